This is an optimization exercise on Yosys and OpenROAD, whose aim is small area and a short achievable clock period, not a production implementation.
Only simulation tests tie the RTL to the original design; equivalence was not proved.
The runs stand in the order in which they began. Some may have run side by side, so a run need not build on the results above it, and the first need not be the original design.
Not every run is shown, and edits may drop behaviour that the tests do not exercise.
No driver is modelled on the clock port, so clocking that relies on it looks cheaper here than on a real chip.
Power figures rest on the tool's default switching activity, not on a simulated workload.

[run.sh]
#!/bin/bash
# synth_recipe.tcl (not shown) runs the flow's synth.tcl, then flattens the netlist and writes it again
# the make line also repeats each setting of config.mk as NAME=value (left out here)
make -C /OpenROAD-flow-scripts/flow DESIGN_CONFIG=/design/flow/config.mk WORK_HOME=/design/flow/orfs CLKGATE_MAP_FILE= SYNTH_SCRIPT=/design/flow/synth_recipe.tcl finish
[config.mk]
export PLATFORM = sky130hd
export DESIGN_NAME = coef_grad_bank
export DESIGN_NICKNAME = coef_grad_bank
export VERILOG_FILES = /design/flow/design.v
export SDC_FILE = /design/flow/constraint.sdc
export NUM_CORES = 4
export LEC_CHECK = 0
export CAP_MARGIN = 20
export CELL_PAD_IN_SITES_DETAIL_PLACEMENT = 1
export CELL_PAD_IN_SITES_GLOBAL_PLACEMENT = 1
export CORE_MARGIN = 2
export CORE_UTILIZATION = 30
export PLACE_DENSITY = 0.5
export SLEW_MARGIN = 35
[design.v]
module coef_grad_bank #(
  parameter int NC    = 99,
  parameter int N     = 16,
  parameter int G     = 4,
  parameter int LR_SH = 3
) (
  input  logic            clk,
  input  logic            rst,
  input  logic [NC-1:0]   bp_we,
  input  logic            dtb,
  input  logic [NC*N-1:0] grad_in,
  output logic [N-1:0]    bus_out,
  output logic            bus_en,
  output logic [15:0]     samples,
  output logic            save_done,
  output logic            onehot_err
);
  localparam int A  = N + G;
  localparam int IW = (NC > 1) ? $clog2(NC) : 1;
  logic signed [A-1:0] acc [NC];
  logic [IW-1:0]       sel;
  logic                any_we;
  logic                one_hot;
  logic signed [A-1:0] shifted;
  logic                fits;
  logic [N-1:0]        rd_val;
  always_comb begin
    sel = '0;
    for (int k = 0; k < NC; k++)
      if (bp_we[k]) sel = IW'(k);
  end
  assign any_we  = |bp_we;
  assign one_hot = any_we &&
                   ((bp_we & (bp_we - NC'(1))) == '0);
  assign shifted = acc[sel] >>> LR_SH;
  assign fits = (&shifted[A-1:N-1]) || ~(|shifted[A-1:N-1]);
  always_comb begin
    if (fits)
      rd_val = shifted[N-1:0];
    else if (shifted[A-1])
      rd_val = {1'b1, {(N-1){1'b0}}};
    else
      rd_val = {1'b0, {(N-1){1'b1}}};
  end
  always_ff @(posedge clk or negedge rst) begin
    if (!rst) begin
      for (int k = 0; k < NC; k++)
        acc[k] <= '0;
    end else begin
      for (int k = 0; k < NC; k++) begin
        if (!dtb && bp_we[k])
          acc[k] <= acc[k] + {{G{grad_in[k*N+N-1]}}, grad_in[k*N +: N]};
        else if (dtb && one_hot && bp_we[k])
          acc[k] <= '0;
      end
    end
  end
  always_ff @(posedge clk or negedge rst) begin
    if (!rst) begin
      bus_out    <= '0;
      bus_en     <= 1'b0;
      samples    <= '0;
      save_done  <= 1'b0;
      onehot_err <= 1'b0;
    end else begin
      unique case (1'b1)
        !dtb: begin
          bus_en    <= 1'b0;
          save_done <= 1'b0;
          if (any_we && samples != 16'hFFFF)
            samples <= samples + 16'd1;
        end
        dtb && one_hot: begin
          bus_out   <= rd_val;
          bus_en    <= 1'b1;
          save_done <= bp_we[NC-1];
          if (bp_we[NC-1])
            samples <= '0;
        end
        dtb && any_we && !one_hot: begin
          bus_out    <= '0;
          bus_en     <= 1'b0;
          save_done  <= 1'b0;
          onehot_err <= 1'b1;
        end
        default: begin
          bus_en    <= 1'b0;
          save_done <= 1'b0;
        end
      endcase
    end
  end
endmodule
[constraint.sdc]
create_clock -name core_clock -period 10.5 [get_ports {clk}]
set_input_delay 2.1000 -clock core_clock [delete_from_list [all_inputs] [get_ports {clk}]]
set_output_delay 2.1000 -clock core_clock [all_outputs]
set_load 0.01 [all_outputs]
==> impl_metrics.env, run 1 <==
export IMPL_outcome="no timing/DRC/antenna violations"
export IMPL_pin_count_of_the_biggest_net_entering_global_routing=140
export IMPL_io_pins=1721
export IMPL_cts_root_buffer="sky130_fd_sc_hd__clkbuf_16"
export IMPL_cp_data_arrival_time_ps=10030
export IMPL_clock_sinks=2015
export IMPL_grt_usage_pct=40.0
export IMPL_netlist_instances=17998
export IMPL_max_cap_viol=0
export IMPL_setup_violations=0
export IMPL_tritoncts_num_buffers=293
export IMPL_timing_slew_headroom_pct=23.9
export IMPL_rr_endpoint="bus_out[10]"
export IMPL_critPathLaunch="bp_we[44]"
export IMPL_worst_hold_path_type="reg -> reg"
export IMPL_yosys_register_bits=2015
export IMPL_floorplan_die_width_um=740
export IMPL_detail_route_wirelength_mm=1140
export IMPL_total_iterations_of_the_first_detailed_routing_run=10
export IMPL_vias_in_the_first_global_route=163116
export IMPL_regToRegStartpoint="acc[79][19]"
export IMPL_ctsResizeCount=0
export IMPL_worst_setup_path_start_kind="input port"
export IMPL_insertion_delay_ps=1010
export IMPL_route_detailed_wl_per_inst_um=41.1
export IMPL_power_per_cell_area_nw_per_um2=304
export IMPL_p_leak_nw=89.3
export IMPL_design_area_sq_um=204000
export IMPL_synth_edff_count=0
export IMPL_utilization_pct=37.7
export IMPL_detail_route_iter0_violations=17814
export IMPL_yosys_cell_types_count=95
export IMPL_async_reset_ff_share_pct=100
export IMPL_cts_hold_fix_bufs=0
export IMPL_path_class="in -> reg"
export IMPL_syn_area_sq_um=163000
export IMPL_synthTopCellsByArea="sky130_fd_sc_hd__dfrtp_1, sky130_fd_sc_hd__ha_1, sky130_fd_sc_hd__a22o_1"
export IMPL_ctsHtreeMaxLevel=5
export IMPL_final_nets=23692
export IMPL_yosys_warns=2
export IMPL_numPortBuffers=1720
export IMPL_cts_tree="built"
export IMPL_seq_area_frac_synth_pct=31.0
export IMPL_endpoint_kind="register"
export IMPL_syn_num_nets=21665
export IMPL_dpl_instance_area_sq_um=193000
export IMPL_clock_fmax_mhz=109
export IMPL_ant_nets=0
export IMPL_critPathMaxFanout=27
export IMPL_yosys_area_top_type_share_pct=31.0
export IMPL_fin_worst_hold_slack_ps=485
export IMPL_min_period_ps=9190
export IMPL_timing_worst_slew_pin_value_ps=1140
export IMPL_die_area_sq_um=548000
export IMPL_buffers_inserted_by_post_cts_timing_repair=0
export IMPL_final_min_period_over_clock_period_pct=87.6
export IMPL_num_vias=167399
export IMPL_grt_first_pass_wirelength_mm=1500
export IMPL_syn_area_per_cell_sq_um=9.03
export IMPL_layout_cells_most_common_list="sky130_fd_sc_hd__dfrtp_1, sky130_fd_sc_hd__ha_1, sky130_fd_sc_hd__clkdlybuf4s50_1"
export IMPL_clk_pin_slew_ps=50
export IMPL_dp_hpwl_mm=959
export IMPL_dieHeight_um=740
export IMPL_setup_tns_ps=0
export IMPL_final_hold_violation_count=0
export IMPL_mostFrequentLayoutCell="sky130_fd_sc_hd__dfrtp_1"
export IMPL_synth_flop_cell="sky130_fd_sc_hd__dfrtp_1"
export IMPL_crit_path_to="bus_out[10]"
export IMPL_timing_max_transition_violations_final=0
export IMPL_clock_skew_ps=74.3
export IMPL_cp_data_required_time_ps=11340
export IMPL_floorplan_core_area_sq_um=540000
export IMPL_ctsLongestPathBuffers=4
export IMPL_cell_type_contributing_the_most_total_cell_area_after_synthesis="sky130_fd_sc_hd__dfrtp_1"
export IMPL_regToRegSetupSlack_ps=5250
export IMPL_final_layout_size_suffix_gt1_share_pct=7.53
export IMPL_vdd_ir_drop_worst_uv=135
export IMPL_rows=270
export IMPL_number_of_antenna_violations_at_the_first_check_in_global_routing=284
export IMPL_gp_routability_congestion=1.07
export IMPL_post_route_drc_count=0
export IMPL_globalRouteOverflowTotal=0
export IMPL_grt_setup_unrepaired="false"
export IMPL_worst_r2r_path_depth=11
export IMPL_via_per_inst=6.07
export IMPL_area_growth_syn_to_layout_pct=25.2
export IMPL_start_util_pct=30.1
==> cell usage after synthesis (all sizes together) (286+ instances only) <==
master and instances:
dfrtp 2015, ha 1882, a22o 1391, nand2 1286, a21oi 1217, o21ai 1156, xnor2 1151, nor2 1075
inv 755, o21bai 610, nor3 606, xor2 532, clkbuf 523, nand3 423, a21o 291, a22oi 286
==> worst min path at each step <==
stage,end,depth (start not counted),startpoint
6_report,acc[2][2],2,acc[2][2]
5_1_grt,onehot_err,1,onehot_err
3_5_place_dp,onehot_err,1,onehot_err
2_1_floorplan,acc[16][2],2,acc[16][2]
4_1_cts,onehot_err,1,onehot_err
3_3_place_gp,acc[53][2],2,acc[53][2]
==> worst max-delay path, stage by stage <==
cell	delay, ps
sky130_fd_sc_hd__clkdlybuf4s50_1	930
sky130_fd_sc_hd__or4_1	730
sky130_fd_sc_hd__o311ai_0	140
sky130_fd_sc_hd__a21oi_1	170
sky130_fd_sc_hd__a2111oi_0	560
sky130_fd_sc_hd__o21ai_0	450
sky130_fd_sc_hd__and3_4	490
sky130_fd_sc_hd__o22ai_4	510
sky130_fd_sc_hd__buf_4	420
sky130_fd_sc_hd__nor2_4	190
sky130_fd_sc_hd__buf_16	210
sky130_fd_sc_hd__a22oi_1	860
sky130_fd_sc_hd__o211ai_1	460
sky130_fd_sc_hd__nor4_1	640
sky130_fd_sc_hd__buf_4	270
sky130_fd_sc_hd__nand3_1	90
sky130_fd_sc_hd__o211a_2	290
sky130_fd_sc_hd__a221o_1	390
==> flip-flops by register name (all words and copies together), names as in the netlist <==
name,flops
acc,1980
bus_en,1
bus_out,16
onehot_err,1
samples,16
save_done,1
==> layer usage <==
| metal | track usage, % | part of all wire (%) |
|---|---|---|
| met5 | 0.0874 | 0.086 |
| met1 | 50.8 | 41 |
| met3 | 10.0 | 8.6 |
| met4 | 28.6 | 8.6 |
| met2 | 59.1 | 42 |
==> area by class of cell <==
type                       count  area, sq um
clock buffer                 429         8630
inverter                     755         2830
tap                         7208         9020
timing repair buffer        2353        22400
clock inverter                88         1280
multi-input combinational  14607       109000
sequential                  2015        50400
antenna                      143          358
fill                       61674       337000
==> through the flow <==
step                setup slack, ps  instances  power, W
finish                         1310      27598    0.0618
floorplan                      4140      17998    0.0372
global route                   1580      27506    0.0656
detailed placement              683      26929    0.0504
global placement               -409      26892    0.0499
CTS                            1670      27446    0.0614
==> report_power, final <==
part / internal [W] / leakage (nW) / switching [W]
Sequential: 0.0112 / 25.0 / 0.00872
Clock: 0.00624 / 4.88 / 0.00446
Combinational: 0.0144 / 59.5 / 0.0167
Total: 0.0319 / 89.3 / 0.0299
==> kinds of logic after synthesis <==
family / share of synthesized area, %
buf+inv: 3.26
simple gates: 12.9
compound gates: 27.9
mux: 0.168
fa+ha+maj: 15.7
flops: 31.0
xor+xnor: 9.06
==> run 2: changes to the inputs <==
==> design.v (replaced) <==
module coef_grad_bank #(
  parameter int NC    = 99,
  parameter int N     = 16,
  parameter int G     = 4,
  parameter int LR_SH = 3
) (
  input  logic            clk,
  input  logic            rst,
  input  logic [NC-1:0]   bp_we,
  input  logic            dtb,
  input  logic [NC*N-1:0] grad_in,
  output logic [N-1:0]    bus_out,
  output logic            bus_en,
  output logic [15:0]     samples,
  output logic            save_done,
  output logic            onehot_err
);
  localparam int A  = N + G;
  localparam int NCB = 3;
  localparam int CP0 = 5;
  localparam int CP1 = 10;
  localparam int CP2 = 15;
  logic any_we, many_we, one_hot;
  always_comb begin
    logic [127:0] an, mn;
    an = '0; mn = '0;
    an[NC-1:0] = bp_we;
    for (int w = 64; w >= 1; w = w / 2) begin
      for (int i = 0; i < w; i++) begin
        mn[i] = mn[2*i] | mn[2*i+1] | (an[2*i] & an[2*i+1]);
        an[i] = an[2*i] | an[2*i+1];
      end
    end
    any_we  = an[0];
    many_we = mn[0];
  end
  assign one_hot = any_we & ~many_we;
  logic [A-1:0]   sq [NC];    
  logic [NCB-1:0] cq [NC];    
  logic [NC-1:0]  vq;         
  for (genvar k = 0; k < NC; k++) begin : g_acc
    logic [A-1:0]   s_q;
    logic [NCB-1:0] c_q;
    logic           v_q;
    logic [A-1:0]   a, b, sum;
    logic [NCB-1:0] ci, co;
    logic [A:0]     cy;
    logic           we;
    assign we = ~dtb & bp_we[k];
    assign a  = s_q & {A{v_q}};
    assign ci = c_q & {NCB{v_q}};
    assign b  = {{G{grad_in[k*N+N-1]}}, grad_in[k*N +: N]} & {A{we}};
    always_comb begin
      cy[0] = 1'b0;
      co    = '0;
      for (int i = 0; i < A; i++) begin
        logic c;
        if (i == CP0)      c = ci[0];
        else if (i == CP1) c = ci[1];
        else if (i == CP2) c = ci[2];
        else               c = cy[i];
        sum[i]  = a[i] ^ b[i] ^ c;
        cy[i+1] = (a[i] & b[i]) | (a[i] & c) | (b[i] & c);
        if (i + 1 == CP0) co[0] = cy[i+1];
        if (i + 1 == CP1) co[1] = cy[i+1];
        if (i + 1 == CP2) co[2] = cy[i+1];
      end
    end
    always_ff @(posedge clk) begin
      s_q <= sum;
      c_q <= co;
    end
    always_ff @(posedge clk or negedge rst) begin
      if (!rst) v_q <= 1'b0;
      else      v_q <= ~(dtb & bp_we[k] & one_hot);
    end
    assign sq[k] = s_q;
    assign cq[k] = c_q;
    assign vq[k] = v_q;
  end
  logic [A-1:0]   rs0, rs;
  logic [NCB-1:0] rc0, rc;
  logic           rv;
  always_comb begin
    rs0 = '0;
    rc0 = '0;
    for (int k = 0; k < NC; k++) begin
      rs0 = rs0 | (sq[k] & {A{bp_we[k]}});
      rc0 = rc0 | (cq[k] & {NCB{bp_we[k]}});
    end
  end
  assign rv = |(vq & bp_we);
  assign rs = rs0 & {A{rv}};
  assign rc = rc0 & {NCB{rv}};
  logic signed [A-1:0] val, shifted;
  logic                fits;
  logic [N-1:0]        rd_val;
  assign val = rs + (A'(rc[0]) << CP0) + (A'(rc[1]) << CP1) + (A'(rc[2]) << CP2);
  assign shifted = val >>> LR_SH;
  assign fits = (&shifted[A-1:N-1]) || ~(|shifted[A-1:N-1]);
  always_comb begin
    if (fits)
      rd_val = shifted[N-1:0];
    else if (shifted[A-1])
      rd_val = {1'b1, {(N-1){1'b0}}};
    else
      rd_val = {1'b0, {(N-1){1'b1}}};
  end
  always_ff @(posedge clk or negedge rst) begin
    if (!rst) begin
      bus_out    <= '0;
      bus_en     <= 1'b0;
      samples    <= '0;
      save_done  <= 1'b0;
      onehot_err <= 1'b0;
    end else begin
      bus_en    <= dtb & one_hot;
      save_done <= dtb & one_hot & bp_we[NC-1];
      if (!dtb) begin
        if (any_we && samples != 16'hFFFF)
          samples <= samples + 16'd1;
      end else if (any_we) begin
        bus_out <= one_hot ? rd_val : '0;
        if (many_we)
          onehot_err <= 1'b1;
        else if (bp_we[NC-1])
          samples <= '0;
      end
    end
  end
endmodule
==> impl_metrics.env, run 2 <==
export IMPL_io_pins=1721
export IMPL_tritoncts_num_buffers=296
export IMPL_power_report_internal_total_w=0.0272
export IMPL_largest_register="g_acc.s_q"
export IMPL_final_fill_count=46964
export IMPL_regToRegSetupSlack_ps=3630
export IMPL_final_layout_size_suffix_gt1_share_pct=9.04
export IMPL_cts_hold_fix_bufs=0
export IMPL_seq_area_frac_synth_pct=37.8
export IMPL_ctsHtreeMaxLevel=5
export IMPL_vias_in_the_first_global_route=115781
export IMPL_synthTopCellsByArea="sky130_fd_sc_hd__dfxtp_1, sky130_fd_sc_hd__fa_1, sky130_fd_sc_hd__and2_1"
export IMPL_final_hold_violation_count=0
export IMPL_grt_setup_unrepaired="false"
export IMPL_start_util_pct=30.1
export IMPL_rows=241
export IMPL_setup_ws_ps=2410
export IMPL_sw_frac_of_total_pct=51.5
export IMPL_regToRegStartpoint="g_acc[15].v_q"
export IMPL_worst_hold_path_type="reg -> reg"
export IMPL_number_of_antenna_violations_at_the_first_check_in_global_routing=459
export IMPL_timing_worst_slew_pin_value_ps=1260
export IMPL_min_period_ps=8090
export IMPL_power_per_cell_area_nw_per_um2=336
export IMPL_syn_num_nets=15502
export IMPL_globalRouteOverflowTotal=0
export IMPL_endpoint_kind="register"
export IMPL_timing_max_transition_violations_final=0
export IMPL_setup_violations=0
export IMPL_gp_routability_congestion=1.13
export IMPL_clock_power_share_pct=19.2
export IMPL_grt_first_pass_wirelength_mm=1410
export IMPL_design_area_sq_um=167000
export IMPL_post_route_drc_count=0
export IMPL_yosys_area_top_type_share_pct=35.2
export IMPL_pin_count_of_the_biggest_net_entering_global_routing=50
export IMPL_layout_cells_most_common_list="sky130_fd_sc_hd__and2_1, sky130_fd_sc_hd__dfxtp_1, sky130_fd_sc_hd__fa_1"
export IMPL_dp_hpwl_mm=1010
export IMPL_ctsResizeCount=0
export IMPL_cts_root_buffer="sky130_fd_sc_hd__clkbuf_16"
export IMPL_syn_area_sq_um=130000
export IMPL_synth_most_common_cell="sky130_fd_sc_hd__and2_1"
export IMPL_final_min_period_over_clock_period_pct=77.0
export IMPL_path_class="in -> reg"
export IMPL_cp_data_arrival_time_ps=8870
export IMPL_clock_sinks=2411
export IMPL_grt_usage_pct=52.3
export IMPL_power_combinational_fraction_pct=31.5
export IMPL_timing_slew_headroom_pct=15.7
export IMPL_cp_data_required_time_ps=11280
export IMPL_vdd_ir_drop_worst_uv=160
export IMPL_cell_type_contributing_the_most_total_cell_area_after_synthesis="sky130_fd_sc_hd__dfxtp_1"
export IMPL_synth_cells_most_frequent="sky130_fd_sc_hd__and2_1, sky130_fd_sc_hd__dfxtp_1, sky130_fd_sc_hd__fa_1, sky130_fd_sc_hd__inv_1, sky130_fd_sc_hd__nand2_1"
export IMPL_yosys_warns=3
export IMPL_via_per_inst=5.79
export IMPL_report_power_total_w=0.0560
export IMPL_worst_setup_path_start_kind="input port"
export IMPL_numPortBuffers=1720
export IMPL_max_cap_viol=0
export IMPL_syn_area_per_cell_sq_um=10.9
export IMPL_dr_max_layer_used="met5"
export IMPL_ant_nets=0
export IMPL_area_growth_syn_to_layout_pct=28.8
export IMPL_wl_met1_mm=424
export IMPL_critPathLaunch="bp_we[15]"
export IMPL_async_reset_ff_share_pct=5.56
export IMPL_seq_power_share_pct=49.3
export IMPL_num_vias=117009
export IMPL_setup_tns_ps=0
export IMPL_synth_edff_count=0
export IMPL_flip_flop_count_of_the_largest_register_all_copies_and_words_added=1980
export IMPL_critPathMaxFanout=22
export IMPL_pre_cts_ws_ps=1650
export IMPL_buffers_inserted_by_post_cts_timing_repair=0
export IMPL_mostFrequentLayoutCell="sky130_fd_sc_hd__and2_1"
export IMPL_insertion_delay_ps=1010
export IMPL_route_detailed_wl_per_inst_um=57.7
export IMPL_utilization_pct=38.8
export IMPL_clock_skew_ps=93.5
export IMPL_die_area_sq_um=437000
export IMPL_floorplan_core_area_sq_um=430000
export IMPL_yosys_register_bits=2411
export IMPL_final_nets=17414
export IMPL_total_iterations_of_the_first_detailed_routing_run=6
export IMPL_floorplan_die_width_um=661
export IMPL_clock_fmax_mhz=124
export IMPL_worst_hold_startpoint="g_acc[26].s_q[0]"
export IMPL_synth_flop_cell="sky130_fd_sc_hd__dfxtp_1"
export IMPL_clk_pin_slew_ps=50
export IMPL_outcome="no timing/DRC/antenna violations"
export IMPL_power_net_switching_w=0.0289
export IMPL_ctsLongestPathBuffers=4
export IMPL_netlist_instances=11930
export IMPL_detail_route_wirelength_mm=1170
export IMPL_dpl_instance_area_sq_um=156000
export IMPL_detail_route_iter0_violations=16441
export IMPL_cts_tree="built"
export IMPL_detailroute_wirelength_met2_mm=475
export IMPL_yosys_cell_types_count=67
export IMPL_dieHeight_um=661
export IMPL_p_leak_nw=71.8
export IMPL_met3_length_mm=135
==> run 2: layout make-up <==
class	instances	area, sq um	area share [%]
multi-input combinational	7701	74400	44.6
sequential	2411	49000	29.4
timing repair buffer	2239	21000	12.6
clock buffer	433	8600	5.15
tap	5710	7140	4.28
inverter	1193	4480	2.68
clock inverter	90	1150	0.691
antenna	429	1070	0.643
==> run 2: kinds of logic after synthesis <==
group,count (synthesis),share of synthesized area [%]
mux,2,0.0261
buf+inv,1818,5.44
fa+ha+maj,1888,28.6
flops,2411,37.8
xor+xnor,220,1.51
simple gates,4439,19.2
compound gates,1152,7.45
==> run 2: path summary, 6_finish.rpt <==
path                            cells past startpoint               end
worst max-delay path                               15        bus_out[0]
worst min-delay path                                2  g_acc[26].s_q[0]
worst max register to register                     15        bus_out[0]
worst min register to register                      2  g_acc[26].s_q[0]
max in group asynchronous                           3     g_acc[89].v_q
min in group asynchronous                           1     g_acc[39].v_q
==> run 2: worst max-delay path, stage by stage <==
cell	delay (ps)
sky130_fd_sc_hd__clkdlybuf4s50_1	900
sky130_fd_sc_hd__a22o_1	450
sky130_fd_sc_hd__a221oi_1	590
sky130_fd_sc_hd__nand4_1	340
sky130_fd_sc_hd__or4_4	740
sky130_fd_sc_hd__nor4_4	340
sky130_fd_sc_hd__buf_4	460
sky130_fd_sc_hd__a21oi_1	240
sky130_fd_sc_hd__ha_1	560
sky130_fd_sc_hd__or4b_2	630
sky130_fd_sc_hd__and4b_1	330
sky130_fd_sc_hd__mux2i_4	90
sky130_fd_sc_hd__nand4b_4	160
sky130_fd_sc_hd__xor2_2	710
sky130_fd_sc_hd__a22oi_1	170
==> run 2: power by group through the flow <==
stage	combinational, W	clock [W]	sequential, W
after floorplan	0.00959	0	0.0153
after global placement	0.0155	0	0.0262
after detailed placement	0.0167	0	0.0262
after CTS	0.0170	0.0108	0.0261
after global routing	0.0189	0.0111	0.0261
final	0.0177	0.0108	0.0276
==> run 2: stage by stage <==
step / hold WS (ps) / instances
3_5_place_dp: 539 / 19248
6_report: 554 / 20206
4_1_cts: 555 / 19771
5_1_grt: 567 / 19981
3_3_place_gp: 528 / 19207
2_1_floorplan: 493 / 11930
==> run 2: routing by layer <==
| layer | track usage, % | vias up |
|---|---|---|
| li1 | - | 42098 |
| met1 | 60.0 | 62195 |
| met2 | 73.1 | 9639 |
| met3 | 21.6 | 2967 |
| met4 | 49.5 | 110 |
| met5 | 0 | - |
==> run 3: changes to the inputs <==
==> design.v (replaced) <==
module coef_grad_bank #(
  parameter int NC    = 99,
  parameter int N     = 16,
  parameter int G     = 4,
  parameter int LR_SH = 3
) (
  input  logic            clk,
  input  logic            rst,
  input  logic [NC-1:0]   bp_we,
  input  logic            dtb,
  input  logic [NC*N-1:0] grad_in,
  output logic [N-1:0]    bus_out,
  output logic            bus_en,
  output logic [15:0]     samples,
  output logic            save_done,
  output logic            onehot_err
);
  localparam int A = N + G;
  localparam logic [A-1:0] CBM = A'((1 << 5) | (1 << 10) | (1 << 15));
  logic any_we, many_we, one_hot;
  always_comb begin
    logic [127:0] an, mn;
    an = '0; mn = '0;
    an[NC-1:0] = bp_we;
    for (int w = 64; w >= 1; w = w / 2) begin
      for (int i = 0; i < w; i++) begin
        mn[i] = mn[2*i] | mn[2*i+1] | (an[2*i] & an[2*i+1]);
        an[i] = an[2*i] | an[2*i+1];
      end
    end
    any_we  = an[0];
    many_we = mn[0];
  end
  assign one_hot = any_we & ~many_we;
  logic [A-1:0] sq [NC];    
  logic [A-1:0] cq [NC];    
  logic [NC-1:0] vq;        
  for (genvar k = 0; k < NC; k++) begin : g_acc
    logic [A-1:0] s_q, c_q;
    logic         v_q;
    logic [A-1:0] a, b, c, sum, cy;
    assign a = s_q & {A{v_q}};
    assign b = {{G{grad_in[k*N+N-1]}}, grad_in[k*N +: N]} & {A{bp_we[k] & ~dtb}};
    always_comb begin
      for (int i = 0; i < A; i++) begin
        if (i == 0)      c[i] = 1'b0;
        else if (CBM[i]) c[i] = c_q[i] & v_q;
        else             c[i] = cy[i-1];
        sum[i] = a[i] ^ b[i] ^ c[i];
        cy[i]  = (a[i] & b[i]) | (a[i] & c[i]) | (b[i] & c[i]);
      end
    end
    always_ff @(posedge clk) begin
      s_q <= sum;
      for (int i = 1; i < A; i++)
        if (CBM[i]) c_q[i] <= cy[i-1];
    end
    always_ff @(posedge clk or negedge rst) begin
      if (!rst) v_q <= 1'b0;
      else      v_q <= ~(dtb & bp_we[k] & one_hot);
    end
    assign sq[k] = s_q;
    assign cq[k] = c_q & CBM;
    assign vq[k] = v_q;
  end
  logic [A-1:0] rs, rc;
  logic         rv;
  always_comb begin
    rs = '0;
    rc = '0;
    for (int k = 0; k < NC; k++) begin
      rs = rs | (sq[k] & {A{bp_we[k]}});
      rc = rc | (cq[k] & {A{bp_we[k]}});
    end
  end
  assign rv = |(vq & bp_we);
  logic [A-1:0] val;
  logic [N-1:0] rd_val;
  assign val = rs + (rc & CBM);
  always_comb begin
    if (val[A-1] == val[A-2])
      rd_val = val[A-2:LR_SH];
    else if (val[A-1])
      rd_val = {1'b1, {(N-1){1'b0}}};
    else
      rd_val = {1'b0, {(N-1){1'b1}}};
  end
  always_ff @(posedge clk or negedge rst) begin
    if (!rst) begin
      bus_out    <= '0;
      bus_en     <= 1'b0;
      samples    <= '0;
      save_done  <= 1'b0;
      onehot_err <= 1'b0;
    end else begin
      bus_en    <= dtb & one_hot;
      save_done <= dtb & one_hot & bp_we[NC-1];
      if (!dtb) begin
        if (any_we && samples != 16'hFFFF)
          samples <= samples + 16'd1;
      end else if (any_we) begin
        bus_out <= (rv & ~many_we) ? rd_val : '0;
        if (many_we)
          onehot_err <= 1'b1;
        else if (bp_we[NC-1])
          samples <= '0;
      end
    end
  end
endmodule
--- a/config.mk
+++ b/config.mk
@@ -10,5 +10,7 @@
 export CELL_PAD_IN_SITES_GLOBAL_PLACEMENT = 1
 export CORE_MARGIN = 2
-export CORE_UTILIZATION = 30
-export PLACE_DENSITY = 0.5
+export CORE_UTILIZATION = 55
+export CTS_CLUSTER_DIAMETER = 80
+export CTS_CLUSTER_SIZE = 24
+export PLACE_DENSITY = 0.65
 export SLEW_MARGIN = 35
==> impl_metrics.env, run 3 <==
export IMPL_rows=178
export IMPL_floorplan_die_width_um=490
export IMPL_dieHeight_um=490
export IMPL_cts_root_buffer="sky130_fd_sc_hd__clkbuf_16"
export IMPL_io_pins=1721
export IMPL_async_reset_ff_share_pct=5.56
export IMPL_syn_num_nets=15513
export IMPL_yosys_cell_types_count=63
export IMPL_clock_sinks=2411
export IMPL_yosys_warns=3
export IMPL_ctsResizeCount=0
export IMPL_yosys_register_bits=2411
export IMPL_first_error="[ERROR GRT-0116] Global routing finished with congestion. Check the congestion regions in the DRC Viewer."
export IMPL_buffers_inserted_by_post_cts_timing_repair=0
export IMPL_dp_hpwl_mm=692
export IMPL_yosys_area_top_type_share_pct=35.1
export IMPL_globalRouteOverflowTotal=4432
export IMPL_synth_cells_most_frequent="sky130_fd_sc_hd__and2_1, sky130_fd_sc_hd__dfxtp_1, sky130_fd_sc_hd__fa_1, sky130_fd_sc_hd__inv_1, sky130_fd_sc_hd__nand2_1"
export IMPL_synth_most_common_cell="sky130_fd_sc_hd__and2_1"
export IMPL_vias_in_the_first_global_route=141406
export IMPL_synth_edff_count=0
export IMPL_cts_hold_fix_bufs=0
export IMPL_synth_flop_cell="sky130_fd_sc_hd__dfxtp_1"
export IMPL_seq_area_frac_synth_pct=37.7
export IMPL_gp_routability_congestion=1.76
export IMPL_ctsLongestPathBuffers=3
export IMPL_cell_type_contributing_the_most_total_cell_area_after_synthesis="sky130_fd_sc_hd__dfxtp_1"
export IMPL_ctsHtreeMaxLevel=4
export IMPL_syn_area_per_cell_sq_um=10.9
export IMPL_grt_usage_pct=84.6
export IMPL_synth_fa_ha_area_share_pct=28.5
export IMPL_synth_xor_area_share_pct=1.50
export IMPL_numPortBuffers=1720
export IMPL_syn_area_sq_um=130000
export IMPL_failed_stage="global routing (5_1_grt)"
export IMPL_netlist_instances=11941
export IMPL_synth_comb_area_leader="adder cells"
export IMPL_grt_first_pass_wirelength_mm=1380
export IMPL_tritoncts_num_buffers=140
export IMPL_synth_compound_gate_area_share_pct=7.24
export IMPL_outcome="aborted with a tool error"
export IMPL_synthTopCellsByArea="sky130_fd_sc_hd__dfxtp_1, sky130_fd_sc_hd__fa_1, sky130_fd_sc_hd__and2_1"
export IMPL_start_util_pct=55.2
export IMPL_post_synth_mux_area_share_pct=0.0193
export IMPL_synth_simple_area_share_pct=19.4
export IMPL_pin_count_of_the_biggest_net_entering_global_routing=67
run 3: cell types whose count changed after synthesis, moves of 24 or more:
cell                       delta
sky130_fd_sc_hd__a22oi_1    +116
sky130_fd_sc_hd__clkbuf_1    -36
sky130_fd_sc_hd__nand3_1     +35
sky130_fd_sc_hd__nor4_1      -30
sky130_fd_sc_hd__a221oi_1    -47
sky130_fd_sc_hd__a22o_1      -56
sky130_fd_sc_hd__nor3_1      +24
run 3: layer usage:
layer	track usage, %	overflow
met1	83.6	806
met2	98.7	1981
met3	73.7	704
met4	82.0	855
met5	52.0	86
run 3: power groups by stage:
| stage | combinational, W | sequential [W] | clock [W] |
|---|---|---|---|
| detailed placement | 0.0157 | 0.0213 | 0 |
| CTS | 0.0161 | 0.0212 | 0.00650 |
| floorplan | 0.00958 | 0.0153 | 0 |
| global placement | 0.0139 | 0.0212 | 0 |
run 3: stage by stage:
step / cells / area, sq um / power (W) / setup slack, ps / util [%]
2_1_floorplan: 11941 / 130000 / 0.0249 / 5050 / -
3_3_place_gp: 16404 / 150000 / 0.0350 / 3400 / 63.8
3_5_place_dp: 16441 / 150000 / 0.0370 / 3440 / 63.9
4_1_cts: 16695 / 155000 / 0.0438 / 4270 / 66.0
run 3: cells by family after synthesis:
group | after synthesis
adders and majority gates | 1888
buffers and inverters | 1820
and+or+nand+nor | 4460
muxes | 2
xor gates and xnor gates | 223
DFF | 2411
AOI/OAI and AO/OA | 1137
run 3: worst max-delay path by stage:
stage	start	to	slack, ps
3_3_place_gp	bp_we[95]	bus_out[9]	3400
4_1_cts	bp_we[52]	bus_out[8]	4270
3_5_place_dp	bp_we[52]	samples[0]	3440
2_1_floorplan	bp_we[38]	g_acc[38].s_q[14]	5050
==> run 4: changes to the inputs <==
==> flow/run.sh (new file) <==
#!/bin/bash
set -o pipefail
export PRE_GLOBAL_PLACE_TCL=$PWD/flow/pre_global_place.tcl
bash standard.sh > standard_flow.log 2>&1
st=$?
tail -40 standard_flow.log
exit $st
==> flow/pre_global_place.tcl (new file) <==
# Buffer every input and output port here with the smallest buffer, then tell
# global_place.tcl not to buffer them again.
if { !$::env(DONT_BUFFER_PORTS) } {
  buffer_ports -buffer_cell sky130_fd_sc_hd__buf_1
  set ::env(DONT_BUFFER_PORTS) 1
}
==> standard.sh (new file) <==
#!/bin/bash
# synth_recipe.tcl (not shown) runs the flow's synth.tcl, then flattens the netlist and writes it again
# the make line also repeats each setting of config.mk as NAME=value (left out here)
make -C /OpenROAD-flow-scripts/flow DESIGN_CONFIG=/design/flow/config.mk WORK_HOME=/design/flow/orfs CLKGATE_MAP_FILE= SYNTH_SCRIPT=/design/flow/synth_recipe.tcl "${@:-finish}"
removed: run.sh
==> impl_metrics.env, run 4 <==
export IMPL_place_detailed_instances=14636
export IMPL_outcome="aborted with a tool error"
export IMPL_cell_type_contributing_the_most_total_cell_area_after_synthesis="sky130_fd_sc_hd__dfxtp_1"
export IMPL_vias_in_the_first_global_route=120638
export IMPL_pin_count_of_the_biggest_net_entering_global_routing=135
export IMPL_yosys_cell_types_count=63
export IMPL_dp_hpwl_mm=724
export IMPL_tritoncts_num_buffers=136
export IMPL_rows=178
export IMPL_ctsResizeCount=0
export IMPL_synth_most_common_cell="sky130_fd_sc_hd__and2_1"
export IMPL_floorplan_die_width_um=490
export IMPL_start_util_pct=55.2
export IMPL_buffers_inserted_by_post_cts_timing_repair=0
export IMPL_synthTopCellsByArea="sky130_fd_sc_hd__dfxtp_1, sky130_fd_sc_hd__fa_1, sky130_fd_sc_hd__and2_1"
export IMPL_netlist_instances=11941
export IMPL_io_pins=1721
export IMPL_numPortBuffers=1621
export IMPL_yosys_area_top_type_share_pct=35.1
export IMPL_first_error="[ERROR GRT-0116] Global routing finished with congestion. Check the congestion regions in the DRC Viewer."
export IMPL_failed_stage="global routing (5_1_grt)"
export IMPL_synth_flop_cell="sky130_fd_sc_hd__dfxtp_1"
export IMPL_yosys_register_bits=2411
export IMPL_synth_cells_most_frequent="sky130_fd_sc_hd__and2_1, sky130_fd_sc_hd__dfxtp_1, sky130_fd_sc_hd__fa_1, sky130_fd_sc_hd__inv_1, sky130_fd_sc_hd__nand2_1"
export IMPL_yosys_warns=3
export IMPL_ctsLongestPathBuffers=3
export IMPL_synth_edff_count=0
export IMPL_globalRouteOverflowTotal=4
export IMPL_seq_area_frac_synth_pct=37.7
export IMPL_gp_routability_congestion=1.36
export IMPL_clock_sinks=2411
export IMPL_grt_usage_pct=78.8
export IMPL_syn_num_nets=15513
export IMPL_syn_area_per_cell_sq_um=10.9
export IMPL_async_reset_ff_share_pct=5.56
export IMPL_cts_hold_fix_bufs=0
export IMPL_grt_first_pass_wirelength_mm=1220
export IMPL_cts_root_buffer="sky130_fd_sc_hd__clkbuf_16"
export IMPL_dieHeight_um=490
export IMPL_syn_area_sq_um=130000
export IMPL_ctsHtreeMaxLevel=4
-- run 4: cell counts after synthesis --
No cell type changed its count.
-- run 4: per-stage QoR --
stage | setup slack (ps) | cell area [sq um]
2_1_floorplan | 5050 | 130000
3_3_place_gp | 3410 | 132000
3_5_place_dp | 3900 | 132000
4_1_cts | 4750 | 137000
-- run 4: worst min path at each step --
stage | startpoint | end | slack (ps) | depth (start not counted)
floorplan | onehot_err | onehot_err | 490 | 1
global placement | onehot_err | onehot_err | 510 | 1
detailed placement | onehot_err | onehot_err | 520 | 1
CTS | g_acc[5].s_q[0] | g_acc[5].s_q[0] | 570 | 2
-- run 4: cells by family after synthesis --
family	synth area share, %
xor+xnor	1.50
buf+inv	5.60
compound gates	7.24
fa+ha+maj	28.5
flops	37.7
simple gates	19.4
mux	0.0193
-- run 4: per-layer routing --
layer	GRT usage (%)	overflow
met2	93.3	3
met4	82.9	1
met3	63.9	0
met5	41.4	0
met1	77.6	0
-- run 4: power groups by stage --
stage | Sequential, W | Combinational, W | Clock (W)
detailed placement | 0.0229 | 0.0146 | 0
global placement | 0.0228 | 0.0128 | 0
floorplan | 0.0153 | 0.00958 | 0
CTS | 0.0228 | 0.0153 | 0.00623
==> run 5: changes to the inputs <==
==> flow/run.sh (replaced) <==
#!/bin/bash
export PRE_GLOBAL_PLACE_TCL=$PWD/flow/pre_global_place.tcl
bash standard.sh > standard_flow.log 2>&1
st=$?
tail -40 standard_flow.log
exit $st
==> flow/pre_global_place.tcl (replaced) <==
# Make the buffer_ports call in global_place.tcl use the smallest buffer.
if { [info procs my_orig_buffer_ports] eq "" } {
  rename buffer_ports my_orig_buffer_ports
  proc buffer_ports { args } {
    my_orig_buffer_ports -buffer_cell sky130_fd_sc_hd__buf_1 {*}$args
  }
}
--- a/config.mk
+++ b/config.mk
@@ -10,7 +10,7 @@
 export CELL_PAD_IN_SITES_GLOBAL_PLACEMENT = 1
 export CORE_MARGIN = 2
-export CORE_UTILIZATION = 55
+export CORE_UTILIZATION = 40
 export CTS_CLUSTER_DIAMETER = 80
 export CTS_CLUSTER_SIZE = 24
-export PLACE_DENSITY = 0.65
+export PLACE_DENSITY = 0.55
 export SLEW_MARGIN = 35
==> impl_metrics.env, run 5 <==
export IMPL_numPortBuffers=1720
export IMPL_synth_simple_area_share_pct=19.4
export IMPL_final_layout_size_suffix_gt1_share_pct=7.41
export IMPL_netlist_instances=11941
export IMPL_detail_route_wirelength_mm=1070
export IMPL_syn_area_per_cell_sq_um=10.9
export IMPL_clock_fmax_mhz=136
export IMPL_mostFrequentLayoutCell="sky130_fd_sc_hd__and2_1"
export IMPL_yosys_cell_types_count=63
export IMPL_timing_slew_headroom_pct=-2.02
export IMPL_post_synth_mux_area_share_pct=0.0193
export IMPL_final_min_period_over_clock_period_pct=70.1
export IMPL_whs_path_depth=1
export IMPL_floorplan_core_area_sq_um=323000
export IMPL_start_util_pct=40.1
export IMPL_ant_nets=0
export IMPL_layout_cells_most_common_list="sky130_fd_sc_hd__and2_1, sky130_fd_sc_hd__dfxtp_1, sky130_fd_sc_hd__fa_1"
export IMPL_vdd_ir_drop_worst_uv=236
export IMPL_critPathMaxFanout=14
export IMPL_endpoint_kind="register"
export IMPL_yosys_register_bits=2411
export IMPL_die_area_sq_um=329000
export IMPL_floorplan_die_width_um=574
export IMPL_insertion_delay_ps=970
export IMPL_setup_ws_ps=3140
export IMPL_via_per_inst=6.62
export IMPL_globalRouteOverflowTotal=0
export IMPL_setup_tns_ps=0
export IMPL_timing_max_transition_violations_final=9
export IMPL_clk_pin_slew_ps=80
export IMPL_grt_setup_unrepaired="false"
export IMPL_number_of_antenna_violations_at_the_first_check_in_global_routing=451
export IMPL_post_route_drc_count=0
export IMPL_worst_hold_path_type="reg -> reg"
export IMPL_total_iterations_of_the_first_detailed_routing_run=8
export IMPL_final_nets=17237
export IMPL_worst_setup_path_start_kind="input port"
export IMPL_synthTopCellsByArea="sky130_fd_sc_hd__dfxtp_1, sky130_fd_sc_hd__fa_1, sky130_fd_sc_hd__and2_1"
export IMPL_outcome="failed layout checks"
export IMPL_seq_area_frac_synth_pct=37.7
export IMPL_regToRegSetupSlack_ps=4410
export IMPL_regToRegStartpoint="g_acc[98].s_q[10]"
export IMPL_synth_compound_gate_area_share_pct=7.24
export IMPL_vias_in_the_first_global_route=118333
export IMPL_synth_comb_area_leader="adder cells"
export IMPL_whs_endpoint="bus_out[3]"
export IMPL_rows=209
export IMPL_dieHeight_um=574
export IMPL_gp_routability_congestion=1.24
export IMPL_register_area_sq_um=49000
export IMPL_syn_num_nets=15513
export IMPL_cp_data_arrival_time_ps=8200
export IMPL_min_period_ps=7360
export IMPL_multi_input_area_sq_um=74300
export IMPL_ctsResizeCount=0
export IMPL_pre_cts_ws_ps=2760
export IMPL_final_fill_count=35695
export IMPL_route_detailed_wl_per_inst_um=57.5
export IMPL_synth_edff_count=0
export IMPL_path_class="in -> reg"
export IMPL_num_vias=122924
export IMPL_worst_r2r_path_depth=13
export IMPL_dp_hpwl_mm=894
export IMPL_yosys_area_top_type_share_pct=35.1
export IMPL_timing_worst_slew_pin_value_ps=1530
export IMPL_syn_area_sq_um=130000
export IMPL_area_growth_syn_to_layout_pct=15.3
export IMPL_violatedChecks="slew limit"
export IMPL_pin_count_of_the_biggest_net_entering_global_routing=55
export IMPL_dpl_instance_area_sq_um=143000
export IMPL_synth_flop_cell="sky130_fd_sc_hd__dfxtp_1"
export IMPL_synth_xor_area_share_pct=1.50
export IMPL_clock_skew_ps=70.5
export IMPL_cts_hold_fix_bufs=0
export IMPL_synth_cells_most_frequent="sky130_fd_sc_hd__and2_1, sky130_fd_sc_hd__dfxtp_1, sky130_fd_sc_hd__fa_1, sky130_fd_sc_hd__inv_1, sky130_fd_sc_hd__nand2_1"
export IMPL_ctsHtreeMaxLevel=4
export IMPL_max_cap_viol=0
export IMPL_worst_hold_startpoint="bus_out[3]"
export IMPL_p_leak_nw=64.8
export IMPL_synth_most_common_cell="sky130_fd_sc_hd__and2_1"
export IMPL_io_pins=1721
export IMPL_flip_flop_count_of_the_largest_register_all_copies_and_words_added=1980
export IMPL_cts_tree="built"
export IMPL_detail_route_iter0_violations=19536
export IMPL_setup_violations=0
export IMPL_final_hold_violation_count=0
export IMPL_grt_usage_pct=63.1
export IMPL_synth_fa_ha_area_share_pct=28.5
export IMPL_largest_register="g_acc.s_q"
export IMPL_grt_first_pass_wirelength_mm=1310
export IMPL_cell_type_contributing_the_most_total_cell_area_after_synthesis="sky130_fd_sc_hd__dfxtp_1"
export IMPL_buffers_inserted_by_post_cts_timing_repair=0
export IMPL_tritoncts_num_buffers=147
export IMPL_design_area_sq_um=150000
export IMPL_clock_sinks=2411
export IMPL_ctsLongestPathBuffers=4
export IMPL_yosys_warns=3
export IMPL_cts_root_buffer="sky130_fd_sc_hd__clkbuf_16"
export IMPL_cp_data_required_time_ps=11340
export IMPL_async_reset_ff_share_pct=5.56
export IMPL_power_per_cell_area_nw_per_um2=347
export IMPL_rr_endpoint="bus_out[11]"
run 5: cell counts after synthesis:
No cell type changed its count.
run 5: metal layers:
layer  up-vias  part of all wire, %  global-route usage, %  wire length, um
li1      41713                    -                      -                -
met2     13044                   38                   82.8           410000
met1     63439                   33                   64.9           349000
met3      4584                   16                   40.1           167000
met4       144                   13                   65.7           137000
met5         -                 0.40                   9.42             4230
run 5: final cells by class:
class	instances	share of cell area (%)
diodes	490	0.819
clock buffers	177	2.61
clock inverters	73	0.659
inverters	1194	3.00
multi-input cells	7710	49.7
flip-flops and latches	2411	32.7
well taps	4325	3.62
repair buffers	2201	6.91
run 5: worst max path at each step:
stage | start | end | slack (ps) | cells after the start
after floorplan | bp_we[38] | g_acc[38].s_q[14] | 5050 | 13
after global placement | bp_we[38] | bus_out[14] | 2050 | 14
after detailed placement | bp_we[98] | bus_out[11] | 2760 | 15
after CTS | bp_we[98] | bus_out[11] | 3670 | 15
after global routing | bp_we[98] | bus_out[11] | 3390 | 16
final | bp_we[50] | bus_out[11] | 3140 | 14
run 5: report_power, final:
group	internal, W	switching, W
registers	0.0138	0.0136
logic	0.00700	0.0108
clock network	0.00298	0.00387
run 5: cells by family after synthesis:
logic type / after synthesis
and+or+nand+nor: 4460
DFF: 2411
adders and majority gates: 1888
buffers and inverters: 1820
AOI/OAI and AO/OA: 1137
xor gates and xnor gates: 223
muxes: 2
run 5: worst max-delay path, stage by stage:
cell and delay [ps]:
sky130_fd_sc_hd__clkbuf_2 590, sky130_fd_sc_hd__a22oi_1 840, sky130_fd_sc_hd__buf_4 220, sky130_fd_sc_hd__nand4_1 400, sky130_fd_sc_hd__buf_6 350, sky130_fd_sc_hd__nor4_2 650, sky130_fd_sc_hd__nand3_1 210, sky130_fd_sc_hd__ha_1 500
sky130_fd_sc_hd__o21ai_2 140, sky130_fd_sc_hd__o41ai_2 860, sky130_fd_sc_hd__nand3_4 240, sky130_fd_sc_hd__a211o_1 380, sky130_fd_sc_hd__a21oi_2 460, sky130_fd_sc_hd__a221o_1 210
run 5: metrics by stage:
step | utilization [%] | hold WS [ps] | instances | power, W
after detailed placement | 44.3 | 522 | 17820 | 0.0412
after global routing | 46.1 | 579 | 18321 | 0.0511
after global placement | 44.1 | 526 | 17789 | 0.0396
after floorplan | - | 493 | 11941 | 0.0249
final | 46.3 | 545 | 18581 | 0.0520
after CTS | 45.8 | 539 | 18070 | 0.0482
==> run 6: changes to the inputs <==
--- a/config.mk
+++ b/config.mk
@@ -14,3 +14,4 @@
 export CTS_CLUSTER_SIZE = 24
 export PLACE_DENSITY = 0.55
+export SETUP_SLACK_MARGIN = 5.0
 export SLEW_MARGIN = 35
==> impl_metrics.env, run 6 <==
export IMPL_endpoint_kind="register"
export IMPL_final_min_period_over_clock_period_pct=55.8
export IMPL_critPathMaxFanout=14
export IMPL_timing_worst_slew_pin_value_ps=1710
export IMPL_die_area_sq_um=329000
export IMPL_total_iterations_of_the_first_detailed_routing_run=10
export IMPL_worst_path_largest_cell_delay_ps=620
export IMPL_final_layout_size_suffix_gt1_share_pct=8.00
export IMPL_cell_occurring_most_often_along_the_worst_timing_path="sky130_fd_sc_hd__nand3_1"
export IMPL_gp_routability_congestion=1.24
export IMPL_max_cap_viol=1
export IMPL_regToRegStartpoint="g_acc[98].s_q[10]"
export IMPL_timing_critical_path_cells="clkbuf_2, a22o_2, a221oi_1, buf_4, nand3_1, nor3_1, nand3_1, nand2_4, a41oi_4, a21boi_4, buf_12, a221o_1"
export IMPL_timing_max_transition_violations_final=4
export IMPL_mostFrequentLayoutCell="sky130_fd_sc_hd__and2_1"
export IMPL_cts_tree="built"
export IMPL_worst_hold_startpoint="bus_out[3]"
export IMPL_worst_setup_path_start_kind="input port"
export IMPL_layout_cells_most_common_list="sky130_fd_sc_hd__and2_1, sky130_fd_sc_hd__dfxtp_1, sky130_fd_sc_hd__fa_1"
export IMPL_cts_hold_fix_bufs=0
export IMPL_syn_area_per_cell_sq_um=10.9
export IMPL_seq_area_frac_synth_pct=37.7
export IMPL_clock_fmax_mhz=171
export IMPL_area_growth_syn_to_layout_pct=16.0
export IMPL_final_hold_violation_count=0
export IMPL_globalRouteOverflowTotal=0
export IMPL_cp_data_required_time_ps=11320
export IMPL_numPortBuffers=1720
export IMPL_setup_violations=0
export IMPL_dieHeight_um=574
export IMPL_ctsHtreeMaxLevel=4
export IMPL_ctsLongestPathBuffers=4
export IMPL_syn_num_nets=15513
export IMPL_vdd_ir_drop_worst_uv=177
export IMPL_cp_data_arrival_time_ps=6670
export IMPL_outcome="failed layout checks"
export IMPL_whs_endpoint="bus_out[3]"
export IMPL_detail_route_wirelength_mm=1060
export IMPL_regToRegSetupSlack_ps=5700
export IMPL_path_class="in -> reg"
export IMPL_yosys_area_top_type_share_pct=35.1
export IMPL_setup_tns_ps=0
export IMPL_yosys_cell_types_count=63
export IMPL_vias_in_the_first_global_route=118215
export IMPL_via_per_inst=6.64
export IMPL_fin_worst_hold_slack_ps=547
export IMPL_yosys_register_bits=2411
export IMPL_pin_count_of_the_biggest_net_entering_global_routing=55
export IMPL_violatedChecks="capacitance limit, slew limit"
export IMPL_insertion_delay_ps=980
export IMPL_largest_register="g_acc.s_q"
export IMPL_dp_hpwl_mm=894
export IMPL_clk_pin_slew_ps=80
export IMPL_p_leak_nw=65.2
export IMPL_utilization_pct=46.5
export IMPL_syn_area_sq_um=130000
export IMPL_tritoncts_num_buffers=147
export IMPL_floorplan_die_width_um=574
export IMPL_detail_route_iter0_violations=19767
export IMPL_grt_first_pass_wirelength_mm=1310
export IMPL_yosys_warns=3
export IMPL_worst_hold_path_type="reg -> reg"
export IMPL_grt_setup_unrepaired="false"
export IMPL_clock_sinks=2411
export IMPL_async_reset_ff_share_pct=5.56
export IMPL_start_util_pct=40.1
export IMPL_flip_flop_count_of_the_largest_register_all_copies_and_words_added=1980
export IMPL_power_per_cell_area_nw_per_um2=345
export IMPL_ant_nets=0
export IMPL_worst_r2r_path_depth=13
export IMPL_critical_path_slowest_cell="sky130_fd_sc_hd__a22o_2"
export IMPL_min_period_ps=5850
export IMPL_post_route_drc_count=0
export IMPL_io_pins=1721
export IMPL_num_vias=123165
export IMPL_netlist_instances=11941
export IMPL_rows=209
export IMPL_floorplan_core_area_sq_um=323000
export IMPL_setup_ws_ps=4650
export IMPL_critPathLaunch="bp_we[14]"
export IMPL_synth_cells_most_frequent="sky130_fd_sc_hd__and2_1, sky130_fd_sc_hd__dfxtp_1, sky130_fd_sc_hd__fa_1, sky130_fd_sc_hd__inv_1, sky130_fd_sc_hd__nand2_1"
export IMPL_synth_flop_cell="sky130_fd_sc_hd__dfxtp_1"
export IMPL_route_detailed_wl_per_inst_um=57.3
export IMPL_rr_endpoint="bus_out[1]"
export IMPL_cts_root_buffer="sky130_fd_sc_hd__clkbuf_16"
export IMPL_cell_type_contributing_the_most_total_cell_area_after_synthesis="sky130_fd_sc_hd__dfxtp_1"
export IMPL_final_nets=17266
export IMPL_clock_skew_ps=60.5
export IMPL_pre_cts_ws_ps=2760
export IMPL_timing_slew_headroom_pct=-14.2
export IMPL_number_of_antenna_violations_at_the_first_check_in_global_routing=433
export IMPL_synthTopCellsByArea="sky130_fd_sc_hd__dfxtp_1, sky130_fd_sc_hd__fa_1, sky130_fd_sc_hd__and2_1"
export IMPL_synth_edff_count=0
export IMPL_grt_usage_pct=63.1
export IMPL_whs_path_depth=1
export IMPL_synth_most_common_cell="sky130_fd_sc_hd__and2_1"
-- run 6: cell counts after synthesis --
Identical to the previous run, type by type.
-- run 6: cell type report --
class,count,area [sq um]
diodes,438,1100
fillers,35532,173000
inverters,1194,4480
clock buffers,177,3910
repair buffers,2230,10900
flip-flops and latches,2411,49000
clock inverters,73,986
multi-input cells,7710,74800
well taps,4325,5410
-- run 6: timing repair --
item                       in CTS  in global routing
setup endpoints to repair     120                102
setup buffers                  16                 10
resized for setup              91                 76
pin swaps                      17                 31
-- run 6: report_power, final --
group	switching [W]	total (W)	internal, W	leakage [nW]
Sequential	0.0135	0.0273	0.0138	20.5
Combinational	0.0107	0.0177	0.00702	42.4
Clock	0.00387	0.00684	0.00298	2.35
-- run 6: worst max path at each step --
stage,slack (ps),cells after the start,endpoint
4_1_cts,5000,14,bus_out[11]
6_report,4650,12,bus_out[14]
2_1_floorplan,5050,13,g_acc[38].s_q[14]
5_1_grt,4860,15,bus_out[1]
3_3_place_gp,2050,14,bus_out[14]
3_5_place_dp,2760,15,bus_out[11]
-- run 6: layer usage --
metal	up-vias	track usage, %	part of all wire, %
met1	63420	65.9	33
met2	13401	82.8	38
li1	41696	-	-
met4	108	66.2	13
met5	-	8.57	0.29
met3	4540	38.4	16
-- run 6: logic make-up (layout without fill, tap and decap cells) --
logic type	count (synthesis)	after routing	synth area share, %
and+or+nand+nor	4460	4460	19.4
xor gates and xnor gates	223	223	1.50
muxes	2	2	0.0193
other	0	438	0
buffers and inverters	1820	3674	5.60
DFF	2411	2411	37.7
adders and majority gates	1888	1888	28.5
AOI/OAI and AO/OA	1137	1137	7.24
-- run 6: critical path, delay by kind of cell --
kind | cells | cell delay [ps]
AO/OA/AOI/OAI | 5 | 1780
buffers and inverters | 3 | 920
AND/OR/NAND/NOR | 4 | 1800
-- run 6: stage by stage --
step | std cells | total power, W | instance area, sq um
global route | 18287 | 0.0510 | 150000
detailed placement | 17820 | 0.0412 | 143000
global placement | 17789 | 0.0396 | 143000
floorplan | 11941 | 0.0249 | 130000
CTS | 18086 | 0.0482 | 149000
finish | 18558 | 0.0519 | 151000
==> run 7: changes to the inputs <==
--- a/design.v
+++ b/design.v
@@ -17,5 +17,5 @@
 );
   localparam int A = N + G;
-  localparam logic [A-1:0] CBM = A'((1 << 5) | (1 << 10) | (1 << 15));
+  localparam logic [A-1:0] CBM = A'((1 << 4) | (1 << 8) | (1 << 12) | (1 << 16));
   logic any_we, many_we, one_hot;
   always_comb begin
@@ -33,34 +33,34 @@
   end
   assign one_hot = any_we & ~many_we;
-  logic [A-1:0] sq [NC];    
-  logic [A-1:0] cq [NC];    
-  logic [NC-1:0] vq;        
+  logic [A-1:0]  nsq [NC];   
+  logic [A-1:0]  ncq [NC];   
+  logic [NC-1:0] nvq;        
   for (genvar k = 0; k < NC; k++) begin : g_acc
-    logic [A-1:0] s_q, c_q;
-    logic         v_q;
-    logic [A-1:0] a, b, c, sum, cy;
-    assign a = s_q & {A{v_q}};
-    assign b = {{G{grad_in[k*N+N-1]}}, grad_in[k*N +: N]} & {A{bp_we[k] & ~dtb}};
+    logic [A-1:0] ns_q, nc_q;
+    logic         nv_q;
+    logic [A-1:0] na, nb, nc, nsum, ncy;
+    assign na = ns_q | {A{nv_q}};
+    assign nb = ~({{G{grad_in[k*N+N-1]}}, grad_in[k*N +: N]} & {A{bp_we[k] & ~dtb}});
     always_comb begin
       for (int i = 0; i < A; i++) begin
-        if (i == 0)      c[i] = 1'b0;
-        else if (CBM[i]) c[i] = c_q[i] & v_q;
-        else             c[i] = cy[i-1];
-        sum[i] = a[i] ^ b[i] ^ c[i];
-        cy[i]  = (a[i] & b[i]) | (a[i] & c[i]) | (b[i] & c[i]);
+        if (i == 0)      nc[i] = 1'b1;
+        else if (CBM[i]) nc[i] = nc_q[i] | nv_q;
+        else             nc[i] = ncy[i-1];
+        nsum[i] = na[i] ^ nb[i] ^ nc[i];
+        ncy[i]  = (na[i] & nb[i]) | (na[i] & nc[i]) | (nb[i] & nc[i]);
       end
     end
     always_ff @(posedge clk) begin
-      s_q <= sum;
+      ns_q <= nsum;
       for (int i = 1; i < A; i++)
-        if (CBM[i]) c_q[i] <= cy[i-1];
+        if (CBM[i]) nc_q[i] <= ncy[i-1];
     end
     always_ff @(posedge clk or negedge rst) begin
-      if (!rst) v_q <= 1'b0;
-      else      v_q <= ~(dtb & bp_we[k] & one_hot);
+      if (!rst) nv_q <= 1'b1;
+      else      nv_q <= dtb & bp_we[k] & one_hot;
     end
-    assign sq[k] = s_q;
-    assign cq[k] = c_q & CBM;
-    assign vq[k] = v_q;
+    assign nsq[k] = ns_q;
+    assign ncq[k] = nc_q | ~CBM;
+    assign nvq[k] = nv_q;
   end
   logic [A-1:0] rs, rc;
@@ -70,9 +70,9 @@
     rc = '0;
     for (int k = 0; k < NC; k++) begin
-      rs = rs | (sq[k] & {A{bp_we[k]}});
-      rc = rc | (cq[k] & {A{bp_we[k]}});
+      rs = rs | (~nsq[k] & {A{bp_we[k]}});
+      rc = rc | (~ncq[k] & {A{bp_we[k]}});
     end
   end
-  assign rv = |(vq & bp_we);
+  assign rv = |(~nvq & bp_we);
   logic [A-1:0] val;
   logic [N-1:0] rd_val;
--- a/config.mk
+++ b/config.mk
@@ -6,12 +6,12 @@
 export NUM_CORES = 4
 export LEC_CHECK = 0
-export CAP_MARGIN = 20
+export CAP_MARGIN = 40
 export CELL_PAD_IN_SITES_DETAIL_PLACEMENT = 1
 export CELL_PAD_IN_SITES_GLOBAL_PLACEMENT = 1
 export CORE_MARGIN = 2
-export CORE_UTILIZATION = 40
+export CORE_UTILIZATION = 35
 export CTS_CLUSTER_DIAMETER = 80
 export CTS_CLUSTER_SIZE = 24
-export PLACE_DENSITY = 0.55
+export PLACE_DENSITY = 0.5
 export SETUP_SLACK_MARGIN = 5.0
-export SLEW_MARGIN = 35
+export SLEW_MARGIN = 50
==> impl_metrics.env, run 7 <==
export IMPL_setup_tns_ps=0
export IMPL_cts_tree="built"
export IMPL_flip_flop_count_of_the_largest_register_all_copies_and_words_added=1980
export IMPL_area_growth_syn_to_layout_pct=20.8
export IMPL_worst_setup_path_start_kind="input port"
export IMPL_place_detailed_instances=18120
export IMPL_detail_route_wirelength_mm=1200
export IMPL_total_iterations_of_the_first_detailed_routing_run=7
export IMPL_dp_hpwl_mm=1010
export IMPL_final_hold_violation_count=0
export IMPL_seq_area_frac_synth_pct=40.0
export IMPL_vias_in_the_first_global_route=121903
export IMPL_grt_util_met2_pct=83.2
export IMPL_sw_frac_of_total_pct=54.0
export IMPL_start_util_pct=35.2
export IMPL_dpl_instance_area_sq_um=144000
export IMPL_p_leak_nw=55.8
export IMPL_critPathMaxFanout=12
export IMPL_max_cap_viol=0
export IMPL_timing_slew_headroom_pct=28.4
export IMPL_final_min_period_over_clock_period_pct=56.1
export IMPL_synth_edff_count=0
export IMPL_power_combinational_fraction_pct=37.3
export IMPL_final_cells=19117
export IMPL_grt_first_pass_wirelength_mm=1440
export IMPL_ctsHtreeMaxLevel=4
export IMPL_clock_skew_ps=62.8
export IMPL_io_pins=1721
export IMPL_final_layout_size_suffix_gt1_share_pct=27.6
export IMPL_syn_area_sq_um=128000
export IMPL_globalRouteMet1Util_pct=64.6
export IMPL_insertion_delay_ps=1000
export IMPL_dieHeight_um=608
export IMPL_clock_power_share_pct=13.2
export IMPL_power_per_cell_area_nw_per_um2=355
export IMPL_path_class="in -> reg"
export IMPL_route_detailed_wl_per_inst_um=62.5
export IMPL_setup_ws_ps=4610
export IMPL_yosys_cell_types_count=81
export IMPL_synth_cells_most_frequent="sky130_fd_sc_hd__dfxtp_1, sky130_fd_sc_hd__or2_2, sky130_fd_sc_hd__fa_1, sky130_fd_sc_hd__nand2_1, sky130_fd_sc_hd__o22ai_1"
export IMPL_syn_area_per_cell_sq_um=10.9
export IMPL_regToRegSetupSlack_ps=5520
export IMPL_syn_num_nets=15267
export IMPL_vdd_ir_drop_worst_uv=166
export IMPL_cp_data_required_time_ps=11360
export IMPL_number_of_antenna_violations_at_the_first_check_in_global_routing=538
export IMPL_cp_data_arrival_time_ps=6750
export IMPL_yosys_area_top_type_share_pct=37.3
export IMPL_crit_path_to="bus_out[1]"
export IMPL_ant_nets=0
export IMPL_timing_critical_path_cells="clkbuf_8, inv_2, buf_8, buf_4, o22ai_1, nor4_1, nand4bb_1, nor2_1, nand4_1, ha_4, and3_1, nand4_1, nand4_4, xor2_4, clkbuf_16, a22oi_1"
export IMPL_min_period_ps=5890
export IMPL_detail_route_iter0_violations=19112
export IMPL_ctsLongestPathBuffers=4
export IMPL_fin_worst_hold_slack_ps=540
export IMPL_worst_hold_path_type="reg -> reg"
export IMPL_floorplan_core_area_sq_um=363000
export IMPL_design_area_sq_um=154000
export IMPL_async_reset_ff_share_pct=5.34
export IMPL_cts_hold_fix_bufs=0
export IMPL_synth_flop_cell="sky130_fd_sc_hd__dfxtp_1"
export IMPL_seq_power_share_pct=49.5
export IMPL_grt_setup_unrepaired="true"
export IMPL_num_vias=128331
export IMPL_rows=221
export IMPL_synthTopCellsByArea="sky130_fd_sc_hd__dfxtp_1, sky130_fd_sc_hd__fa_1, sky130_fd_sc_hd__or2_2"
export IMPL_die_area_sq_um=369000
export IMPL_groute_layer_met3_usage_pct=35.8
export IMPL_cts_root_buffer="sky130_fd_sc_hd__clkbuf_16"
export IMPL_grt_usage_pct=62.4
export IMPL_pin_count_of_the_biggest_net_entering_global_routing=59
export IMPL_cell_occurring_most_often_along_the_worst_timing_path="sky130_fd_sc_hd__nand4_1"
export IMPL_clock_sinks=2510
export IMPL_worst_path_largest_cell_delay_ps=510
export IMPL_whs_path_depth=1
export IMPL_rr_endpoint="bus_out[1]"
export IMPL_cell_type_contributing_the_most_total_cell_area_after_synthesis="sky130_fd_sc_hd__dfxtp_1"
export IMPL_yosys_register_bits=2510
export IMPL_yosys_warns=3
export IMPL_mostFrequentLayoutCell="sky130_fd_sc_hd__dfxtp_1"
export IMPL_pre_cts_ws_ps=2330
export IMPL_timing_worst_slew_pin_value_ps=1070
export IMPL_layout_cells_most_common_list="sky130_fd_sc_hd__dfxtp_1, sky130_fd_sc_hd__or2_2, sky130_fd_sc_hd__fa_1"
export IMPL_outcome="no timing/DRC/antenna violations"
export IMPL_largest_register="g_acc.ns_q"
export IMPL_setup_violations=0
export IMPL_clk_pin_slew_ps=100
export IMPL_endpoint_kind="register"
export IMPL_power_net_switching_w=0.0296
export IMPL_final_nets=17164
export IMPL_post_route_drc_count=0
export IMPL_clock_fmax_mhz=170
export IMPL_synth_most_common_cell="sky130_fd_sc_hd__dfxtp_1"
export IMPL_timing_max_transition_violations_final=0
export IMPL_tritoncts_num_buffers=154
export IMPL_critPathLaunch="bp_we[32]"
export IMPL_regToRegStartpoint="g_acc[50].ns_q[13]"
export IMPL_via_per_inst=6.71
export IMPL_power_report_internal_total_w=0.0252
export IMPL_grt_busiest_layer="met2"
export IMPL_netlist_instances=11694
export IMPL_critical_path_slowest_cell="sky130_fd_sc_hd__ha_4"
export IMPL_globalRouteOverflowTotal=0
export IMPL_floorplan_die_width_um=608
export IMPL_numPortBuffers=1720
export IMPL_worst_r2r_path_depth=13
export IMPL_gp_routability_congestion=1.22
[run 7: cell count changes after synthesis, sizes merged, moves of 283 or more]
cell,delta
a221oi,-283
a22o,-308
a22oi,-384
and2,-2773
inv,-814
nand2,+472
nand2b,+291
nor2,+407
o22ai,+807
or2,+2125
[run 7: logic make-up after synthesis]
logic type | count (synthesis) | synth area share [%]
and+or+nand+nor | 5021 | 20.6
DFF | 2510 | 40.0
adders and majority gates | 1889 | 29.0
AOI/OAI and AO/OA | 1130 | 6.04
buffers and inverters | 929 | 2.87
xor gates and xnor gates | 214 | 1.48
muxes | 1 | 0.00785
[run 7: metrics by stage]
step | util (%) | power (W)
detailed placement | 39.7 | 0.0433
CTS | 41.5 | 0.0508
finish | 42.5 | 0.0548
global route | 42.3 | 0.0536
global placement | 39.0 | 0.0413
floorplan | - | 0.0255
[run 7: worst min path at each step]
stage                     from         end  slack (ps)
floorplan           onehot_err  onehot_err         490
global placement    onehot_err  onehot_err         470
detailed placement  onehot_err  onehot_err         510
CTS                 onehot_err  onehot_err         540
global route        onehot_err  onehot_err         560
finish              onehot_err  onehot_err         540
[run 7: final cells by class]
cell class                      count  area [sq um]
Antenna cell                      635          1590
Clock buffer                      180          4070
Clock inverter                     73          1150
Fill cell                       39645        208000
Inverter                          398          1950
Multi-Input combinational cell   8255         76400
Sequential cell                  2510         51300
Tap cell                         4794          6000
Timing Repair Buffer             2270         11700
Timing Repair inverter              2          17.5
[run 7: power by group through the flow]
stage	registers (W)	clock network, W	logic, W
final	0.0271	0.00725	0.0204
after floorplan	0.0156	0	0.00984
after global placement	0.0250	0	0.0163
after CTS	0.0250	0.00712	0.0187
after detailed placement	0.0251	0	0.0182
after global routing	0.0254	0.00746	0.0207
[run 7: worst max-delay path: cells and delay by family]
family	cells	cell delay, ps
compound gates	2	360
xor+xnor	1	270
fa+ha+maj	1	510
buf+inv	5	1220
simple gates	7	2180
[run 7: timing repair]
action / CTS / global route
endpoints found under the setup margin: 49 / 21
pin swaps: 23 / 36
gates cloned: 2 / 3
resized for setup: 253 / 206
setup buffers: 27 / 69
[run 7: layer usage]
layer,routed length [um],vias to the layer above
met2,462000,14506
met4,164000,142
met1,392000,65814
met5,3470,-
li1,-,42356
met3,173000,5513
==> run 8: changes to the inputs <==
==> flow/run.sh (replaced) <==
#!/bin/bash
source flow/margins.sh
export PRE_GLOBAL_PLACE_TCL=$PWD/flow/pre_global_place.tcl
export PRE_FLOORPLAN_TCL=$PWD/flow/pre_floorplan.tcl
export PRE_CTS_TCL=$PWD/flow/pre_cts.tcl
export PRE_GLOBAL_ROUTE_TCL=$PWD/flow/pre_global_route.tcl
bash standard.sh > standard_flow.log 2>&1
st=$?
tail -40 standard_flow.log
exit $st
==> flow/margins.sh (new file) <==
export FLOW_MARGIN_FLOORPLAN=0
export FLOW_MARGIN_CTS=6.0
export FLOW_MARGIN_GRT=6.0
==> flow/pre_cts.tcl (new file) <==
# Setup slack margin for this step's repair_timing.
set ::env(SETUP_SLACK_MARGIN) $::env(FLOW_MARGIN_CTS)
puts "bench flow: SETUP_SLACK_MARGIN $::env(SETUP_SLACK_MARGIN)"
==> flow/pre_floorplan.tcl (new file) <==
# Setup slack margin for this step's repair_timing.
set ::env(SETUP_SLACK_MARGIN) $::env(FLOW_MARGIN_FLOORPLAN)
puts "bench flow: SETUP_SLACK_MARGIN $::env(SETUP_SLACK_MARGIN)"
==> flow/pre_global_route.tcl (new file) <==
# Setup slack margin for this step's repair_timing.
set ::env(SETUP_SLACK_MARGIN) $::env(FLOW_MARGIN_GRT)
puts "bench flow: SETUP_SLACK_MARGIN $::env(SETUP_SLACK_MARGIN)"
--- a/config.mk
+++ b/config.mk
@@ -14,4 +14,3 @@
 export CTS_CLUSTER_SIZE = 24
 export PLACE_DENSITY = 0.5
-export SETUP_SLACK_MARGIN = 5.0
 export SLEW_MARGIN = 50
==> impl_metrics.env, run 8 <==
export IMPL_outcome="no timing/DRC/antenna violations"
export IMPL_final_min_period_over_clock_period_pct=56.4
export IMPL_floorplan_die_width_um=608
export IMPL_pin_count_of_the_biggest_net_entering_global_routing=52
export IMPL_detail_route_wirelength_mm=1200
export IMPL_clock_skew_ps=87.5
export IMPL_path_class="in -> reg"
export IMPL_globalRouteOverflowTotal=0
export IMPL_max_cap_viol=0
export IMPL_synth_flop_cell="sky130_fd_sc_hd__dfxtp_1"
export IMPL_path_buf_inv=4
export IMPL_setup_violations=0
export IMPL_groute_layer_met3_usage_pct=35.4
export IMPL_tritoncts_num_buffers=156
export IMPL_syn_area_per_cell_sq_um=10.9
export IMPL_final_layout_size_suffix_gt1_share_pct=30.4
export IMPL_yosys_cell_types_count=81
export IMPL_grt_first_pass_wirelength_mm=1430
export IMPL_vias_in_the_first_global_route=121449
export IMPL_gp_routability_congestion=1.22
export IMPL_grt_busiest_layer="met2"
export IMPL_report_power_total_w=0.0550
export IMPL_vdd_ir_drop_worst_uv=163
export IMPL_p_leak_nw=57.9
export IMPL_num_vias=129694
export IMPL_async_reset_ff_share_pct=5.34
export IMPL_synth_most_common_cell="sky130_fd_sc_hd__dfxtp_1"
export IMPL_globalRouteMet1Util_pct=65.1
export IMPL_critical_path_slowest_cell="sky130_fd_sc_hd__nand4_1"
export IMPL_cell_type_contributing_the_most_total_cell_area_after_synthesis="sky130_fd_sc_hd__dfxtp_1"
export IMPL_worst_hold_path_type="reg -> reg"
export IMPL_power_per_cell_area_nw_per_um2=348
export IMPL_timing_slew_headroom_pct=32.4
export IMPL_ant_nets=0
export IMPL_yosys_register_bits=2510
export IMPL_fin_worst_hold_slack_ps=575
export IMPL_clock_sinks=2510
export IMPL_layout_cells_most_common_list="sky130_fd_sc_hd__dfxtp_1, sky130_fd_sc_hd__or2_2, sky130_fd_sc_hd__fa_1"
export IMPL_synth_cells_most_frequent="sky130_fd_sc_hd__dfxtp_1, sky130_fd_sc_hd__or2_2, sky130_fd_sc_hd__fa_1, sky130_fd_sc_hd__nand2_1, sky130_fd_sc_hd__o22ai_1"
export IMPL_number_of_antenna_violations_at_the_first_check_in_global_routing=501
export IMPL_clock_fmax_mhz=169
export IMPL_worst_setup_path_start_kind="input port"
export IMPL_timing_critical_path_cells="buf_2, inv_6, buf_4, o22ai_1, nor2_1, nand4_1, nor2_1, nand4_1, ha_4, a31oi_1, o21ai_0, and4b_4, xor2_4, buf_12, a22oi_2"
export IMPL_total_iterations_of_the_first_detailed_routing_run=9
export IMPL_min_period_ps=5930
export IMPL_endpoint_kind="register"
export IMPL_netlist_instances=11694
export IMPL_floorplan_core_area_sq_um=363000
export IMPL_cts_hold_fix_bufs=0
export IMPL_grt_util_met2_pct=82.0
export IMPL_area_growth_syn_to_layout_pct=24.0
export IMPL_yosys_area_top_type_share_pct=37.3
export IMPL_final_nets=17398
export IMPL_via_per_inst=6.72
export IMPL_yosys_warns=3
export IMPL_critical_path_top_delay_family="simple AND/OR/NAND/NOR gates"
export IMPL_worst_path_largest_cell_delay_ps=570
export IMPL_seq_area_frac_synth_pct=40.0
export IMPL_dieHeight_um=608
export IMPL_die_area_sq_um=369000
export IMPL_synth_edff_count=0
export IMPL_synthTopCellsByArea="sky130_fd_sc_hd__dfxtp_1, sky130_fd_sc_hd__fa_1, sky130_fd_sc_hd__or2_2"
export IMPL_grt_setup_unrepaired="true"
export IMPL_timing_max_transition_violations_final=0
export IMPL_start_util_pct=35.2
export IMPL_cp_data_arrival_time_ps=6750
export IMPL_clk_pin_slew_ps=80
export IMPL_numPortBuffers=1720
export IMPL_flip_flop_count_of_the_largest_register_all_copies_and_words_added=1980
export IMPL_io_pins=1721
export IMPL_grt_usage_pct=62.3
export IMPL_detail_route_iter0_violations=19938
export IMPL_timing_worst_slew_pin_value_ps=1010
export IMPL_cts_tree="built"
export IMPL_insertion_delay_ps=1020
export IMPL_dp_hpwl_mm=1000
export IMPL_rows=221
export IMPL_mostFrequentLayoutCell="sky130_fd_sc_hd__dfxtp_1"
export IMPL_syn_num_nets=15267
export IMPL_critPathMaxFanout=15
export IMPL_setup_tns_ps=0
export IMPL_final_hold_violation_count=0
export IMPL_post_route_drc_count=0
export IMPL_cp_data_required_time_ps=11320
export IMPL_regToRegSetupSlack_ps=5530
export IMPL_route_detailed_wl_per_inst_um=62.3
export IMPL_largest_register="g_acc.ns_q"
export IMPL_syn_area_sq_um=128000
-- run 8: area by class of cell --
type / instances / area [sq um]
inverters: 398 / 2030
clock inverters: 84 / 1190
repair buffers: 2501 / 14800
multi-input cells: 8258 / 77300
flip-flops and latches: 2510 / 51300
clock buffers: 187 / 4170
fillers: 39561 / 204000
well taps: 4794 / 6000
diodes: 561 / 1400
-- run 8: path summary, 6_finish.rpt --
kind,from,to,cells after the start
max reg2reg,g_acc[90].ns_q[17],bus_out[5],14
max,bp_we[4],bus_out[5],15
min in group asynchronous,rst,samples[0],1
max in group asynchronous,rst,g_acc[74].nv_q,4
min,samples[6],samples[6],2
min reg2reg,samples[6],samples[6],2
-- run 8: worst reg2reg max path: cells and delay by family, from the launching register on --
kind,cells,cell delay [ps]
flip-flops,1,850
AND/OR/NAND/NOR,7,2460
AO/OA/AOI/OAI,2,400
XOR/XNOR,1,180
buffers and inverters,4,940
-- run 8: kinds of logic (layout without fill, tap and decap cells) --
| family | Yosys count | in the layout | share of synthesized area, % |
|---|---|---|---|
| and+or+nand+nor | 5021 | 5024 | 20.6 |
| AOI/OAI and AO/OA | 1130 | 1130 | 6.04 |
| adders and majority gates | 1889 | 1889 | 29.0 |
| buffers and inverters | 929 | 3170 | 2.87 |
| muxes | 1 | 1 | 0.00785 |
| DFF | 2510 | 2510 | 40.0 |
| xor gates and xnor gates | 214 | 214 | 1.48 |
| other | 0 | 561 | 0 |
-- run 8: metrics by stage --
step / worst slack [ps] / util (%) / instance area [sq um] / cells
after detailed placement: 2610 / 39.7 / 144000 / 18118
after global placement: 1400 / 39.0 / 142000 / 18080
final: 4570 / 43.6 / 158000 / 19293
after floorplan: 4780 / - / 128000 / 11694
after CTS: 5160 / 42.3 / 153000 / 18561
after global routing: 5110 / 43.4 / 157000 / 18988
-- run 8: routing by layer --
metal / routed length [um] / vias to the layer above / share of wire [%]
li1: - / 42772 / -
met1: 400000 / 66457 / 33
met2: 461000 / 14977 / 38
met3: 174000 / 5388 / 14
met4: 164000 / 100 / 14
met5: 3180 / - / 0.27
-- run 8: power by group --
group | switching [W] | leakage [nW] | total [W] | internal [W]
clock network | 0.00420 | 2.60 | 0.00739 | 0.00319
registers | 0.0127 | 21.5 | 0.0270 | 0.0143
logic | 0.0128 | 33.8 | 0.0207 | 0.00791
total | 0.0296 | 57.9 | 0.0550 | 0.0254
-- run 8: repair_timing --
action,CTS,global route
pin swaps,95,60
resized for setup,679,299
setup endpoints to repair,992,433
setup buffers,170,140
cloned,2,23
==> run 9: changes to the inputs <==
--- a/design.v
+++ b/design.v
@@ -33,4 +33,6 @@
   end
   assign one_hot = any_we & ~many_we;
+  logic last_only;
+  assign last_only = bp_we[NC-1] & ~|bp_we[NC-2:0];
   logic [A-1:0]  nsq [NC];   
   logic [A-1:0]  ncq [NC];   
@@ -64,15 +66,19 @@
     assign nvq[k] = nv_q;
   end
-  logic [A-1:0] rs, rc;
-  logic         rv;
+  logic [A-1:0] rns, rnc, rs, rc;
+  logic         rnv, rv;
   always_comb begin
-    rs = '0;
-    rc = '0;
+    rns = '0;
+    rnc = '0;
+    rnv = 1'b0;
     for (int k = 0; k < NC; k++) begin
-      rs = rs | (~nsq[k] & {A{bp_we[k]}});
-      rc = rc | (~ncq[k] & {A{bp_we[k]}});
+      rns = rns | (nsq[k] & {A{bp_we[k]}});
+      rnc = rnc | (ncq[k] & {A{bp_we[k]}});
+      rnv = rnv | (nvq[k] & bp_we[k]);
     end
   end
-  assign rv = |(~nvq & bp_we);
+  assign rs = ~rns;
+  assign rc = ~rnc;
+  assign rv = ~rnv;
   logic [A-1:0] val;
   logic [N-1:0] rd_val;
@@ -95,14 +101,16 @@
     end else begin
       bus_en    <= dtb & one_hot;
-      save_done <= dtb & one_hot & bp_we[NC-1];
+      save_done <= dtb & last_only;
       if (!dtb) begin
         if (any_we && samples != 16'hFFFF)
           samples <= samples + 16'd1;
-      end else if (any_we) begin
-        bus_out <= (rv & ~many_we) ? rd_val : '0;
-        if (many_we)
-          onehot_err <= 1'b1;
-        else if (bp_we[NC-1])
+      end else begin
+        if (last_only)
           samples <= '0;
+        if (any_we) begin
+          bus_out <= (rv & ~many_we) ? rd_val : '0;
+          if (many_we)
+            onehot_err <= 1'b1;
+        end
       end
     end
==> impl_metrics.env, run 9 <==
export IMPL_die_area_sq_um=370000
export IMPL_numPortBuffers=1720
export IMPL_ant_nets=0
export IMPL_setup_tns_ps=0
export IMPL_gp_routability_congestion=1.19
export IMPL_pin_count_of_the_biggest_net_entering_global_routing=39
export IMPL_max_cap_viol=0
export IMPL_largest_register="g_acc.ns_q"
export IMPL_path_buf_inv=3
export IMPL_post_route_drc_count=0
export IMPL_final_cells=18659
export IMPL_timing_worst_slew_pin_value_ps=965
export IMPL_cell_occurring_most_often_along_the_worst_timing_path="sky130_fd_sc_hd__buf_12"
export IMPL_mostFrequentLayoutCell="sky130_fd_sc_hd__or2_2"
export IMPL_io_pins=1721
export IMPL_dpl_instance_area_sq_um=143000
export IMPL_clock_fmax_mhz=170
export IMPL_total_iterations_of_the_first_detailed_routing_run=9
export IMPL_clk_pin_slew_ps=90
export IMPL_cp_data_arrival_time_ps=6810
export IMPL_clock_skew_ps=98.2
export IMPL_cts_tree="built"
export IMPL_design_area_sq_um=156000
export IMPL_pre_cts_ws_ps=2470
export IMPL_netlist_instances=11329
export IMPL_number_of_antenna_violations_at_the_first_check_in_global_routing=475
export IMPL_final_fill_count=39272
export IMPL_yosys_cell_types_count=70
export IMPL_timing_slew_headroom_pct=35.6
export IMPL_clock_sinks=2510
export IMPL_detail_route_wirelength_mm=1150
export IMPL_area_growth_syn_to_layout_pct=21.7
export IMPL_syn_area_sq_um=128000
export IMPL_final_layout_size_suffix_gt1_share_pct=31.0
export IMPL_floorplan_core_area_sq_um=363000
export IMPL_outcome="no timing/DRC/antenna violations"
export IMPL_route_detailed_wl_per_inst_um=61.5
export IMPL_yosys_register_bits=2510
export IMPL_final_hold_violation_count=0
export IMPL_register_area_sq_um=51300
export IMPL_flip_flop_count_of_the_largest_register_all_copies_and_words_added=1980
export IMPL_async_reset_ff_share_pct=5.34
export IMPL_rows=221
export IMPL_cp_data_required_time_ps=11410
export IMPL_dieHeight_um=608
export IMPL_start_util_pct=35.2
export IMPL_final_nets=16838
export IMPL_grt_usage_pct=60.2
export IMPL_cts_hold_fix_bufs=0
export IMPL_setup_ws_ps=4600
export IMPL_synthTopCellsByArea="sky130_fd_sc_hd__dfxtp_1, sky130_fd_sc_hd__fa_1, sky130_fd_sc_hd__or2_2"
export IMPL_via_per_inst=6.53
export IMPL_multi_input_area_sq_um=76300
export IMPL_setup_violations=0
export IMPL_yosys_warns=3
export IMPL_critical_path_slowest_cell="sky130_fd_sc_hd__nor3_2"
export IMPL_layout_cells_most_common_list="sky130_fd_sc_hd__or2_2, sky130_fd_sc_hd__dfxtp_1, sky130_fd_sc_hd__fa_1"
export IMPL_insertion_delay_ps=1070
export IMPL_synth_flop_cell="sky130_fd_sc_hd__dfxtp_1"
export IMPL_endpoint_kind="register"
export IMPL_final_min_period_over_clock_period_pct=56.2
export IMPL_syn_area_per_cell_sq_um=11.3
export IMPL_path_class="in -> reg"
export IMPL_num_vias=121761
export IMPL_power_per_cell_area_nw_per_um2=343
export IMPL_yosys_area_top_type_share_pct=37.2
export IMPL_grt_first_pass_wirelength_mm=1390
export IMPL_worst_hold_path_type="reg -> reg"
export IMPL_vias_in_the_first_global_route=116074
export IMPL_cell_type_contributing_the_most_total_cell_area_after_synthesis="sky130_fd_sc_hd__dfxtp_1"
export IMPL_vdd_ir_drop_worst_uv=161
export IMPL_worst_setup_path_start_kind="input port"
export IMPL_critical_path_top_delay_family="compound AO/OA/AOI/OAI gates"
export IMPL_seq_area_frac_synth_pct=39.9
export IMPL_p_leak_nw=57.9
export IMPL_timing_critical_path_cells="clkbuf_2, buf_12, a22o_1, a221oi_1, nand4_1, nor3_2, and3_1, a41oi_4, o311ai_4, o221ai_4, buf_12, maj3_2, o21ai_1"
export IMPL_place_detailed_instances=17606
export IMPL_worst_path_largest_cell_delay_ps=660
export IMPL_syn_num_nets=14902
export IMPL_detail_route_iter0_violations=18290
export IMPL_globalRouteOverflowTotal=0
export IMPL_synth_cells_most_frequent="sky130_fd_sc_hd__dfxtp_1, sky130_fd_sc_hd__or2_2, sky130_fd_sc_hd__fa_1, sky130_fd_sc_hd__nand2_1, sky130_fd_sc_hd__clkbuf_1"
export IMPL_floorplan_die_width_um=608
export IMPL_timing_max_transition_violations_final=0
export IMPL_critPathMaxFanout=27
export IMPL_min_period_ps=5900
export IMPL_dp_hpwl_mm=959
export IMPL_synth_edff_count=0
export IMPL_tritoncts_num_buffers=157
export IMPL_synth_most_common_cell="sky130_fd_sc_hd__dfxtp_1"
export IMPL_grt_setup_unrepaired="true"
==> run 9: power breakdown <==
group          internal (W)  switching (W)
registers            0.0143         0.0142
clock network       0.00315        0.00415
logic               0.00754         0.0100
total                0.0250         0.0284
==> run 9: kinds of logic (layout without fill, tap and decap cells) <==
logic type	Yosys count	count (layout)	share of synthesized area, %
DFF	2510	2510	39.9
other	0	484	0
xor gates and xnor gates	216	216	1.48
muxes	3	3	0.0235
and+or+nand+nor	4585	4586	19.1
buffers and inverters	925	2976	2.77
AOI/OAI and AO/OA	1194	1194	7.74
adders and majority gates	1896	1896	29.0
==> run 9: cell type report <==
type / count / share of cell area [%]
clock inverter: 74 / 0.671
timing repair buffer: 2498 / 9.46
sequential: 2510 / 33.0
antenna: 484 / 0.778
multi-input combinational: 7895 / 49.0
clock buffer: 201 / 2.73
inverter: 203 / 0.491
tap: 4794 / 3.86
==> run 9: path summary, 6_finish.rpt <==
| path | from | endpoint | slack (ps) | depth (start not counted) |
|---|---|---|---|---|
| setup / recovery | bp_we[68] | bus_out[4] | 4600 | 13 |
| hold / removal | samples[2] | samples[2] | 560 | 1 |
| setup reg to reg | g_acc[94].nc_q[16] | bus_out[14] | 5520 | 14 |
| hold reg to reg | samples[2] | samples[2] | 560 | 1 |
| max in group asynchronous | rst | g_acc[45].nv_q | 7550 | 3 |
| min in group asynchronous | rst | bus_out[1] | 1140 | 1 |
==> run 9: metrics by stage <==
step	hold slack, ps	power (W)	util (%)
final	560	0.0534	42.9
after detailed placement	552	0.0423	39.3
after global routing	588	0.0526	42.7
after floorplan	512	0.0253	-
after CTS	564	0.0499	41.9
after global placement	535	0.0408	38.8
==> run 9: timing repair <==
action	in CTS	in global routing
gates resized for setup	497	287
pin swaps	57	54
setup endpoints to repair	1163	242
gates cloned	13	7
setup buffers	171	75
==> run 9: layer usage <==
layer / share of wire, % / vias up / GRT usage (%)
li1: - / 41393 / -
met1: 35 / 63775 / 65.8
met2: 39 / 12524 / 80.3
met3: 14 / 3961 / 32.6
met4: 12 / 108 / 60.9
met5: 0.19 / - / 2.25
==> run 10: changes to the inputs <==
--- a/design.v
+++ b/design.v
@@ -17,5 +17,5 @@
 );
   localparam int A = N + G;
-  localparam logic [A-1:0] CBM = A'((1 << 4) | (1 << 8) | (1 << 12) | (1 << 16));
+  localparam logic [A-1:0] CBM = A'((1 << 5) | (1 << 10) | (1 << 15));
   logic any_we, many_we, one_hot;
   always_comb begin
==> flow/run.sh (replaced) <==
#!/bin/bash
export PRE_GLOBAL_PLACE_TCL=$PWD/flow/pre_global_place.tcl
bash standard.sh > standard_flow.log 2>&1
st=$?
tail -40 standard_flow.log
exit $st
--- a/config.mk
+++ b/config.mk
@@ -14,3 +14,4 @@
 export CTS_CLUSTER_SIZE = 24
 export PLACE_DENSITY = 0.5
+export SETUP_SLACK_MARGIN = 5.0
 export SLEW_MARGIN = 50
removed: flow/margins.sh
removed: flow/pre_cts.tcl
removed: flow/pre_floorplan.tcl
removed: flow/pre_global_route.tcl
==> impl_metrics.env, run 10 <==
export IMPL_outcome="no timing/DRC/antenna violations"
export IMPL_seq_area_frac_synth_pct=39.5
export IMPL_gp_routability_congestion=1.19
export IMPL_path_buf_inv=2
export IMPL_fin_worst_hold_slack_ps=553
export IMPL_final_fill_count=38671
export IMPL_insertion_delay_ps=950
export IMPL_synth_most_common_cell="sky130_fd_sc_hd__dfxtp_1"
export IMPL_timing_critical_path_cells="clkbuf_8, buf_12, a22o_1, a221oi_1, nand4_1, nor3_4, and3_1, nor2b_1, or4b_4, nand3_4, a31oi_4, a221o_1"
export IMPL_worst_hold_path_type="reg -> reg"
export IMPL_floorplan_core_area_sq_um=353000
export IMPL_setup_violations=0
export IMPL_globalRouteOverflowTotal=0
export IMPL_cp_depth=12
export IMPL_final_min_period_over_clock_period_pct=55.6
export IMPL_grt_first_pass_wirelength_mm=1250
export IMPL_detail_route_iter0_violations=15781
export IMPL_ctsLongestPathBuffers=4
export IMPL_synth_edff_count=0
export IMPL_pin_count_of_the_biggest_net_entering_global_routing=53
export IMPL_cp_data_arrival_time_ps=6650
export IMPL_largest_register="g_acc.ns_q"
export IMPL_cts_tree="built"
export IMPL_rows=218
export IMPL_dieHeight_um=600
export IMPL_crit_path_to="bus_out[13]"
export IMPL_clock_skew_ps=65.6
export IMPL_cp_data_required_time_ps=11320
export IMPL_dp_hpwl_mm=876
export IMPL_timing_max_transition_violations_final=0
export IMPL_yosys_area_top_type_share_pct=36.7
export IMPL_worst_path_largest_cell_delay_ps=700
export IMPL_cell_type_contributing_the_most_total_cell_area_after_synthesis="sky130_fd_sc_hd__dfxtp_1"
export IMPL_min_period_ps=5840
export IMPL_wl_met1_mm=367
export IMPL_number_of_antenna_violations_at_the_first_check_in_global_routing=405
export IMPL_ant_nets=0
export IMPL_flip_flop_count_of_the_largest_register_all_copies_and_words_added=1980
export IMPL_pre_cts_ws_ps=3070
export IMPL_yosys_warns=3
export IMPL_yosys_register_bits=2411
export IMPL_critPathLaunch="bp_we[80]"
export IMPL_vdd_ir_drop_worst_uv=177
export IMPL_ctsHtreeMaxLevel=4
export IMPL_start_util_pct=35.2
export IMPL_utilization_pct=41.9
export IMPL_detail_route_wirelength_mm=1030
export IMPL_numPortBuffers=1720
export IMPL_met3_length_mm=131
export IMPL_async_reset_ff_share_pct=5.56
export IMPL_grt_usage_pct=55.9
export IMPL_synthTopCellsByArea="sky130_fd_sc_hd__dfxtp_1, sky130_fd_sc_hd__fa_1, sky130_fd_sc_hd__or2_2"
export IMPL_clk_pin_slew_ps=100
export IMPL_synth_cells_most_frequent="sky130_fd_sc_hd__dfxtp_1, sky130_fd_sc_hd__or2_2, sky130_fd_sc_hd__fa_1, sky130_fd_sc_hd__nand2_1, sky130_fd_sc_hd__clkbuf_1"
export IMPL_total_iterations_of_the_first_detailed_routing_run=9
export IMPL_detailroute_wirelength_met2_mm=415
export IMPL_syn_area_sq_um=124000
export IMPL_layout_cells_most_common_list="sky130_fd_sc_hd__dfxtp_1, sky130_fd_sc_hd__or2_2, sky130_fd_sc_hd__fa_1"
export IMPL_route_detailed_wl_per_inst_um=57.3
export IMPL_num_vias=112341
export IMPL_max_cap_viol=0
export IMPL_yosys_cell_types_count=59
export IMPL_worst_setup_path_start_kind="input port"
export IMPL_grt_setup_unrepaired="true"
export IMPL_final_hold_violation_count=0
export IMPL_final_nets=16223
export IMPL_p_leak_nw=54.6
export IMPL_setup_tns_ps=0
export IMPL_place_detailed_instances=17135
export IMPL_worst_hold_startpoint="onehot_err"
export IMPL_clock_sinks=2411
export IMPL_netlist_instances=10991
export IMPL_post_route_drc_count=0
export IMPL_via_per_inst=6.25
export IMPL_syn_num_nets=14563
export IMPL_rr_endpoint="bus_out[13]"
export IMPL_io_pins=1721
export IMPL_path_class="in -> reg"
export IMPL_critical_path_top_delay_family="simple AND/OR/NAND/NOR gates"
export IMPL_worst_r2r_path_depth=14
export IMPL_setup_ws_ps=4660
export IMPL_die_area_sq_um=360000
export IMPL_timing_slew_headroom_pct=33.0
export IMPL_mostFrequentLayoutCell="sky130_fd_sc_hd__dfxtp_1"
export IMPL_critical_path_slowest_cell="sky130_fd_sc_hd__nand4_1"
export IMPL_final_cells=17964
export IMPL_final_layout_size_suffix_gt1_share_pct=27.3
export IMPL_syn_area_per_cell_sq_um=11.3
export IMPL_endpoint_kind="register"
export IMPL_regToRegSetupSlack_ps=5530
export IMPL_power_per_cell_area_nw_per_um2=341
export IMPL_cts_root_buffer="sky130_fd_sc_hd__clkbuf_16"
export IMPL_clock_fmax_mhz=171
export IMPL_area_growth_syn_to_layout_pct=19.1
export IMPL_timing_worst_slew_pin_value_ps=1000
export IMPL_vias_in_the_first_global_route=109061
export IMPL_floorplan_die_width_um=600
export IMPL_critPathMaxFanout=17
export IMPL_synth_flop_cell="sky130_fd_sc_hd__dfxtp_1"
export IMPL_dr_max_layer_used="met5"
export IMPL_regToRegStartpoint="g_acc[56].nc_q[15]"
export IMPL_tritoncts_num_buffers=150
-- run 10: cell count changes in the layout (fill, tap and decap cells not counted), sizes merged, moves of 13 or more --
cell,before,now
a221oi,359,374
buf,2386,2122
nand2,1527,1499
a221o,0,15
nand3,49,29
diode,484,465
o21ai,24,10
a22oi,368,287
dfxtp,2376,2277
or2,2179,2080
a22o,360,373
-- run 10: area by class of cell --
class                   count  area [sq um]  area share, %
repair buffers           2228         11500           7.78
clock buffers             184          3980           2.69
multi-input cells        7656         74100           50.1
inverters                 204           766          0.517
diodes                    465          1160          0.786
well taps                4730          5920           4.00
clock inverters            86          1280          0.868
flip-flops and latches   2411         49300           33.3
-- run 10: cells by family after synthesis --
family,after synthesis,synth area share [%]
compound gates,1132,7.63
fa+ha+maj,1889,29.8
mux,1,0.00805
buf+inv,925,2.82
flops,2411,39.5
xor+xnor,218,1.54
simple gates,4415,18.8
-- run 10: layer usage --
layer / track usage [%] / up-vias
li1: - / 39683
met1: 64.0 / 59174
met2: 76.7 / 10364
met3: 24.9 / 3034
met4: 53.4 / 86
met5: 0.0668 / -
-- run 10: what timing repair did --
action | CTS | global route
gates resized for setup | 279 | 125
setup buffers | 31 | 42
setup endpoints to repair | 144 | 159
hold buffers | 0 | 0
pin swaps | 50 | 40
cloned | 1 | 6
-- run 10: through the flow --
stage          cell area, sq um  total power [W]
2_1_floorplan            127000           0.0248
3_3_place_gp             137000           0.0392
3_5_place_dp             139000           0.0406
4_1_cts                  146000           0.0479
5_1_grt                  147000           0.0503
6_report                 148000           0.0505
-- run 10: power by group --
part | internal (W) | switching (W) | leakage, nW
clock network | 0.00314 | 0.00395 | 2.51
logic | 0.00727 | 0.00955 | 31.5
registers | 0.0138 | 0.0128 | 20.7
-- run 10: worst reg2reg max path, cell delays in order (launching register included) --
cell and delay (ps):
sky130_fd_sc_hd__dfxtp_1 540, sky130_fd_sc_hd__a22o_4 390, sky130_fd_sc_hd__a221oi_4 230, sky130_fd_sc_hd__nand4_1 480, sky130_fd_sc_hd__or4_4 700, sky130_fd_sc_hd__nor4_4 490
sky130_fd_sc_hd__ha_1 270, sky130_fd_sc_hd__nand3_2 90, sky130_fd_sc_hd__nor2_4 160, sky130_fd_sc_hd__nand4_1 100, sky130_fd_sc_hd__buf_4 180, sky130_fd_sc_hd__or4b_4 520
sky130_fd_sc_hd__nand3_4 140, sky130_fd_sc_hd__a31oi_4 190, sky130_fd_sc_hd__a221o_1 350
-- run 10: worst min path at each step --
stage / endpoint / slack, ps / cells after the start
finish: onehot_err / 550 / 1
global route: onehot_err / 560 / 1
CTS: onehot_err / 540 / 1
detailed placement: onehot_err / 510 / 1
global placement: onehot_err / 510 / 1
floorplan: onehot_err / 510 / 1
==> run 11: changes to the inputs <==
--- a/design.v
+++ b/design.v
@@ -17,5 +17,5 @@
 );
   localparam int A = N + G;
-  localparam logic [A-1:0] CBM = A'((1 << 5) | (1 << 10) | (1 << 15));
+  localparam logic [A-1:0] CBM = A'((1 << 4) | (1 << 8) | (1 << 12) | (1 << 16));
   logic any_we, many_we, one_hot;
   always_comb begin
==> flow/run.sh (replaced) <==
#!/bin/bash
source flow/margins.sh
export PRE_GLOBAL_PLACE_TCL=$PWD/flow/pre_global_place.tcl
export PRE_FLOORPLAN_TCL=$PWD/flow/pre_floorplan.tcl
export PRE_CTS_TCL=$PWD/flow/pre_cts.tcl
export PRE_GLOBAL_ROUTE_TCL=$PWD/flow/pre_global_route.tcl
bash standard.sh "DONT_USE_CELLS=$(cat flow/dont_use_cells.txt)" finish > standard_flow.log 2>&1
st=$?
tail -40 standard_flow.log
exit $st
==> flow/dont_use_cells.txt (new file) <==
sky130_fd_sc_hd__lpflow_bleeder_1 sky130_fd_sc_hd__lpflow_clkbufkapwr_1 sky130_fd_sc_hd__lpflow_clkbufkapwr_16 sky130_fd_sc_hd__lpflow_clkbufkapwr_2 sky130_fd_sc_hd__lpflow_clkbufkapwr_4 sky130_fd_sc_hd__lpflow_clkbufkapwr_8 sky130_fd_sc_hd__lpflow_clkinvkapwr_1 sky130_fd_sc_hd__lpflow_clkinvkapwr_16 sky130_fd_sc_hd__lpflow_clkinvkapwr_2 sky130_fd_sc_hd__lpflow_clkinvkapwr_4 sky130_fd_sc_hd__lpflow_clkinvkapwr_8 sky130_fd_sc_hd__lpflow_decapkapwr_12 sky130_fd_sc_hd__lpflow_decapkapwr_3 sky130_fd_sc_hd__lpflow_decapkapwr_4 sky130_fd_sc_hd__lpflow_decapkapwr_6 sky130_fd_sc_hd__lpflow_decapkapwr_8 sky130_fd_sc_hd__lpflow_inputiso0n_1 sky130_fd_sc_hd__lpflow_inputiso0p_1 sky130_fd_sc_hd__lpflow_inputiso1n_1 sky130_fd_sc_hd__lpflow_inputiso1p_1 sky130_fd_sc_hd__lpflow_inputisolatch_1 sky130_fd_sc_hd__lpflow_isobufsrc_1 sky130_fd_sc_hd__lpflow_isobufsrc_16 sky130_fd_sc_hd__lpflow_isobufsrc_2 sky130_fd_sc_hd__lpflow_isobufsrc_4 sky130_fd_sc_hd__lpflow_isobufsrc_8 sky130_fd_sc_hd__lpflow_isobufsrckapwr_16 sky130_fd_sc_hd__lpflow_lsbuf_lh_hl_isowell_tap_1 sky130_fd_sc_hd__lpflow_lsbuf_lh_hl_isowell_tap_2 sky130_fd_sc_hd__lpflow_lsbuf_lh_hl_isowell_tap_4 sky130_fd_sc_hd__lpflow_lsbuf_lh_isowell_4 sky130_fd_sc_hd__lpflow_lsbuf_lh_isowell_tap_1 sky130_fd_sc_hd__lpflow_lsbuf_lh_isowell_tap_2 sky130_fd_sc_hd__lpflow_lsbuf_lh_isowell_tap_4 sky130_fd_sc_hd__probe_p_8 sky130_fd_sc_hd__probec_p_8  sky130_fd_sc_hd__a2111o_1 sky130_fd_sc_hd__a2111o_2 sky130_fd_sc_hd__a2111o_4 sky130_fd_sc_hd__a2111oi_0 sky130_fd_sc_hd__a2111oi_1 sky130_fd_sc_hd__a2111oi_2 sky130_fd_sc_hd__a2111oi_4 sky130_fd_sc_hd__a311o_1 sky130_fd_sc_hd__a311o_2 sky130_fd_sc_hd__a311o_4 sky130_fd_sc_hd__a311oi_1 sky130_fd_sc_hd__a311oi_2 sky130_fd_sc_hd__a311oi_4 sky130_fd_sc_hd__a41o_1 sky130_fd_sc_hd__a41o_2 sky130_fd_sc_hd__a41o_4 sky130_fd_sc_hd__a41oi_1 sky130_fd_sc_hd__a41oi_2 sky130_fd_sc_hd__a41oi_4 sky130_fd_sc_hd__nor3_1 sky130_fd_sc_hd__nor3_2 sky130_fd_sc_hd__nor3_4 sky130_fd_sc_hd__nor3b_1 sky130_fd_sc_hd__nor3b_2 sky130_fd_sc_hd__nor3b_4 sky130_fd_sc_hd__nor4_1 sky130_fd_sc_hd__nor4_2 sky130_fd_sc_hd__nor4_4 sky130_fd_sc_hd__nor4b_1 sky130_fd_sc_hd__nor4b_2 sky130_fd_sc_hd__nor4b_4 sky130_fd_sc_hd__nor4bb_1 sky130_fd_sc_hd__nor4bb_2 sky130_fd_sc_hd__nor4bb_4 sky130_fd_sc_hd__o2111a_1 sky130_fd_sc_hd__o2111a_2 sky130_fd_sc_hd__o2111a_4 sky130_fd_sc_hd__o2111ai_1 sky130_fd_sc_hd__o2111ai_2 sky130_fd_sc_hd__o2111ai_4 sky130_fd_sc_hd__o311a_1 sky130_fd_sc_hd__o311a_2 sky130_fd_sc_hd__o311a_4 sky130_fd_sc_hd__o311ai_0 sky130_fd_sc_hd__o311ai_1 sky130_fd_sc_hd__o311ai_2 sky130_fd_sc_hd__o311ai_4 sky130_fd_sc_hd__o41a_1 sky130_fd_sc_hd__o41a_2 sky130_fd_sc_hd__o41a_4 sky130_fd_sc_hd__o41ai_1 sky130_fd_sc_hd__o41ai_2 sky130_fd_sc_hd__o41ai_4 sky130_fd_sc_hd__or3_1 sky130_fd_sc_hd__or3_2 sky130_fd_sc_hd__or3_4 sky130_fd_sc_hd__or3b_1 sky130_fd_sc_hd__or3b_2 sky130_fd_sc_hd__or3b_4 sky130_fd_sc_hd__or4_1 sky130_fd_sc_hd__or4_2 sky130_fd_sc_hd__or4_4 sky130_fd_sc_hd__or4b_1 sky130_fd_sc_hd__or4b_2 sky130_fd_sc_hd__or4b_4 sky130_fd_sc_hd__or4bb_1 sky130_fd_sc_hd__or4bb_2 sky130_fd_sc_hd__or4bb_4
==> flow/margins.sh (new file) <==
export FLOW_MARGIN_FLOORPLAN=5.0
export FLOW_MARGIN_CTS=5.0
export FLOW_MARGIN_GRT=5.0
==> flow/pre_cts.tcl (new file) <==
# Setup slack margin for this step's repair_timing.
set ::env(SETUP_SLACK_MARGIN) $::env(FLOW_MARGIN_CTS)
puts "bench flow: SETUP_SLACK_MARGIN $::env(SETUP_SLACK_MARGIN)"
==> flow/pre_floorplan.tcl (new file) <==
# Setup slack margin for this step's repair_timing.
set ::env(SETUP_SLACK_MARGIN) $::env(FLOW_MARGIN_FLOORPLAN)
puts "bench flow: SETUP_SLACK_MARGIN $::env(SETUP_SLACK_MARGIN)"
==> flow/pre_global_route.tcl (new file) <==
# Setup slack margin for this step's repair_timing.
set ::env(SETUP_SLACK_MARGIN) $::env(FLOW_MARGIN_GRT)
puts "bench flow: SETUP_SLACK_MARGIN $::env(SETUP_SLACK_MARGIN)"
--- a/config.mk
+++ b/config.mk
@@ -14,4 +14,3 @@
 export CTS_CLUSTER_SIZE = 24
 export PLACE_DENSITY = 0.5
-export SETUP_SLACK_MARGIN = 5.0
 export SLEW_MARGIN = 50
==> impl_metrics.env, run 11 <==
export IMPL_start_util_pct=35.2
export IMPL_timing_max_transition_violations_final=0
export IMPL_gp_routability_congestion=1.22
export IMPL_syn_num_nets=14996
export IMPL_grt_usage_pct=57.1
export IMPL_yosys_register_bits=2510
export IMPL_number_of_antenna_violations_at_the_first_check_in_global_routing=453
export IMPL_grt_util_met2_pct=76.7
export IMPL_sw_frac_of_total_pct=52.4
export IMPL_synth_most_common_cell="sky130_fd_sc_hd__dfxtp_1"
export IMPL_grt_setup_unrepaired="false"
export IMPL_power_report_internal_total_w=0.0248
export IMPL_syn_area_sq_um=129000
export IMPL_pin_count_of_the_biggest_net_entering_global_routing=46
export IMPL_clock_skew_ps=59.5
export IMPL_globalRouteOverflowTotal=0
export IMPL_critPathLaunch="bp_we[59]"
export IMPL_clk_pin_slew_ps=90
export IMPL_post_route_drc_count=0
export IMPL_grt_busiest_layer="met2"
export IMPL_cp_data_arrival_time_ps=6680
export IMPL_outcome="no timing/DRC/antenna violations"
export IMPL_whs_path_depth=1
export IMPL_dp_hpwl_mm=925
export IMPL_seq_power_share_pct=52.9
export IMPL_vdd_ir_drop_worst_uv=184
export IMPL_seq_area_frac_synth_pct=39.7
export IMPL_whs_endpoint="onehot_err"
export IMPL_worst_r2r_path_depth=13
export IMPL_dieHeight_um=610
export IMPL_critPathMaxFanout=15
export IMPL_area_growth_syn_to_layout_pct=17.2
export IMPL_yosys_warns=3
export IMPL_synth_flop_cell="sky130_fd_sc_hd__dfxtp_1"
export IMPL_synth_cells_most_frequent="sky130_fd_sc_hd__dfxtp_1, sky130_fd_sc_hd__or2_2, sky130_fd_sc_hd__fa_1, sky130_fd_sc_hd__nand2_1, sky130_fd_sc_hd__a22oi_1"
export IMPL_setup_tns_ps=0
export IMPL_mostFrequentLayoutCell="sky130_fd_sc_hd__dfxtp_1"
export IMPL_regToRegSetupSlack_ps=5800
export IMPL_layout_cells_most_common_list="sky130_fd_sc_hd__dfxtp_1, sky130_fd_sc_hd__or2_2, sky130_fd_sc_hd__fa_1"
export IMPL_yosys_cell_types_count=63
export IMPL_numPortBuffers=1720
export IMPL_async_reset_ff_share_pct=5.34
export IMPL_timing_slew_headroom_pct=34.8
export IMPL_die_area_sq_um=373000
export IMPL_grt_first_pass_wirelength_mm=1320
export IMPL_clock_sinks=2510
export IMPL_worst_setup_path_start_kind="input port"
export IMPL_cell_type_contributing_the_most_total_cell_area_after_synthesis="sky130_fd_sc_hd__dfxtp_1"
export IMPL_power_per_cell_area_nw_per_um2=345
export IMPL_groute_layer_met3_usage_pct=29.7
export IMPL_route_detailed_wl_per_inst_um=58.5
export IMPL_num_vias=117734
export IMPL_synthTopCellsByArea="sky130_fd_sc_hd__dfxtp_1, sky130_fd_sc_hd__fa_1, sky130_fd_sc_hd__or2_2"
export IMPL_globalRouteMet1Util_pct=63.6
export IMPL_synth_edff_count=0
export IMPL_largest_register="g_acc.ns_q"
export IMPL_rr_endpoint="bus_out[0]"
export IMPL_worst_hold_startpoint="onehot_err"
export IMPL_path_class="in -> reg"
export IMPL_regToRegStartpoint="g_acc[88].nc_q[12]"
export IMPL_worst_hold_path_type="reg -> reg"
export IMPL_tritoncts_num_buffers=158
export IMPL_io_pins=1721
export IMPL_final_nets=16636
export IMPL_timing_worst_slew_pin_value_ps=977
export IMPL_setup_violations=0
export IMPL_flip_flop_count_of_the_largest_register_all_copies_and_words_added=1980
export IMPL_power_combinational_fraction_pct=32.9
export IMPL_final_layout_size_suffix_gt1_share_pct=27.0
export IMPL_netlist_instances=11423
export IMPL_min_period_ps=5830
export IMPL_vias_in_the_first_global_route=112626
export IMPL_rows=222
export IMPL_syn_area_per_cell_sq_um=11.3
export IMPL_endpoint_kind="register"
export IMPL_ant_nets=0
export IMPL_final_min_period_over_clock_period_pct=55.5
export IMPL_floorplan_die_width_um=610
export IMPL_power_net_switching_w=0.0273
export IMPL_insertion_delay_ps=1020
export IMPL_via_per_inst=6.34
export IMPL_clock_power_share_pct=14.2
export IMPL_max_cap_viol=0
export IMPL_final_hold_violation_count=0
export IMPL_total_iterations_of_the_first_detailed_routing_run=9
export IMPL_p_leak_nw=55.7
export IMPL_detail_route_iter0_violations=17577
export IMPL_cts_tree="built"
export IMPL_yosys_area_top_type_share_pct=37.0
export IMPL_cts_hold_fix_bufs=0
export IMPL_detail_route_wirelength_mm=1090
export IMPL_fin_worst_hold_slack_ps=527
export IMPL_cp_data_required_time_ps=11350
export IMPL_clock_fmax_mhz=172
export IMPL_floorplan_core_area_sq_um=366000
[run 11: layout make-up]
type                            instances  area [sq um]
Timing Repair Buffer                 2198         10700
Inverter                              209           785
Clock inverter                         83          1230
Antenna cell                          578          1450
Tap cell                             4816          6030
Sequential cell                      2510         51300
Multi-Input combinational cell       7986         75200
Clock buffer                          194          4170
Fill cell                           40001        215000
[run 11: logic make-up (layout without fill, tap and decap cells)]
kind of cell / after synthesis / count (layout) / synth area share, %
compound gates: 1189 / 1189 / 7.41
buf+inv: 929 / 2684 / 3.16
flops: 2510 / 2510 / 39.7
fa+ha+maj: 1896 / 1896 / 28.8
other cells: 0 / 578 / 0
simple gates: 4678 / 4680 / 19.4
xor+xnor: 219 / 219 / 1.49
mux: 2 / 2 / 0.0165
[run 11: power groups by stage]
stage / Combinational, W / Clock, W / Sequential [W]
floorplan: 0.00952 / 0 / 0.0157
global placement: 0.0144 / 0 / 0.0257
detailed placement: 0.0159 / 0 / 0.0257
CTS: 0.0161 / 0.00730 / 0.0256
global route: 0.0180 / 0.00765 / 0.0259
finish: 0.0172 / 0.00738 / 0.0276
[run 11: worst max path at each step]
stage	endpoint	slack [ps]	cells after the start
6_report	bus_out[14]	4670	15
5_1_grt	bus_out[14]	5000	17
4_1_cts	bus_out[0]	4960	16
3_5_place_dp	bus_out[14]	2870	17
3_3_place_gp	bus_out[0]	2320	15
2_1_floorplan	g_acc[11].ns_q[11]	5020	11
[run 11: worst max-delay path, stage by stage]
cell and delay (ps):
sky130_fd_sc_hd__clkbuf_2 370, sky130_fd_sc_hd__buf_6 370, sky130_fd_sc_hd__a221oi_2 510, sky130_fd_sc_hd__nand4_1 280, sky130_fd_sc_hd__nor2_1 150, sky130_fd_sc_hd__nand4_1 510, sky130_fd_sc_hd__nor2_4 360, sky130_fd_sc_hd__ha_2 280
sky130_fd_sc_hd__inv_1 100, sky130_fd_sc_hd__and4bb_2 410, sky130_fd_sc_hd__mux2i_4 330, sky130_fd_sc_hd__and4b_4 390, sky130_fd_sc_hd__nand2b_1 130, sky130_fd_sc_hd__a31oi_1 110, sky130_fd_sc_hd__a22o_1 210
[run 11: metal layers]
layer	vias up	wire length [um]
li1	41010	-
met1	61867	384000
met2	11376	430000
met3	3409	146000
met4	72	125000
met5	-	923
[run 11: through the flow]
stage / instances / power [W] / cell area (sq um) / util (%) / worst slack [ps]
floorplan: 11423 / 0.0252 / 129000 / - / 5020
global placement: 17574 / 0.0401 / 141000 / 38.4 / 2320
detailed placement: 17666 / 0.0416 / 142000 / 38.9 / 2870
CTS: 17955 / 0.0491 / 148000 / 40.6 / 4960
global route: 18221 / 0.0516 / 150000 / 41.0 / 5000
finish: 18574 / 0.0521 / 151000 / 41.2 / 4670
[run 11: repair_timing]
action,4_1_cts,5_1_grt
pin swaps,17,36
resized for setup,97,112
cloned,1,1
setup buffers,11,3
setup endpoints to repair,107,38
==> run 12: changes to the inputs <==
==> flow/margins.sh (replaced) <==
export FLOW_MARGIN_FLOORPLAN=5.0
export FLOW_MARGIN_CTS=5.8
export FLOW_MARGIN_GRT=5.8
==> impl_metrics.env, run 12 <==
export IMPL_outcome="no timing/DRC/antenna violations"
export IMPL_final_hold_violation_count=0
export IMPL_max_cap_viol=0
export IMPL_cp_data_required_time_ps=11410
export IMPL_netlist_instances=11423
export IMPL_insertion_delay_ps=1000
export IMPL_flip_flop_count_of_the_largest_register_all_copies_and_words_added=1980
export IMPL_mostFrequentLayoutCell="sky130_fd_sc_hd__dfxtp_1"
export IMPL_final_cells=18788
export IMPL_clock_skew_ps=59.6
export IMPL_number_of_antenna_violations_at_the_first_check_in_global_routing=469
export IMPL_worst_hold_path_type="reg -> reg"
export IMPL_grt_first_pass_wirelength_mm=1340
export IMPL_yosys_cell_types_count=63
export IMPL_via_per_inst=6.32
export IMPL_post_route_drc_count=0
export IMPL_yosys_warns=3
export IMPL_p_leak_nw=57.3
export IMPL_setup_violations=0
export IMPL_async_reset_ff_share_pct=5.34
export IMPL_final_layout_size_suffix_gt1_share_pct=28.6
export IMPL_rows=222
export IMPL_vias_in_the_first_global_route=113757
export IMPL_yosys_register_bits=2510
export IMPL_power_per_cell_area_nw_per_um2=339
export IMPL_worst_setup_path_start_kind="input port"
export IMPL_num_vias=118670
export IMPL_tritoncts_num_buffers=158
export IMPL_timing_worst_slew_pin_value_ps=1110
export IMPL_cell_occurring_most_often_along_the_worst_timing_path="sky130_fd_sc_hd__nand4_1"
export IMPL_critPathMaxFanout=16
export IMPL_final_min_period_over_clock_period_pct=52.6
export IMPL_layout_cells_most_common_list="sky130_fd_sc_hd__dfxtp_1, sky130_fd_sc_hd__or2_2, sky130_fd_sc_hd__fa_1"
export IMPL_regToRegStartpoint="g_acc[8].nc_q[12]"
export IMPL_syn_num_nets=14996
export IMPL_area_growth_syn_to_layout_pct=20.0
export IMPL_largest_register="g_acc.ns_q"
export IMPL_path_class="in -> reg"
export IMPL_route_detailed_wl_per_inst_um=58.5
export IMPL_place_detailed_instances=17666
export IMPL_seq_area_frac_synth_pct=39.7
export IMPL_synthTopCellsByArea="sky130_fd_sc_hd__dfxtp_1, sky130_fd_sc_hd__fa_1, sky130_fd_sc_hd__or2_2"
export IMPL_syn_area_sq_um=129000
export IMPL_synth_flop_cell="sky130_fd_sc_hd__dfxtp_1"
export IMPL_vdd_ir_drop_worst_uv=172
export IMPL_dp_hpwl_mm=925
export IMPL_setup_tns_ps=0
export IMPL_synth_edff_count=0
export IMPL_dieHeight_um=610
export IMPL_timing_critical_path_cells="clkbuf_2, buf_12, a221oi_4, nand4_1, nor2_4, nand4_1, nor2_2, ha_4, inv_2, and4bb_4, a211oi_4, buf_4, and4b_4, maj3_2, o21ai_2"
export IMPL_clock_sinks=2510
export IMPL_globalRouteOverflowTotal=0
export IMPL_min_period_ps=5520
export IMPL_total_iterations_of_the_first_detailed_routing_run=6
export IMPL_cts_tree="built"
export IMPL_detail_route_wirelength_mm=1100
export IMPL_grt_usage_pct=57.8
export IMPL_clock_fmax_mhz=181
export IMPL_final_nets=16792
export IMPL_pin_count_of_the_biggest_net_entering_global_routing=46
export IMPL_floorplan_die_width_um=610
export IMPL_critPathLaunch="bp_we[43]"
export IMPL_synth_most_common_cell="sky130_fd_sc_hd__dfxtp_1"
export IMPL_final_fill_count=39871
export IMPL_syn_area_per_cell_sq_um=11.3
export IMPL_cts_hold_fix_bufs=0
export IMPL_detail_route_iter0_violations=16753
export IMPL_worst_path_largest_cell_delay_ps=540
export IMPL_synth_cells_most_frequent="sky130_fd_sc_hd__dfxtp_1, sky130_fd_sc_hd__or2_2, sky130_fd_sc_hd__fa_1, sky130_fd_sc_hd__nand2_1, sky130_fd_sc_hd__a22oi_1"
export IMPL_start_util_pct=35.2
export IMPL_timing_slew_headroom_pct=26.2
export IMPL_floorplan_core_area_sq_um=366000
export IMPL_grt_setup_unrepaired="true"
export IMPL_timing_max_transition_violations_final=0
export IMPL_endpoint_kind="register"
export IMPL_io_pins=1721
export IMPL_yosys_area_top_type_share_pct=37.0
export IMPL_critical_path_slowest_cell="sky130_fd_sc_hd__nand4_1"
export IMPL_ant_nets=0
export IMPL_numPortBuffers=1720
export IMPL_cell_type_contributing_the_most_total_cell_area_after_synthesis="sky130_fd_sc_hd__dfxtp_1"
export IMPL_cp_data_arrival_time_ps=6430
export IMPL_worst_hold_startpoint="onehot_err"
export IMPL_die_area_sq_um=373000
export IMPL_clk_pin_slew_ps=90
export IMPL_gp_routability_congestion=1.22
-- run 12: cell counts after synthesis --
Identical to the previous run, type by type.
-- run 12: worst max-delay path, delay by kind of cell --
family	cells	cell delay [ps]
AND/OR/NAND/NOR	6	2200
adder cells (fa/ha/maj)	2	570
AO/OA/AOI/OAI	3	750
buffers and inverters	4	740
-- run 12: per-stage QoR --
| stage | power, W | instance area, sq um | setup WS, ps | hold WS [ps] | util [%] |
|---|---|---|---|---|---|
| 2_1_floorplan | 0.0252 | 129000 | 5020 | 512 | - |
| 6_report | 0.0524 | 154000 | 4980 | 523 | 42.2 |
| 3_3_place_gp | 0.0401 | 141000 | 2320 | 523 | 38.4 |
| 3_5_place_dp | 0.0416 | 142000 | 2870 | 510 | 38.9 |
| 4_1_cts | 0.0493 | 152000 | 5350 | 529 | 41.5 |
| 5_1_grt | 0.0519 | 154000 | 5190 | 549 | 42.0 |
-- run 12: path summary, 6_finish.rpt --
check / to / slack, ps / depth (start not counted)
min in group asynchronous: samples[6] / 1110 / 1
setup reg to reg: bus_out[9] / 5860 / 14
max in group asynchronous: g_acc[73].nv_q / 7670 / 4
setup / recovery: bus_out[9] / 4980 / 15
hold reg to reg: onehot_err / 520 / 1
hold / removal: onehot_err / 520 / 1
-- run 12: report_power, final --
| part | leakage, nW | total, W | internal [W] | switching (W) |
|---|---|---|---|---|
| Clock | 2.60 | 0.00737 | 0.00321 | 0.00417 |
| Sequential | 21.5 | 0.0277 | 0.0143 | 0.0133 |
| Combinational | 33.3 | 0.0173 | 0.00738 | 0.00995 |
-- run 12: what timing repair did --
| item | CTS | global route |
|---|---|---|
| pin swaps | 82 | 36 |
| gates resized for setup | 515 | 77 |
| setup endpoints to repair | 488 | 195 |
| gates cloned | 13 | 1 |
| setup buffers | 117 | 52 |
-- run 12: cell families after synthesis --
kind of cell | Yosys count | share of synthesized area (%)
AO/OA/AOI/OAI | 1189 | 7.41
XOR/XNOR | 219 | 1.49
adder cells (fa/ha/maj) | 1896 | 28.8
buffers and inverters | 929 | 3.16
flip-flops | 2510 | 39.7
multiplexers | 2 | 0.0165
AND/OR/NAND/NOR | 4678 | 19.4
-- run 12: routing by layer --
| layer | track usage [%] | vias up | routed length (um) |
|---|---|---|---|
| li1 | - | 41450 | - |
| met1 | 63.1 | 62430 | 383000 |
| met2 | 77.4 | 11208 | 433000 |
| met3 | 31.1 | 3476 | 150000 |
| met4 | 57.1 | 106 | 130000 |
| met5 | 5.50 | - | 3360 |
-- run 12: cell type report --
type | count | area [sq um] | share of cell area [%]
multi-input combinational | 7986 | 75900 | 49.2
sequential | 2510 | 51300 | 33.2
timing repair buffer | 2354 | 13300 | 8.64
tap | 4816 | 6030 | 3.90
clock buffer | 194 | 4170 | 2.70
antenna | 636 | 1590 | 1.03
clock inverter | 83 | 1230 | 0.800
inverter | 209 | 785 | 0.508
==> run 13: changes to the inputs <==
--- a/design.v
+++ b/design.v
@@ -17,5 +17,5 @@
 );
   localparam int A = N + G;
-  localparam logic [A-1:0] CBM = A'((1 << 4) | (1 << 8) | (1 << 12) | (1 << 16));
+  localparam logic [A-1:0] CBM = A'((1 << 5) | (1 << 10) | (1 << 15));
   logic any_we, many_we, one_hot;
   always_comb begin
==> flow/margins.sh (replaced) <==
export FLOW_MARGIN_FLOORPLAN=5.0
export FLOW_MARGIN_CTS=5.5
export FLOW_MARGIN_GRT=5.5
==> impl_metrics.env, run 13 <==
export IMPL_mostFrequentLayoutCell="sky130_fd_sc_hd__dfxtp_1"
export IMPL_cp_data_arrival_time_ps=6170
export IMPL_clock_skew_ps=78.1
export IMPL_area_growth_syn_to_layout_pct=19.8
export IMPL_report_power_total_w=0.0497
export IMPL_synthTopCellsByArea="sky130_fd_sc_hd__dfxtp_1, sky130_fd_sc_hd__fa_1, sky130_fd_sc_hd__or2_2"
export IMPL_timing_slew_headroom_pct=30.9
export IMPL_yosys_cell_types_count=61
export IMPL_seq_area_frac_synth_pct=39.1
export IMPL_flip_flop_count_of_the_largest_register_all_copies_and_words_added=1980
export IMPL_synth_most_common_cell="sky130_fd_sc_hd__dfxtp_1"
export IMPL_via_per_inst=6.16
export IMPL_final_fill_count=38838
export IMPL_critPathMaxFanout=15
export IMPL_numPortBuffers=1720
export IMPL_globalRouteOverflowTotal=0
export IMPL_timing_worst_slew_pin_value_ps=1040
export IMPL_tritoncts_num_buffers=164
export IMPL_rows=219
export IMPL_critPathLaunch="bp_we[60]"
export IMPL_cell_occurring_most_often_along_the_worst_timing_path="sky130_fd_sc_hd__and4_1"
export IMPL_timing_critical_path_cells="buf_4, buf_12, a22oi_1, nand4_1, and4b_1, and4_1, and4_1, o211ai_1, and3_4, o211ai_4, clkbuf_16, o211ai_2"
export IMPL_async_reset_ff_share_pct=5.56
export IMPL_vias_in_the_first_global_route=110024
export IMPL_final_cells=18204
export IMPL_syn_area_sq_um=125000
export IMPL_rr_endpoint="bus_out[3]"
export IMPL_final_nets=16476
export IMPL_detail_route_iter0_violations=15956
export IMPL_clk_pin_slew_ps=100
export IMPL_crit_path_to="bus_out[3]"
export IMPL_yosys_warns=3
export IMPL_regToRegStartpoint="g_acc[33].nc_q[10]"
export IMPL_worst_hold_path_type="reg -> reg"
export IMPL_gp_routability_congestion=1.19
export IMPL_synth_cells_most_frequent="sky130_fd_sc_hd__dfxtp_1, sky130_fd_sc_hd__or2_2, sky130_fd_sc_hd__fa_1, sky130_fd_sc_hd__nand2_1, sky130_fd_sc_hd__a22oi_1"
export IMPL_final_hold_violation_count=0
export IMPL_path_class="in -> reg"
export IMPL_netlist_instances=11140
export IMPL_insertion_delay_ps=1000
export IMPL_yosys_area_top_type_share_pct=36.4
export IMPL_yosys_register_bits=2411
export IMPL_final_layout_size_suffix_gt1_share_pct=28.0
export IMPL_syn_num_nets=14712
export IMPL_layout_cells_most_common_list="sky130_fd_sc_hd__dfxtp_1, sky130_fd_sc_hd__or2_2, sky130_fd_sc_hd__fa_1"
export IMPL_die_area_sq_um=363000
export IMPL_path_buf_inv=3
export IMPL_grt_setup_unrepaired="true"
export IMPL_dpl_instance_area_sq_um=139000
export IMPL_worst_path_largest_cell_delay_ps=690
export IMPL_pin_count_of_the_biggest_net_entering_global_routing=50
export IMPL_total_iterations_of_the_first_detailed_routing_run=8
export IMPL_num_vias=112080
export IMPL_largest_register="g_acc.ns_q"
export IMPL_timing_max_transition_violations_final=0
export IMPL_floorplan_core_area_sq_um=356000
export IMPL_number_of_antenna_violations_at_the_first_check_in_global_routing=389
export IMPL_p_leak_nw=56.1
export IMPL_vdd_ir_drop_worst_uv=148
export IMPL_io_pins=1721
export IMPL_post_route_drc_count=0
export IMPL_critical_path_slowest_cell="sky130_fd_sc_hd__and4b_1"
export IMPL_design_area_sq_um=150000
export IMPL_syn_area_per_cell_sq_um=11.3
export IMPL_synth_edff_count=0
export IMPL_cts_hold_fix_bufs=0
export IMPL_cp_data_required_time_ps=11310
export IMPL_clock_sinks=2411
export IMPL_endpoint_kind="register"
export IMPL_floorplan_die_width_um=603
export IMPL_cp_depth=12
export IMPL_place_detailed_instances=17308
export IMPL_ant_nets=0
export IMPL_detail_route_wirelength_mm=1010
export IMPL_fin_worst_hold_slack_ps=501
export IMPL_clock_fmax_mhz=187
export IMPL_power_per_cell_area_nw_per_um2=331
export IMPL_min_period_ps=5360
export IMPL_route_detailed_wl_per_inst_um=55.5
export IMPL_dieHeight_um=603
export IMPL_setup_violations=0
export IMPL_start_util_pct=35.2
export IMPL_regToRegSetupSlack_ps=6230
export IMPL_worst_r2r_path_depth=15
export IMPL_outcome="no timing/DRC/antenna violations"
export IMPL_dp_hpwl_mm=851
export IMPL_max_cap_viol=0
export IMPL_cell_type_contributing_the_most_total_cell_area_after_synthesis="sky130_fd_sc_hd__dfxtp_1"
export IMPL_worst_setup_path_start_kind="input port"
export IMPL_synth_flop_cell="sky130_fd_sc_hd__dfxtp_1"
export IMPL_grt_usage_pct=54.4
export IMPL_critical_path_top_delay_family="simple AND/OR/NAND/NOR gates"
export IMPL_grt_first_pass_wirelength_mm=1240
export IMPL_cts_tree="built"
export IMPL_setup_tns_ps=0
export IMPL_final_min_period_over_clock_period_pct=51.0
==> run 13: changes by cell type in the layout (fill, tap and decap cells not counted), sizes merged, moves of 10 or more <==
cell    before   now
a22o       225   191
nand2     1520  1530
diode      636   416
a22oi      642   658
a221oi     225   188
o211ai       6    20
dfxtp     2376  2277
or2       2182  2079
o21ai       31     9
clkbuf     298   275
and4        89   107
nand4      162   150
nor2       342   327
==> run 13: metrics by stage <==
stage	util (%)	setup slack, ps
CTS	41.4	5430
global route	42.0	5360
detailed placement	39.0	3670
global placement	38.6	2850
floorplan	-	5000
finish	42.2	5140
==> run 13: cell type report <==
class	instances	area, sq um	area share, %
clock buffers	191	4380	2.92
clock inverters	108	1470	0.976
well taps	4751	5940	3.96
diodes	416	1040	0.693
multi-input cells	7801	74500	49.6
repair buffers	2321	12900	8.60
flip-flops and latches	2411	49200	32.8
inverters	205	769	0.512
==> run 13: cell families after synthesis <==
group | share of synthesized area (%)
and+or+nand+nor | 19.5
DFF | 39.1
adders and majority gates | 29.5
AOI/OAI and AO/OA | 7.23
buffers and inverters | 3.13
xor gates and xnor gates | 1.56
muxes | 0.00898
==> run 13: worst min-delay path by stage <==
stage | endpoint | start | cells past startpoint
after floorplan | onehot_err | onehot_err | 1
after global placement | onehot_err | onehot_err | 1
after detailed placement | onehot_err | onehot_err | 1
after CTS | onehot_err | onehot_err | 1
after global routing | onehot_err | onehot_err | 1
final | onehot_err | onehot_err | 1
==> run 13: layer usage <==
metal	up-vias	part of all wire (%)	GRT usage, %
li1	40104	-	-
met1	59210	35	61.4
met2	9830	41	75.8
met3	2842	13	24.0
met4	94	11	52.2
met5	-	0.12	0.766
==> run 13: where the power goes <==
part	total [W]	switching, W	leakage [nW]	internal [W]
clock network	0.00768	0.00418	2.81	0.00349
logic	0.0173	0.00999	32.7	0.00731
registers	0.0248	0.0110	20.7	0.0138
total	0.0497	0.0251	56.1	0.0246
==> run 13: timing repair <==
action	4_1_cts	5_1_grt
setup endpoints to repair	517	189
gates resized for setup	422	198
pin swaps	48	52
cloned	4	3
setup buffers	76	70
==> run 14: changes to the inputs <==
==> flow/margins.sh (replaced) <==
export FLOW_MARGIN_FLOORPLAN=5.0
export FLOW_MARGIN_CTS=5.7
export FLOW_MARGIN_GRT=5.7
==> impl_metrics.env, run 14 <==
export IMPL_clock_fmax_mhz=190
export IMPL_vdd_ir_drop_worst_uv=145
export IMPL_cell_type_contributing_the_most_total_cell_area_after_synthesis="sky130_fd_sc_hd__dfxtp_1"
export IMPL_timing_worst_slew_pin_value_ps=961
export IMPL_die_area_sq_um=363000
export IMPL_cp_depth=18
export IMPL_critPathMaxFanout=8
export IMPL_yosys_cell_types_count=61
export IMPL_clock_sinks=2411
export IMPL_register_area_sq_um=49200
export IMPL_netlist_instances=11140
export IMPL_cell_occurring_most_often_along_the_worst_timing_path="sky130_fd_sc_hd__nand4_1"
export IMPL_worst_hold_path_type="reg -> reg"
export IMPL_post_route_drc_count=0
export IMPL_synth_edff_count=0
export IMPL_yosys_area_top_type_share_pct=36.4
export IMPL_floorplan_core_area_sq_um=356000
export IMPL_cp_data_required_time_ps=11340
export IMPL_route_detailed_wl_per_inst_um=55.4
export IMPL_whs_path_depth=1
export IMPL_total_iterations_of_the_first_detailed_routing_run=6
export IMPL_critical_path_top_delay_family="simple AND/OR/NAND/NOR gates"
export IMPL_dp_hpwl_mm=851
export IMPL_seq_area_frac_synth_pct=39.1
export IMPL_detail_route_iter0_violations=15944
export IMPL_path_class="in -> reg"
export IMPL_syn_area_per_cell_sq_um=11.3
export IMPL_synth_flop_cell="sky130_fd_sc_hd__dfxtp_1"
export IMPL_yosys_warns=3
export IMPL_violatedChecks="antenna rules"
export IMPL_clk_pin_slew_ps=90
export IMPL_timing_critical_path_cells="clkbuf_8, buf_16, buf_4, a22o_1, a221oi_1, nand4_1, nor2_2, nand4_1, nor2_2, ha_4, and4_1, and4_4, nand4_1, a211o_1, o211ai_4, o211ai_4, buf_12, o211ai_1"
export IMPL_cts_hold_fix_bufs=0
export IMPL_max_cap_viol=0
export IMPL_synth_most_common_cell="sky130_fd_sc_hd__dfxtp_1"
export IMPL_start_util_pct=35.2
export IMPL_rr_endpoint="bus_out[4]"
export IMPL_worst_r2r_path_depth=15
export IMPL_num_vias=113160
export IMPL_critical_path_slowest_cell="sky130_fd_sc_hd__nand4_1"
export IMPL_cts_tree="built"
export IMPL_timing_max_transition_violations_final=0
export IMPL_report_power_total_w=0.0499
export IMPL_largest_register="g_acc.ns_q"
export IMPL_worst_setup_path_start_kind="input port"
export IMPL_yosys_register_bits=2411
export IMPL_grt_first_pass_wirelength_mm=1250
export IMPL_syn_num_nets=14712
export IMPL_setup_violations=0
export IMPL_whs_endpoint="onehot_err"
export IMPL_cp_data_arrival_time_ps=6100
export IMPL_number_of_antenna_violations_at_the_first_check_in_global_routing=403
export IMPL_pin_count_of_the_biggest_net_entering_global_routing=48
export IMPL_power_per_cell_area_nw_per_um2=327
export IMPL_p_leak_nw=57.1
export IMPL_path_buf_inv=4
export IMPL_multi_input_area_sq_um=74900
export IMPL_endpoint_kind="register"
export IMPL_numPortBuffers=1720
export IMPL_grt_usage_pct=54.7
export IMPL_final_nets=16609
export IMPL_rows=219
export IMPL_mostFrequentLayoutCell="sky130_fd_sc_hd__dfxtp_1"
export IMPL_tritoncts_num_buffers=164
export IMPL_final_hold_violation_count=0
export IMPL_gp_routability_congestion=1.19
export IMPL_final_min_period_over_clock_period_pct=50.1
export IMPL_regToRegSetupSlack_ps=6160
export IMPL_synthTopCellsByArea="sky130_fd_sc_hd__dfxtp_1, sky130_fd_sc_hd__fa_1, sky130_fd_sc_hd__or2_2"
export IMPL_regToRegStartpoint="g_acc[76].nc_q[10]"
export IMPL_flip_flop_count_of_the_largest_register_all_copies_and_words_added=1980
export IMPL_globalRouteOverflowTotal=0
export IMPL_insertion_delay_ps=1000
export IMPL_async_reset_ff_share_pct=5.56
export IMPL_worst_hold_startpoint="onehot_err"
export IMPL_floorplan_die_width_um=603
export IMPL_clock_skew_ps=88.8
export IMPL_timing_slew_headroom_pct=35.8
export IMPL_syn_area_sq_um=125000
export IMPL_final_fill_count=38738
export IMPL_ant_nets=1
export IMPL_dieHeight_um=603
export IMPL_min_period_ps=5260
export IMPL_vias_in_the_first_global_route=110949
export IMPL_synth_cells_most_frequent="sky130_fd_sc_hd__dfxtp_1, sky130_fd_sc_hd__or2_2, sky130_fd_sc_hd__fa_1, sky130_fd_sc_hd__nand2_1, sky130_fd_sc_hd__a22oi_1"
export IMPL_final_layout_size_suffix_gt1_share_pct=29.6
export IMPL_io_pins=1721
export IMPL_layout_cells_most_common_list="sky130_fd_sc_hd__dfxtp_1, sky130_fd_sc_hd__or2_2, sky130_fd_sc_hd__fa_1"
export IMPL_via_per_inst=6.17
export IMPL_outcome="failed layout checks"
export IMPL_detail_route_wirelength_mm=1020
export IMPL_area_growth_syn_to_layout_pct=21.5
export IMPL_grt_setup_unrepaired="true"
export IMPL_setup_tns_ps=0
export IMPL_worst_path_largest_cell_delay_ps=420
run 14: cell counts after synthesis:
No cell type changed its count.
run 14: cells by family (layout without fill, tap and decap cells):
logic type / Yosys count / count (layout) / synth area share [%]
AO/OA/AOI/OAI: 1124 / 1124 / 7.23
other: 0 / 431 / 0
flip-flops: 2411 / 2411 / 39.1
XOR/XNOR: 223 / 223 / 1.56
buffers and inverters: 928 / 2957 / 3.13
adder cells (fa/ha/maj): 1887 / 1887 / 29.5
AND/OR/NAND/NOR: 4566 / 4567 / 19.5
multiplexers: 1 / 1 / 0.00898
run 14: worst max path at each step:
stage / from / end / slack [ps]
after floorplan: bp_we[71] / g_acc[71].ns_q[14] / 5000
after global placement: bp_we[54] / bus_out[5] / 2850
after detailed placement: bp_we[8] / bus_out[4] / 3670
after CTS: bp_we[75] / bus_out[4] / 5520
after global routing: bp_we[21] / bus_out[1] / 5400
final: bp_we[2] / bus_out[4] / 5240
run 14: timing repair:
item                                    in CTS  in global routing
cloned                                       7                  4
gates resized for setup                    609                230
setup buffers                              165                109
endpoints found under the setup margin     773                305
pin swaps                                   55                 50
run 14: layer usage:
| metal | GRT usage, % | up-vias | wire (um) |
|---|---|---|---|
| li1 | - | 40406 | - |
| met5 | 0.489 | - | 1070 |
| met4 | 53.3 | 78 | 118000 |
| met2 | 76.0 | 9986 | 411000 |
| met1 | 61.3 | 59593 | 358000 |
| met3 | 25.0 | 3097 | 128000 |
run 14: layout make-up:
class	instances	share of cell area, %
multi-input cells	7802	49.2
flip-flops and latches	2411	32.3
repair buffers	2453	9.57
well taps	4751	3.90
clock buffers	191	2.88
clock inverters	108	0.963
diodes	431	0.708
inverters	205	0.505
run 14: where the power goes:
group          internal (W)  switching [W]  total [W]
sequential           0.0138         0.0109     0.0248
clock               0.00349        0.00418    0.00767
combinational       0.00740         0.0100     0.0174
run 14: metrics by stage:
stage | hold slack (ps) | utilization [%] | worst slack [ps] | instances | area [sq um]
6_report | 508 | 42.8 | 5240 | 18352 | 152000
2_1_floorplan | 513 | - | 5000 | 11140 | 126000
3_5_place_dp | 479 | 39.0 | 3670 | 17308 | 139000
3_3_place_gp | 480 | 38.6 | 2850 | 17215 | 137000
5_1_grt | 542 | 42.6 | 5400 | 18090 | 152000
4_1_cts | 506 | 41.9 | 5520 | 17779 | 149000
==> run 15: changes to the inputs <==
==> flow/dont_use_cells.txt (replaced) <==
sky130_fd_sc_hd__lpflow_bleeder_1 sky130_fd_sc_hd__lpflow_clkbufkapwr_1 sky130_fd_sc_hd__lpflow_clkbufkapwr_16 sky130_fd_sc_hd__lpflow_clkbufkapwr_2 sky130_fd_sc_hd__lpflow_clkbufkapwr_4 sky130_fd_sc_hd__lpflow_clkbufkapwr_8 sky130_fd_sc_hd__lpflow_clkinvkapwr_1 sky130_fd_sc_hd__lpflow_clkinvkapwr_16 sky130_fd_sc_hd__lpflow_clkinvkapwr_2 sky130_fd_sc_hd__lpflow_clkinvkapwr_4 sky130_fd_sc_hd__lpflow_clkinvkapwr_8 sky130_fd_sc_hd__lpflow_decapkapwr_12 sky130_fd_sc_hd__lpflow_decapkapwr_3 sky130_fd_sc_hd__lpflow_decapkapwr_4 sky130_fd_sc_hd__lpflow_decapkapwr_6 sky130_fd_sc_hd__lpflow_decapkapwr_8 sky130_fd_sc_hd__lpflow_inputiso0n_1 sky130_fd_sc_hd__lpflow_inputiso0p_1 sky130_fd_sc_hd__lpflow_inputiso1n_1 sky130_fd_sc_hd__lpflow_inputiso1p_1 sky130_fd_sc_hd__lpflow_inputisolatch_1 sky130_fd_sc_hd__lpflow_isobufsrc_1 sky130_fd_sc_hd__lpflow_isobufsrc_16 sky130_fd_sc_hd__lpflow_isobufsrc_2 sky130_fd_sc_hd__lpflow_isobufsrc_4 sky130_fd_sc_hd__lpflow_isobufsrc_8 sky130_fd_sc_hd__lpflow_isobufsrckapwr_16 sky130_fd_sc_hd__lpflow_lsbuf_lh_hl_isowell_tap_1 sky130_fd_sc_hd__lpflow_lsbuf_lh_hl_isowell_tap_2 sky130_fd_sc_hd__lpflow_lsbuf_lh_hl_isowell_tap_4 sky130_fd_sc_hd__lpflow_lsbuf_lh_isowell_4 sky130_fd_sc_hd__lpflow_lsbuf_lh_isowell_tap_1 sky130_fd_sc_hd__lpflow_lsbuf_lh_isowell_tap_2 sky130_fd_sc_hd__lpflow_lsbuf_lh_isowell_tap_4 sky130_fd_sc_hd__probe_p_8 sky130_fd_sc_hd__probec_p_8 sky130_fd_sc_hd__a2111o_1 sky130_fd_sc_hd__a2111o_2 sky130_fd_sc_hd__a2111o_4 sky130_fd_sc_hd__a2111oi_0 sky130_fd_sc_hd__a2111oi_1 sky130_fd_sc_hd__a2111oi_2 sky130_fd_sc_hd__a2111oi_4 sky130_fd_sc_hd__a311o_1 sky130_fd_sc_hd__a311o_2 sky130_fd_sc_hd__a311o_4 sky130_fd_sc_hd__a311oi_1 sky130_fd_sc_hd__a311oi_2 sky130_fd_sc_hd__a311oi_4 sky130_fd_sc_hd__a41o_1 sky130_fd_sc_hd__a41o_2 sky130_fd_sc_hd__a41o_4 sky130_fd_sc_hd__a41oi_1 sky130_fd_sc_hd__a41oi_2 sky130_fd_sc_hd__a41oi_4 sky130_fd_sc_hd__nor3_1 sky130_fd_sc_hd__nor3_2 sky130_fd_sc_hd__nor3_4 sky130_fd_sc_hd__nor3b_1 sky130_fd_sc_hd__nor3b_2 sky130_fd_sc_hd__nor3b_4 sky130_fd_sc_hd__nor4_1 sky130_fd_sc_hd__nor4_2 sky130_fd_sc_hd__nor4_4 sky130_fd_sc_hd__nor4b_1 sky130_fd_sc_hd__nor4b_2 sky130_fd_sc_hd__nor4b_4 sky130_fd_sc_hd__nor4bb_1 sky130_fd_sc_hd__nor4bb_2 sky130_fd_sc_hd__nor4bb_4 sky130_fd_sc_hd__o2111a_1 sky130_fd_sc_hd__o2111a_2 sky130_fd_sc_hd__o2111a_4 sky130_fd_sc_hd__o2111ai_1 sky130_fd_sc_hd__o2111ai_2 sky130_fd_sc_hd__o2111ai_4 sky130_fd_sc_hd__o311a_1 sky130_fd_sc_hd__o311a_2 sky130_fd_sc_hd__o311a_4 sky130_fd_sc_hd__o311ai_0 sky130_fd_sc_hd__o311ai_1 sky130_fd_sc_hd__o311ai_2 sky130_fd_sc_hd__o311ai_4 sky130_fd_sc_hd__o41a_1 sky130_fd_sc_hd__o41a_2 sky130_fd_sc_hd__o41a_4 sky130_fd_sc_hd__o41ai_1 sky130_fd_sc_hd__o41ai_2 sky130_fd_sc_hd__o41ai_4 sky130_fd_sc_hd__or3_1 sky130_fd_sc_hd__or3_2 sky130_fd_sc_hd__or3_4 sky130_fd_sc_hd__or3b_1 sky130_fd_sc_hd__or3b_2 sky130_fd_sc_hd__or3b_4 sky130_fd_sc_hd__or4_1 sky130_fd_sc_hd__or4_2 sky130_fd_sc_hd__or4_4 sky130_fd_sc_hd__or4b_1 sky130_fd_sc_hd__or4b_2 sky130_fd_sc_hd__or4b_4 sky130_fd_sc_hd__or4bb_1 sky130_fd_sc_hd__or4bb_2 sky130_fd_sc_hd__or4bb_4
==> flow/margins.sh (replaced) <==
export FLOW_MARGIN_FLOORPLAN=5.0
export FLOW_MARGIN_CTS=5.5
export FLOW_MARGIN_GRT=5.5
==> impl_metrics.env, run 15 <==
export IMPL_final_fill_count=38838
export IMPL_tritoncts_num_buffers=164
export IMPL_rr_endpoint="bus_out[3]"
export IMPL_synthTopCellsByArea="sky130_fd_sc_hd__dfxtp_1, sky130_fd_sc_hd__fa_1, sky130_fd_sc_hd__or2_2"
export IMPL_clock_power_share_pct=15.4
export IMPL_route_detailed_wl_per_inst_um=55.5
export IMPL_regToRegSetupSlack_ps=6230
export IMPL_path_class="in -> reg"
export IMPL_power_net_switching_w=0.0251
export IMPL_cp_data_required_time_ps=11310
export IMPL_pin_count_of_the_biggest_net_entering_global_routing=50
export IMPL_synth_cells_most_frequent="sky130_fd_sc_hd__dfxtp_1, sky130_fd_sc_hd__or2_2, sky130_fd_sc_hd__fa_1, sky130_fd_sc_hd__nand2_1, sky130_fd_sc_hd__a22oi_1"
export IMPL_vias_in_the_first_global_route=110024
export IMPL_total_iterations_of_the_first_detailed_routing_run=8
export IMPL_final_layout_size_suffix_gt1_share_pct=28.0
export IMPL_final_hold_violation_count=0
export IMPL_syn_area_sq_um=125000
export IMPL_clock_skew_ps=78.1
export IMPL_flip_flop_count_of_the_largest_register_all_copies_and_words_added=1980
export IMPL_setup_tns_ps=0
export IMPL_rows=219
export IMPL_timing_worst_slew_pin_value_ps=1040
export IMPL_whs_endpoint="onehot_err"
export IMPL_numPortBuffers=1720
export IMPL_grt_util_met2_pct=75.8
export IMPL_register_area_sq_um=49200
export IMPL_syn_num_nets=14712
export IMPL_power_combinational_fraction_pct=34.8
export IMPL_synth_most_common_cell="sky130_fd_sc_hd__dfxtp_1"
export IMPL_worst_hold_startpoint="onehot_err"
export IMPL_area_growth_syn_to_layout_pct=19.8
export IMPL_cp_data_arrival_time_ps=6170
export IMPL_layout_cells_most_common_list="sky130_fd_sc_hd__dfxtp_1, sky130_fd_sc_hd__or2_2, sky130_fd_sc_hd__fa_1"
export IMPL_clock_fmax_mhz=187
export IMPL_grt_first_pass_wirelength_mm=1240
export IMPL_yosys_cell_types_count=61
export IMPL_p_leak_nw=56.1
export IMPL_power_report_internal_total_w=0.0246
export IMPL_cell_type_contributing_the_most_total_cell_area_after_synthesis="sky130_fd_sc_hd__dfxtp_1"
export IMPL_groute_layer_met3_usage_pct=24.0
export IMPL_max_cap_viol=0
export IMPL_number_of_antenna_violations_at_the_first_check_in_global_routing=389
export IMPL_timing_slew_headroom_pct=30.9
export IMPL_endpoint_kind="register"
export IMPL_insertion_delay_ps=1000
export IMPL_gp_routability_congestion=1.19
export IMPL_syn_area_per_cell_sq_um=11.3
export IMPL_grt_busiest_layer="met2"
export IMPL_async_reset_ff_share_pct=5.56
export IMPL_netlist_instances=11140
export IMPL_yosys_register_bits=2411
export IMPL_dieHeight_um=603
export IMPL_dp_hpwl_mm=851
export IMPL_detail_route_iter0_violations=15956
export IMPL_setup_violations=0
export IMPL_design_area_sq_um=150000
export IMPL_worst_setup_path_start_kind="input port"
export IMPL_floorplan_die_width_um=603
export IMPL_largest_register="g_acc.ns_q"
export IMPL_globalRouteOverflowTotal=0
export IMPL_sw_frac_of_total_pct=50.5
export IMPL_clock_sinks=2411
export IMPL_globalRouteMet1Util_pct=61.4
export IMPL_final_nets=16476
export IMPL_dpl_instance_area_sq_um=139000
export IMPL_synth_edff_count=0
export IMPL_grt_setup_unrepaired="true"
export IMPL_outcome="no timing/DRC/antenna violations"
export IMPL_regToRegStartpoint="g_acc[33].nc_q[10]"
export IMPL_worst_hold_path_type="reg -> reg"
export IMPL_critPathMaxFanout=15
export IMPL_worst_r2r_path_depth=15
export IMPL_seq_area_frac_synth_pct=39.1
export IMPL_power_per_cell_area_nw_per_um2=331
export IMPL_mostFrequentLayoutCell="sky130_fd_sc_hd__dfxtp_1"
export IMPL_synth_flop_cell="sky130_fd_sc_hd__dfxtp_1"
export IMPL_whs_path_depth=1
export IMPL_num_vias=112080
export IMPL_start_util_pct=35.2
export IMPL_via_per_inst=6.16
export IMPL_clk_pin_slew_ps=100
export IMPL_grt_usage_pct=54.4
export IMPL_seq_power_share_pct=49.8
export IMPL_yosys_warns=3
export IMPL_post_route_drc_count=0
export IMPL_multi_input_area_sq_um=74500
export IMPL_min_period_ps=5360
export IMPL_floorplan_core_area_sq_um=356000
export IMPL_yosys_area_top_type_share_pct=36.4
export IMPL_detail_route_wirelength_mm=1010
export IMPL_die_area_sq_um=363000
export IMPL_io_pins=1721
export IMPL_vdd_ir_drop_worst_uv=148
export IMPL_final_min_period_over_clock_period_pct=51.0
export IMPL_ant_nets=0
export IMPL_timing_max_transition_violations_final=0
export IMPL_cts_tree="built"
[run 15: layout make-up]
class	count	area share, %
Sequential cell	2411	32.8
Multi-Input combinational cell	7801	49.6
Clock inverter	108	0.976
Clock buffer	191	2.92
Timing Repair Buffer	2321	8.60
Antenna cell	416	0.693
Inverter	205	0.512
Tap cell	4751	3.96
[run 15: cells by family (layout without fill, tap and decap cells)]
| family | Yosys count | in the layout | share of synthesized area [%] |
|---|---|---|---|
| other cells | 0 | 416 | 0 |
| xor+xnor | 223 | 223 | 1.56 |
| flops | 2411 | 2411 | 39.1 |
| simple gates | 4566 | 4566 | 19.5 |
| mux | 1 | 1 | 0.00898 |
| buf+inv | 928 | 2825 | 3.13 |
| fa+ha+maj | 1887 | 1887 | 29.5 |
| compound gates | 1124 | 1124 | 7.23 |
[run 15: worst max-delay path by stage]
stage	from	endpoint	slack (ps)	cells past startpoint
after floorplan	bp_we[71]	g_acc[71].ns_q[14]	5000	12
after global placement	bp_we[54]	bus_out[5]	2850	16
after detailed placement	bp_we[8]	bus_out[4]	3670	17
after CTS	dtb	g_acc[26].ns_q[19]	5430	10
after global routing	bp_we[32]	bus_out[1]	5360	14
final	bp_we[60]	bus_out[3]	5140	12
[run 15: per-layer routing]
metal | vias to the layer above | wire [um]
met5 | - | 1160
met4 | 94 | 116000
met3 | 2842 | 127000
met2 | 9830 | 410000
met1 | 59210 | 357000
li1 | 40104 | -
[run 15: power by group through the flow]
| stage | sequential [W] | clock (W) | combinational [W] |
|---|---|---|---|
| 5_1_grt | 0.0237 | 0.00797 | 0.0183 |
| 6_report | 0.0248 | 0.00768 | 0.0173 |
| 2_1_floorplan | 0.0152 | 0 | 0.00946 |
| 3_5_place_dp | 0.0234 | 0 | 0.0159 |
| 4_1_cts | 0.0234 | 0.00763 | 0.0163 |
| 3_3_place_gp | 0.0234 | 0 | 0.0146 |
[run 15: worst max-delay path, stage by stage]
cell,delay (ps)
sky130_fd_sc_hd__buf_4,250
sky130_fd_sc_hd__buf_12,300
sky130_fd_sc_hd__a22oi_1,660
sky130_fd_sc_hd__nand4_1,570
sky130_fd_sc_hd__and4b_1,690
sky130_fd_sc_hd__and4_1,350
sky130_fd_sc_hd__and4_1,270
sky130_fd_sc_hd__o211ai_1,100
sky130_fd_sc_hd__and3_4,210
sky130_fd_sc_hd__o211ai_4,270
sky130_fd_sc_hd__clkbuf_16,220
sky130_fd_sc_hd__o211ai_2,80
[run 15: per-stage QoR]
| step | utilization, % | hold WS, ps | total power [W] | cells | setup slack, ps |
|---|---|---|---|---|---|
| after floorplan | - | 513 | 0.0247 | 11140 | 5000 |
| after global placement | 38.6 | 480 | 0.0380 | 17215 | 2850 |
| after detailed placement | 39.0 | 479 | 0.0393 | 17308 | 3670 |
| after CTS | 41.4 | 506 | 0.0473 | 17687 | 5430 |
| after global routing | 42.0 | 542 | 0.0499 | 17939 | 5360 |
| final | 42.2 | 501 | 0.0497 | 18204 | 5140 |
[run 15: what timing repair did]
| action | 4_1_cts | 5_1_grt |
|---|---|---|
| hold buffers | 0 | 0 |
| setup buffers | 76 | 70 |
| pin swaps | 48 | 52 |
| setup endpoints to repair | 517 | 189 |
| resized for setup | 422 | 198 |
| cloned | 4 | 3 |
==> run 16: changes to the inputs <==
==> flow/dont_use_cells.txt (replaced) <==
sky130_fd_sc_hd__lpflow_bleeder_1 sky130_fd_sc_hd__lpflow_clkbufkapwr_1 sky130_fd_sc_hd__lpflow_clkbufkapwr_16 sky130_fd_sc_hd__lpflow_clkbufkapwr_2 sky130_fd_sc_hd__lpflow_clkbufkapwr_4 sky130_fd_sc_hd__lpflow_clkbufkapwr_8 sky130_fd_sc_hd__lpflow_clkinvkapwr_1 sky130_fd_sc_hd__lpflow_clkinvkapwr_16 sky130_fd_sc_hd__lpflow_clkinvkapwr_2 sky130_fd_sc_hd__lpflow_clkinvkapwr_4 sky130_fd_sc_hd__lpflow_clkinvkapwr_8 sky130_fd_sc_hd__lpflow_decapkapwr_12 sky130_fd_sc_hd__lpflow_decapkapwr_3 sky130_fd_sc_hd__lpflow_decapkapwr_4 sky130_fd_sc_hd__lpflow_decapkapwr_6 sky130_fd_sc_hd__lpflow_decapkapwr_8 sky130_fd_sc_hd__lpflow_inputiso0n_1 sky130_fd_sc_hd__lpflow_inputiso0p_1 sky130_fd_sc_hd__lpflow_inputiso1n_1 sky130_fd_sc_hd__lpflow_inputiso1p_1 sky130_fd_sc_hd__lpflow_inputisolatch_1 sky130_fd_sc_hd__lpflow_isobufsrc_1 sky130_fd_sc_hd__lpflow_isobufsrc_16 sky130_fd_sc_hd__lpflow_isobufsrc_2 sky130_fd_sc_hd__lpflow_isobufsrc_4 sky130_fd_sc_hd__lpflow_isobufsrc_8 sky130_fd_sc_hd__lpflow_isobufsrckapwr_16 sky130_fd_sc_hd__lpflow_lsbuf_lh_hl_isowell_tap_1 sky130_fd_sc_hd__lpflow_lsbuf_lh_hl_isowell_tap_2 sky130_fd_sc_hd__lpflow_lsbuf_lh_hl_isowell_tap_4 sky130_fd_sc_hd__lpflow_lsbuf_lh_isowell_4 sky130_fd_sc_hd__lpflow_lsbuf_lh_isowell_tap_1 sky130_fd_sc_hd__lpflow_lsbuf_lh_isowell_tap_2 sky130_fd_sc_hd__lpflow_lsbuf_lh_isowell_tap_4 sky130_fd_sc_hd__probe_p_8 sky130_fd_sc_hd__probec_p_8 sky130_fd_sc_hd__a2111o_1 sky130_fd_sc_hd__a2111o_2 sky130_fd_sc_hd__a2111o_4 sky130_fd_sc_hd__a2111oi_0 sky130_fd_sc_hd__a2111oi_1 sky130_fd_sc_hd__a2111oi_2 sky130_fd_sc_hd__a2111oi_4 sky130_fd_sc_hd__a311o_1 sky130_fd_sc_hd__a311o_2 sky130_fd_sc_hd__a311o_4 sky130_fd_sc_hd__a311oi_1 sky130_fd_sc_hd__a311oi_2 sky130_fd_sc_hd__a311oi_4 sky130_fd_sc_hd__a31o_1 sky130_fd_sc_hd__a31o_2 sky130_fd_sc_hd__a31o_4 sky130_fd_sc_hd__a31oi_1 sky130_fd_sc_hd__a31oi_2 sky130_fd_sc_hd__a31oi_4 sky130_fd_sc_hd__a32o_1 sky130_fd_sc_hd__a32o_2 sky130_fd_sc_hd__a32o_4 sky130_fd_sc_hd__a32oi_1 sky130_fd_sc_hd__a32oi_2 sky130_fd_sc_hd__a32oi_4 sky130_fd_sc_hd__a41o_1 sky130_fd_sc_hd__a41o_2 sky130_fd_sc_hd__a41o_4 sky130_fd_sc_hd__a41oi_1 sky130_fd_sc_hd__a41oi_2 sky130_fd_sc_hd__a41oi_4 sky130_fd_sc_hd__and4b_1 sky130_fd_sc_hd__and4b_2 sky130_fd_sc_hd__and4b_4 sky130_fd_sc_hd__and4bb_1 sky130_fd_sc_hd__and4bb_2 sky130_fd_sc_hd__and4bb_4 sky130_fd_sc_hd__nand4b_1 sky130_fd_sc_hd__nand4b_2 sky130_fd_sc_hd__nand4b_4 sky130_fd_sc_hd__nand4bb_1 sky130_fd_sc_hd__nand4bb_2 sky130_fd_sc_hd__nand4bb_4 sky130_fd_sc_hd__nor3_1 sky130_fd_sc_hd__nor3_2 sky130_fd_sc_hd__nor3_4 sky130_fd_sc_hd__nor3b_1 sky130_fd_sc_hd__nor3b_2 sky130_fd_sc_hd__nor3b_4 sky130_fd_sc_hd__nor4_1 sky130_fd_sc_hd__nor4_2 sky130_fd_sc_hd__nor4_4 sky130_fd_sc_hd__nor4b_1 sky130_fd_sc_hd__nor4b_2 sky130_fd_sc_hd__nor4b_4 sky130_fd_sc_hd__nor4bb_1 sky130_fd_sc_hd__nor4bb_2 sky130_fd_sc_hd__nor4bb_4 sky130_fd_sc_hd__o2111a_1 sky130_fd_sc_hd__o2111a_2 sky130_fd_sc_hd__o2111a_4 sky130_fd_sc_hd__o2111ai_1 sky130_fd_sc_hd__o2111ai_2 sky130_fd_sc_hd__o2111ai_4 sky130_fd_sc_hd__o311a_1 sky130_fd_sc_hd__o311a_2 sky130_fd_sc_hd__o311a_4 sky130_fd_sc_hd__o311ai_0 sky130_fd_sc_hd__o311ai_1 sky130_fd_sc_hd__o311ai_2 sky130_fd_sc_hd__o311ai_4 sky130_fd_sc_hd__o31a_1 sky130_fd_sc_hd__o31a_2 sky130_fd_sc_hd__o31a_4 sky130_fd_sc_hd__o31ai_1 sky130_fd_sc_hd__o31ai_2 sky130_fd_sc_hd__o31ai_4 sky130_fd_sc_hd__o32a_1 sky130_fd_sc_hd__o32a_2 sky130_fd_sc_hd__o32a_4 sky130_fd_sc_hd__o32ai_1 sky130_fd_sc_hd__o32ai_2 sky130_fd_sc_hd__o32ai_4 sky130_fd_sc_hd__o41a_1 sky130_fd_sc_hd__o41a_2 sky130_fd_sc_hd__o41a_4 sky130_fd_sc_hd__o41ai_1 sky130_fd_sc_hd__o41ai_2 sky130_fd_sc_hd__o41ai_4 sky130_fd_sc_hd__or3_1 sky130_fd_sc_hd__or3_2 sky130_fd_sc_hd__or3_4 sky130_fd_sc_hd__or3b_1 sky130_fd_sc_hd__or3b_2 sky130_fd_sc_hd__or3b_4 sky130_fd_sc_hd__or4_1 sky130_fd_sc_hd__or4_2 sky130_fd_sc_hd__or4_4 sky130_fd_sc_hd__or4b_1 sky130_fd_sc_hd__or4b_2 sky130_fd_sc_hd__or4b_4 sky130_fd_sc_hd__or4bb_1 sky130_fd_sc_hd__or4bb_2 sky130_fd_sc_hd__or4bb_4
==> impl_metrics.env, run 16 <==
export IMPL_outcome="no timing/DRC/antenna violations"
export IMPL_ant_nets=0
export IMPL_layout_cells_most_common_list="sky130_fd_sc_hd__dfxtp_1, sky130_fd_sc_hd__or2_2, sky130_fd_sc_hd__fa_1"
export IMPL_async_reset_ff_share_pct=5.56
export IMPL_post_route_drc_count=0
export IMPL_clk_pin_slew_ps=90
export IMPL_timing_slew_headroom_pct=36.4
export IMPL_final_nets=16528
export IMPL_worst_r2r_path_depth=15
export IMPL_fin_worst_hold_slack_ps=534
export IMPL_final_min_period_over_clock_period_pct=52.3
export IMPL_met3_length_mm=131
export IMPL_synth_compound_gate_area_share_pct=7.19
export IMPL_detailroute_wirelength_met2_mm=413
export IMPL_synth_fa_ha_area_share_pct=29.5
export IMPL_place_detailed_instances=17324
export IMPL_flip_flop_count_of_the_largest_register_all_copies_and_words_added=1980
export IMPL_detail_route_iter0_violations=16085
export IMPL_seq_area_frac_synth_pct=39.1
export IMPL_globalRouteOverflowTotal=0
export IMPL_setup_violations=0
export IMPL_pin_count_of_the_biggest_net_entering_global_routing=63
export IMPL_dpl_instance_area_sq_um=139000
export IMPL_num_vias=112753
export IMPL_cts_tree="built"
export IMPL_endpoint_kind="register"
export IMPL_cell_type_contributing_the_most_total_cell_area_after_synthesis="sky130_fd_sc_hd__dfxtp_1"
export IMPL_max_cap_viol=0
export IMPL_design_area_sq_um=150000
export IMPL_power_per_cell_area_nw_per_um2=332
export IMPL_numPortBuffers=1720
export IMPL_yosys_warns=3
export IMPL_post_synth_mux_area_share_pct=0.00898
export IMPL_vdd_ir_drop_worst_uv=172
export IMPL_grt_setup_unrepaired="true"
export IMPL_synth_comb_area_leader="adder cells"
export IMPL_synth_edff_count=0
export IMPL_timing_worst_slew_pin_value_ps=953
export IMPL_synth_cells_most_frequent="sky130_fd_sc_hd__dfxtp_1, sky130_fd_sc_hd__or2_2, sky130_fd_sc_hd__fa_1, sky130_fd_sc_hd__nand2_1, sky130_fd_sc_hd__a22oi_1"
export IMPL_yosys_cell_types_count=53
export IMPL_critPathMaxFanout=17
export IMPL_final_cells=18268
export IMPL_gp_routability_congestion=1.18
export IMPL_synth_flop_cell="sky130_fd_sc_hd__dfxtp_1"
export IMPL_setup_tns_ps=0
export IMPL_synthTopCellsByArea="sky130_fd_sc_hd__dfxtp_1, sky130_fd_sc_hd__fa_1, sky130_fd_sc_hd__or2_2"
export IMPL_largest_register="g_acc.ns_q"
export IMPL_tritoncts_num_buffers=158
export IMPL_yosys_area_top_type_share_pct=36.4
export IMPL_start_util_pct=35.2
export IMPL_grt_usage_pct=55.4
export IMPL_area_growth_syn_to_layout_pct=20.0
export IMPL_grt_first_pass_wirelength_mm=1260
export IMPL_cp_data_required_time_ps=11330
export IMPL_detail_route_wirelength_mm=1030
export IMPL_synth_xor_area_share_pct=1.56
export IMPL_whs_path_depth=2
export IMPL_die_area_sq_um=363000
export IMPL_vias_in_the_first_global_route=110002
export IMPL_total_iterations_of_the_first_detailed_routing_run=7
export IMPL_dp_hpwl_mm=871
export IMPL_dieHeight_um=602
export IMPL_final_layout_size_suffix_gt1_share_pct=28.0
export IMPL_mostFrequentLayoutCell="sky130_fd_sc_hd__dfxtp_1"
export IMPL_synth_simple_area_share_pct=19.5
export IMPL_cp_data_arrival_time_ps=6320
export IMPL_worst_hold_path_type="reg -> reg"
export IMPL_synth_most_common_cell="sky130_fd_sc_hd__dfxtp_1"
export IMPL_wl_met1_mm=369
export IMPL_route_detailed_wl_per_inst_um=56.4
export IMPL_rows=219
export IMPL_netlist_instances=11143
export IMPL_dr_max_layer_used="met5"
export IMPL_io_pins=1721
export IMPL_syn_area_sq_um=125000
export IMPL_clock_sinks=2411
export IMPL_p_leak_nw=56.3
export IMPL_cts_hold_fix_bufs=0
export IMPL_floorplan_core_area_sq_um=356000
export IMPL_clock_fmax_mhz=182
export IMPL_via_per_inst=6.17
export IMPL_number_of_antenna_violations_at_the_first_check_in_global_routing=418
export IMPL_path_class="in -> reg"
export IMPL_syn_num_nets=14715
export IMPL_syn_area_per_cell_sq_um=11.3
export IMPL_timing_max_transition_violations_final=0
export IMPL_insertion_delay_ps=1010
export IMPL_worst_setup_path_start_kind="input port"
export IMPL_floorplan_die_width_um=602
export IMPL_clock_skew_ps=62.9
export IMPL_yosys_register_bits=2411
export IMPL_min_period_ps=5500
export IMPL_final_hold_violation_count=0
run 16: cell types whose count changed after synthesis, sizes merged, moves of 4 or more:
cell,before,now
and4,107,182
and4b,39,0
nand4,150,114
buf,212,182
clkbuf,511,539
and3,15,21
nand2,1530,1534
run 16: final cells by class:
class	count	area, sq um
Clock buffer	196	4260
Clock inverter	87	1230
Inverter	207	777
Multi-Input combinational cell	7805	74500
Sequential cell	2411	49300
Timing Repair Buffer	2373	13300
Fill cell	38892	206000
Antenna cell	438	1100
Tap cell	4751	5940
run 16: timing repair:
item	in CTS	in global routing
pin swaps	61	51
cloned	4	4
setup endpoints to repair	510	247
resized for setup	454	139
setup buffers	97	99
hold endpoints to repair	0	0
run 16: power breakdown:
group	switching [W]	leakage (nW)	internal [W]	total, W
combinational	0.00991	33.0	0.00727	0.0172
clock	0.00412	2.66	0.00324	0.00736
sequential	0.0116	20.7	0.0138	0.0254
run 16: metal layers:
metal,up-vias,global-route usage [%]
met5,-,0.899
met4,122,50.8
met3,2951,25.1
met2,10077,76.9
met1,59337,63.3
li1,40266,-
run 16: critical path, stage by stage:
cell	delay, ps
sky130_fd_sc_hd__buf_4	250
sky130_fd_sc_hd__buf_4	350
sky130_fd_sc_hd__a22oi_1	700
sky130_fd_sc_hd__and4_1	420
sky130_fd_sc_hd__and4_1	530
sky130_fd_sc_hd__nand4_1	380
sky130_fd_sc_hd__and4_1	340
sky130_fd_sc_hd__a21oi_1	320
sky130_fd_sc_hd__nand4_4	170
sky130_fd_sc_hd__o211ai_4	240
sky130_fd_sc_hd__buf_12	150
sky130_fd_sc_hd__buf_12	100
sky130_fd_sc_hd__o211ai_1	110
run 16: worst paths after layout:
path                       slack, ps        endpoint               from
min reg2reg                      530      bus_out[9]         bus_out[9]
min in group asynchronous       1280  g_acc[50].nv_q                rst
max in group asynchronous       7710  g_acc[25].nv_q                rst
max                             5000      bus_out[3]          bp_we[22]
min                              530      bus_out[9]         bus_out[9]
max reg2reg                     5910      bus_out[3]  g_acc[26].ns_q[5]
run 16: logic make-up (layout without fill, tap and decap cells):
logic type | after synthesis | in the layout
AOI/OAI and AO/OA | 1121 | 1121
adders and majority gates | 1887 | 1887
muxes | 1 | 1
and+or+nand+nor | 4572 | 4573
other | 0 | 438
xor gates and xnor gates | 223 | 223
buffers and inverters | 928 | 2863
DFF | 2411 | 2411
run 16: stage by stage:
stage | utilization [%] | setup WS, ps | total power (W)
floorplan | - | 5000 | 0.0246
global placement | 38.6 | 2610 | 0.0385
detailed placement | 39.0 | 3100 | 0.0398
CTS | 41.4 | 5400 | 0.0475
global route | 42.0 | 5270 | 0.0499
finish | 42.2 | 5000 | 0.0500

## afterwards: timing with drivers on the ports
How much do the figures lean on ideal ports? The routed layouts below were timed once more, with nothing changed but the port constraints. Step 1 sets driving cells, clkbuf_16 on the clock port and buf_2 on the other inputs (assumed; they add their load-dependent delay and slew). Step 2, shift: input delay + t, output delay - t, t = (earliest + latest rising clock arrival at the registers) / 2. This alone moves slack from input paths to output paths. a / b / c = no drivers / after step 1 / after step 2; a / b = the first two.
run	shift t [ns]	slack for setup (ns)	worst data-port slew with drivers (ns)	pins driven straight from the clock port
run 1	1.125	1.306 / 1.417 / 0.292	0.41	1
run 2	1.097	2.412 / 2.514 / 1.417	0.28	1
run 5	1.066	3.143 / 3.254 / 2.188	0.22	1
run 6	1.075	4.646 / 4.745 / 3.671	0.20	1
run 7	1.108	4.611 / 4.709 / 3.601	0.24	1
run 8	1.103	4.574 / 4.689 / 3.586	0.32	1
run 9	1.147	4.602 / 4.700 / 3.552	0.15	1
run 10	1.056	4.664 / 4.758 / 3.702	0.26	1
run 11	1.116	4.673 / 4.766 / 3.650	0.53	1
run 12	1.101	4.977 / 5.081 / 3.980	0.47	1
run 13	1.092	5.141 / 5.245 / 4.153	0.21	1
run 14	1.091	5.237 / 5.335 / 4.244	0.21	1
run 15	1.092	5.141 / 5.245 / 4.153	0.21	1
run 16	1.109	5.005 / 5.098 / 3.989	0.38	1
For run 9, which loses most, drivers alone change the setup slack by +0.098 ns; drivers and shift together by -1.050 ns.
